This design comes from an exercise in tuning for small area on the open sky130 flow, not from production work.
RTL that was checked went through simulation tests only; none was proved equivalent to the original.
The runs stand in the order in which they began. Some may have run side by side, so a run need not build on the results above it, and the first need not be the original design.
Some runs may be left out. An edit can pass the tests and still lose a function that they never use.
Only the layout flow was run in runs 2, 8 to 11 and 15; the RTL was not checked for function there.
In runs 12 to 18 the design's own scripts or RTL, not TritonCTS, make the clock network.
The clock input has no modelled driver; a real chip could not lean on it and would need a root buffer or a full tree.
No activity file was given, so power comes from the tool's default toggle rates.

File: design/flow/config.mk
export PLATFORM = sky130hd
export DESIGN_NAME = int_div_top
export DESIGN_NICKNAME = int_div_top
export VERILOG_FILES = /design/flow/design.v
export SDC_FILE = /design/flow/constraint.sdc
export NUM_CORES = 4
export LEC_CHECK = 0
export CAP_MARGIN = 20
export CORE_MARGIN = 2
export CORE_UTILIZATION = 40
export SLEW_MARGIN = 20
File: design/flow/constraint.sdc
create_clock -name core_clock -period 5.0 [get_ports {clk}]
set_input_delay 1.0000 -clock core_clock [delete_from_list [all_inputs] [get_ports {clk}]]
set_output_delay 1.0000 -clock core_clock [all_outputs]
set_load 0.01 [all_outputs]
File: design/flow/design.v
`timescale 1ns/1ps
`timescale 1ns/1ps
`timescale 1ns/1ps
`timescale 1ns/1ps
`timescale 1ns/1ps
`timescale 1ns/1ps
`default_nettype none
module int_div_top (
	input  wire                clk,
	input  wire                rst_n_i,
	input  logic               req_i,
	input  logic               req_op_i,        
	input  logic [63:0]        req_dividend_i,
	input  logic [63:0]        req_divisor_i,
	output logic               ack_o,
	output logic [63:0]        rsp_quotient_o,
	output logic [63:0]        rsp_remainder_o,
	output logic               rsp_div_by_zero_o
);
	localparam int W   = 16;
	localparam int NSL = 64 / W;
	localparam int JW  = $clog2(NSL);
	localparam logic [2:0] IDLE = 3'd0;
	localparam logic [2:0] S1   = 3'd1;  
	localparam logic [2:0] MAIN = 3'd2;  
	localparam logic [2:0] P1   = 3'd3;  
	localparam logic [2:0] P2   = 3'd4;
	localparam logic [2:0] ROT  = 3'd5;  
	localparam logic [2:0] HOLD = 3'd6;  
	logic [2:0]  ph_q;
	logic [7:0]  cnt_q;
	logic [63:0] r_q;     
	logic [63:0] q_q;     
	logic        rs_q;    
	logic        cb_q;    
	logic        cy_q;    
	logic        za_q;    
	logic        zf_q;    
	logic        dbz_q;
	logic [5:0]  z_q;     
	logic        fl_q;    
	logic sgn, kneg, dneg, qneg;
	assign sgn  = ~req_op_i;
	assign kneg = sgn & req_dividend_i[63];
	assign dneg = sgn & req_divisor_i[63];
	assign qneg = sgn & (req_dividend_i[63] ^ req_divisor_i[63]) & ~dbz_q;
	logic [JW-1:0] j;
	logic [5:0]    t;
	logic          last;
	assign j    = cnt_q[JW-1:0];
	assign t    = cnt_q[JW+5:JW];
	assign last = (j == JW'(NSL - 1));
	logic in_s1, in_main, in_p1, in_p2, in_rot, pass, en;
	assign in_s1   = (ph_q == S1);
	assign in_main = (ph_q == MAIN);
	assign in_p1   = (ph_q == P1);
	assign in_p2   = (ph_q == P2);
	assign in_rot  = (ph_q == ROT);
	assign pass    = in_s1 | in_main | in_p1 | in_p2;
	assign en      = in_s1 | in_main |
	                 (in_p1 & (rs_q | (kneg & ~zf_q))) |
	                 (in_p2 & kneg & ~rs_q & ~zf_q);
	logic [W-1:0] sl, a, b, dsl, sum;
	logic         cbin, sub, inv, cin, cout, a64, nsign, zs, zacc, qbit, xbit;
	assign sl   = r_q[W-1:0];
	assign cbin = (j == '0) ? q_q[63] : cb_q;
	assign a    = in_main ? {sl[W-2:0], cbin} :
	              (in_p1 | in_p2) ? sl : {W{kneg}};
	assign dsl  = req_divisor_i[j*W +: W];
	assign sub  = ~rs_q;
	assign inv  = sub ^ dneg;
	assign b    = dsl ^ {W{inv}};
	assign cin  = (j == '0) ? inv : cy_q;
	assign {cout, sum} = {1'b0, a} + {1'b0, b} + {{W{1'b0}}, cin};
	assign a64   = in_main ? sl[W-1] : rs_q;
	assign nsign = a64 ^ sub ^ cout;
	assign zs    = (sum == '0);
	assign zacc  = zs & ((j == '0) | za_q);
	assign qbit  = ~(nsign ^ kneg);
	assign xbit  = qbit ^ qneg;
	logic hit, flip, c0;
	assign c0   = qneg ^ (kneg & zf_q);
	assign hit  = (cnt_q[5:0] == z_q);
	assign flip = c0 & (fl_q | hit);
	always_ff @(posedge clk) begin
		cb_q <= sl[W-1];
		cy_q <= cout;
		za_q <= zacc;
		if (ph_q == IDLE) begin
			q_q  <= req_dividend_i;
			rs_q <= kneg;
			z_q  <= '0;
			fl_q <= 1'b0;
		end else begin
			if (pass & en) begin
				r_q <= {sum, r_q[63:W]};
				if (last) begin
					rs_q <= nsign;
					zf_q <= zacc & ~nsign;
				end
			end
			if (in_s1 & last) begin
				dbz_q <= qbit;
			end
			if (in_main & last) begin
				q_q <= {q_q[62:0], xbit};
				if (!xbit) z_q <= t;
			end
			if (in_rot) begin
				q_q  <= {q_q[62:0], q_q[63] ^ flip};
				fl_q <= fl_q | hit;
			end
		end
	end
	logic [2:0] ph_d;
	logic [7:0] cnt_d;
	always_comb begin
		ph_d  = ph_q;
		cnt_d = cnt_q + 8'd1;
		case (ph_q)
			IDLE: begin
				cnt_d = '0;
				if (req_i) ph_d = S1;
			end
			S1:   if (last) begin ph_d = MAIN; cnt_d = '0; end
			MAIN: if (cnt_q == 8'(NSL * 64 - 1)) begin ph_d = P1; cnt_d = '0; end
			P1:   if (last) begin ph_d = P2; cnt_d = '0; end
			P2:   if (last) begin ph_d = ROT; cnt_d = '0; end
			ROT:  if (cnt_q[5:0] == 6'd63) ph_d = req_i ? HOLD : IDLE;
			HOLD: if (!req_i) ph_d = IDLE;
			default: ph_d = IDLE;
		endcase
	end
	always_ff @(posedge clk) begin
		cnt_q <= cnt_d;
	end
	always_ff @(posedge clk or negedge rst_n_i) begin
		if (!rst_n_i) begin
			ph_q <= IDLE;
		end else begin
			ph_q <= ph_d;
		end
	end
	assign ack_o             = (ph_q == HOLD);
	assign rsp_quotient_o    = q_q;
	assign rsp_remainder_o   = r_q;
	assign rsp_div_by_zero_o = dbz_q;
endmodule
`default_nettype wire
File: design/flow/run.sh
#!/bin/bash
# synth_recipe.tcl (not shown) runs the flow's synth.tcl, then flattens the netlist and writes it again
# the make line also repeats each setting of config.mk as NAME=value (left out here)
make -C /OpenROAD-flow-scripts/flow DESIGN_CONFIG=/design/flow/config.mk WORK_HOME=/design/flow/orfs CLKGATE_MAP_FILE= SYNTH_SCRIPT=/design/flow/synth_recipe.tcl finish
==> results of run 1 <==
==> worst paths after layout <==
path | start | to | slack, ns | depth (start not counted)
worst min register to register | r_q[37] | r_q[21] | 0.45 | 0
max in group asynchronous | rst_n_i | ph_q[2] | 4.09 | 1
worst max-delay path | req_op_i | zf_q | 0.59 | 13
worst max register to register | ph_q[1] | zf_q | 0.79 | 14
worst min-delay path | r_q[37] | r_q[21] | 0.45 | 0
min in group asynchronous | rst_n_i | ph_q[0] | 0.76 | 1
==> layout make-up <==
type                       count  share of cell area [%]
timing repair buffer         280                   24.23
tap                          265                   2.916
multi-input combinational    530                   28.80
antenna                        1                 0.02200
inverter                      18                  0.5941
sequential                   152                   38.42
clock inverter                14                   1.243
clock buffer                  18                   3.774
==> layout by cell type (no fill, tap or decap), types with 4 or more instances in the layout <==
cell             netlist  layout
nand3_1                8       8
edfxtp_1             131     131
a21o_1                10       9
o21ai_0               33      32
ha_1                  18      18
nor2_1                45      44
nor2b_1                7       7
xor2_1                24      24
inv_6                  0       4
a31oi_1               22      22
buf_4                  0      19
nand2_1              210     210
dfxtp_1               18      18
mux2i_1               10      10
mux4_2                16      16
a211oi_1               7       7
inv_1                 18      18
xnor2_1               14      13
nor3_1                12      12
clkbuf_16              0      17
or3_1                  5       4
a21oi_1               30      30
clkdlybuf4s50_1        0     261
==> per-layer routing <==
layer	share of wire, %	vias up
met2	46	219
met3	7.2	21
met4	1.4	0
met5	0	-
met1	45	3146
li1	-	3161
==> worst reg2reg max path, stage by stage, from the launching register on <==
cell      delay (ns)
dfrtp_1         0.37
or2_2           0.39
nor2_1          0.26
buf_4           0.29
o21ai_0         0.14
nand3_1         0.09
o21ai_0         0.11
fa_1            0.44
inv_1           0.09
fa_1            0.44
or4_1           0.53
a2111o_1        0.32
nor4_1          0.22
nand4b_1        0.18
nor4_2          0.15
==> sequential cells by signal, summed over array words and instances (netlist names) <==
signal and flops:
q_q 64, r_q 64, cnt_q 8, z_q 6, ph_q 3, cb_q 1
cy_q 1, dbz_q 1, fl_q 1, rs_q 1, za_q 1, zf_q 1
==> cells by family (layout without fill, tap and decap cells) <==
kind of cell | Yosys count | count (layout) | synth area share (%)
other | 0 | 1 | 0
AOI/OAI and AO/OA | 127 | 127 | 10.20
buffers and inverters | 60 | 330 | 2.872
adders and majority gates | 20 | 20 | 3.383
DFF | 152 | 152 | 55.72
xor gates and xnor gates | 39 | 39 | 4.548
and+or+nand+nor | 315 | 315 | 16.98
muxes | 29 | 29 | 6.303
==> power groups by stage <==
stage	Clock, mW	Combinational (mW)	Sequential, mW
after CTS	1.30	6.54	2.86
after global routing	1.35	7.15	2.93
after floorplan	0	3.77	3.07
after global placement	0	6.46	2.86
after detailed placement	0	6.49	2.87
final	1.27	6.54	2.85
==> results by group, run 1 <==
Die
  • # rows: 51
  • Die area: 0.02074 mm²
  • Initial Utilization: 40.56%
  • Core ar.: 0.01933 mm²
  • IO Pins: 262
  • Die Y-Extent: 144.0 µm
  • Die W: 144.0 µm

Synthesis
  • Syn Inst Count: 742
  • Post-synthesis cell area: 0.007841 mm²
  • Top-count cell post-synth: nand2_1
  • Post-synth EDFFs: 131
  • Synth async-reset ratio: 1.974%
  • Post-synth top area share: 50.17%
  • Synth Flop Type: edfxtp_1
  • Yosys cell types: 61
  • Register area share after synthesis: 55.72%
  • Post-synth top area cell: edfxtp_1
  • Synth warn: 1
  • Top cells by area, synth: edfxtp_1, nand2_1, dfxtp_1, mux4_2, ha_1
  • Register bit total from synthesis: 152
  • Synth top cells by count: nand2_1, edfxtp_1, nor2_1
  • Net Count, Synth: 894
  • Mean area per synthesized cell: 10.57 µm²

Setup path
  • Critical path launch point type: input pin
  • Critical path capture point type: register
  • Critical path's top delay family: simple AND/OR/NAND/NOR gates
  • Critical path's most frequent cell: or3_1
  • Cell with the largest stage delay on the worst path: clkdlybuf4s50_1
  • CP arrival: 4.66 ns
  • Critical Path RT: 5.26 ns
  • Critical-path cell list: clkdlybuf4s50_1 > nand2b_1 > or3_1 > buf_4 > a31oi_1 > ha_1 > and2_4 > a221o_1 > or3_1 > a2111o_1 > nor4_1 > nand4b_1 > nor4_2
  • Largest fanout on the critical path: 15
  • Crit path kind: input pin to register
  • Slowest stage delay, CP: 0.49 ns
  • WP buf/inv: 2

Routing
  • Routed vias: 6547
  • Initial DRC Count: 481
  • First-pass DRT Iterations: 5
  • Routed vias/inst: 5.123
  • ANT nets after route: 0
  • Drt wl/cell: 17.92 µm
  • Final wirelength: 22900 µm
  • Residual DRC: 0

Global routing
  • Global routing's busiest layer: met2
  • Initial antenna violation count: 1
  • Met2 GRT Util: 34.29%
  • Total track usage: 22.06%
  • Met1 usage: 29.96%
  • First-pass GRT wire length: 34650 µm
  • Vias in the first global route: 6376
  • Met3 usage in global routing: 6.623%
  • Gr ovfl total: 0
  • Largest net degree at the start of global routing: 66

Place
  • GPL Wtd Cong: 0.8413
  • Hpwl dp: 16970 µm
  • Dpl cells: 1245
  • Placed cell area: 0.01080 mm²
  • Place WS: 0.1719 ns
  • Port-buffer cells: 261

Clock tree
  • Clk sinks: 152
  • CTS buffer count: 17
  • Clk pin slew, worst setup/hold paths: 0.06 ns
  • CTS Hold Buffers Added: 0
  • Root Buffer: clkbuf_16
  • Clock Latency Late Sink: 0.43 ns
  • Post-CTS sizing: 0
  • Max clock buf depth: 2
  • Post-CTS Setup Bufs: 0
  • CTS tree: built
  • Htree depth: 4

Timing
  • PnR worst setup slack: 0.5949 ns
  • Min cycle time layout: 4.405 ns
  • Final hold violation count: 0
  • Slew @ Worst Pin: 0.8427 ns
  • Final-report setup violation count: 0
  • WHS: 0.4489 ns
  • F_max: 0.2270 GHz
  • Fin crit share: 88.10%
  • Worst clock skew: 0.01025 ns
  • Slew Limit Headroom: 43.82%
  • RSZ-0062 raised after global routing: no
  • Fin Setup TNS: 0 ns
  • Fin. max-slew vios: 0

Final layout
  • Layout overhead on the synthesized area: 45.03%
  • Multi-input logic area: 0.003276 mm²
  • Filler Cell Count: 1672
  • Nets: 1151
  • Non-Filler Instances: 1278
  • Final core utilization: 58.82%
  • Layout cell share with drive strength beyond 1: 8.300%
  • Finished Cell Area: 0.01137 mm²
  • Register area: 0.004369 mm²

Power
  • Int Power: 6.010 mW
  • Net switching power: 4.642 mW
  • Sequential Power Share: 26.7%
  • Clk network pwr share: 11.9%
  • Logic gate share of total power: 61.4%
  • Leakage power total: 4.405 nW
  • Worst IR Drop VDD: 414.3 µV
  • Switching Fraction: 43.58%
  • Power Total: 10.65 mW
  • Pwr Density: 936.7 mW/mm²

Worst hold path
  • Worst min-delay path class: register to register

Flow run
  • Maximum capacitance violations: 0

Status
  • Status: finished clean
==> run 2: changes to the inputs <==
--- a/design/flow/design.v
+++ b/design/flow/design.v
@@ -63,7 +63,7 @@
 	logic [W-1:0] sl, a, b, dsl, sum;
 	logic         cbin, sub, inv, cin, cout, a64, nsign, zs, zacc, qbit, xbit;
 	assign sl   = r_q[W-1:0];
-	assign cbin = (j == '0) ? q_q[63] : cb_q;
+	assign cbin = (j == '0) ? req_dividend_i[~t] : cb_q;
 	assign a    = in_main ? {sl[W-2:0], cbin} :
 	              (in_p1 | in_p2) ? sl : {W{kneg}};
 	assign dsl  = req_divisor_i[j*W +: W];
@@ -87,7 +87,6 @@
 		cy_q <= cout;
 		za_q <= zacc;
 		if (ph_q == IDLE) begin
-			q_q  <= req_dividend_i;
 			rs_q <= kneg;
 			z_q  <= '0;
 			fl_q <= 1'b0;
==> design/flow/flow/run.sh (new file) <==
#!/bin/bash
# Standard ORFS layout, with the port buffers made from the smallest buffer cell.
set -euo pipefail
export BUFFER_PORTS_ARGS="-buffer_cell sky130_fd_sc_hd__buf_1"
bash standard.sh > standard.log 2>&1
==> design/flow/standard.sh (new file) <==
#!/bin/bash
# synth_recipe.tcl (not shown) runs the flow's synth.tcl, then flattens the netlist and writes it again
# the make line also repeats each setting of config.mk as NAME=value (left out here)
make -C /OpenROAD-flow-scripts/flow DESIGN_CONFIG=/design/flow/config.mk WORK_HOME=/design/flow/orfs CLKGATE_MAP_FILE= SYNTH_SCRIPT=/design/flow/synth_recipe.tcl "${@:-finish}"
--- a/design/flow/config.mk
+++ b/design/flow/config.mk
@@ -8,4 +8,5 @@
 export CAP_MARGIN = 20
 export CORE_MARGIN = 2
 export CORE_UTILIZATION = 40
+export CTS_BUF_LIST = sky130_fd_sc_hd__clkbuf_8
 export SLEW_MARGIN = 20
removed: design/flow/run.sh
==> run 2 against run 1 <==
Still clean on timing, DRC and antenna; register-to-register slack worse by 0.66 ns; final area decreased by 18%; sequential power down about 10%; cell count fell by 17%; clock power down 26%; synthesized area fell by 7.0%; sequential cell count unchanged; setup slack got worse by 0.50 ns; combinational power decreased by 29%; die area down 6.8%; critical endpoint unchanged; highest routed layer unchanged.
==> results by group, run 2 <==
Synthesis
  • Synth async-reset ratio: 1.974% (unchanged)
  • Post-synth top area cell: edfxtp_1 (unchanged)
  • Top cells by area, synth: edfxtp_1, mux4_2, dfxtp_1, xor2_1, ha_1 (was edfxtp_1, nand2_1, dfxtp_1, mux4_2, ha_1)
  • Synth top cells by count: edfxtp_1, a21oi_1, nor2_1 (was nand2_1, edfxtp_1, nor2_1)
  • Top-count cell post-synth: edfxtp_1 (was nand2_1)
  • Synth warn: 1 (unchanged)
  • Post-synthesis cell area: 0.007293 mm² (was 0.007841 mm²)
  • Register area share after synthesis: 59.91% (was 55.72%)
  • Mean area per synthesized cell: 13.92 µm² (was 10.57 µm²)
  • Net Count, Synth: 676 (was 894)
  • Syn Inst Count: 524 (was 742)
  • Post-synth EDFFs: 131 (unchanged)
  • Register bit total from synthesis: 152 (unchanged)
  • Synth Flop Type: edfxtp_1 (unchanged)
  • Post-synth top area share: 53.94% (was 50.17%)
  • Yosys cell types: 52 (was 61)

Setup path
  • Critical Path RT: 5.30 ns (was 5.26 ns)
  • Crit path kind: input pin to register (unchanged)
  • Largest fanout on the critical path: 2 (was 15)
  • CP arrival: 5.20 ns (was 4.66 ns)
  • Critical path capture point type: register (unchanged)
  • Critical path launch point type: input pin (unchanged)

Place
  • Port-buffer cells: 261 (unchanged)
  • GPL Wtd Cong: 0.8648 (was 0.8413)
  • Hpwl dp: 14210 µm (was 16970 µm)
  • Place WS: -0.4199 ns (was 0.1719 ns)

Timing
  • RSZ-0062 raised after global routing: yes (was no)
  • Min cycle time layout: 4.902 ns (was 4.405 ns)
  • Worst clock skew: 0.01751 ns (was 0.01025 ns)
  • Fin. max-slew vios: 0 (unchanged)
  • Fin crit share: 98.04% (was 88.10%)
  • Final hold violation count: 0 (unchanged)
  • Slew @ Worst Pin: 1.065 ns (was 0.8427 ns)
  • Slew Limit Headroom: 28.42% (was 43.82%)
  • Final-report setup violation count: 0 (unchanged)
  • F_max: 0.2040 GHz (was 0.2270 GHz)
  • PnR worst setup slack: 0.09798 ns (was 0.5949 ns)

Clock tree
  • Clk sinks: 152 (unchanged)
  • CTS tree: built (unchanged)
  • Max clock buf depth: 2 (unchanged)
  • Clk pin slew, worst setup/hold paths: 0.10 ns (was 0.06 ns)
  • Clock Latency Late Sink: 0.47 ns (was 0.43 ns)
  • Root Buffer: clkbuf_8 (was clkbuf_16)
  • CTS buffer count: 17 (unchanged)
  • Htree depth: 4 (unchanged)

Flow run
  • Maximum capacitance violations: 0 (unchanged)

Routing
  • Drt wl/cell: 17.55 µm (was 17.92 µm)
  • Routed vias: 5481 (was 6547)
  • Residual DRC: 0 (unchanged)
  • Final wirelength: 18620 µm (was 22900 µm)
  • Routed vias/inst: 5.166 (was 5.123)
  • First-pass DRT Iterations: 4 (was 5)
  • ANT nets after route: 0 (unchanged)
  • Initial DRC Count: 356 (was 481)

Power
  • Leakage power total: 3.177 nW (was 4.405 nW)
  • Worst IR Drop VDD: 407.4 µV (was 414.3 µV)
  • Pwr Density: 874.0 mW/mm² (was 936.7 mW/mm²)
  • Power Total: 8.116 mW (was 10.65 mW)

Final layout
  • Diode count: 0 (was 1)
  • Nets: 971 (was 1151)
  • Most common cell after layout, fill and taps aside: buf_1 (was clkdlybuf4s50_1)
  • Layout overhead on the synthesized area: 27.33% (was 45.03%)
  • Top flop regs: q_q: 64 flops, r_q: 64 flops, cnt_q: 8 flops (unchanged)
  • Filler Cell Count: 1604 (was 1672)
  • Most frequent cells in the layout: buf_1, edfxtp_1, a21oi_1 (was clkdlybuf4s50_1, nand2_1, edfxtp_1)
  • Layout cell share with drive strength beyond 1: 15.38% (was 8.300%)

Global routing
  • First-pass GRT wire length: 29390 µm (was 34650 µm)
  • Vias in the first global route: 5442 (was 6376)
  • Global routing's busiest layer: met2 (unchanged)
  • Total track usage: 19.23% (was 22.06%)
  • Largest net degree at the start of global routing: 48 (was 66)
  • Met3 usage in global routing: 4.144% (was 6.623%)
  • Met2 GRT Util: 31.35% (was 34.29%)
  • Gr ovfl total: 0 (unchanged)
  • Initial antenna violation count: 0 (was 1)
  • Met1 usage: 26.16% (was 29.96%)

Die
  • Die area: 0.01933 mm² (was 0.02074 mm²)
  • Initial Utilization: 40.74% (was 40.56%)
  • IO Pins: 262 (unchanged)
  • # rows: 49 (was 51)
  • Core ar.: 0.01790 mm² (was 0.01933 mm²)
  • Die Y-Extent: 139.0 µm (was 144.0 µm)
  • Die W: 139.0 µm (was 144.0 µm)

Status
  • Status: finished clean (unchanged)

Worst hold path
  • Worst min-delay path class: input pin to asynchronous set/reset pin (was register to register)
run 2: cell count changes in the layout (fill, tap and decap cells not counted), sizes merged, moves of 5 or more:
cell	before	now
mux2i	10	17
xor2	24	31
inv	25	20
o21ai	34	27
mux4	16	34
a21o	10	4
clkdlybuf4s50	261	0
nand2	210	31
buf	19	300
a31oi	22	4
a21oi	30	41
nor2	45	35
run 2: worst paths after layout:
check,start,end,slack (ns),cells after the start
hold / removal,rst_n_i,ph_q[2],0.33,1
max in group asynchronous,rst_n_i,ph_q[1],4.51,1
min in group core_clock,q_q[61],q_q[62],0.45,0
hold reg to reg,q_q[61],q_q[62],0.45,0
setup reg to reg,cnt_q[2],zf_q,0.13,15
setup / recovery,req_dividend_i[43],zf_q,0.1,15
run 2: metrics by stage:
step                      hold slack, ns  cells   TNS, ns  utilization (%)  area [µm²]
after detailed placement          0.4340   1026    -2.153            49.20        8807
after floorplan                   0.4499    524  -0.01914                -        7320
after CTS                         0.2981   1058         0            51.49        9218
final                             0.3301   1061         0            51.87        9286
after global routing              0.3172   1061   -0.1034            51.87        9286
after global placement            0.4284   1026    -1.031            49.20        8807
run 2: logic make-up after synthesis:
group           count (synthesis)  share of synthesized area [%]
compound gates                105                          8.629
mux                            54                          13.30
simple gates                  112                          7.308
fa+ha+maj                      20                          3.637
flops                         152                          59.91
xor+xnor                       44                          5.284
buf+inv                        37                          1.939
run 2: final cells by class:
class                   count  area, µm²  share of cell area [%]
repair buffers            301       1335                   14.38
well taps                 229      286.5                   3.085
clock inverters            15      176.4                   1.900
clock buffers              17      234.0                   2.520
multi-input cells         335       2835                   30.53
inverters                  12      45.04                  0.4850
flip-flops and latches    152       4374                   47.10
run 2: routing by layer:
metal	wire length (µm)	part of all wire, %
met5	0	0
met4	258	1.4
met1	8444	45
met3	990	5.3
met2	8931	48
run 2: report_power, final:
part	internal (mW)	switching [mW]
Combinational	1.95	2.66
Clock	0.381	0.558
Sequential	2.24	0.324
run 2: critical path, stage by stage:
cell     delay [ns]
buf_1          0.10
mux4_2         0.24
mux2i_2        0.07
mux4_2         0.47
mux2_4         0.30
a21oi_2        0.13
a21oi_2        0.07
fa_2           0.35
inv_2          0.07
fa_2           0.43
or4_1          0.50
or4_1          0.41
or4b_1         0.48
or4_4          0.44
nor4_2         0.14
run 2: repair_timing:
item	CTS	global route
endpoints found under the setup margin	0	2
setup buffers	0	1
hold buffers	0	0
resized for setup	0	5
==> run 3: changes to the inputs <==
--- a/design/flow/design.v
+++ b/design/flow/design.v
@@ -20,15 +20,11 @@
 	localparam int W   = 16;
 	localparam int NSL = 64 / W;
 	localparam int JW  = $clog2(NSL);
-	localparam logic [2:0] IDLE = 3'd0;
-	localparam logic [2:0] S1   = 3'd1;  
-	localparam logic [2:0] MAIN = 3'd2;  
-	localparam logic [2:0] P1   = 3'd3;  
-	localparam logic [2:0] P2   = 3'd4;
-	localparam logic [2:0] ROT  = 3'd5;  
-	localparam logic [2:0] HOLD = 3'd6;  
-	logic [2:0]  ph_q;
-	logic [7:0]  cnt_q;
+	localparam logic [1:0] IDLE = 2'd0;
+	localparam logic [1:0] BUSY = 2'd1;
+	localparam logic [1:0] HOLD = 2'd2;
+	logic [1:0]  st_q;
+	logic [8:0]  cnt_q;
 	logic [63:0] r_q;     
 	logic [63:0] q_q;     
 	logic        rs_q;    
@@ -39,6 +35,7 @@
 	logic        dbz_q;
 	logic [5:0]  z_q;     
 	logic        fl_q;    
+	logic        nb_q;    
 	logic sgn, kneg, dneg, qneg;
 	assign sgn  = ~req_op_i;
 	assign kneg = sgn & req_dividend_i[63];
@@ -50,12 +47,13 @@
 	assign j    = cnt_q[JW-1:0];
 	assign t    = cnt_q[JW+5:JW];
 	assign last = (j == JW'(NSL - 1));
-	logic in_s1, in_main, in_p1, in_p2, in_rot, pass, en;
-	assign in_s1   = (ph_q == S1);
-	assign in_main = (ph_q == MAIN);
-	assign in_p1   = (ph_q == P1);
-	assign in_p2   = (ph_q == P2);
-	assign in_rot  = (ph_q == ROT);
+	logic busy, in_s1, in_main, in_p1, in_p2, in_rot, pass, en;
+	assign busy    = (st_q == BUSY);
+	assign in_s1   = busy & (cnt_q[8:2] == 7'd127);
+	assign in_main = busy & ~cnt_q[8];
+	assign in_p1   = busy & (cnt_q[8:2] == 7'd64);
+	assign in_p2   = busy & (cnt_q[8:2] == 7'd65);
+	assign in_rot  = busy & (cnt_q[8:6] == 3'b101);
 	assign pass    = in_s1 | in_main | in_p1 | in_p2;
 	assign en      = in_s1 | in_main |
 	                 (in_p1 & (rs_q | (kneg & ~zf_q))) |
@@ -63,7 +61,7 @@
 	logic [W-1:0] sl, a, b, dsl, sum;
 	logic         cbin, sub, inv, cin, cout, a64, nsign, zs, zacc, qbit, xbit;
 	assign sl   = r_q[W-1:0];
-	assign cbin = (j == '0) ? req_dividend_i[~t] : cb_q;
+	assign cbin = (j == '0) ? nb_q : cb_q;
 	assign a    = in_main ? {sl[W-2:0], cbin} :
 	              (in_p1 | in_p2) ? sl : {W{kneg}};
 	assign dsl  = req_divisor_i[j*W +: W];
@@ -86,7 +84,7 @@
 		cb_q <= sl[W-1];
 		cy_q <= cout;
 		za_q <= zacc;
-		if (ph_q == IDLE) begin
+		if (st_q == IDLE) begin
 			rs_q <= kneg;
 			z_q  <= '0;
 			fl_q <= 1'b0;
@@ -111,36 +109,27 @@
 			end
 		end
 	end
-	logic [2:0] ph_d;
-	logic [7:0] cnt_d;
-	always_comb begin
-		ph_d  = ph_q;
-		cnt_d = cnt_q + 8'd1;
-		case (ph_q)
-			IDLE: begin
-				cnt_d = '0;
-				if (req_i) ph_d = S1;
-			end
-			S1:   if (last) begin ph_d = MAIN; cnt_d = '0; end
-			MAIN: if (cnt_q == 8'(NSL * 64 - 1)) begin ph_d = P1; cnt_d = '0; end
-			P1:   if (last) begin ph_d = P2; cnt_d = '0; end
-			P2:   if (last) begin ph_d = ROT; cnt_d = '0; end
-			ROT:  if (cnt_q[5:0] == 6'd63) ph_d = req_i ? HOLD : IDLE;
-			HOLD: if (!req_i) ph_d = IDLE;
-			default: ph_d = IDLE;
-		endcase
-	end
+	logic done;
+	assign done = (cnt_q == 9'd383);
+	logic [63:0] nrot;
+	assign nrot = {req_dividend_i[62:0], req_dividend_i[63]};
 	always_ff @(posedge clk) begin
-		cnt_q <= cnt_d;
+		cnt_q <= (st_q == IDLE) ? 9'd508 : cnt_q + 9'd1;
+		nb_q  <= nrot[~t];
 	end
 	always_ff @(posedge clk or negedge rst_n_i) begin
 		if (!rst_n_i) begin
-			ph_q <= IDLE;
+			st_q <= IDLE;
 		end else begin
-			ph_q <= ph_d;
+			case (st_q)
+				IDLE:    if (req_i) st_q <= BUSY;
+				BUSY:    if (done) st_q <= req_i ? HOLD : IDLE;
+				HOLD:    if (!req_i) st_q <= IDLE;
+				default: st_q <= IDLE;
+			endcase
 		end
 	end
-	assign ack_o             = (ph_q == HOLD);
+	assign ack_o             = (st_q == HOLD);
 	assign rsp_quotient_o    = q_q;
 	assign rsp_remainder_o   = r_q;
 	assign rsp_div_by_zero_o = dbz_q;
==> design/flow/flow/run.sh (replaced) <==
#!/bin/bash
# Standard ORFS layout (standard.sh, standard synthesis), with two changes:
# port buffers use the smallest buffer cell, and CTS adds no dummy clock loads.
set -euo pipefail
export BUFFER_PORTS_ARGS="-buffer_cell sky130_fd_sc_hd__buf_1"
export CTS_ARGS="-sink_clustering_enable -repair_clock_nets -dont_use_dummy_load -buf_list sky130_fd_sc_hd__clkbuf_8"
bash standard.sh > standard.log 2>&1
--- a/design/flow/config.mk
+++ b/design/flow/config.mk
@@ -5,8 +5,8 @@
 export SDC_FILE = /design/flow/constraint.sdc
 export NUM_CORES = 4
 export LEC_CHECK = 0
-export CAP_MARGIN = 20
+export CAP_MARGIN = 0
 export CORE_MARGIN = 2
 export CORE_UTILIZATION = 40
 export CTS_BUF_LIST = sky130_fd_sc_hd__clkbuf_8
-export SLEW_MARGIN = 20
+export SLEW_MARGIN = 0
==> run 3 against run 2 <==
Routed wire length down 2.0%; first-iteration DRC count up 19%; cell count down 5.7%; sequential power up 2%; clock power down 27%; synthesized cell count down 3.8%; total power down 15%; fmax up 15%; final area down 6.0%; worst hold slack better by 0.0075 ns; combinational power down 22%; global-route usage down 0.12 points; largest cell class unchanged.
==> results by group, run 3 <==
Power
  • Logic gate share of total power: 52.3% (was 56.9%)
  • Switching Fraction: 42.46% (was 43.70%)
  • Clk network pwr share: 9.9% (was 11.6%)
  • Pwr Density: 794.2 mW/mm² (was 874.0 mW/mm²)
  • Power Total: 6.932 mW (was 8.116 mW)
  • Net switching power: 2.944 mW (was 3.547 mW)
  • Worst IR Drop VDD: 308.8 µV (was 407.4 µV)
  • Sequential Power Share: 37.8% (was 31.5%)
  • Int Power: 3.988 mW (was 4.569 mW)
  • Leakage power total: 2.903 nW (was 3.177 nW)

Clock tree
  • Clk pin slew, worst setup/hold paths: 0.06 ns (was 0.10 ns)
  • CTS buffer count: 17 (unchanged)
  • Max clock buf depth: 2 (unchanged)
  • Htree depth: 4 (unchanged)
  • Post-CTS sizing: 0 (unchanged)
  • Post-CTS Setup Bufs: 0 (unchanged)
  • Root Buffer: clkbuf_8 (unchanged)
  • CTS Hold Buffers Added: 0 (unchanged)
  • Clk sinks: 153 (was 152)
  • CTS tree: built (unchanged)
  • Clock Latency Late Sink: 0.46 ns (was 0.47 ns)

Final layout
  • Nets: 925 (was 971)
  • Filler Cell Count: 1632 (was 1604)
  • Layout cell share with drive strength beyond 1: 10.75% (was 15.38%)
  • Most common cell after layout, fill and taps aside: buf_1 (unchanged)
  • Layout overhead on the synthesized area: 21.01% (was 27.33%)
  • Top flop regs: q_q: 64 flops, r_q: 64 flops, cnt_q: 9 flops (was q_q: 64 flops, r_q: 64 flops, cnt_q: 8 flops)
  • Most frequent cells in the layout: buf_1, edfxtp_1, nand2_1 (was buf_1, edfxtp_1, a21oi_1)
  • Diode count: 0 (unchanged)

Routing
  • Routed vias: 5256 (was 5481)
  • Drt wl/cell: 18.23 µm (was 17.55 µm)
  • Initial DRC Count: 425 (was 356)
  • Final wirelength: 18250 µm (was 18620 µm)
  • First-pass DRT Iterations: 5 (was 4)
  • Routed vias/inst: 5.251 (was 5.166)
  • ANT nets after route: 0 (unchanged)
  • Residual DRC: 0 (unchanged)

Setup path
  • Slowest stage delay, CP: 0.55 ns (was 0.50 ns)
  • Critical path capture point type: register (unchanged)
  • Critical path's most frequent cell: fa_1
  • Cell with the largest stage delay on the worst path: or4_1 (unchanged)
  • Critical Path RT: 5.26 ns (was 5.30 ns)
  • CP arrival: 4.54 ns (was 5.20 ns)
  • Reg2Reg Launch Point: cnt_q[7] (was cnt_q[2])
  • Critical path's top delay family: compound AO/OA/AOI/OAI gates (was simple AND/OR/NAND/NOR gates)
  • Instance count on the critical path: 15 (unchanged)
  • R2r endpoint: zf_q (unchanged)
  • Crit path kind: register to register (was input pin to register)
  • Largest fanout on the critical path: 17 (was 2)
  • WP buf/inv: 2 (unchanged)
  • Reg2Reg Depth: 15 (unchanged)
  • Critical path launch point type: register (was input pin)
  • Critical-path cell list: or4_1 > nor3_2 > buf_4 > a211oi_1 > a21o_1 > fa_1 > inv_1 > fa_1 > a211oi_2 > o21ai_2 > a31oi_2 > o2111a_1 > a311o_1 > or3_1 > nor4_2 (was buf_1 > mux4_2 > mux2i_2 > mux4_2 > mux2_4 > a21oi_2 > a21oi_2 > fa_2 > inv_2 > fa_2 > or4_1 > or4_1 > or4b_1 > or4_4 > nor4_2)
  • Flop2flop setup slack: 0.72 ns (was 0.13 ns)

Synthesis
  • Post-synth top area cell: edfxtp_1 (unchanged)
  • Register bit total from synthesis: 153 (was 152)
  • Synth async-reset ratio: 1.307% (was 1.974%)
  • Top cells by area, synth: edfxtp_1, mux4_2, dfxtp_1, xor2_1, ha_1 (unchanged)
  • XOR/XNOR Fraction of Synth Area: 5.707% (was 5.284%)
  • Post-synthesis cell area: 0.007213 mm² (was 0.007293 mm²)
  • Mean area per synthesized cell: 14.31 µm² (was 13.92 µm²)
  • Syn Inst Count: 504 (was 524)
  • Post-synth top area share: 54.54% (was 53.94%)
  • Register area share after synthesis: 60.78% (was 59.91%)
  • Post-synthesis adder-cell area fraction: 3.504% (was 3.637%)
  • Net Count, Synth: 655 (was 676)
  • Largest family of logic cells by synthesized area: multiplexers (unchanged)
  • Yosys cell types: 55 (was 52)
  • Mux cell area share after synthesis: 11.99% (was 13.30%)
  • Post-synth EDFFs: 131 (unchanged)
  • Synth top cells by count: edfxtp_1, nand2_1, mux4_2 (was edfxtp_1, a21oi_1, nor2_1)
  • Simple-gate share of the synthesized area: 7.944% (was 7.308%)
  • Synth warn: 1 (unchanged)
  • Compound-cell area share of the yosys netlist: 8.083% (was 8.629%)
  • Top-count cell post-synth: edfxtp_1 (unchanged)
  • Synth Flop Type: edfxtp_1 (unchanged)

Timing
  • Slew Limit Headroom: 38.17% (was 28.42%)
  • Slew @ Worst Pin: 0.9275 ns (was 1.065 ns)
  • Min cycle time layout: 4.280 ns (was 4.902 ns)
  • Final hold violation count: 0 (unchanged)
  • RSZ-0062 raised after global routing: no (was yes)
  • F_max: 0.2336 GHz (was 0.2040 GHz)
  • Fin Setup TNS: 0 ns (unchanged)
  • Fin. max-slew vios: 0 (unchanged)
  • Final-report setup violation count: 0 (unchanged)
  • Fin crit share: 85.60% (was 98.04%)
  • Worst clock skew: 0.03735 ns (was 0.01751 ns)

Die
  • Core ar.: 0.01784 mm² (was 0.01790 mm²)
  • # rows: 49 (unchanged)
  • Die Y-Extent: 138.3 µm (was 139.0 µm)
  • Die area: 0.01912 mm² (was 0.01933 mm²)
  • Initial Utilization: 40.43% (was 40.74%)
  • Die W: 138.3 µm (was 139.0 µm)
  • IO Pins: 262 (unchanged)

Global routing
  • First-pass GRT wire length: 28790 µm (was 29390 µm)
  • Gr ovfl total: 0 (unchanged)
  • Vias in the first global route: 5367 (was 5442)
  • Largest net degree at the start of global routing: 41 (was 48)
  • Initial antenna violation count: 0 (unchanged)
  • Total track usage: 19.11% (was 19.23%)

Status
  • Status: finished clean (unchanged)

Worst hold path
  • Worst min-delay path class: input pin to asynchronous set/reset pin (unchanged)

Place
  • GPL Wtd Cong: 0.8945 (was 0.8648)
  • Hpwl dp: 13710 µm (was 14210 µm)
  • Port-buffer cells: 261 (unchanged)

Flow run
  • Maximum capacitance violations: 0 (unchanged)
[run 3: logic make-up (layout without fill, tap and decap cells)]
logic type                 count (synthesis)  count (layout)
buffers and inverters                     34             302
AOI/OAI and AO/OA                         95              95
adders and majority gates                 19              19
DFF                                      153             153
xor gates and xnor gates                  47              47
muxes                                     40              40
and+or+nand+nor                          116             116
[run 3: worst max-delay path by stage]
stage,start,endpoint,slack [ns]
after floorplan,req_divisor_i[63],zf_q,0.42
after global placement,req_op_i,zf_q,0.50
after detailed placement,req_op_i,zf_q,0.47
after CTS,cnt_q[7],zf_q,0.72
after global routing,cnt_q[7],zf_q,0.44
final,cnt_q[7],zf_q,0.72
[run 3: through the flow]
stage / utilization [%] / std cells / setup WS (ns) / instance area, µm² / hold slack, ns
after floorplan: - / 504 / 0.4208 / 7213 / 0.4399
after global placement: 47.61 / 984 / 0.4997 / 8494 / 0.4307
after detailed placement: 47.61 / 984 / 0.4686 / 8494 / 0.4312
after CTS: 48.92 / 1001 / 0.7186 / 8728 / 0.3073
after global routing: 48.92 / 1001 / 0.4421 / 8728 / 0.3191
final: 48.92 / 1001 / 0.7198 / 8728 / 0.3377
[run 3: final cells by class]
type	instances	area (µm²)	share of cell area, %
sequential	153	4384	50.23
multi-input combinational	317	2701	30.95
timing repair buffer	275	1085	12.43
tap	229	286.5	3.283
clock buffer	17	234.0	2.681
inverter	10	37.54	0.4300
[run 3: power groups by stage]
stage | clock, mW | combinational (mW) | sequential (mW)
floorplan | 0 | 2.40 | 2.75
global placement | 0 | 3.62 | 2.62
detailed placement | 0 | 3.64 | 2.64
CTS | 0.717 | 3.65 | 2.63
global route | 0.764 | 4.00 | 2.69
finish | 0.688 | 3.62 | 2.62
[run 3: worst reg2reg max path, cell delays in order (launching register included)]
cell	delay, ns
dfxtp_1	0.39
or4_1	0.55
nor3_2	0.19
buf_4	0.29
a211oi_1	0.11
a21o_1	0.18
fa_1	0.45
inv_1	0.08
fa_1	0.24
a211oi_2	0.10
o21ai_2	0.19
a31oi_2	0.17
o2111a_1	0.28
a311o_1	0.35
or3_1	0.39
nor4_2	0.14
[run 3: per-layer routing]
layer	GRT usage (%)	vias to the layer above	share of wire, %
met5	0	-	0
met4	5.908	0	1.5
met3	4.745	21	5.1
met2	30.25	192	47
met1	26.23	2587	46
li1	-	2456	-
==> run 4: changes to the inputs <==
==> design/flow/flow/run.sh (replaced) <==
#!/bin/bash
# Standard ORFS layout (standard.sh, standard synthesis), with two changes:
# port buffers use the smallest buffer cell, and CTS adds no dummy clock loads.
set -euo pipefail
export BUFFER_PORTS_ARGS="-buffer_cell sky130_fd_sc_hd__buf_1"
export CTS_ARGS="-sink_clustering_enable -repair_clock_nets -dont_use_dummy_load -buf_list sky130_fd_sc_hd__clkbuf_8 -sink_clustering_size 24 -sink_clustering_max_diameter 100"
bash standard.sh > standard.log 2>&1
--- a/design/flow/config.mk
+++ b/design/flow/config.mk
@@ -5,8 +5,8 @@
 export SDC_FILE = /design/flow/constraint.sdc
 export NUM_CORES = 4
 export LEC_CHECK = 0
-export CAP_MARGIN = 0
+export CAP_MARGIN = 20
 export CORE_MARGIN = 2
 export CORE_UTILIZATION = 40
 export CTS_BUF_LIST = sky130_fd_sc_hd__clkbuf_8
-export SLEW_MARGIN = 0
+export SLEW_MARGIN = 20
==> run 4 against run 3 <==
Critical path depth did not move; critical endpoint unchanged; fmax did not move; via count did not move; clock skew did not move; synthesized cell count did not move; final area did not move; core utilization did not move; clock-buffer cell count did not move; clock power barely moved; largest cell class unchanged; sequential cell count did not move; largest power group unchanged; critical path type unchanged; setup slack did not move.
==> results by group, run 4 <==
Power
  • Power Total: 6.932 mW (unchanged)
  • Pwr Density: 794.2 mW/mm² (unchanged)
  • Leakage power total: 2.903 nW (unchanged)
  • Worst IR Drop VDD: 308.8 µV (unchanged)

Clock tree
  • Root Buffer: clkbuf_8 (unchanged)
  • Clk pin slew, worst setup/hold paths: 0.06 ns (about the same)
  • Post-CTS sizing: 0 (unchanged)
  • CTS tree: built (unchanged)
  • CTS Hold Buffers Added: 0 (unchanged)
  • CTS buffer count: 17 (unchanged)
  • Htree depth: 4 (unchanged)
  • Max clock buf depth: 2 (unchanged)
  • Clk sinks: 153 (unchanged)
  • Clock Latency Late Sink: 0.46 ns (about the same)
  • Post-CTS Setup Bufs: 0 (unchanged)

Timing
  • Final-report setup violation count: 0 (unchanged)
  • RSZ-0062 raised after global routing: no (unchanged)
  • Final hold violation count: 0 (unchanged)
  • Fin. max-slew vios: 0 (unchanged)
  • Slew Limit Headroom: 38.17% (unchanged)
  • Min cycle time layout: 4.280 ns (unchanged)
  • Slew @ Worst Pin: 0.9275 ns (unchanged)
  • Worst clock skew: 0.03735 ns (unchanged)
  • F_max: 0.2336 GHz (unchanged)
  • Fin Setup TNS: 0 ns (unchanged)
  • WHS: 0.3377 ns (unchanged)
  • Fin crit share: 85.60% (unchanged)

Routing
  • First-pass DRT Iterations: 5 (unchanged)
  • Initial DRC Count: 425 (unchanged)
  • ANT nets after route: 0 (unchanged)
  • Routed vias: 5256 (unchanged)
  • Final wirelength: 18250 µm (unchanged)
  • Residual DRC: 0 (unchanged)
  • Drt wl/cell: 18.23 µm (unchanged)
  • Routed vias/inst: 5.251 (unchanged)

Final layout
  • Most frequent cells in the layout: buf_1, edfxtp_1, nand2_1 (unchanged)
  • Layout cell share with drive strength beyond 1: 10.75% (unchanged)
  • Top flop regs: q_q: 64 flops, r_q: 64 flops, cnt_q: 9 flops (unchanged)
  • Nets: 925 (unchanged)
  • Finished Cell Area: 0.008728 mm² (unchanged)
  • Layout overhead on the synthesized area: 21.01% (unchanged)
  • Most common cell after layout, fill and taps aside: buf_1 (unchanged)
  • Filler Cell Count: 1632 (unchanged)
  • Non-Filler Instances: 1001 (unchanged)
  • Diode count: 0 (unchanged)

Synthesis
  • Synth async-reset ratio: 1.307% (unchanged)
  • Top-count cell post-synth: edfxtp_1 (unchanged)
  • XOR/XNOR Fraction of Synth Area: 5.707% (unchanged)
  • Net Count, Synth: 655 (unchanged)
  • Largest family of logic cells by synthesized area: multiplexers (unchanged)
  • Post-synth top area share: 54.54% (unchanged)
  • Post-synthesis adder-cell area fraction: 3.504% (unchanged)
  • Register bit total from synthesis: 153 (unchanged)
  • Top cells by area, synth: edfxtp_1, mux4_2, dfxtp_1, xor2_1, ha_1 (unchanged)
  • Synth top cells by count: edfxtp_1, nand2_1, mux4_2 (unchanged)
  • Syn Inst Count: 504 (unchanged)
  • Mean area per synthesized cell: 14.31 µm² (unchanged)
  • Synth warn: 1 (unchanged)
  • Compound-cell area share of the yosys netlist: 8.083% (unchanged)
  • Simple-gate share of the synthesized area: 7.944% (unchanged)
  • Mux cell area share after synthesis: 11.99% (unchanged)
  • Yosys cell types: 55 (unchanged)
  • Synth Flop Type: edfxtp_1 (unchanged)
  • Post-synth top area cell: edfxtp_1 (unchanged)
  • Register area share after synthesis: 60.78% (unchanged)
  • Post-synth EDFFs: 131 (unchanged)
  • Post-synthesis cell area: 0.007213 mm² (unchanged)

Setup path
  • Critical path launch point type: register (unchanged)
  • Critical path capture point type: register (unchanged)
  • CP arrival: 4.54 ns (about the same)
  • Reg2Reg Launch Point: cnt_q[7] (unchanged)
  • Crit path kind: register to register (unchanged)
  • Critical Path Source: cnt_q[7] (unchanged)
  • Critical Path RT: 5.26 ns (about the same)
  • Flop2flop setup slack: 0.72 ns (about the same)
  • Largest fanout on the critical path: 17 (unchanged)

Place
  • Dpl cells: 984 (unchanged)
  • GPL Wtd Cong: 0.8945 (unchanged)
  • Port-buffer cells: 261 (unchanged)
  • Hpwl dp: 13710 µm (unchanged)
  • Placed cell area: 0.008494 mm² (unchanged)

Status
  • Status: finished clean (unchanged)

Die
  • Initial Utilization: 40.43% (unchanged)
  • # rows: 49 (unchanged)
  • Core ar.: 0.01784 mm² (unchanged)
  • IO Pins: 262 (unchanged)
  • Die W: 138.3 µm (unchanged)
  • Die area: 0.01912 mm² (unchanged)
  • Die Y-Extent: 138.3 µm (unchanged)

Global routing
  • Vias in the first global route: 5367 (unchanged)
  • First-pass GRT wire length: 28790 µm (unchanged)
  • Initial antenna violation count: 0 (unchanged)
  • Largest net degree at the start of global routing: 41 (unchanged)
  • Gr ovfl total: 0 (unchanged)
  • Total track usage: 19.11% (unchanged)

Worst hold path
  • Worst min-delay path class: input pin to asynchronous set/reset pin (unchanged)

Flow run
  • Maximum capacitance violations: 0 (unchanged)
run 4: layer usage:
layer	part of all wire (%)	GRT usage [%]
met3	5.1	4.745
met1	46	26.23
met2	47	30.25
met4	1.5	5.908
met5	0	0
run 4: cell type report:
cell class / instances / area [µm²] / area share (%)
flip-flops and latches: 153 / 4384 / 50.23
clock buffers: 17 / 234.0 / 2.681
repair buffers: 275 / 1085 / 12.43
inverters: 10 / 37.54 / 0.4300
well taps: 229 / 286.5 / 3.283
multi-input cells: 317 / 2701 / 30.95
run 4: worst paths after layout:
check,endpoint,depth (start not counted)
min reg2reg,q_q[52],0
max in group asynchronous,st_q[0],1
max reg2reg,zf_q,15
min,st_q[1],1
max,zf_q,15
min in group core_clock,q_q[52],0
run 4: worst max-delay path: stages (launching register included):
cell      delay [ns]
dfxtp_1         0.39
or4_1           0.55
nor3_2          0.19
buf_4           0.29
a211oi_1        0.11
a21o_1          0.18
fa_1            0.45
inv_1           0.08
fa_1            0.24
a211oi_2        0.10
o21ai_2         0.19
a31oi_2         0.17
o2111a_1        0.28
a311o_1         0.35
or3_1           0.39
nor4_2          0.14
run 4: cells by family (layout without fill, tap and decap cells):
group / Yosys count / count (layout)
muxes: 40 / 40
adders and majority gates: 19 / 19
AOI/OAI and AO/OA: 95 / 95
and+or+nand+nor: 116 / 116
buffers and inverters: 34 / 302
DFF: 153 / 153
xor gates and xnor gates: 47 / 47
run 4: power breakdown:
part,leakage (nW),switching [mW],total (mW),internal [mW]
sequential,1.38,0.349,2.62,2.27
combinational,1.40,2.21,3.62,1.42
clock,0.122,0.389,0.688,0.300
run 4: through the flow:
stage / utilization, % / setup slack, ns
after floorplan: - / 0.4208
final: 48.92 / 0.7198
after global routing: 48.92 / 0.4421
after CTS: 48.92 / 0.7186
after detailed placement: 47.61 / 0.4686
after global placement: 47.61 / 0.4997
==> run 5: changes to the inputs <==
==> design/flow/flow/run.sh (replaced) <==
#!/bin/bash
# Standard ORFS layout (standard.sh, standard synthesis), with two changes:
# port buffers use the smallest buffer cell, and CTS adds no dummy clock loads.
set -euo pipefail
export BUFFER_PORTS_ARGS="-buffer_cell sky130_fd_sc_hd__buf_1"
export CTS_ARGS="-sink_clustering_enable -repair_clock_nets -dont_use_dummy_load -buf_list sky130_fd_sc_hd__clkbuf_8"
bash standard.sh > standard.log 2>&1
--- a/design/flow/config.mk
+++ b/design/flow/config.mk
@@ -7,6 +7,6 @@
 export LEC_CHECK = 0
 export CAP_MARGIN = 20
 export CORE_MARGIN = 2
-export CORE_UTILIZATION = 40
+export CORE_UTILIZATION = 60
 export CTS_BUF_LIST = sky130_fd_sc_hd__clkbuf_8
 export SLEW_MARGIN = 20
==> run 5 against run 4 <==
Synthesized cell count is the same; still clean; critical path depth is 1 higher; worst hold slack got worse by 0.0021 ns; cell count decreased by 8.2%; sequential cell count is the same; final area down 1.2%; setup slack worse by 0.074 ns; clock power down 1%; critical path type unchanged; critical endpoint unchanged.
==> results by group, run 5 <==
Timing
  • Slew Limit Headroom: 44.12% (was 38.17%)
  • Min cycle time layout: 4.354 ns (was 4.280 ns)
  • RSZ-0062 raised after global routing: no (unchanged)
  • PnR worst setup slack: 0.6459 ns (was 0.7198 ns)
  • F_max: 0.2297 GHz (was 0.2336 GHz)
  • Fin crit share: 87.08% (was 85.60%)
  • Fin Setup TNS: 0 ns (unchanged)
  • Final hold violation count: 0 (unchanged)
  • WHS: 0.3355 ns (was 0.3377 ns)
  • Slew @ Worst Pin: 0.8383 ns (was 0.9275 ns)
  • Fin. max-slew vios: 0 (unchanged)
  • Worst clock skew: 0.04034 ns (was 0.03735 ns)
  • Final-report setup violation count: 0 (unchanged)

Routing
  • First-pass DRT Iterations: 5 (unchanged)
  • Routed vias/inst: 5.800 (was 5.251)
  • Drt wl/cell: 18.30 µm (was 18.23 µm)
  • Final wirelength: 16820 µm (was 18250 µm)
  • ANT nets after route: 0 (unchanged)
  • Residual DRC: 0 (unchanged)
  • Routed vias: 5330 (was 5256)
  • Initial DRC Count: 408 (was 425)

Worst hold path
  • Worst min-delay path class: input pin to asynchronous set/reset pin (unchanged)

Global routing
  • Initial antenna violation count: 0 (unchanged)
  • Gr ovfl total: 0 (unchanged)
  • First-pass GRT wire length: 25590 µm (was 28790 µm)
  • Total track usage: 26.22% (was 19.11%)
  • Largest net degree at the start of global routing: 39 (was 41)
  • Vias in the first global route: 5023 (was 5367)

Place
  • Port-buffer cells: 261 (unchanged)
  • GPL Wtd Cong: 0.9089 (was 0.8945)
  • Placed cell area: 0.008392 mm² (was 0.008494 mm²)
  • Place WS: 0.2934 ns (was 0.4686 ns)
  • Hpwl dp: 12850 µm (was 13710 µm)

Final layout
  • Layout cell share with drive strength beyond 1: 10.75% (unchanged)
  • Top flop regs: q_q: 64 flops, r_q: 64 flops, cnt_q: 9 flops (unchanged)
  • Nets: 925 (unchanged)
  • Layout overhead on the synthesized area: 19.58% (was 21.01%)
  • Most common cell after layout, fill and taps aside: buf_1 (unchanged)
  • Most frequent cells in the layout: buf_1, edfxtp_1, nand2_1 (unchanged)
  • Finished Cell Area: 0.008626 mm² (was 0.008728 mm²)
  • Diode count: 0 (unchanged)

Setup path
  • CP arrival: 4.64 ns (was 4.54 ns)
  • Critical path capture point type: register (unchanged)
  • Critical path launch point type: register (unchanged)
  • Critical Path RT: 5.29 ns (was 5.26 ns)
  • Critical Path Source: cnt_q[4] (was cnt_q[7])
  • Reg2Reg Launch Point: cnt_q[4] (was cnt_q[7])
  • Largest fanout on the critical path: 13 (was 17)
  • Crit path kind: register to register (unchanged)

Power
  • Power Total: 6.899 mW (was 6.932 mW)
  • Switching Fraction: 42.46% (about the same)
  • Clk network pwr share: 9.9% (about the same)
  • Sequential Power Share: 38.2% (was 37.8%)
  • Int Power: 3.969 mW (was 3.988 mW)
  • Logic gate share of total power: 51.9% (was 52.3%)
  • Pwr Density: 799.8 mW/mm² (was 794.2 mW/mm²)
  • Worst IR Drop VDD: 383.2 µV (was 308.8 µV)
  • Net switching power: 2.929 mW (was 2.944 mW)
  • Leakage power total: 2.904 nW (was 2.903 nW)

Synthesis
  • Mean area per synthesized cell: 14.31 µm² (unchanged)
  • Simple-gate share of the synthesized area: 7.944% (unchanged)
  • Synth Flop Type: edfxtp_1 (unchanged)
  • Mux cell area share after synthesis: 11.99% (unchanged)
  • Yosys cell types: 55 (unchanged)
  • Top cells by area, synth: edfxtp_1, mux4_2, dfxtp_1, xor2_1, ha_1 (unchanged)
  • Register bit total from synthesis: 153 (unchanged)
  • Synth top cells by count: edfxtp_1, nand2_1, mux4_2 (unchanged)
  • Post-synthesis cell area: 0.007213 mm² (unchanged)
  • Post-synth top area share: 54.54% (unchanged)
  • Synth warn: 1 (unchanged)
  • Largest family of logic cells by synthesized area: multiplexers (unchanged)
  • Register area share after synthesis: 60.78% (unchanged)
  • Top-count cell post-synth: edfxtp_1 (unchanged)
  • Synth async-reset ratio: 1.307% (unchanged)
  • Post-synthesis adder-cell area fraction: 3.504% (unchanged)
  • Net Count, Synth: 655 (unchanged)
  • Post-synth top area cell: edfxtp_1 (unchanged)
  • Syn Inst Count: 504 (unchanged)
  • XOR/XNOR Fraction of Synth Area: 5.707% (unchanged)
  • Compound-cell area share of the yosys netlist: 8.083% (unchanged)
  • Post-synth EDFFs: 131 (unchanged)

Clock tree
  • Post-CTS sizing: 0 (unchanged)
  • Htree depth: 4 (unchanged)
  • CTS tree: built (unchanged)
  • Clock Latency Late Sink: 0.46 ns (about the same)
  • CTS buffer count: 17 (unchanged)
  • Clk sinks: 153 (unchanged)
  • Root Buffer: clkbuf_8 (unchanged)
  • Max clock buf depth: 2 (unchanged)
  • Clk pin slew, worst setup/hold paths: 0.08 ns (was 0.06 ns)
  • CTS Hold Buffers Added: 0 (unchanged)
  • Post-CTS Setup Bufs: 0 (unchanged)

Die
  • Core ar.: 0.01186 mm² (was 0.01784 mm²)
  • Die Y-Extent: 113.6 µm (was 138.3 µm)
  • Die W: 113.6 µm (was 138.3 µm)
  • IO Pins: 262 (unchanged)
  • # rows: 40 (was 49)
  • Die area: 0.01292 mm² (was 0.01912 mm²)
  • Initial Utilization: 60.81% (was 40.43%)

Status
  • Status: finished clean (unchanged)

Flow run
  • Maximum capacitance violations: 0 (unchanged)
[run 5: layer usage]
metal	track usage [%]	share of wire [%]	vias to the layer above	wire, µm
li1	-	-	2460	-
met1	35.19	41	2594	6978
met2	43.03	49	257	8283
met3	6.695	8.2	19	1381
met4	7.642	1.0	0	173
met5	0	0	-	0
[run 5: final timing paths]
path	end	slack [ns]	cells past startpoint
setup / recovery	zf_q	0.65	16
hold / removal	st_q[1]	0.34	1
setup reg to reg	zf_q	0.65	16
hold reg to reg	r_q[6]	0.42	0
max in group asynchronous	st_q[0]	4.54	1
min in group core_clock	r_q[6]	0.42	0
[run 5: area by class of cell]
class / count / area (µm²)
fillers: 852 / 3236
well taps: 147 / 183.9
repair buffers: 275 / 1085
multi-input cells: 317 / 2701
clock buffers: 17 / 234.0
inverters: 10 / 37.54
flip-flops and latches: 153 / 4384
[run 5: worst max-delay path: stages (launching register included)]
cell and delay [ns]:
dfxtp_1 0.50, or4_1 0.56, nor3_2 0.12, buf_4 0.21, nor2_1 0.08, a211oi_1 0.21
a21o_1 0.14, fa_1 0.20, inv_1 0.06, fa_1 0.43, a211oi_2 0.27, o21ai_2 0.10
a31oi_2 0.31, nor2_1 0.10, a311o_1 0.39, or3_1 0.40, nor4_2 0.13
[run 5: power by group through the flow]
stage          sequential, mW  combinational, mW  clock [mW]
6_report                 2.64               3.58       0.681
2_1_floorplan            2.75               2.40           0
5_1_grt                  2.70               3.92       0.741
3_5_place_dp             2.66               3.56           0
4_1_cts                  2.64               3.59       0.693
3_3_place_gp             2.63               3.52           0
[run 5: logic make-up after synthesis]
family	after synthesis
mux	40
simple gates	116
compound gates	95
flops	153
xor+xnor	47
buf+inv	34
fa+ha+maj	19
[run 5: metrics by stage]
step / std cells / util, %
6_report: 919 / 72.72
5_1_grt: 919 / 72.72
4_1_cts: 919 / 72.72
3_5_place_dp: 902 / 70.75
3_3_place_gp: 902 / 70.75
2_1_floorplan: 504 / -
==> run 6: changes to the inputs <==
==> design/flow/flow/run.sh (replaced) <==
#!/bin/bash
# Standard ORFS layout (standard.sh, standard synthesis), with two changes:
# port buffers use the smallest buffer cell, and CTS adds no dummy clock loads.
set -euo pipefail
export BUFFER_PORTS_ARGS="-buffer_cell sky130_fd_sc_hd__buf_1"
export CTS_ARGS="-sink_clustering_enable -repair_clock_nets -dont_use_dummy_load -buf_list sky130_fd_sc_hd__clkbuf_16 -sink_clustering_size 40 -sink_clustering_max_diameter 150"
bash standard.sh > standard.log 2>&1
--- a/design/flow/config.mk
+++ b/design/flow/config.mk
@@ -7,6 +7,6 @@
 export LEC_CHECK = 0
 export CAP_MARGIN = 20
 export CORE_MARGIN = 2
-export CORE_UTILIZATION = 60
-export CTS_BUF_LIST = sky130_fd_sc_hd__clkbuf_8
+export CORE_UTILIZATION = 40
+export CTS_BUF_LIST = sky130_fd_sc_hd__clkbuf_16
 export SLEW_MARGIN = 20
==> run 6 against run 5 <==
Combinational power is 1% higher; largest cell class unchanged; still clean; synthesized cell count stayed put; setup slack better by 0.079 ns; core utilization is 23 points lower; global-route usage is 7.1 points lower; fmax is 1.8% higher; highest routed layer unchanged; non-clock buffer count stayed put; register-to-register slack better by 0.08 ns; via count is 1.2% lower.
==> results by group, run 6 <==
Routing
  • Initial DRC Count: 376 (was 408)
  • Routed vias: 5265 (was 5330)
  • Routed vias/inst: 5.260 (was 5.800)
  • Residual DRC: 0 (unchanged)
  • First-pass DRT Iterations: 4 (was 5)
  • Final wirelength: 18280 µm (was 16820 µm)
  • Drt wl/cell: 18.26 µm (was 18.30 µm)
  • ANT nets after route: 0 (unchanged)

Timing
  • Slew Limit Headroom: 37.53% (was 44.12%)
  • Slew @ Worst Pin: 0.9370 ns (was 0.8383 ns)
  • Fin Setup TNS: 0 ns (unchanged)
  • Worst clock skew: 0.02042 ns (was 0.04034 ns)
  • RSZ-0062 raised after global routing: no (unchanged)
  • Fin. max-slew vios: 0 (unchanged)
  • Final hold violation count: 0 (unchanged)
  • Fin crit share: 85.50% (was 87.08%)
  • F_max: 0.2339 GHz (was 0.2297 GHz)
  • WHS: 0.3660 ns (was 0.3355 ns)
  • Final-report setup violation count: 0 (unchanged)
  • Min cycle time layout: 4.275 ns (was 4.354 ns)

Die
  • Initial Utilization: 40.43% (was 60.81%)
  • Die W: 138.3 µm (was 113.6 µm)
  • Die area: 0.01912 mm² (was 0.01292 mm²)
  • Core ar.: 0.01784 mm² (was 0.01186 mm²)
  • Die Y-Extent: 138.3 µm (was 113.6 µm)
  • IO Pins: 262 (unchanged)
  • # rows: 49 (was 40)

Clock tree
  • Max clock buf depth: 2 (unchanged)
  • Post-CTS sizing: 0 (unchanged)
  • Post-CTS Setup Bufs: 0 (unchanged)
  • Clk sinks: 153 (unchanged)
  • CTS tree: built (unchanged)
  • CTS buffer count: 17 (unchanged)
  • Clock Latency Late Sink: 0.42 ns (was 0.46 ns)
  • Clk pin slew, worst setup/hold paths: 0.05 ns (was 0.08 ns)
  • Htree depth: 4 (unchanged)
  • Root Buffer: clkbuf_16 (was clkbuf_8)
  • CTS Hold Buffers Added: 0 (unchanged)

Final layout
  • Most common cell after layout, fill and taps aside: buf_1 (unchanged)
  • Register area: 0.004384 mm² (unchanged)
  • Layout cell share with drive strength beyond 1: 10.75% (unchanged)
  • Non-Filler Instances: 1001 (was 919)
  • Diode count: 0 (unchanged)
  • Finished Cell Area: 0.008920 mm² (was 0.008626 mm²)
  • Top flop regs: q_q: 64 flops, r_q: 64 flops, cnt_q: 9 flops (unchanged)
  • Nets: 925 (unchanged)
  • Layout overhead on the synthesized area: 23.66% (was 19.58%)
  • Most frequent cells in the layout: buf_1, edfxtp_1, nand2_1 (unchanged)
  • Multi-input logic area: 0.002701 mm² (unchanged)
  • Filler Cell Count: 1606 (was 852)

Power
  • Worst IR Drop VDD: 326.7 µV (was 383.2 µV)
  • Pwr Density: 813.6 mW/mm² (was 799.8 mW/mm²)
  • Leakage power total: 2.990 nW (was 2.904 nW)

Setup path
  • Crit path kind: register to register (unchanged)
  • Flop2flop setup slack: 0.72 ns (was 0.65 ns)
  • Critical-path cell list: or4_1 > nor3_2 > buf_4 > a211oi_1 > a21o_1 > fa_1 > inv_1 > fa_1 > a211oi_2 > o21ai_2 > a31oi_2 > o2111a_1 > a311o_1 > or3_1 > nor4_2 (was or4_1 > nor3_2 > buf_4 > nor2_1 > a211oi_1 > a21o_1 > fa_1 > inv_1 > fa_1 > a211oi_2 > o21ai_2 > a31oi_2 > nor2_1 > a311o_1 > or3_1 > nor4_2)
  • Cell with the largest stage delay on the worst path: or4_1 (unchanged)
  • Critical Path RT: 5.23 ns (was 5.29 ns)
  • Slowest stage delay, CP: 0.55 ns (was 0.56 ns)
  • Reg2Reg Launch Point: cnt_q[7] (was cnt_q[4])
  • Reg2Reg Depth: 15 (was 16)
  • Largest fanout on the critical path: 17 (was 13)
  • Critical path's most frequent cell: fa_1
  • Critical path's top delay family: compound AO/OA/AOI/OAI gates (unchanged)
  • CP arrival: 4.50 ns (was 4.64 ns)
  • Critical path launch point type: register (unchanged)
  • R2r endpoint: zf_q (unchanged)
  • WP buf/inv: 2 (unchanged)
  • Critical path capture point type: register (unchanged)

Place
  • Dpl cells: 984 (was 902)
  • Port-buffer cells: 261 (unchanged)
  • Placed cell area: 0.008494 mm² (was 0.008392 mm²)
  • GPL Wtd Cong: 0.8945 (was 0.9089)
  • Hpwl dp: 13710 µm (was 12850 µm)

Synthesis
  • Top cells by area, synth: edfxtp_1, mux4_2, dfxtp_1, xor2_1, ha_1 (unchanged)
  • Synth Flop Type: edfxtp_1 (unchanged)
  • Synth async-reset ratio: 1.307% (unchanged)
  • Register area share after synthesis: 60.78% (unchanged)
  • Synth top cells by count: edfxtp_1, nand2_1, mux4_2 (unchanged)
  • Register bit total from synthesis: 153 (unchanged)
  • Syn Inst Count: 504 (unchanged)
  • Post-synth top area cell: edfxtp_1 (unchanged)
  • Post-synth EDFFs: 131 (unchanged)
  • Yosys cell types: 55 (unchanged)
  • Post-synthesis cell area: 0.007213 mm² (unchanged)
  • Top-count cell post-synth: edfxtp_1 (unchanged)
  • Post-synth top area share: 54.54% (unchanged)
  • Net Count, Synth: 655 (unchanged)
  • Mean area per synthesized cell: 14.31 µm² (unchanged)
  • Synth warn: 1 (unchanged)

Global routing
  • Vias in the first global route: 5373 (was 5023)
  • Initial antenna violation count: 0 (unchanged)
  • Total track usage: 19.10% (was 26.22%)
  • First-pass GRT wire length: 28790 µm (was 25590 µm)
  • Gr ovfl total: 0 (unchanged)
  • Largest net degree at the start of global routing: 41 (was 39)

Flow run
  • Maximum capacitance violations: 0 (unchanged)

Worst hold path
  • Worst min-delay path class: input pin to asynchronous set/reset pin (unchanged)

Status
  • Status: finished clean (unchanged)
-- run 6: cell counts after synthesis --
No cell type changed its count.
-- run 6: through the flow --
stage	setup WS [ns]	utilization, %	power (mW)
6_report	0.7249	50.00	7.257
5_1_grt	0.4464	50.00	7.797
4_1_cts	0.7187	50.00	7.327
3_5_place_dp	0.4686	47.61	6.279
3_3_place_gp	0.4997	47.61	6.240
2_1_floorplan	0.4208	-	5.153
-- run 6: logic make-up (layout without fill, tap and decap cells) --
group	after synthesis	in the layout	share of synthesized area, %
and+or+nand+nor	116	116	7.945
AOI/OAI and AO/OA	95	95	8.083
adders and majority gates	19	19	3.504
DFF	153	153	60.78
buffers and inverters	34	302	1.995
muxes	40	40	11.99
xor gates and xnor gates	47	47	5.707
-- run 6: how the worst max path moves through the flow --
| stage | start | end | slack (ns) | depth (start not counted) |
|---|---|---|---|---|
| 6_report | cnt_q[7] | zf_q | 0.72 | 15 |
| 5_1_grt | cnt_q[7] | zf_q | 0.45 | 15 |
| 4_1_cts | cnt_q[7] | zf_q | 0.72 | 15 |
| 3_5_place_dp | req_op_i | zf_q | 0.47 | 13 |
| 3_3_place_gp | req_op_i | zf_q | 0.50 | 14 |
| 2_1_floorplan | req_divisor_i[63] | zf_q | 0.42 | 14 |
-- run 6: cell type report --
class / count / area share, %
Sequential cell: 153 / 49.15
Multi-Input combinational cell: 317 / 30.28
Inverter: 10 / 0.4208
Tap cell: 229 / 3.212
Clock buffer: 17 / 4.769
Timing Repair Buffer: 275 / 12.16
-- run 6: layer usage --
metal  routed length (µm)  track usage [%]  vias up
li1                     -                -     2464
met1                 8268            25.96     2587
met2                 8696            30.43      185
met3                  997            4.988       29
met4                  315            5.747        0
met5                    0                0        -
-- run 6: report_power, final --
group          internal [mW]  switching [mW]
clock                  0.588           0.424
combinational           1.42            2.20
sequential              2.27           0.351
total                   4.28            2.98
==> run 7: changes to the inputs <==
==> design/flow/flow/run.sh (replaced) <==
#!/bin/bash
# Standard ORFS layout (standard.sh, standard synthesis), with two changes:
# port buffers use the smallest buffer cell, and CTS adds no dummy clock loads.
set -euo pipefail
export BUFFER_PORTS_ARGS="-buffer_cell sky130_fd_sc_hd__buf_1"
export CTS_ARGS="-sink_clustering_enable -repair_clock_nets -dont_use_dummy_load -buf_list sky130_fd_sc_hd__clkbuf_8"
bash standard.sh > standard.log 2>&1
--- a/design/flow/config.mk
+++ b/design/flow/config.mk
@@ -8,5 +8,5 @@
 export CAP_MARGIN = 20
 export CORE_MARGIN = 2
 export CORE_UTILIZATION = 40
-export CTS_BUF_LIST = sky130_fd_sc_hd__clkbuf_16
+export CTS_BUF_LIST = sky130_fd_sc_hd__clkbuf_8
 export SLEW_MARGIN = 20
==> run 7 against run 6 <==
Fmax is 0.12% lower; combinational power about the same; first-iteration DRC count grew 13%; cell count stayed put; sequential power hardly changed; global-route usage barely moved; critical path depth did not move; register-to-register slack barely moved; final area fell by 2.1%.
==> results by group, run 7 <==
Place
  • GPL Wtd Cong: 0.8945 (unchanged)
  • Hpwl dp: 13710 µm (unchanged)
  • Port-buffer cells: 261 (unchanged)
  • Place WS: 0.4686 ns (unchanged)

Routing
  • Residual DRC: 0 (unchanged)
  • Initial DRC Count: 425 (was 376)
  • Routed vias: 5256 (was 5265)
  • First-pass DRT Iterations: 5 (was 4)
  • Drt wl/cell: 18.23 µm (was 18.26 µm)
  • Routed vias/inst: 5.251 (was 5.260)
  • ANT nets after route: 0 (unchanged)
  • Final wirelength: 18250 µm (was 18280 µm)

Setup path
  • Reg2Reg Depth: 15 (unchanged)
  • Largest fanout on the critical path: 17 (unchanged)
  • Critical-path cell list: or4_1 > nor3_2 > buf_4 > a211oi_1 > a21o_1 > fa_1 > inv_1 > fa_1 > a211oi_2 > o21ai_2 > a31oi_2 > o2111a_1 > a311o_1 > or3_1 > nor4_2 (unchanged)
  • Critical path's top delay family: compound AO/OA/AOI/OAI gates (unchanged)
  • R2r endpoint: zf_q (unchanged)
  • Cell with the largest stage delay on the worst path: or4_1 (unchanged)
  • Critical path launch point type: register (unchanged)
  • CP arrival: 4.54 ns (was 4.50 ns)
  • Critical path capture point type: register (unchanged)
  • Critical Path RT: 5.26 ns (was 5.23 ns)
  • Instance count on the critical path: 15 (unchanged)
  • Reg2Reg Launch Point: cnt_q[7] (unchanged)
  • Slowest stage delay, CP: 0.55 ns (about the same)
  • WP buf/inv: 2 (unchanged)
  • Crit path kind: register to register (unchanged)
  • Critical path's most frequent cell: fa_1 (unchanged)
  • Flop2flop setup slack: 0.72 ns (about the same)

Die
  • Die W: 138.3 µm (unchanged)
  • Initial Utilization: 40.43% (unchanged)
  • IO Pins: 262 (unchanged)
  • Die area: 0.01912 mm² (unchanged)
  • Core ar.: 0.01784 mm² (unchanged)
  • Die Y-Extent: 138.3 µm (unchanged)
  • # rows: 49 (unchanged)

Power
  • Logic gate share of total power: 52.3% (was 49.9%)
  • Int Power: 3.988 mW (was 4.280 mW)
  • Pwr Density: 794.2 mW/mm² (was 813.6 mW/mm²)
  • Worst IR Drop VDD: 308.8 µV (was 326.7 µV)
  • Clk network pwr share: 9.9% (was 13.9%)
  • Switching Fraction: 42.46% (was 41.03%)
  • Leakage power total: 2.903 nW (was 2.990 nW)
  • Sequential Power Share: 37.8% (was 36.2%)
  • Net switching power: 2.944 mW (was 2.978 mW)

Status
  • Status: finished clean (unchanged)

Clock tree
  • Max clock buf depth: 2 (unchanged)
  • Root Buffer: clkbuf_8 (was clkbuf_16)
  • CTS buffer count: 17 (unchanged)
  • CTS tree: built (unchanged)
  • Clk pin slew, worst setup/hold paths: 0.06 ns (was 0.05 ns)
  • CTS Hold Buffers Added: 0 (unchanged)
  • Post-CTS sizing: 0 (unchanged)
  • Clock Latency Late Sink: 0.46 ns (was 0.42 ns)
  • Clk sinks: 153 (unchanged)
  • Htree depth: 4 (unchanged)
  • Post-CTS Setup Bufs: 0 (unchanged)

Synthesis
  • Synth Flop Type: edfxtp_1 (unchanged)
  • Syn Inst Count: 504 (unchanged)
  • Yosys cell types: 55 (unchanged)
  • Post-synthesis adder-cell area fraction: 3.504% (unchanged)
  • Largest family of logic cells by synthesized area: multiplexers (unchanged)
  • XOR/XNOR Fraction of Synth Area: 5.707% (unchanged)
  • Synth async-reset ratio: 1.307% (unchanged)
  • Register bit total from synthesis: 153 (unchanged)
  • Post-synthesis cell area: 0.007213 mm² (unchanged)
  • Top-count cell post-synth: edfxtp_1 (unchanged)
  • Post-synth EDFFs: 131 (unchanged)
  • Synth top cells by count: edfxtp_1, nand2_1, mux4_2 (unchanged)
  • Post-synth top area cell: edfxtp_1 (unchanged)
  • Mean area per synthesized cell: 14.31 µm² (unchanged)
  • Net Count, Synth: 655 (unchanged)
  • Post-synth top area share: 54.54% (unchanged)
  • Top cells by area, synth: edfxtp_1, mux4_2, dfxtp_1, xor2_1, ha_1 (unchanged)
  • Simple-gate share of the synthesized area: 7.944% (unchanged)
  • Compound-cell area share of the yosys netlist: 8.083% (unchanged)
  • Mux cell area share after synthesis: 11.99% (unchanged)
  • Synth warn: 1 (unchanged)
  • Register area share after synthesis: 60.78% (unchanged)

Global routing
  • Total track usage: 19.11% (was 19.10%)
  • First-pass GRT wire length: 28790 µm (unchanged)
  • Largest net degree at the start of global routing: 41 (unchanged)
  • Initial antenna violation count: 0 (unchanged)
  • Vias in the first global route: 5367 (was 5373)
  • Gr ovfl total: 0 (unchanged)

Flow run
  • Maximum capacitance violations: 0 (unchanged)

Timing
  • F_max: 0.2336 GHz (was 0.2339 GHz)
  • Fin crit share: 85.60% (was 85.50%)
  • Min cycle time layout: 4.280 ns (was 4.275 ns)
  • Slew @ Worst Pin: 0.9275 ns (was 0.9370 ns)
  • RSZ-0062 raised after global routing: no (unchanged)
  • Fin. max-slew vios: 0 (unchanged)
  • PnR worst setup slack: 0.7198 ns (was 0.7249 ns)
  • Final-report setup violation count: 0 (unchanged)
  • Fin Setup TNS: 0 ns (unchanged)
  • Slew Limit Headroom: 38.17% (was 37.53%)
  • Worst clock skew: 0.03735 ns (was 0.02042 ns)
  • Final hold violation count: 0 (unchanged)

Worst hold path
  • Worst min-delay path class: input pin to asynchronous set/reset pin (unchanged)

Final layout
  • Top flop regs: q_q: 64 flops, r_q: 64 flops, cnt_q: 9 flops (unchanged)
  • Layout overhead on the synthesized area: 21.01% (was 23.66%)
  • Most common cell after layout, fill and taps aside: buf_1 (unchanged)
  • Most frequent cells in the layout: buf_1, edfxtp_1, nand2_1 (unchanged)
  • Nets: 925 (unchanged)
  • Diode count: 0 (unchanged)
  • Layout cell share with drive strength beyond 1: 10.75% (unchanged)
  • Filler Cell Count: 1632 (was 1606)
run 7: worst reg2reg max path, stage by stage, from the launching register on:
cell	delay [ns]
dfxtp_1	0.39
or4_1	0.55
nor3_2	0.19
buf_4	0.29
a211oi_1	0.11
a21o_1	0.18
fa_1	0.45
inv_1	0.08
fa_1	0.24
a211oi_2	0.10
o21ai_2	0.19
a31oi_2	0.17
o2111a_1	0.28
a311o_1	0.35
or3_1	0.39
nor4_2	0.14
run 7: cell type report:
cell class	instances	area, µm²	area share (%)
clock buffers	17	234.0	2.681
inverters	10	37.54	0.4300
multi-input cells	317	2701	30.95
flip-flops and latches	153	4384	50.23
well taps	229	286.5	3.283
repair buffers	275	1085	12.43
run 7: worst max-delay path by stage:
stage	from	to	slack, ns
global placement	req_op_i	zf_q	0.50
floorplan	req_divisor_i[63]	zf_q	0.42
global route	cnt_q[7]	zf_q	0.44
finish	cnt_q[7]	zf_q	0.72
detailed placement	req_op_i	zf_q	0.47
CTS	cnt_q[7]	zf_q	0.72
run 7: power groups by stage:
| stage | Clock, mW | Sequential (mW) | Combinational [mW] |
|---|---|---|---|
| after floorplan | 0 | 2.75 | 2.40 |
| after global placement | 0 | 2.62 | 3.62 |
| after detailed placement | 0 | 2.64 | 3.64 |
| after CTS | 0.717 | 2.63 | 3.65 |
| after global routing | 0.764 | 2.69 | 4.00 |
| final | 0.688 | 2.62 | 3.62 |
run 7: routing by layer:
layer	wire [µm]	global-route usage, %	up-vias
met5	0	0	-
met4	278	5.908	0
met3	938	4.745	21
met2	8659	30.25	192
met1	8367	26.23	2587
li1	-	-	2456
run 7: kinds of logic (layout without fill, tap and decap cells):
kind of cell | after synthesis | count (layout)
AND/OR/NAND/NOR | 116 | 116
buffers and inverters | 34 | 302
XOR/XNOR | 47 | 47
AO/OA/AOI/OAI | 95 | 95
flip-flops | 153 | 153
multiplexers | 40 | 40
adder cells (fa/ha/maj) | 19 | 19
run 7: per-stage QoR:
step	power, mW	util [%]	instances	cell area (µm²)	hold slack [ns]
final	6.932	48.92	1001	8728	0.3377
after global routing	7.460	48.92	1001	8728	0.3191
after CTS	6.998	48.92	1001	8728	0.3073
after detailed placement	6.279	47.61	984	8494	0.4312
after global placement	6.240	47.61	984	8494	0.4307
after floorplan	5.153	-	504	7213	0.4399
==> run 8: changes to the inputs <==
--- a/design/flow/design.v
+++ b/design/flow/design.v
@@ -69,7 +69,13 @@
 	assign inv  = sub ^ dneg;
 	assign b    = dsl ^ {W{inv}};
 	assign cin  = (j == '0) ? inv : cy_q;
-	assign {cout, sum} = {1'b0, a} + {1'b0, b} + {{W{1'b0}}, cin};
+	logic [W:0] c;
+	assign c[0] = cin;
+	for (genvar i = 0; i < W; i++) begin : g_add
+		assign sum[i]   = a[i] ^ b[i] ^ c[i];
+		assign c[i + 1] = (a[i] & b[i]) | (c[i] & (a[i] ^ b[i]));
+	end
+	assign cout = c[W];
 	assign a64   = in_main ? sl[W-1] : rs_q;
 	assign nsign = a64 ^ sub ^ cout;
 	assign zs    = (sum == '0);
@@ -86,7 +92,6 @@
 		za_q <= zacc;
 		if (st_q == IDLE) begin
 			rs_q <= kneg;
-			z_q  <= '0;
 			fl_q <= 1'b0;
 		end else begin
 			if (pass & en) begin
@@ -101,7 +106,7 @@
 			end
 			if (in_main & last) begin
 				q_q <= {q_q[62:0], xbit};
-				if (!xbit) z_q <= t;
+				if (!xbit || t == '0) z_q <= t;  
 			end
 			if (in_rot) begin
 				q_q  <= {q_q[62:0], q_q[63] ^ flip};
@@ -113,9 +118,21 @@
 	assign done = (cnt_q == 9'd383);
 	logic [63:0] nrot;
 	assign nrot = {req_dividend_i[62:0], req_dividend_i[63]};
+	logic [15:0] nm1;
+	logic [3:0]  nm2;
+	logic        nb_d;
+	logic [5:0]  ti;
+	assign ti = ~t;
+	for (genvar i = 0; i < 16; i++) begin : g_nm1
+		assign nm1[i] = nrot[4*i + ti[1:0]];
+	end
+	for (genvar i = 0; i < 4; i++) begin : g_nm2
+		assign nm2[i] = nm1[4*i + ti[3:2]];
+	end
+	assign nb_d = nm2[ti[5:4]];
 	always_ff @(posedge clk) begin
 		cnt_q <= (st_q == IDLE) ? 9'd508 : cnt_q + 9'd1;
-		nb_q  <= nrot[~t];
+		nb_q  <= nb_d;
 	end
 	always_ff @(posedge clk or negedge rst_n_i) begin
 		if (!rst_n_i) begin
==> run 8 against run 7 <==
Now fails the layout checks on setup timing; register-to-register slack got worse by 3.1 ns; die area fell by 4.3%; core utilization is 3.7 points higher; sequential share of layout area rose by 0.31 points.
==> results by group, run 8 <==
Status
  • Status: finished with violations (was finished clean)
  • SO Faults: setup timing

Power
  • Int Power: 4.122 mW (was 3.988 mW)
  • Sequential Power Share: 38.9% (was 37.8%)
  • Pwr Density: 753.3 mW/mm² (was 794.2 mW/mm²)
  • Logic gate share of total power: 51.0% (was 52.3%)
  • Net switching power: 2.502 mW (was 2.944 mW)
  • Clk network pwr share: 10.2% (was 9.9%)
  • Worst IR Drop VDD: 283.2 µV (was 308.8 µV)
  • Switching Fraction: 37.77% (was 42.46%)
  • Leakage power total: 2.936 nW (was 2.903 nW)

Final layout
  • Finished Cell Area: 0.008793 mm² (was 0.008728 mm²)
  • Most frequent cells in the layout: buf_1, edfxtp_1, buf_4 (was buf_1, edfxtp_1, nand2_1)
  • Register area: 0.004444 mm² (was 0.004384 mm²)
  • Most common cell after layout, fill and taps aside: buf_1 (unchanged)
  • Diode count: 0 (unchanged)
  • Nets: 886 (was 925)
  • Layout cell share with drive strength beyond 1: 18.53% (was 10.75%)
  • Top flop regs: q_q: 64 flops, r_q: 64 flops, cnt_q: 9 flops (unchanged)
  • Filler Cell Count: 1493 (was 1632)
  • Non-Filler Instances: 954 (was 1001)
  • Layout overhead on the synthesized area: 27.62% (was 21.01%)
  • Multi-input logic area: 0.002376 mm² (was 0.002701 mm²)

Routing
  • First-pass DRT Iterations: 5 (unchanged)
  • Initial DRC Count: 245 (was 425)
  • Drt wl/cell: 17.51 µm (was 18.23 µm)
  • Final wirelength: 16700 µm (was 18250 µm)
  • Routed vias: 4815 (was 5256)
  • ANT nets after route: 0 (unchanged)
  • Routed vias/inst: 5.047 (was 5.251)
  • Residual DRC: 0 (unchanged)

Synthesis
  • Post-synthesis cell area: 0.006890 mm² (was 0.007213 mm²)
  • Mean area per synthesized cell: 16.06 µm² (was 14.31 µm²)
  • Post-synth top area cell: edfxtp_1 (unchanged)
  • Post-synth top area share: 59.71% (was 54.54%)
  • Register area share after synthesis: 64.50% (was 60.78%)
  • Register bit total from synthesis: 153 (unchanged)
  • Yosys cell types: 54 (was 55)
  • Syn Inst Count: 429 (was 504)
  • Synth top cells by count: edfxtp_1, nand2_1, mux4_2 (unchanged)
  • Top-count cell post-synth: edfxtp_1 (unchanged)
  • Synth async-reset ratio: 1.307% (unchanged)
  • Net Count, Synth: 579 (was 655)
  • Top cells by area, synth: edfxtp_1, mux4_2, fa_1, dfxtp_1, xor2_1 (was edfxtp_1, mux4_2, dfxtp_1, xor2_1, ha_1)
  • Synth Flop Type: edfxtp_1 (unchanged)
  • Post-synth EDFFs: 137 (was 131)
  • Synth warn: 1 (unchanged)

Timing
  • Final hold violation count: 0 (unchanged)
  • Fin crit share: 150.3% (was 85.60%)
  • Final-report setup violation count: 19 (was 0)
  • F_max: 0.1331 GHz (was 0.2336 GHz)
  • PnR worst setup slack: -2.515 ns (was 0.7198 ns)
  • RSZ-0062 raised after global routing: yes (was no)
  • Worst clock skew: 0.02514 ns (was 0.03735 ns)
  • Slew Limit Headroom: 45.31% (was 38.17%)
  • Fin. max-slew vios: 0 (unchanged)
  • Slew @ Worst Pin: 0.8204 ns (was 0.9275 ns)
  • Min cycle time layout: 7.515 ns (was 4.280 ns)

Die
  • Die W: 135.2 µm (was 138.3 µm)
  • Initial Utilization: 41.26% (was 40.43%)
  • IO Pins: 262 (unchanged)
  • Core ar.: 0.01670 mm² (was 0.01784 mm²)
  • Die Y-Extent: 135.2 µm (was 138.3 µm)
  • Die area: 0.01829 mm² (was 0.01912 mm²)
  • # rows: 47 (was 49)

Setup path
  • Critical path's top delay family: adder cells (was compound AO/OA/AOI/OAI gates)
  • WP buf/inv: 5 (was 2)
  • Instance count on the critical path: 25 (was 15)
  • Flop2flop setup slack: -2.43 ns (was 0.72 ns)
  • Slowest stage delay, CP: 0.48 ns (was 0.55 ns)
  • Reg2Reg Depth: 27 (was 15)
  • Critical path capture point type: register (unchanged)
  • Critical path launch point type: input pin (was register)
  • R2r endpoint: z_q[5] (was zf_q)
  • Largest fanout on the critical path: 6 (was 17)
  • Cell with the largest stage delay on the worst path: mux4_2 (was or4_1)
  • Reg2Reg Launch Point: cnt_q[7] (unchanged)
  • Critical Path RT: 5.11 ns (was 5.26 ns)
  • Critical path's most frequent cell: fa_2 (was fa_1)
  • CP arrival: 7.62 ns (was 4.54 ns)
  • Crit path kind: input pin to register (was register to register)

Clock tree
  • Clock Latency Late Sink: 0.44 ns (was 0.46 ns)
  • Htree depth: 4 (unchanged)
  • Clk sinks: 153 (unchanged)
  • Root Buffer: clkbuf_8 (unchanged)
  • CTS buffer count: 17 (unchanged)
  • CTS tree: built (unchanged)
  • Max clock buf depth: 2 (unchanged)
  • Clk pin slew, worst setup/hold paths: 0.07 ns (was 0.06 ns)

Global routing
  • Total track usage: 18.69% (was 19.11%)
  • Vias in the first global route: 4966 (was 5367)
  • Largest net degree at the start of global routing: 66 (was 41)
  • Initial antenna violation count: 0 (unchanged)
  • First-pass GRT wire length: 25900 µm (was 28790 µm)
  • Gr ovfl total: 0 (unchanged)

Place
  • Port-buffer cells: 261 (unchanged)
  • Dpl cells: 935 (was 984)
  • Placed cell area: 0.008471 mm² (was 0.008494 mm²)
  • GPL Wtd Cong: 0.8231 (was 0.8945)
  • Hpwl dp: 12990 µm (was 13710 µm)

Flow run
  • Maximum capacitance violations: 0 (unchanged)

Worst hold path
  • Worst min-delay path class: input pin to asynchronous set/reset pin (unchanged)
run 8: changes by cell type after synthesis, moves of 7 or more:
cell      delta
xor2_1       -9
clkbuf_1    -10
ha_1        -15
mux4_2      -10
a21oi_1     -30
nand2_1     -13
nor2_1       -7
nor3_1       -8
a31oi_1     +14
fa_1        +14
o21ai_1     -14
run 8: power groups by stage:
stage | registers (mW) | clock network (mW) | logic, mW
floorplan | 2.74 | 0 | 1.69
global placement | 2.57 | 0 | 3.10
detailed placement | 2.60 | 0 | 3.15
CTS | 2.59 | 0.704 | 3.35
global route | 2.64 | 0.756 | 3.71
finish | 2.57 | 0.674 | 3.38
run 8: area by class of cell:
type	count	area share, %
flip-flops and latches	153	50.54
inverters	15	0.6403
well taps	220	3.130
clock buffers	17	2.661
repair buffers	313	16.01
multi-input cells	236	27.02
run 8: cell families after synthesis:
kind of cell / synth area share [%]
fa+ha+maj: 5.012
mux: 10.71
flops: 64.50
simple gates: 6.392
xor+xnor: 4.758
compound gates: 5.611
buf+inv: 3.014
run 8: routing by layer:
| layer | global-route usage [%] | vias up | part of all wire [%] |
|---|---|---|---|
| met4 | 5.729 | 0 | 1.3 |
| met1 | 25.16 | 2322 | 43 |
| met5 | 0 | - | 0 |
| met2 | 29.30 | 244 | 47 |
| met3 | 5.836 | 17 | 8.5 |
| li1 | - | 2232 | - |
run 8: worst max-delay path by stage:
| stage | from | endpoint |
|---|---|---|
| after floorplan | req_divisor_i[63] | z_q[0] |
| after CTS | req_divisor_i[0] | z_q[2] |
| final | req_divisor_i[0] | z_q[5] |
| after detailed placement | req_op_i | zf_q |
| after global routing | req_divisor_i[0] | z_q[5] |
| after global placement | req_op_i | z_q[4] |
run 8: metrics by stage:
step	power, mW	setup slack, ns	hold WS [ns]	setup TNS [ns]	util [%]
after CTS	6.642	-2.479	0.3068	-36.28	52.57
after floorplan	4.426	-2.684	0.4029	-39.32	-
after global routing	7.101	-2.649	0.3066	-38.98	52.65
after global placement	5.670	-2.913	0.4285	-44.85	50.72
after detailed placement	5.753	-2.985	0.4332	-45.89	50.72
final	6.624	-2.515	0.3367	-36.85	52.65
run 8: repair_timing:
action	CTS	global route
resized for setup	17	8
pin swaps	2	4
setup buffers	2	4
hold buffers	0	0
setup endpoints to repair	19	19
==> run 9: changes to the inputs <==
--- a/design/flow/design.v
+++ b/design/flow/design.v
@@ -69,13 +69,15 @@
 	assign inv  = sub ^ dneg;
 	assign b    = dsl ^ {W{inv}};
 	assign cin  = (j == '0) ? inv : cy_q;
-	logic [W:0] c;
+	localparam int CH = 4;
+	logic [W/CH:0] c;
 	assign c[0] = cin;
-	for (genvar i = 0; i < W; i++) begin : g_add
-		assign sum[i]   = a[i] ^ b[i] ^ c[i];
-		assign c[i + 1] = (a[i] & b[i]) | (c[i] & (a[i] ^ b[i]));
+	for (genvar i = 0; i < W / CH; i++) begin : g_add
+		logic [CH+1:0] t2;
+		assign t2 = {1'b0, a[i*CH +: CH], 1'b1} + {1'b0, b[i*CH +: CH], c[i]};
+		assign {c[i + 1], sum[i*CH +: CH]} = t2[CH+1:1];
 	end
-	assign cout = c[W];
+	assign cout = c[W/CH];
 	assign a64   = in_main ? sl[W-1] : rs_q;
 	assign nsign = a64 ^ sub ^ cout;
 	assign zs    = (sum == '0);
==> run 9 against run 8 <==
The layout still fails its checks (setup timing); sequential power hardly changed; sequential cell count stayed put; core utilization is 1.4 points higher; cell count is 7.2% higher; setup slack better by 2.5 ns.
==> results by group, run 9 <==
Clock tree
  • Clk sinks: 153 (unchanged)
  • Root Buffer: clkbuf_8 (unchanged)
  • CTS Hold Buffers Added: 0 (unchanged)
  • Clock Latency Late Sink: 0.44 ns (about the same)
  • CTS tree: built (unchanged)
  • Clk pin slew, worst setup/hold paths: 0.08 ns (was 0.07 ns)
  • CTS buffer count: 17 (unchanged)
  • Htree depth: 4 (unchanged)
  • Max clock buf depth: 2 (unchanged)

Die
  • Die area: 0.01896 mm² (was 0.01829 mm²)
  • Die W: 137.7 µm (was 135.2 µm)
  • Core ar.: 0.01736 mm² (was 0.01670 mm²)
  • IO Pins: 262 (unchanged)
  • Initial Utilization: 41.18% (was 41.26%)
  • # rows: 48 (was 47)
  • Die Y-Extent: 137.7 µm (was 135.2 µm)

Place
  • Hpwl dp: 15190 µm (was 12990 µm)
  • Port-buffer cells: 261 (unchanged)
  • Place WS: -0.5518 ns (was -2.985 ns)
  • GPL Wtd Cong: 0.8779 (was 0.8231)

Setup path
  • CP arrival: 5.34 ns (was 7.62 ns)
  • Critical path capture point type: register (unchanged)
  • Critical path launch point type: input pin (unchanged)
  • Reg2Reg Depth: 20 (was 27)
  • Flop2flop setup slack: -0.02 ns (was -2.43 ns)
  • Critical Path Source: req_op_i (was req_divisor_i[0])
  • Crit path kind: input pin to register (unchanged)
  • Worst Setup EP: zf_q (was z_q[5])
  • R2r endpoint: zf_q (was z_q[5])
  • Largest fanout on the critical path: 11 (was 6)
  • Reg2Reg Launch Point: cnt_q[7] (unchanged)
  • Critical Path RT: 5.30 ns (was 5.11 ns)

Final layout
  • Final core utilization: 54.04% (was 52.65%)
  • Top flop regs: q_q: 64 flops, r_q: 64 flops, cnt_q: 9 flops (unchanged)
  • Diode count: 0 (unchanged)
  • Filler Cell Count: 1509 (was 1493)
  • Most common cell after layout, fill and taps aside: buf_1 (unchanged)
  • Layout cell share with drive strength beyond 1: 21.30% (was 18.53%)
  • Most frequent cells in the layout: buf_1, edfxtp_1, buf_4 (unchanged)
  • Layout overhead on the synthesized area: 31.21% (was 27.62%)
  • Nets: 954 (was 886)

Synthesis
  • Synth async-reset ratio: 1.307% (unchanged)
  • Synth Flop Type: edfxtp_1 (unchanged)
  • Mean area per synthesized cell: 15.24 µm² (was 16.06 µm²)
  • Synth warn: 1 (unchanged)
  • Post-synthesis cell area: 0.007148 mm² (was 0.006890 mm²)
  • Post-synth top area share: 57.55% (was 59.71%)
  • Synth top cells by count: edfxtp_1, mux4_2, nand2_1 (was edfxtp_1, nand2_1, mux4_2)
  • Yosys cell types: 56 (was 54)
  • Top cells by area, synth: edfxtp_1, mux4_2, dfxtp_1, xor2_1, ha_1 (was edfxtp_1, mux4_2, fa_1, dfxtp_1, xor2_1)
  • Syn Inst Count: 469 (was 429)
  • Post-synth EDFFs: 137 (unchanged)
  • Post-synth top area cell: edfxtp_1 (unchanged)
  • Register area share after synthesis: 62.17% (was 64.50%)
  • Top-count cell post-synth: edfxtp_1 (unchanged)
  • Register bit total from synthesis: 153 (unchanged)
  • Net Count, Synth: 623 (was 579)

Routing
  • Drt wl/cell: 18.52 µm (was 17.51 µm)
  • Routed vias: 5336 (was 4815)
  • Initial DRC Count: 243 (was 245)
  • First-pass DRT Iterations: 4 (was 5)
  • Final wirelength: 18950 µm (was 16700 µm)
  • ANT nets after route: 0 (unchanged)
  • Residual DRC: 0 (unchanged)
  • Routed vias/inst: 5.216 (was 5.047)

Timing
  • Fin crit share: 100.8% (was 150.3%)
  • Slew Limit Headroom: 53.46% (was 45.31%)
  • WHS: 0.3203 ns (was 0.3367 ns)
  • Worst clock skew: 0.03260 ns (was 0.02514 ns)
  • Slew @ Worst Pin: 0.6957 ns (was 0.8204 ns)
  • PnR worst setup slack: -0.03878 ns (was -2.515 ns)
  • Min cycle time layout: 5.039 ns (was 7.515 ns)
  • RSZ-0062 raised after global routing: yes (unchanged)
  • Final-report setup violation count: 1 (was 19)
  • Fin Setup TNS: -0.03878 ns (was -36.85 ns)
  • Final hold violation count: 0 (unchanged)
  • F_max: 0.1985 GHz (was 0.1331 GHz)
  • Fin. max-slew vios: 0 (unchanged)

Global routing
  • First-pass GRT wire length: 28030 µm (was 25900 µm)
  • Largest net degree at the start of global routing: 36 (was 66)
  • Initial antenna violation count: 0 (unchanged)
  • Gr ovfl total: 0 (unchanged)
  • Total track usage: 19.89% (was 18.69%)
  • Vias in the first global route: 5298 (was 4966)

Power
  • Pwr Density: 807.8 mW/mm² (was 753.3 mW/mm²)
  • Leakage power total: 3.217 nW (was 2.936 nW)
  • Worst IR Drop VDD: 347.9 µV (was 283.2 µV)

Status
  • Status: finished with violations (unchanged)
  • SO Faults: setup timing (unchanged)

Worst hold path
  • Worst min-delay path class: input pin to asynchronous set/reset pin (unchanged)

Flow run
  • Maximum capacitance violations: 0 (unchanged)
-- run 9: changes by cell type in the layout (fill, tap and decap cells not counted), moves of 6 or more --
cell / previous run / this run
buf_4: 44 / 65
nor3_1: 1 / 7
mux4_2: 27 / 37
fa_2: 16 / 1
o21ai_0: 4 / 16
buf_6: 9 / 1
ha_1: 2 / 16
inv_2: 6 / 0
-- run 9: area by class of cell --
class                   instances  area, µm²  area share [%]
flip-flops and latches        153       4446           47.40
multi-input cells             285       2814           30.00
repair buffers                331       1559           16.62
well taps                     225      281.5           3.002
clock buffers                  17      234.0           2.495
inverters                      12      45.04          0.4803
-- run 9: what timing repair did --
| item | in CTS | in global routing |
|---|---|---|
| endpoints found under the setup margin | 2 | 2 |
| gates resized for setup | 11 | 30 |
| pin swaps | 5 | 13 |
| setup buffers | 2 | 2 |
-- run 9: how the worst min path moves through the flow --
stage / to
floorplan: z_q[0]
global placement: r_q[40]
CTS: st_q[1]
global route: st_q[1]
finish: st_q[1]
detailed placement: r_q[8]
-- run 9: power by group --
| group | internal [mW] | switching [mW] | total [mW] |
|---|---|---|---|
| Combinational | 1.96 | 2.38 | 4.34 |
| Sequential | 2.26 | 0.292 | 2.56 |
| Clock | 0.299 | 0.384 | 0.683 |
-- run 9: metal layers --
metal	track usage, %	up-vias	routed length, µm
met5	0	-	0
met4	6.300	0	251
met3	4.047	18	1337
met2	32.64	231	9133
met1	26.61	2608	8225
li1	-	2479	-
-- run 9: logic make-up (layout without fill, tap and decap cells) --
kind of cell / after synthesis / after routing / share of synthesized area, %
adder cells (fa/ha/maj): 22 / 22 / 4.271
buffers and inverters: 31 / 360 / 1.663
XOR/XNOR: 43 / 43 / 5.479
flip-flops: 153 / 153 / 62.17
multiplexers: 41 / 41 / 12.25
AO/OA/AOI/OAI: 81 / 81 / 7.194
AND/OR/NAND/NOR: 98 / 98 / 6.967
-- run 9: per-stage QoR --
stage / total power [mW] / std cells / cell area (µm²)
floorplan: 4.882 / 469 / 7212
global placement: 6.562 / 1002 / 8951
detailed placement: 6.641 / 1002 / 8951
CTS: 7.408 / 1021 / 9229
global route: 8.111 / 1023 / 9379
finish: 7.576 / 1023 / 9379
-- run 9: worst max-delay path: stages --
cell       delay [ns]
buf_1            0.12
and2b_2          0.28
xnor2_4          0.18
buf_12           0.16
xor2_1           0.24
ha_4             0.25
a21oi_1          0.15
o21ai_2          0.09
a32oi_2          0.22
or3b_4           0.43
a31oi_4          0.20
fa_2             0.22
nor2b_1          0.04
o21a_1           0.18
or3_4            0.35
a2111oi_4        0.29
or3b_1           0.38
or4_4            0.44
nor2_2           0.09
==> run 10: changes to the inputs <==
--- a/design/flow/design.v
+++ b/design/flow/design.v
@@ -69,15 +69,7 @@
 	assign inv  = sub ^ dneg;
 	assign b    = dsl ^ {W{inv}};
 	assign cin  = (j == '0) ? inv : cy_q;
-	localparam int CH = 4;
-	logic [W/CH:0] c;
-	assign c[0] = cin;
-	for (genvar i = 0; i < W / CH; i++) begin : g_add
-		logic [CH+1:0] t2;
-		assign t2 = {1'b0, a[i*CH +: CH], 1'b1} + {1'b0, b[i*CH +: CH], c[i]};
-		assign {c[i + 1], sum[i*CH +: CH]} = t2[CH+1:1];
-	end
-	assign cout = c[W/CH];
+	assign {cout, sum} = {1'b0, a} + {1'b0, b} + {{W{1'b0}}, cin};
 	assign a64   = in_main ? sl[W-1] : rs_q;
 	assign nsign = a64 ^ sub ^ cout;
 	assign zs    = (sum == '0);
==> run 10 against run 9 <==
The run now finishes clean; via count down 6.7%; critical path depth down 6; routed wire length down 8.6%; non-clock buffer count down 53; combinational power down 24%; core utilization down 4.1 points; fmax up 12%; clock skew down 0.0092 ns; setup slack better by 0.53 ns; register-to-register slack better by 0.51 ns; die area down 0.56%; sequential cell count unchanged; largest cell class unchanged.
==> results by group, run 10 <==
Place
  • Hpwl dp: 13510 µm (was 15190 µm)
  • Port-buffer cells: 261 (unchanged)
  • GPL Wtd Cong: 0.8883 (was 0.8779)
  • Place WS: 0.1574 ns (was -0.5518 ns)
  • Dpl cells: 951 (was 1002)

Routing
  • Initial DRC Count: 243 (unchanged)
  • Routed vias: 4978 (was 5336)
  • Routed vias/inst: 5.143 (was 5.216)
  • Residual DRC: 0 (unchanged)
  • Final wirelength: 17330 µm (was 18950 µm)
  • ANT nets after route: 0 (unchanged)
  • First-pass DRT Iterations: 4 (unchanged)
  • Drt wl/cell: 17.90 µm (was 18.52 µm)

Synthesis
  • Syn Inst Count: 469 (unchanged)
  • Yosys cell types: 56 (unchanged)
  • Register bit total from synthesis: 153 (unchanged)
  • Post-synth EDFFs: 137 (unchanged)
  • Synth async-reset ratio: 1.307% (unchanged)
  • Post-synth top area share: 57.89% (was 57.55%)
  • Synth warn: 1 (unchanged)
  • Mean area per synthesized cell: 15.15 µm² (was 15.24 µm²)
  • Net Count, Synth: 620 (was 623)
  • Top-count cell post-synth: edfxtp_1 (unchanged)
  • Post-synth top area cell: edfxtp_1 (unchanged)
  • Top cells by area, synth: edfxtp_1, mux4_2, dfxtp_1, xor2_1, ha_1 (unchanged)
  • Post-synthesis cell area: 0.007107 mm² (was 0.007148 mm²)
  • Synth top cells by count: edfxtp_1, mux4_2, nand2_1 (unchanged)
  • Synth Flop Type: edfxtp_1 (unchanged)
  • Register area share after synthesis: 62.54% (was 62.17%)

Status
  • Status: finished clean (was finished with violations)

Final layout
  • Top flop regs: q_q: 64 flops, r_q: 64 flops, cnt_q: 9 flops (unchanged)
  • Nets: 896 (was 954)
  • Layout overhead on the synthesized area: 21.88% (was 31.21%)
  • Most common cell after layout, fill and taps aside: buf_1 (unchanged)
  • Diode count: 0 (unchanged)
  • Multi-input logic area: 0.002550 mm² (was 0.002814 mm²)
  • Register area: 0.004444 mm² (was 0.004446 mm²)
  • Non-Filler Instances: 968 (was 1023)
  • Most frequent cells in the layout: buf_1, edfxtp_1, mux4_2 (was buf_1, edfxtp_1, buf_4)
  • Filler Cell Count: 1589 (was 1509)
  • Layout cell share with drive strength beyond 1: 11.84% (was 21.30%)
  • Final core utilization: 49.91% (was 54.04%)

Timing
  • Worst clock skew: 0.02344 ns (was 0.03260 ns)
  • Min cycle time layout: 4.511 ns (was 5.039 ns)
  • Fin Setup TNS: 0 ns (was -0.03878 ns)
  • Final-report setup violation count: 0 (was 1)
  • PnR worst setup slack: 0.4890 ns (was -0.03878 ns)
  • RSZ-0062 raised after global routing: no (was yes)
  • Fin. max-slew vios: 0 (unchanged)
  • Slew @ Worst Pin: 0.8505 ns (was 0.6957 ns)
  • Final hold violation count: 0 (unchanged)
  • F_max: 0.2217 GHz (was 0.1985 GHz)
  • Slew Limit Headroom: 43.30% (was 53.46%)
  • Fin crit share: 90.22% (was 100.8%)

Setup path
  • CP arrival: 4.75 ns (was 5.34 ns)
  • Critical Path RT: 5.24 ns (was 5.30 ns)
  • Crit path kind: register to register (was input pin to register)
  • Critical path capture point type: register (unchanged)
  • R2r endpoint: zf_q (unchanged)
  • Reg2Reg Launch Point: cnt_q[6] (was cnt_q[7])
  • Critical-path cell list: or4_1 > nor3_2 > buf_4 > a211oi_1 > a21o_1 > fa_1 > inv_1 > fa_1 > or4_1 > or4_4 > nor4b_2 > nand4b_1 > nor4_2 (was buf_1 > and2b_2 > xnor2_4 > buf_12 > xor2_1 > ha_4 > a21oi_1 > o21ai_2 > a32oi_2 > or3b_4 > a31oi_4 > fa_2 > nor2b_1 > o21a_1 > or3_4 > a2111oi_4 > or3b_1 > or4_4 > nor2_2)
  • Critical path launch point type: register (was input pin)
  • Slowest stage delay, CP: 0.55 ns (was 0.44 ns)
  • Largest fanout on the critical path: 17 (was 11)
  • Flop2flop setup slack: 0.49 ns (was -0.02 ns)
  • Cell with the largest stage delay on the worst path: or4_1 (was or4_4)
  • Reg2Reg Depth: 13 (was 20)

Clock tree
  • Post-CTS Setup Bufs: 0 (was 2)
  • Clk pin slew, worst setup/hold paths: 0.07 ns (was 0.08 ns)
  • CTS Hold Buffers Added: 0 (unchanged)
  • CTS tree: built (unchanged)
  • Max clock buf depth: 2 (unchanged)
  • Post-CTS sizing: 0 (was 11)
  • Root Buffer: clkbuf_8 (unchanged)
  • Clock Latency Late Sink: 0.45 ns (was 0.44 ns)
  • Clk sinks: 153 (unchanged)
  • Htree depth: 4 (unchanged)
  • CTS buffer count: 17 (unchanged)

Power
  • Sequential Power Share: 39.6% (was 33.7%)
  • Pwr Density: 761.4 mW/mm² (was 807.8 mW/mm²)
  • Power Total: 6.596 mW (was 7.576 mW)
  • Switching Fraction: 40.35% (was 40.27%)
  • Int Power: 3.934 mW (was 4.525 mW)
  • Worst IR Drop VDD: 268.1 µV (was 347.9 µV)
  • Clk network pwr share: 10.3% (was 9.0%)
  • Logic gate share of total power: 50.1% (was 57.3%)
  • Net switching power: 2.661 mW (was 3.051 mW)
  • Leakage power total: 2.913 nW (was 3.217 nW)

Die
  • Die area: 0.01885 mm² (was 0.01896 mm²)
  • Die Y-Extent: 137.3 µm (was 137.7 µm)
  • # rows: 48 (unchanged)
  • IO Pins: 262 (unchanged)
  • Core ar.: 0.01736 mm² (unchanged)
  • Initial Utilization: 40.95% (was 41.18%)
  • Die W: 137.3 µm (was 137.7 µm)

Worst hold path
  • Worst min-delay path class: input pin to asynchronous set/reset pin (unchanged)

Global routing
  • First-pass GRT wire length: 25450 µm (was 28030 µm)
  • Vias in the first global route: 4880 (was 5298)
  • Largest net degree at the start of global routing: 36 (unchanged)
  • Total track usage: 18.05% (was 19.89%)
  • Gr ovfl total: 0 (unchanged)
  • Initial antenna violation count: 0 (unchanged)

Flow run
  • Maximum capacitance violations: 0 (unchanged)
[run 10: kinds of logic after synthesis]
kind of cell	share of synthesized area, %
compound gates	7.166
xor+xnor	5.546
fa+ha+maj	3.556
buf+inv	1.760
flops	62.54
mux	12.32
simple gates	7.113
[run 10: stage by stage]
stage	hold slack [ns]	cell area (µm²)
detailed placement	0.4316	8428
CTS	0.3112	8662
global route	0.3066	8662
global placement	0.4299	8428
floorplan	0.4064	7114
finish	0.3439	8662
[run 10: final cells by class]
| cell class | instances | area share [%] |
|---|---|---|
| Timing Repair Buffer | 278 | 12.78 |
| Inverter | 12 | 0.5200 |
| Multi-Input combinational cell | 283 | 29.44 |
| Sequential cell | 153 | 51.31 |
| Clock buffer | 17 | 2.701 |
| Tap cell | 225 | 3.250 |
[run 10: routing by layer]
| layer | up-vias | track usage [%] | share of wire [%] |
|---|---|---|---|
| li1 | 2346 | - | - |
| met1 | 2433 | 22.38 | 42 |
| met2 | 187 | 30.60 | 51 |
| met3 | 12 | 5.004 | 6.1 |
| met4 | 0 | 5.899 | 1.2 |
| met5 | - | 0 | 0 |
[run 10: how the worst max path moves through the flow]
stage                      startpoint  endpoint  slack, ns  cells after the start
finish                       cnt_q[6]      zf_q       0.49                     13
global route                 cnt_q[6]      zf_q       0.18                     16
CTS                          cnt_q[6]      zf_q       0.47                     13
detailed placement  req_divisor_i[63]      zf_q       0.16                     14
global placement    req_divisor_i[63]    z_q[1]       0.23                     15
floorplan           req_divisor_i[63]    z_q[0]       0.05                     15
[run 10: power groups by stage]
| stage | logic [mW] | clock network [mW] | registers (mW) |
|---|---|---|---|
| 4_1_cts | 3.35 | 0.703 | 2.63 |
| 3_5_place_dp | 3.34 | 0 | 2.65 |
| 5_1_grt | 3.67 | 0.763 | 2.69 |
| 3_3_place_gp | 3.27 | 0 | 2.61 |
| 6_report | 3.30 | 0.679 | 2.61 |
| 2_1_floorplan | 2.18 | 0 | 2.78 |
[run 10: worst max-delay path: cells and delay by family (launching register included)]
kind,cells,cell delay (ns)
AND/OR/NAND/NOR,7,2.44
adder cells (fa/ha/maj),2,0.86
flip-flops,1,0.36
buffers and inverters,2,0.36
AO/OA/AOI/OAI,2,0.29
==> run 11: changes to the inputs <==
--- a/design/flow/design.v
+++ b/design/flow/design.v
@@ -27,7 +27,8 @@
 	logic [8:0]  cnt_q;
 	logic [63:0] r_q;     
 	logic [63:0] q_q;     
-	logic        rs_q;    
+	logic        iv_q;    
+	logic        rs;      
 	logic        cb_q;    
 	logic        cy_q;    
 	logic        za_q;    
@@ -56,8 +57,8 @@
 	assign in_rot  = busy & (cnt_q[8:6] == 3'b101);
 	assign pass    = in_s1 | in_main | in_p1 | in_p2;
 	assign en      = in_s1 | in_main |
-	                 (in_p1 & (rs_q | (kneg & ~zf_q))) |
-	                 (in_p2 & kneg & ~rs_q & ~zf_q);
+	                 (in_p1 & (rs | (kneg & ~zf_q))) |
+	                 (in_p2 & kneg & ~rs & ~zf_q);
 	logic [W-1:0] sl, a, b, dsl, sum;
 	logic         cbin, sub, inv, cin, cout, a64, nsign, zs, zacc, qbit, xbit;
 	assign sl   = r_q[W-1:0];
@@ -65,12 +66,39 @@
 	assign a    = in_main ? {sl[W-2:0], cbin} :
 	              (in_p1 | in_p2) ? sl : {W{kneg}};
 	assign dsl  = req_divisor_i[j*W +: W];
-	assign sub  = ~rs_q;
-	assign inv  = sub ^ dneg;
+	assign sub  = iv_q ^ dneg;
+	assign rs   = ~sub;
+	assign inv  = iv_q;
 	assign b    = dsl ^ {W{inv}};
 	assign cin  = (j == '0) ? inv : cy_q;
-	assign {cout, sum} = {1'b0, a} + {1'b0, b} + {{W{1'b0}}, cin};
-	assign a64   = in_main ? sl[W-1] : rs_q;
+	localparam int L = $clog2(W);
+	logic [W-1:0] bg, bp, gv, pv;
+	always_comb begin
+		bg = a & b;
+		bp = a ^ b;
+		gv = bg;
+		pv = bp;
+		gv[0] = bg[0] | (bp[0] & cin);
+		for (int l = 0; l < L; l++) begin
+			for (int i = 0; i < W; i++) begin
+				if ((i + 1) % (2 << l) == 0) begin
+					gv[i] = gv[i] | (pv[i] & gv[i - (1 << l)]);
+					pv[i] = pv[i] & pv[i - (1 << l)];
+				end
+			end
+		end
+		for (int l = L - 2; l >= 0; l--) begin
+			for (int i = 0; i < W; i++) begin
+				if ((i + 1) % (2 << l) == (1 << l) && i >= (2 << l)) begin
+					gv[i] = gv[i] | (pv[i] & gv[i - (1 << l)]);
+					pv[i] = pv[i] & pv[i - (1 << l)];
+				end
+			end
+		end
+	end
+	assign sum  = bp ^ {gv[W-2:0], cin};
+	assign cout = gv[W-1];
+	assign a64   = in_main ? sl[W-1] : rs;
 	assign nsign = a64 ^ sub ^ cout;
 	assign zs    = (sum == '0);
 	assign zacc  = zs & ((j == '0) | za_q);
@@ -85,13 +113,13 @@
 		cy_q <= cout;
 		za_q <= zacc;
 		if (st_q == IDLE) begin
-			rs_q <= kneg;
+			iv_q <= ~kneg ^ dneg;
 			fl_q <= 1'b0;
 		end else begin
 			if (pass & en) begin
 				r_q <= {sum, r_q[63:W]};
 				if (last) begin
-					rs_q <= nsign;
+					iv_q <= ~nsign ^ dneg;
 					zf_q <= zacc & ~nsign;
 				end
 			end
==> run 11 against run 10 <==
Still clean; clock skew decreased by 0.0014 ns; routed wire length is 3.6% higher; fmax shrank 1.8%; combinational power down 7.6%; critical path depth grew 5; synthesized cell count down 4.7%; sequential cell count unchanged; non-clock buffer count rose by 2; core utilization hardly changed; total power decreased by 4.6%; clock-buffer cell count did not move; setup slack got worse by 0.084 ns; critical path type unchanged; largest cell class unchanged.
==> results by group, run 11 <==
Global routing
  • First-pass GRT wire length: 26790 µm (was 25450 µm)
  • Gr ovfl total: 0 (unchanged)
  • Total track usage: 19.33% (was 18.05%)
  • Vias in the first global route: 4935 (was 4880)
  • Largest net degree at the start of global routing: 53 (was 36)
  • Initial antenna violation count: 0 (unchanged)

Die
  • # rows: 48 (unchanged)
  • Core ar.: 0.01724 mm² (was 0.01736 mm²)
  • IO Pins: 262 (unchanged)
  • Die area: 0.01866 mm² (was 0.01885 mm²)
  • Die Y-Extent: 136.6 µm (was 137.3 µm)
  • Initial Utilization: 40.80% (was 40.95%)
  • Die W: 136.6 µm (was 137.3 µm)

Final layout
  • Nets: 881 (was 896)
  • Multi-input logic area: 0.002444 mm² (was 0.002550 mm²)
  • Register area: 0.004444 mm² (unchanged)
  • Most common cell after layout, fill and taps aside: buf_1 (unchanged)
  • Filler Cell Count: 1520 (was 1589)
  • Diode count: 0 (unchanged)
  • Most frequent cells in the layout: buf_1, edfxtp_1, mux4_2 (unchanged)
  • Layout cell share with drive strength beyond 1: 11.08% (was 11.84%)
  • Layout overhead on the synthesized area: 22.20% (was 21.88%)
  • Top flop regs: q_q: 64 flops, r_q: 64 flops, cnt_q: 9 flops (unchanged)

Clock tree
  • Post-CTS sizing: 0 (unchanged)
  • CTS tree: built (unchanged)
  • CTS buffer count: 17 (unchanged)
  • Root Buffer: clkbuf_8 (unchanged)
  • Max clock buf depth: 2 (unchanged)
  • Clock Latency Late Sink: 0.44 ns (was 0.45 ns)
  • Clk pin slew, worst setup/hold paths: 0.07 ns (about the same)
  • Post-CTS Setup Bufs: 0 (unchanged)
  • Clk sinks: 153 (unchanged)
  • CTS Hold Buffers Added: 0 (unchanged)
  • Htree depth: 4 (unchanged)

Flow run
  • Maximum capacitance violations: 0 (unchanged)

Setup path
  • R2r endpoint: zf_q (unchanged)
  • Reg2Reg Launch Point: cnt_q[4] (was cnt_q[6])
  • Critical Path RT: 5.29 ns (was 5.24 ns)
  • Worst Setup EP: zf_q (unchanged)
  • Reg2Reg Depth: 18 (was 13)
  • Flop2flop setup slack: 0.41 ns (was 0.49 ns)
  • CP arrival: 4.89 ns (was 4.75 ns)
  • Largest fanout on the critical path: 3 (was 17)
  • Critical path capture point type: register (unchanged)
  • Critical Path Source: cnt_q[4] (was cnt_q[6])
  • Crit path kind: register to register (unchanged)
  • Critical path launch point type: register (unchanged)

Timing
  • Slew @ Worst Pin: 0.8941 ns (was 0.8505 ns)
  • Min cycle time layout: 4.595 ns (was 4.511 ns)
  • Fin Setup TNS: 0 ns (unchanged)
  • Fin. max-slew vios: 0 (unchanged)
  • Slew Limit Headroom: 40.18% (was 43.30%)
  • Fin crit share: 91.89% (was 90.22%)
  • Worst clock skew: 0.02201 ns (was 0.02344 ns)
  • F_max: 0.2176 GHz (was 0.2217 GHz)
  • Final hold violation count: 0 (unchanged)
  • Final-report setup violation count: 0 (unchanged)
  • RSZ-0062 raised after global routing: no (unchanged)

Synthesis
  • Top-count cell post-synth: edfxtp_1 (unchanged)
  • Post-synth top area cell: edfxtp_1 (unchanged)
  • Synth top cells by count: edfxtp_1, mux4_2, xor2_1 (was edfxtp_1, mux4_2, nand2_1)
  • Top cells by area, synth: edfxtp_1, mux4_2, xor2_1, dfxtp_1, ha_1 (was edfxtp_1, mux4_2, dfxtp_1, xor2_1, ha_1)
  • Mean area per synthesized cell: 15.73 µm² (was 15.15 µm²)
  • Synth warn: 1 (unchanged)
  • Syn Inst Count: 447 (was 469)
  • Net Count, Synth: 604 (was 620)
  • Yosys cell types: 47 (was 56)
  • Post-synth top area share: 58.49% (was 57.89%)
  • Synth async-reset ratio: 1.307% (unchanged)
  • Synth Flop Type: edfxtp_1 (unchanged)
  • Post-synthesis cell area: 0.007033 mm² (was 0.007107 mm²)
  • Post-synth EDFFs: 137 (unchanged)
  • Register area share after synthesis: 63.19% (was 62.54%)
  • Register bit total from synthesis: 153 (unchanged)

Place
  • Hpwl dp: 14280 µm (was 13510 µm)
  • GPL Wtd Cong: 0.8410 (was 0.8883)
  • Port-buffer cells: 261 (unchanged)

Power
  • Power Total: 6.295 mW (was 6.596 mW)
  • Pwr Density: 732.4 mW/mm² (was 761.4 mW/mm²)
  • Leakage power total: 2.871 nW (was 2.913 nW)
  • Worst IR Drop VDD: 288.2 µV (was 268.1 µV)

Routing
  • Final wirelength: 17950 µm (was 17330 µm)
  • Routed vias: 4920 (was 4978)
  • Drt wl/cell: 18.95 µm (was 17.90 µm)
  • First-pass DRT Iterations: 5 (was 4)
  • ANT nets after route: 0 (unchanged)
  • Routed vias/inst: 5.195 (was 5.143)
  • Initial DRC Count: 343 (was 243)
  • Residual DRC: 0 (unchanged)

Status
  • Status: finished clean (unchanged)

Worst hold path
  • Worst min-delay path class: input pin to asynchronous set/reset pin (unchanged)
==> run 11: changes by cell type after synthesis, sizes merged, moves of 3 or more <==
cell / before / now
a31oi: 3 / 18
and3: 6 / 1
fa: 2 / 9
inv: 12 / 15
a21oi: 29 / 11
xnor2: 17 / 9
buf: 5 / 13
o21ai: 25 / 18
or3: 4 / 0
xor2: 28 / 36
clkbuf: 16 / 9
nor2b: 9 / 3
==> run 11: cells by family (layout without fill, tap and decap cells) <==
kind of cell	Yosys count	after routing	synth area share, %
fa+ha+maj	25	25	5.408
flops	153	153	63.19
mux	39	39	12.15
buf+inv	37	312	2.295
compound gates	67	67	5.871
simple gates	81	81	5.480
xor+xnor	45	45	5.604
==> run 11: how the worst min path moves through the flow <==
stage | start | endpoint | cells past startpoint
3_5_place_dp | r_q[53] | r_q[37] | 0
5_1_grt | rst_n_i | st_q[0] | 1
3_3_place_gp | r_q[19] | r_q[3] | 0
4_1_cts | rst_n_i | st_q[0] | 1
6_report | rst_n_i | st_q[0] | 1
2_1_floorplan | cnt_q[4] | z_q[2] | 0
==> run 11: worst max-delay path, stage by stage, from the launching register on <==
cell and delay [ns]:
dfxtp_1 0.31, or4_1 0.56, nor2_2 0.12, a21oi_1 0.09
a311oi_1 0.25, a21oi_1 0.09, fa_1 0.45, fa_1 0.42
a211oi_1 0.27, o211ai_1 0.14, a41oi_1 0.33, inv_2 0.07
a21oi_1 0.16, o21bai_1 0.09, fa_1 0.38, xor2_1 0.17
nor4_1 0.17, and4_1 0.24, nor2b_1 0.13
==> run 11: report_power, final <==
part           internal (mW)  switching, mW  total, mW  leakage, nW
combinational           1.20           1.85       3.05         1.37
clock                  0.300          0.379      0.679        0.122
sequential              2.25          0.307       2.56         1.38
total                   3.76           2.54       6.29         2.87
==> run 11: stage by stage <==
stage	hold WS [ns]	util (%)	std cells	cell area, µm²	setup slack (ns)
floorplan	0.4029	-	447	7037	0.3053
global placement	0.4285	48.50	930	8361	0.2077
detailed placement	0.4318	48.50	930	8361	0.1286
CTS	0.3084	49.86	947	8594	0.4201
global route	0.3214	49.86	947	8594	0.06660
finish	0.3463	49.86	947	8594	0.4054
==> run 11: layout make-up <==
cell class | instances | share of cell area (%)
multi-input combinational | 257 | 28.43
timing repair buffer | 280 | 13.20
tap | 225 | 3.276
sequential | 153 | 51.71
clock buffer | 17 | 2.722
inverter | 15 | 0.6551
==> run 11: per-layer routing <==
layer  global-route usage, %  vias to the layer above  routed length, µm
li1                        -                     2255                  -
met1                   25.94                     2379               7615
met2                   31.03                      268               8499
met3                   3.926                       18               1548
met4                   7.465                        0                288
met5                       0                        -                  0
==> run 12: changes to the inputs <==
--- a/design/flow/design.v
+++ b/design/flow/design.v
@@ -63,8 +63,11 @@
 	logic         cbin, sub, inv, cin, cout, a64, nsign, zs, zacc, qbit, xbit;
 	assign sl   = r_q[W-1:0];
 	assign cbin = (j == '0) ? nb_q : cb_q;
-	assign a    = in_main ? {sl[W-2:0], cbin} :
-	              (in_p1 | in_p2) ? sl : {W{kneg}};
+	logic sel_sh, sel_un, sel_k;
+	assign sel_sh = in_main;
+	assign sel_un = in_p1 | in_p2;
+	assign sel_k  = in_s1 & kneg;
+	assign a    = ({sl[W-2:0], cbin} & {W{sel_sh}}) | (sl & {W{sel_un}}) | {W{sel_k}};
 	assign dsl  = req_divisor_i[j*W +: W];
 	assign sub  = iv_q ^ dneg;
 	assign rs   = ~sub;
==> design/flow/flow/run.sh (replaced) <==
#!/bin/bash
# Standard ORFS layout (standard.sh, standard synthesis) with two changes:
# port buffers use the smallest buffer cell, and flow/mycts.tcl builds the clock
# tree (one clkbuf_8 root, 6 clkbuf_16 leaves) in place of ORFS's CTS.
set -euo pipefail
export BUFFER_PORTS_ARGS="-buffer_cell sky130_fd_sc_hd__buf_1"
export MCTS_NB=6
export MCTS_BUF=sky130_fd_sc_hd__clkbuf_16
export MCTS_ROOT=sky130_fd_sc_hd__clkbuf_8
bash standard.sh place > place.log 2>&1
bash standard.sh run RUN_SCRIPT=$PWD/flow/mycts.tcl RUN_LOG_NAME_STEM=4_1_cts > cts.log 2>&1
bash standard.sh finish > finish.log 2>&1
==> design/flow/flow/mycts.tcl (new file) <==
# Clock tree made by hand: the clock port drives one root clock buffer, which
# drives MCTS_NB leaf clock buffers, each driving one cluster of registers
# (balanced k-means on their placement).
# Otherwise the same steps as ORFS's cts.tcl.
utl::set_metrics_stage "cts__{}"
source $::env(SCRIPTS_DIR)/load.tcl
erase_non_stage_variables cts
load_design 3_place.odb 3_place.sdc

set nb $::env(MCTS_NB)
set block [ord::get_db_block]
set master [[ord::get_db] findMaster $::env(MCTS_BUF)]
set clknet [$block findNet clk]

set sinks {}
foreach it [$clknet getITerms] {
  if { [$it getIoType] == "INPUT" } {
    set loc [[$it getInst] getLocation]
    lappend sinks [list $it [lindex $loc 0] [lindex $loc 1]]
  }
}
set ns [llength $sinks]
puts "manual cts: $ns sinks, $nb buffers of $::env(MCTS_BUF)"

# initial centers spread on a grid over the sink bounding box
set xs {}; set ys {}
foreach s $sinks { lappend xs [lindex $s 1]; lappend ys [lindex $s 2] }
set x0 [tcl::mathfunc::min {*}$xs]; set x1 [tcl::mathfunc::max {*}$xs]
set y0 [tcl::mathfunc::min {*}$ys]; set y1 [tcl::mathfunc::max {*}$ys]
set nc [expr {int(ceil(sqrt($nb)))}]
set nr [expr {int(ceil(double($nb) / $nc))}]
set centers {}
for {set k 0} {$k < $nb} {incr k} {
  set c [expr {$k % $nc}]; set r [expr {$k / $nc}]
  lappend centers [list [expr {$x0 + ($c + 0.5) * ($x1 - $x0) / $nc}] [expr {$y0 + ($r + 0.5) * ($y1 - $y0) / $nr}]]
}
# balanced k-means: each cluster takes at most cap sinks
set cap [expr {int(ceil(double($ns) / $nb)) + 2}]
for {set iter 0} {$iter < 20} {incr iter} {
  set cand {}
  foreach s $sinks {
    set k 0
    foreach c $centers {
      set d [expr {abs([lindex $s 1] - [lindex $c 0]) + abs([lindex $s 2] - [lindex $c 1])}]
      lappend cand [list $d $k [lindex $s 0] [lindex $s 1] [lindex $s 2]]
      incr k
    }
  }
  set cand [lsort -real -index 0 $cand]
  array unset asg; array unset cnt
  for {set k 0} {$k < $nb} {incr k} { set cnt($k) 0; set sx($k) 0.0; set sy($k) 0.0 }
  foreach c $cand {
    lassign $c d k it x y
    if { [info exists asg($it)] || $cnt($k) >= $cap } { continue }
    set asg($it) $k
    incr cnt($k)
    set sx($k) [expr {$sx($k) + $x}]; set sy($k) [expr {$sy($k) + $y}]
  }
  set centers {}
  for {set k 0} {$k < $nb} {incr k} {
    lappend centers [list [expr {$sx($k) / max(1, $cnt($k))}] [expr {$sy($k) / max(1, $cnt($k))}]]
  }
}
for {set k 0} {$k < $nb} {incr k} {
  set inst [odb::dbInst_create $block $master "clkbuf_m_$k"]
  set net [odb::dbNet_create $block "clknet_m_$k"]
  $net setSigType CLOCK
  lassign [lindex $centers $k] cx cy
  $inst setLocation [expr {int($cx)}] [expr {int($cy)}]
  $inst setPlacementStatus PLACED
  [$inst findITerm A] connect $clknet
  [$inst findITerm X] connect $net
  set bnet($k) $net
  puts "manual cts: buffer $k drives $cnt($k) sinks"
}
set root [odb::dbInst_create $block [[ord::get_db] findMaster $::env(MCTS_ROOT)] "clkbuf_m_root"]
set rnet [odb::dbNet_create $block "clknet_m_root"]
$rnet setSigType CLOCK
set rx 0.0; set ry 0.0
foreach c $centers { set rx [expr {$rx + [lindex $c 0] / $nb}]; set ry [expr {$ry + [lindex $c 1] / $nb}] }
$root setLocation [expr {int($rx)}] [expr {int($ry)}]
$root setPlacementStatus PLACED
[$root findITerm A] connect $clknet
[$root findITerm X] connect $rnet
for {set k 0} {$k < $nb} {incr k} {
  set a [[$block findInst "clkbuf_m_$k"] findITerm A]
  $a disconnect
  $a connect $rnet
}
foreach s $sinks {
  set it [lindex $s 0]
  set k $asg($it)
  $it disconnect
  $it connect $bnet($k)
}
global_connect
set_propagated_clock [all_clocks]

estimate_parasitics -placement
set result [catch { detailed_placement } msg]
if { $result != 0 } { error "Detailed placement failed in CTS: $msg" }
estimate_parasitics -placement
report_clock_skew
repair_timing_helper
set result [catch { detailed_placement } msg]
if { $result != 0 } { error "Detailed placement failed in CTS: $msg" }
check_placement -verbose
report_metrics 4 "cts final"
orfs_write_db $::env(RESULTS_DIR)/4_1_cts.odb
orfs_write_sdc $::env(RESULTS_DIR)/4_cts.sdc
--- a/design/flow/config.mk
+++ b/design/flow/config.mk
@@ -8,5 +8,4 @@
 export CAP_MARGIN = 20
 export CORE_MARGIN = 2
 export CORE_UTILIZATION = 40
-export CTS_BUF_LIST = sky130_fd_sc_hd__clkbuf_8
 export SLEW_MARGIN = 20
==> run 12 against run 11 <==
Routed wire length shrank 8.4%; sequential share of layout area grew 0.73 points; die area shrank 0.33%; register-to-register slack gained 0.03 ns; total power shrank 5.7%; sequential power is essentially flat; synthesized area shrank 0.34%; clock power shrank 13%.
==> results by group, run 12 <==
Routing
  • ANT nets after route: 0 (unchanged)
  • Final wirelength: 16450 µm (was 17950 µm)
  • Routed vias/inst: 5.117 (was 5.195)
  • Drt wl/cell: 17.75 µm (was 18.95 µm)
  • Residual DRC: 0 (unchanged)
  • Routed vias: 4743 (was 4920)
  • Initial DRC Count: 253 (was 343)
  • First-pass DRT Iterations: 4 (was 5)

Synthesis
  • Yosys cell types: 45 (was 47)
  • Post-synthesis cell area: 0.007009 mm² (was 0.007033 mm²)
  • Top cells by area, synth: edfxtp_1, mux4_2, dfxtp_1, xor2_1, ha_1 (was edfxtp_1, mux4_2, xor2_1, dfxtp_1, ha_1)
  • Synth async-reset ratio: 1.307% (unchanged)
  • Net Count, Synth: 592 (was 604)
  • Register area share after synthesis: 63.41% (was 63.19%)
  • Mean area per synthesized cell: 16.11 µm² (was 15.73 µm²)
  • Synth Flop Type: edfxtp_1 (unchanged)
  • Register bit total from synthesis: 153 (unchanged)
  • Synth top cells by count: edfxtp_1, nand2_1, mux4_2 (was edfxtp_1, mux4_2, xor2_1)
  • Post-synth EDFFs: 137 (unchanged)
  • Syn Inst Count: 435 (was 447)
  • Synth warn: 1 (unchanged)
  • Post-synth top area share: 58.69% (was 58.49%)
  • Post-synth top area cell: edfxtp_1 (unchanged)
  • Top-count cell post-synth: edfxtp_1 (unchanged)

Die
  • Initial Utilization: 40.66% (was 40.80%)
  • Core ar.: 0.01724 mm² (unchanged)
  • # rows: 48 (unchanged)
  • Die area: 0.01860 mm² (was 0.01866 mm²)
  • Die Y-Extent: 136.4 µm (was 136.6 µm)
  • IO Pins: 262 (unchanged)
  • Die W: 136.4 µm (was 136.6 µm)

Final layout
  • Layout overhead on the synthesized area: 20.92% (was 22.20%)
  • Top flop regs: q_q: 64 flops, r_q: 64 flops, cnt_q: 9 flops (unchanged)
  • Nets: 860 (was 881)
  • Most frequent cells in the layout: buf_1, edfxtp_1, nand2_1 (was buf_1, edfxtp_1, mux4_2)
  • Final core utilization: 49.17% (was 49.86%)
  • Most common cell after layout, fill and taps aside: buf_1 (unchanged)
  • Layout cell share with drive strength beyond 1: 9.130% (was 11.08%)
  • Filler Cell Count: 1556 (was 1520)

Setup path
  • Critical path launch point type: input pin (was register)
  • Crit path kind: input pin to register (was register to register)
  • Slowest stage delay, CP: 0.48 ns (was 0.56 ns)
  • Critical path's top delay family: adder cells (was compound AO/OA/AOI/OAI gates)
  • Critical path's most frequent cell: fa_1
  • Largest fanout on the critical path: 3 (unchanged)
  • Critical Path RT: 5.18 ns (was 5.29 ns)
  • Cell with the largest stage delay on the worst path: mux4_2 (was or4_1)
  • Critical-path cell list: buf_1 > mux4_2 > xor2_1 > fa_1 > fa_1 > a211oi_1 > o211ai_1 > a41oi_1 > inv_1 > a21oi_1 > o21bai_1 > fa_1 > xor2_1 > nor4_1 > and4_1 > nor2b_1 (was or4_1 > nor2_2 > a21oi_1 > a311oi_1 > a21oi_1 > fa_1 > fa_1 > a211oi_1 > o211ai_1 > a41oi_1 > inv_2 > a21oi_1 > o21bai_1 > fa_1 > xor2_1 > nor4_1 > and4_1 > nor2b_1)
  • Critical path capture point type: register (unchanged)
  • CP arrival: 4.77 ns (was 4.89 ns)
  • WP buf/inv: 2 (was 1)

Clock tree
  • Post-CTS Setup Bufs: 0 (unchanged)
  • CTS Hold Buffers Added: 0 (unchanged)
  • Clock Latency Late Sink: 0.41 ns (was 0.44 ns)
  • Post-CTS sizing: 0 (unchanged)
  • Clk pin slew, worst setup/hold paths: 0.10 ns (was 0.07 ns)

Global routing
  • Global routing's busiest layer: met2 (unchanged)
  • Met1 usage: 24.34% (was 25.94%)
  • Largest net degree at the start of global routing: 36 (was 53)
  • Met2 GRT Util: 28.39% (was 31.03%)
  • Gr ovfl total: 0 (unchanged)
  • Initial antenna violation count: 0 (unchanged)
  • Met3 usage in global routing: 1.305% (was 3.926%)
  • Vias in the first global route: 4765 (was 4935)
  • Total track usage: 16.78% (was 19.33%)
  • First-pass GRT wire length: 24920 µm (was 26790 µm)

Timing
  • Final-report setup violation count: 0 (unchanged)
  • F_max: 0.2181 GHz (was 0.2176 GHz)
  • Min cycle time layout: 4.585 ns (was 4.595 ns)
  • RSZ-0062 raised after global routing: no (unchanged)
  • Worst clock skew: 0.01697 ns (was 0.02201 ns)
  • Final hold violation count: 0 (unchanged)
  • Slew @ Worst Pin: 0.9045 ns (was 0.8941 ns)
  • Fin crit share: 91.69% (was 91.89%)
  • Fin Setup TNS: 0 ns (unchanged)
  • Fin. max-slew vios: 0 (unchanged)
  • Slew Limit Headroom: 39.56% (was 40.18%)

Place
  • GPL Wtd Cong: 0.8346 (was 0.8410)
  • Hpwl dp: 12950 µm (was 14280 µm)
  • Port-buffer cells: 261 (unchanged)

Power
  • Sequential Power Share: 43.4% (was 40.7%)
  • Leakage power total: 2.922 nW (was 2.871 nW)
  • Int Power: 3.588 mW (was 3.757 mW)
  • Net switching power: 2.346 mW (was 2.538 mW)
  • Clk network pwr share: 10.0% (was 10.8%)
  • Worst IR Drop VDD: 255.0 µV (was 288.2 µV)
  • Switching Fraction: 39.54% (was 40.31%)
  • Pwr Density: 700.1 mW/mm² (was 732.4 mW/mm²)
  • Logic gate share of total power: 46.6% (was 48.5%)

Flow run
  • Maximum capacitance violations: 0 (unchanged)

Worst hold path
  • Worst min-delay path class: input pin to asynchronous set/reset pin (unchanged)

Status
  • Status: finished clean (unchanged)
run 12: cell count changes in the layout (fill, tap and decap cells not counted), sizes merged, moves of 3 or more:
cell,previous run,this run
a22oi,0,16
xor2,36,32
nand3,4,7
clkbuf,17,7
o21ai,18,9
nor2b,3,8
a31oi,18,2
a211oi,5,2
run 12: worst paths after layout:
kind / end / cells after the start / startpoint / slack (ns)
max: zf_q / 16 / req_divisor_i[48] / 0.42
min in group core_clock: r_q[10] / 0 / r_q[26] / 0.45
min: st_q[1] / 1 / rst_n_i / 0.35
min reg2reg: r_q[10] / 0 / r_q[26] / 0.45
max in group asynchronous: st_q[0] / 1 / rst_n_i / 4.52
max reg2reg: zf_q / 16 / cnt_q[0] / 0.44
run 12: layout make-up:
type | count | area (µm²) | area share, %
sequential | 153 | 4444 | 52.44
tap | 225 | 281.5 | 3.322
buffer | 7 | 163.9 | 1.934
antenna | 1 | 2.502 | 0.02952
multi-input combinational | 250 | 2427 | 28.64
timing repair buffer | 278 | 1107 | 13.06
inverter | 13 | 48.80 | 0.5757
run 12: kinds of logic after synthesis:
logic type / share of synthesized area [%]
multiplexers: 12.42
AO/OA/AOI/OAI: 5.105
flip-flops: 63.41
buffers and inverters: 2.142
adder cells (fa/ha/maj): 5.427
XOR/XNOR: 5.480
AND/OR/NAND/NOR: 6.016
run 12: worst register-to-register path, stage by stage (launching register included):
cell      delay [ns]
dfxtp_1         0.37
buf_4           0.21
mux4_2          0.54
xor2_1          0.18
fa_1            0.47
fa_1            0.43
a211oi_1        0.28
o211ai_1        0.15
a41oi_1         0.33
inv_1           0.13
a21oi_1         0.16
o21bai_1        0.10
fa_1            0.38
xor2_1          0.23
nor4_1          0.07
and4_1          0.18
nor2b_1         0.12
run 12: power groups by stage:
stage | clock network (mW) | logic [mW] | registers, mW
after floorplan | 0 | 1.71 | 2.72
after global placement | 0 | 2.70 | 2.59
after detailed placement | 0 | 2.79 | 2.61
after CTS | 0.607 | 2.79 | 2.59
after global routing | 0.650 | 3.07 | 2.65
final | 0.591 | 2.77 | 2.58
run 12: metrics by stage:
stage               hold slack, ns  cell area [µm²]  total power, mW  instances  setup WS (ns)
floorplan                   0.4064             7013            4.432        435         0.2952
global placement            0.4312             8309            5.293        919         0.1411
detailed placement          0.4354             8309            5.406        919        0.04068
global route                0.3434             8473            6.367        926         0.2073
finish                      0.3528             8476            5.933        927         0.4154
run 12: metal layers:
metal	up-vias	wire (µm)	part of all wire (%)
met5	-	0	0
met4	0	261	1.6
met3	16	924	5.6
met2	170	7765	47
met1	2350	7498	46
li1	2207	-	-
==> run 13: changes to the inputs <==
==> design/flow/flow/run.sh (replaced) <==
#!/bin/bash
# Standard ORFS layout (standard.sh, standard synthesis) with two changes:
# port buffers use the smallest buffer cell, and flow/mycts.tcl builds the clock
# tree (one clkbuf_8 root, 8 clkbuf_8 leaves) in place of ORFS's CTS.
set -euo pipefail
export BUFFER_PORTS_ARGS="-buffer_cell sky130_fd_sc_hd__buf_1"
export MCTS_NB=8
export MCTS_BUF=sky130_fd_sc_hd__clkbuf_8
export MCTS_ROOT=sky130_fd_sc_hd__clkbuf_8
bash standard.sh place > place.log 2>&1
bash standard.sh run RUN_SCRIPT=$PWD/flow/mycts.tcl RUN_LOG_NAME_STEM=4_1_cts > cts.log 2>&1
bash standard.sh finish > finish.log 2>&1
==> run 13 against run 12 <==
Via count is 0.30% higher; largest cell class unchanged; sequential cell count stayed put; core utilization is 0.25 points lower; clock power is 13% lower; total power is 1.4% lower; fmax hardly changed; sequential share of layout area is 0.26 points higher; final area is 0.50% lower; first-iteration DRC count is 18% lower; routed wire length is 0.54% higher; sequential power hardly changed; synthesized cell count stayed put.
==> results by group, run 13 <==
Synthesis
  • Top-count cell post-synth: edfxtp_1 (unchanged)
  • Post-synthesis cell area: 0.007009 mm² (unchanged)
  • Register bit total from synthesis: 153 (unchanged)
  • Net Count, Synth: 592 (unchanged)
  • Synth top cells by count: edfxtp_1, nand2_1, mux4_2 (unchanged)
  • Syn Inst Count: 435 (unchanged)
  • Post-synth top area cell: edfxtp_1 (unchanged)
  • Yosys cell types: 45 (unchanged)
  • Post-synth EDFFs: 137 (unchanged)
  • Top cells by area, synth: edfxtp_1, mux4_2, dfxtp_1, xor2_1, ha_1 (unchanged)
  • Synth async-reset ratio: 1.307% (unchanged)
  • Synth warn: 1 (unchanged)
  • Mean area per synthesized cell: 16.11 µm² (unchanged)
  • Synth Flop Type: edfxtp_1 (unchanged)
  • Register area share after synthesis: 63.41% (unchanged)
  • Post-synth top area share: 58.69% (unchanged)

Power
  • Power Total: 5.850 mW (was 5.933 mW)
  • Pwr Density: 693.7 mW/mm² (was 700.1 mW/mm²)
  • Leakage power total: 2.905 nW (was 2.922 nW)
  • Worst IR Drop VDD: 253.6 µV (was 255.0 µV)

Die
  • Die Y-Extent: 136.4 µm (unchanged)
  • Die area: 0.01860 mm² (unchanged)
  • Die W: 136.4 µm (unchanged)
  • Initial Utilization: 40.66% (unchanged)
  • # rows: 48 (unchanged)
  • Core ar.: 0.01724 mm² (unchanged)
  • IO Pins: 262 (unchanged)

Final layout
  • Top flop regs: q_q: 64 flops, r_q: 64 flops, cnt_q: 9 flops (unchanged)
  • Most frequent cells in the layout: buf_1, edfxtp_1, nand2_1 (unchanged)
  • Layout overhead on the synthesized area: 20.31% (was 20.92%)
  • Nets: 862 (was 860)
  • Multi-input logic area: 0.002427 mm² (unchanged)
  • Diode count: 0 (was 1)
  • Layout cell share with drive strength beyond 1: 9.388% (was 9.130%)
  • Filler Cell Count: 1563 (was 1556)
  • Register area: 0.004444 mm² (unchanged)
  • Most common cell after layout, fill and taps aside: buf_1 (unchanged)

Global routing
  • Total track usage: 16.83% (was 16.78%)
  • Initial antenna violation count: 0 (unchanged)
  • Vias in the first global route: 4776 (was 4765)
  • Largest net degree at the start of global routing: 36 (unchanged)
  • Gr ovfl total: 0 (unchanged)
  • First-pass GRT wire length: 24960 µm (was 24920 µm)

Routing
  • Drt wl/cell: 17.82 µm (was 17.75 µm)
  • Routed vias: 4757 (was 4743)
  • Final wirelength: 16540 µm (was 16450 µm)
  • Residual DRC: 0 (unchanged)
  • First-pass DRT Iterations: 4 (unchanged)
  • Initial DRC Count: 207 (was 253)
  • Routed vias/inst: 5.126 (was 5.117)
  • ANT nets after route: 0 (unchanged)

Timing
  • Slew Limit Headroom: 40.44% (was 39.56%)
  • F_max: 0.2179 GHz (was 0.2181 GHz)
  • Fin. max-slew vios: 0 (unchanged)
  • Worst clock skew: 0.02644 ns (was 0.01697 ns)
  • Final hold violation count: 0 (unchanged)
  • Min cycle time layout: 4.589 ns (was 4.585 ns)
  • Slew @ Worst Pin: 0.8914 ns (was 0.9045 ns)
  • RSZ-0062 raised after global routing: no (unchanged)
  • Final-report setup violation count: 0 (unchanged)
  • Fin Setup TNS: 0 ns (unchanged)
  • Fin crit share: 91.78% (was 91.69%)
  • PnR worst setup slack: 0.4112 ns (was 0.4154 ns)

Setup path
  • Critical-path cell list: buf_1 > mux4_2 > xor2_1 > fa_1 > fa_1 > a211oi_1 > o211ai_1 > a41oi_1 > inv_1 > a21oi_1 > o21bai_1 > fa_1 > xor2_1 > nor4_1 > and4_1 > nor2b_1 (unchanged)
  • Crit path kind: input pin to register (unchanged)
  • CP arrival: 4.78 ns (was 4.77 ns)
  • Cell with the largest stage delay on the worst path: mux4_2 (unchanged)
  • Critical path's most frequent cell: fa_1 (unchanged)
  • Critical path capture point type: register (unchanged)
  • Critical Path RT: 5.19 ns (was 5.18 ns)
  • Slowest stage delay, CP: 0.48 ns (about the same)
  • Critical path launch point type: input pin (unchanged)
  • Largest fanout on the critical path: 3 (unchanged)

Place
  • Place WS: 0.04068 ns (unchanged)
  • GPL Wtd Cong: 0.8346 (unchanged)
  • Port-buffer cells: 261 (unchanged)
  • Hpwl dp: 12950 µm (unchanged)

Clock tree
  • Clock Latency Late Sink: 0.42 ns (was 0.41 ns)
  • Clk pin slew, worst setup/hold paths: 0.12 ns (was 0.10 ns)
  • Post-CTS sizing: 0 (unchanged)
  • CTS Hold Buffers Added: 0 (unchanged)
  • Post-CTS Setup Bufs: 0 (unchanged)

Status
  • Status: finished clean (unchanged)

Worst hold path
  • Worst min-delay path class: input pin to asynchronous set/reset pin (unchanged)

Flow run
  • Maximum capacitance violations: 0 (unchanged)
-- run 13: cell counts after synthesis --
No cell type changed its count.
-- run 13: logic make-up (layout without fill, tap and decap cells) --
family	Yosys count	after routing	share of synthesized area (%)
mux	39	39	12.42
simple gates	90	90	6.016
buf+inv	32	300	2.142
compound gates	53	53	5.105
fa+ha+maj	25	25	5.427
flops	153	153	63.41
xor+xnor	43	43	5.480
-- run 13: per-stage QoR --
step                cells  instance area, µm²  hold WS [ns]  util (%)
detailed placement    919                8309        0.4354     48.21
finish                928                8433        0.3746     48.93
global placement      919                8309        0.4312     48.21
global route          928                8433        0.3542     48.93
floorplan             435                7013        0.4064         -
-- run 13: final timing paths --
check,startpoint,slack (ns),endpoint,depth (start not counted)
max,req_divisor_i[48],0.41,zf_q,16
min,rst_n_i,0.37,st_q[0],1
max reg2reg,cnt_q[0],0.43,zf_q,16
min reg2reg,q_q[0],0.46,q_q[1],0
max in group asynchronous,rst_n_i,4.50,st_q[1],1
min in group core_clock,q_q[0],0.46,q_q[1],0
-- run 13: per-layer routing --
layer | routed length [µm] | global-route usage [%] | vias up
met5 | 0 | 0 | -
li1 | - | - | 2207
met2 | 7811 | 28.56 | 176
met1 | 7431 | 24.02 | 2357
met4 | 287 | 2.720 | 0
met3 | 1008 | 1.603 | 17
-- run 13: power breakdown --
group | switching, mW | total [mW] | internal (mW)
sequential | 0.337 | 2.58 | 2.24
combinational | 1.65 | 2.76 | 1.11
clock | 0.348 | 0.513 | 0.164
total | 2.33 | 5.85 | 3.52
-- run 13: worst max-delay path, delay by kind of cell --
family | cells | cell delay (ns)
adders and majority gates | 3 | 1.28
xor gates and xnor gates | 2 | 0.41
muxes | 1 | 0.48
buffers and inverters | 2 | 0.21
AOI/OAI and AO/OA | 5 | 1.02
and+or+nand+nor | 3 | 0.38
-- run 13: area by class of cell --
type,instances,area share (%)
Sequential cell,153,52.70
Multi-Input combinational cell,250,28.78
Timing Repair Buffer,278,13.13
Tap cell,225,3.338
Buffer,9,1.469
Inverter,13,0.5786
==> run 14: changes to the inputs <==
==> design/flow/flow/run.sh (replaced) <==
#!/bin/bash
# Standard ORFS layout (standard.sh, standard synthesis) with two changes:
# port buffers use the smallest buffer cell, and flow/mycts.tcl builds the clock
# tree (one clkbuf_8 root, 10 clkbuf_8 leaves) in place of ORFS's CTS.
set -euo pipefail
export BUFFER_PORTS_ARGS="-buffer_cell sky130_fd_sc_hd__buf_1"
export MCTS_NB=10
export MCTS_BUF=sky130_fd_sc_hd__clkbuf_8
export MCTS_ROOT=sky130_fd_sc_hd__clkbuf_8
bash standard.sh place > place.log 2>&1
bash standard.sh run RUN_SCRIPT=$PWD/flow/mycts.tcl RUN_LOG_NAME_STEM=4_1_cts > cts.log 2>&1
bash standard.sh finish > finish.log 2>&1
==> run 14 against run 13 <==
Register-to-register slack better by 0.02 ns; die area is the same; worst hold slack worse by 0.050 ns; first-iteration DRC count increased by 24%; core utilization up 0.16 points; clock power rose by 8.6%; synthesized area unchanged; global-route usage about the same; critical path type unchanged; largest cell class unchanged; largest power group unchanged.
==> results by group, run 14 <==
Status
  • Status: finished clean (unchanged)

Synthesis
  • Mean area per synthesized cell: 16.11 µm² (unchanged)
  • Post-synthesis cell area: 0.007009 mm² (unchanged)
  • Post-synth EDFFs: 137 (unchanged)
  • Syn Inst Count: 435 (unchanged)
  • Top-count cell post-synth: edfxtp_1 (unchanged)
  • Post-synth top area share: 58.69% (unchanged)
  • Top cells by area, synth: edfxtp_1, mux4_2, dfxtp_1, xor2_1, ha_1 (unchanged)
  • Synth warn: 1 (unchanged)
  • Yosys cell types: 45 (unchanged)
  • Register bit total from synthesis: 153 (unchanged)
  • Synth Flop Type: edfxtp_1 (unchanged)
  • Synth top cells by count: edfxtp_1, nand2_1, mux4_2 (unchanged)
  • Synth async-reset ratio: 1.307% (unchanged)
  • Register area share after synthesis: 63.41% (unchanged)
  • Post-synth top area cell: edfxtp_1 (unchanged)
  • Net Count, Synth: 592 (unchanged)

Power
  • Worst IR Drop VDD: 296.2 µV (was 253.6 µV)
  • Pwr Density: 696.7 mW/mm² (was 693.7 mW/mm²)
  • Switching Fraction: 39.76% (was 39.90%)
  • Logic gate share of total power: 46.8% (was 47.2%)
  • Net switching power: 2.344 mW (was 2.334 mW)
  • Int Power: 3.551 mW (was 3.515 mW)
  • Clk network pwr share: 9.4% (was 8.8%)
  • Leakage power total: 2.920 nW (was 2.905 nW)
  • Sequential Power Share: 43.7% (was 44.0%)

Setup path
  • Flop2flop setup slack: 0.45 ns (was 0.43 ns)
  • Critical path launch point type: input pin (unchanged)
  • Critical Path Source: req_divisor_i[48] (unchanged)
  • R2r endpoint: zf_q (unchanged)
  • Critical path capture point type: register (unchanged)
  • Largest fanout on the critical path: 3 (unchanged)
  • Reg2Reg Launch Point: cnt_q[0] (unchanged)
  • Worst Setup EP: zf_q (unchanged)
  • Crit path kind: input pin to register (unchanged)
  • CP arrival: 4.76 ns (was 4.78 ns)
  • Reg2Reg Depth: 16 (unchanged)
  • Critical Path RT: 5.18 ns (was 5.19 ns)

Timing
  • Fin crit share: 91.68% (was 91.78%)
  • Min cycle time layout: 4.584 ns (was 4.589 ns)
  • WHS: 0.3249 ns (was 0.3746 ns)
  • Worst clock skew: 0.02643 ns (was 0.02644 ns)
  • Slew Limit Headroom: 40.19% (was 40.44%)
  • RSZ-0062 raised after global routing: no (unchanged)
  • Slew @ Worst Pin: 0.8951 ns (was 0.8914 ns)
  • Final hold violation count: 0 (unchanged)
  • F_max: 0.2182 GHz (was 0.2179 GHz)
  • Final-report setup violation count: 0 (unchanged)
  • Fin. max-slew vios: 0 (unchanged)
  • Fin Setup TNS: 0 ns (unchanged)

Final layout
  • Top flop regs: q_q: 64 flops, r_q: 64 flops, cnt_q: 9 flops (unchanged)
  • Most frequent cells in the layout: buf_1, edfxtp_1, nand2_1 (unchanged)
  • Diode count: 0 (unchanged)
  • Layout cell share with drive strength beyond 1: 9.645% (was 9.388%)
  • Layout overhead on the synthesized area: 20.71% (was 20.31%)
  • Filler Cell Count: 1562 (was 1563)
  • Nets: 864 (was 862)
  • Most common cell after layout, fill and taps aside: buf_1 (unchanged)

Clock tree
  • Clock Latency Late Sink: 0.43 ns (was 0.42 ns)
  • Clk pin slew, worst setup/hold paths: 0.11 ns (was 0.12 ns)
  • Post-CTS sizing: 0 (unchanged)
  • Post-CTS Setup Bufs: 0 (unchanged)
  • CTS Hold Buffers Added: 0 (unchanged)

Global routing
  • Total track usage: 16.85% (was 16.83%)
  • Met1 usage: 24.17% (was 24.02%)
  • Global routing's busiest layer: met2 (unchanged)
  • Met3 usage in global routing: 1.715% (was 1.603%)
  • Gr ovfl total: 0 (unchanged)
  • Met2 GRT Util: 28.28% (was 28.56%)
  • Initial antenna violation count: 0 (unchanged)
  • Largest net degree at the start of global routing: 36 (unchanged)
  • Vias in the first global route: 4776 (unchanged)
  • First-pass GRT wire length: 24980 µm (was 24960 µm)

Die
  • IO Pins: 262 (unchanged)
  • # rows: 48 (unchanged)
  • Die Y-Extent: 136.4 µm (unchanged)
  • Die W: 136.4 µm (unchanged)
  • Initial Utilization: 40.66% (unchanged)
  • Core ar.: 0.01724 mm² (unchanged)
  • Die area: 0.01860 mm² (unchanged)

Routing
  • ANT nets after route: 0 (unchanged)
  • Final wirelength: 16500 µm (was 16540 µm)
  • Routed vias: 4743 (was 4757)
  • Initial DRC Count: 257 (was 207)
  • First-pass DRT Iterations: 6 (was 4)
  • Routed vias/inst: 5.100 (was 5.126)
  • Drt wl/cell: 17.75 µm (was 17.82 µm)
  • Residual DRC: 0 (unchanged)

Place
  • Hpwl dp: 12950 µm (unchanged)
  • Port-buffer cells: 261 (unchanged)
  • GPL Wtd Cong: 0.8346 (unchanged)

Worst hold path
  • Worst min-delay path class: input pin to asynchronous set/reset pin (unchanged)

Flow run
  • Maximum capacitance violations: 0 (unchanged)
run 14: worst min-delay path by stage:
stage             start  endpoint  cells after the start
2_1_floorplan  cnt_q[4]    z_q[2]                      0
3_3_place_gp    r_q[41]   r_q[25]                      0
3_5_place_dp    r_q[31]   r_q[15]                      0
4_1_cts         rst_n_i   st_q[0]                      1
5_1_grt         rst_n_i   st_q[1]                      1
6_report        rst_n_i   st_q[0]                      1
run 14: power by group through the flow:
stage / Clock [mW] / Combinational [mW] / Sequential (mW)
after floorplan: 0 / 1.71 / 2.72
after global placement: 0 / 2.70 / 2.59
after detailed placement: 0 / 2.79 / 2.61
after CTS: 0.578 / 2.79 / 2.59
after global routing: 0.619 / 3.07 / 2.65
final: 0.557 / 2.76 / 2.58
run 14: critical path: stages:
cell and delay [ns]:
buf_1 0.08, mux4_2 0.48, xor2_1 0.18, fa_1 0.47, fa_1 0.43, a211oi_1 0.28
o211ai_1 0.15, a41oi_1 0.32, inv_1 0.12, a21oi_1 0.16, o21bai_1 0.10, fa_1 0.38
xor2_1 0.23, nor4_1 0.07, and4_1 0.19, nor2b_1 0.12
run 14: cells by family after synthesis:
logic type	Yosys count	synth area share [%]
AO/OA/AOI/OAI	53	5.105
flip-flops	153	63.41
AND/OR/NAND/NOR	90	6.016
XOR/XNOR	43	5.480
adder cells (fa/ha/maj)	25	5.427
multiplexers	39	12.42
buffers and inverters	32	2.142
run 14: final cells by class:
| cell class | instances | area [µm²] | area share (%) |
|---|---|---|---|
| flip-flops and latches | 153 | 4444 | 52.53 |
| multi-input cells | 250 | 2427 | 28.69 |
| plain buffers | 11 | 151.4 | 1.789 |
| well taps | 225 | 281.5 | 3.327 |
| inverters | 13 | 48.80 | 0.5768 |
| repair buffers | 278 | 1107 | 13.09 |
run 14: routing by layer:
layer / vias to the layer above / part of all wire [%]
met2: 189 / 47
met4: 0 / 1.6
met5: - / 0
met3: 15 / 6.6
met1: 2329 / 45
li1: 2210 / -
run 14: per-stage QoR:
stage	power, mW	instance area (µm²)	std cells	util [%]	setup slack [ns]
final	5.895	8461	930	49.09	0.4161
after global routing	6.336	8461	930	49.09	0.1784
after detailed placement	5.406	8309	919	48.21	0.04068
after global placement	5.293	8309	919	48.21	0.1411
after floorplan	4.432	7013	435	-	0.2952
==> run 15: changes to the inputs <==
--- a/design/flow/design.v
+++ b/design/flow/design.v
@@ -35,7 +35,6 @@
 	logic        zf_q;    
 	logic        dbz_q;
 	logic [5:0]  z_q;     
-	logic        fl_q;    
 	logic        nb_q;    
 	logic sgn, kneg, dneg, qneg;
 	assign sgn  = ~req_op_i;
@@ -68,7 +67,14 @@
 	assign sel_un = in_p1 | in_p2;
 	assign sel_k  = in_s1 & kneg;
 	assign a    = ({sl[W-2:0], cbin} & {W{sel_sh}}) | (sl & {W{sel_un}}) | {W{sel_k}};
-	assign dsl  = req_divisor_i[j*W +: W];
+	logic [NSL-1:0] jh;
+	for (genvar k = 0; k < NSL; k++) begin : g_jh
+		assign jh[k] = (j == JW'(k));
+	end
+	always_comb begin
+		dsl = '0;
+		for (int k = 0; k < NSL; k++) dsl = dsl | (req_divisor_i[k*W +: W] & {W{jh[k]}});
+	end
 	assign sub  = iv_q ^ dneg;
 	assign rs   = ~sub;
 	assign inv  = iv_q;
@@ -107,17 +113,15 @@
 	assign zacc  = zs & ((j == '0) | za_q);
 	assign qbit  = ~(nsign ^ kneg);
 	assign xbit  = qbit ^ qneg;
-	logic hit, flip, c0;
+	logic flip, c0;
 	assign c0   = qneg ^ (kneg & zf_q);
-	assign hit  = (cnt_q[5:0] == z_q);
-	assign flip = c0 & (fl_q | hit);
+	assign flip = c0 & (cnt_q[5:0] >= z_q);  
 	always_ff @(posedge clk) begin
 		cb_q <= sl[W-1];
 		cy_q <= cout;
 		za_q <= zacc;
 		if (st_q == IDLE) begin
 			iv_q <= ~kneg ^ dneg;
-			fl_q <= 1'b0;
 		end else begin
 			if (pass & en) begin
 				r_q <= {sum, r_q[63:W]};
@@ -135,7 +139,6 @@
 			end
 			if (in_rot) begin
 				q_q  <= {q_q[62:0], q_q[63] ^ flip};
-				fl_q <= fl_q | hit;
 			end
 		end
 	end
==> run 15 against run 14 <==
Setup slack got worse by 0.021 ns; still clean; largest cell class unchanged; core utilization up 0.14 points; synthesized area decreased by 0.29%; global-route usage rose by 0.48 points.
==> results by group, run 15 <==
Final layout
  • Final core utilization: 49.23% (was 49.09%)
  • Most frequent cells in the layout: buf_1, edfxtp_1, ha_1 (was buf_1, edfxtp_1, nand2_1)
  • Register area: 0.004424 mm² (was 0.004444 mm²)
  • Most common cell after layout, fill and taps aside: buf_1 (unchanged)
  • Layout cell share with drive strength beyond 1: 7.521% (was 9.645%)
  • Multi-input logic area: 0.002401 mm² (was 0.002427 mm²)
  • Layout overhead on the synthesized area: 20.98% (was 20.71%)
  • Top flop regs: q_q: 64 flops, r_q: 64 flops, cnt_q: 9 flops (unchanged)
  • Diode count: 0 (unchanged)
  • Finished Cell Area: 0.008456 mm² (was 0.008461 mm²)
  • Nets: 885 (was 864)
  • Filler Cell Count: 1598 (was 1562)

Place
  • Port-buffer cells: 261 (unchanged)
  • GPL Wtd Cong: 0.8656 (was 0.8346)
  • Place WS: 0.05440 ns (was 0.04068 ns)
  • Hpwl dp: 13210 µm (was 12950 µm)
  • Placed cell area: 0.008297 mm² (was 0.008309 mm²)

Timing
  • RSZ-0062 raised after global routing: no (unchanged)
  • Fin Setup TNS: 0 ns (unchanged)
  • Slew @ Worst Pin: 0.8638 ns (was 0.8951 ns)
  • Fin crit share: 92.11% (was 91.68%)
  • WHS: 0.3631 ns (was 0.3249 ns)
  • Worst clock skew: 0.02111 ns (was 0.02643 ns)
  • Slew Limit Headroom: 42.41% (was 40.19%)
  • Fin. max-slew vios: 0 (unchanged)
  • Min cycle time layout: 4.605 ns (was 4.584 ns)
  • PnR worst setup slack: 0.3947 ns (was 0.4161 ns)
  • Final hold violation count: 0 (unchanged)
  • Final-report setup violation count: 0 (unchanged)
  • F_max: 0.2171 GHz (was 0.2182 GHz)

Routing
  • Drt wl/cell: 18.30 µm (was 17.75 µm)
  • Routed vias: 4964 (was 4743)
  • Initial DRC Count: 362 (was 257)
  • Routed vias/inst: 5.264 (was 5.100)
  • ANT nets after route: 0 (unchanged)
  • Residual DRC: 0 (unchanged)
  • First-pass DRT Iterations: 5 (was 6)
  • Final wirelength: 17260 µm (was 16500 µm)

Die
  • Initial Utilization: 40.69% (was 40.66%)
  • Die Y-Extent: 136.2 µm (was 136.4 µm)
  • # rows: 48 (unchanged)
  • Core ar.: 0.01718 mm² (was 0.01724 mm²)
  • Die W: 136.2 µm (was 136.4 µm)
  • Die area: 0.01855 mm² (was 0.01860 mm²)
  • IO Pins: 262 (unchanged)

Synthesis
  • Register area share after synthesis: 63.30% (was 63.41%)
  • Synth top cells by count: edfxtp_1, ha_1, inv_1 (was edfxtp_1, nand2_1, mux4_2)
  • Post-synth EDFFs: 137 (unchanged)
  • Net Count, Synth: 615 (was 592)
  • Syn Inst Count: 450 (was 435)
  • Yosys cell types: 49 (was 45)
  • Mean area per synthesized cell: 15.53 µm² (was 16.11 µm²)
  • Post-synthesis cell area: 0.006989 mm² (was 0.007009 mm²)
  • Top-count cell post-synth: edfxtp_1 (unchanged)
  • Synth warn: 1 (unchanged)
  • Synth Flop Type: edfxtp_1 (unchanged)
  • Synth async-reset ratio: 1.316% (was 1.307%)
  • Top cells by area, synth: edfxtp_1, mux4_2, ha_1, dfxtp_1, xnor2_1 (was edfxtp_1, mux4_2, dfxtp_1, xor2_1, ha_1)
  • Register bit total from synthesis: 152 (was 153)
  • Post-synth top area share: 58.86% (was 58.69%)
  • Post-synth top area cell: edfxtp_1 (unchanged)

Power
  • Clk network pwr share: 9.1% (was 9.4%)
  • Logic gate share of total power: 48.5% (was 46.8%)
  • Net switching power: 2.468 mW (was 2.344 mW)
  • Worst IR Drop VDD: 296.0 µV (was 296.2 µV)
  • Switching Fraction: 40.70% (was 39.76%)
  • Leakage power total: 2.908 nW (was 2.920 nW)
  • Pwr Density: 717.0 mW/mm² (was 696.7 mW/mm²)
  • Int Power: 3.595 mW (was 3.551 mW)
  • Sequential Power Share: 42.4% (was 43.7%)

Setup path
  • Critical Path RT: 5.29 ns (was 5.18 ns)
  • Critical path capture point type: register (unchanged)
  • Crit path kind: register to register (was input pin to register)
  • Critical Path Source: cnt_q[0] (was req_divisor_i[48])
  • Worst Setup EP: zf_q (unchanged)
  • Flop2flop setup slack: 0.39 ns (was 0.45 ns)
  • Reg2Reg Launch Point: cnt_q[0] (unchanged)
  • Largest fanout on the critical path: 7 (was 3)
  • CP arrival: 4.89 ns (was 4.76 ns)
  • Critical path launch point type: register (was input pin)
  • R2r endpoint: zf_q (unchanged)
  • Reg2Reg Depth: 19 (was 16)

Global routing
  • First-pass GRT wire length: 25410 µm (was 24980 µm)
  • Gr ovfl total: 0 (unchanged)
  • Total track usage: 17.33% (was 16.85%)
  • Initial antenna violation count: 0 (unchanged)
  • Largest net degree at the start of global routing: 42 (was 36)
  • Vias in the first global route: 4813 (was 4776)

Worst hold path
  • Worst min-delay path class: input pin to asynchronous set/reset pin (unchanged)

Status
  • Status: finished clean (unchanged)

Clock tree
  • Post-CTS Setup Bufs: 0 (unchanged)
  • Post-CTS sizing: 0 (unchanged)
  • Clock Latency Late Sink: 0.43 ns (about the same)
  • CTS Hold Buffers Added: 0 (unchanged)
  • Clk pin slew, worst setup/hold paths: 0.09 ns (was 0.11 ns)

Flow run
  • Maximum capacitance violations: 0 (unchanged)
-- run 15: power by group through the flow --
| stage | clock network [mW] | logic, mW | registers [mW] |
|---|---|---|---|
| global placement | 0 | 2.87 | 2.57 |
| floorplan | 0 | 1.81 | 2.72 |
| global route | 0.621 | 3.27 | 2.63 |
| detailed placement | 0 | 2.95 | 2.60 |
| finish | 0.553 | 2.94 | 2.57 |
| CTS | 0.587 | 2.95 | 2.57 |
-- run 15: through the flow --
step	std cells	power (mW)
after detailed placement	932	5.543
after global routing	943	6.517
final	943	6.063
after global placement	932	5.445
after floorplan	450	4.529
-- run 15: area by class of cell --
type	count	area share, %
flip-flops and latches	152	52.32
inverters	22	0.9766
multi-input cells	254	28.40
plain buffers	11	1.790
repair buffers	279	13.18
well taps	225	3.329
-- run 15: kinds of logic after synthesis --
| group | count (synthesis) | synth area share [%] |
|---|---|---|
| xor+xnor | 39 | 4.995 |
| fa+ha+maj | 33 | 6.874 |
| compound gates | 84 | 9.649 |
| simple gates | 74 | 5.120 |
| flops | 152 | 63.30 |
| buf+inv | 44 | 2.685 |
| mux | 24 | 7.376 |
-- run 15: critical path, cell delays in order, from the launching register on --
cell	delay, ns
dfxtp_1	0.46
inv_1	0.14
ha_1	0.24
a22o_1	0.18
a221oi_1	0.40
xor2_1	0.23
fa_1	0.21
inv_1	0.06
fa_1	0.42
a211oi_1	0.29
o211ai_1	0.16
a41oi_2	0.28
inv_1	0.10
a21oi_1	0.15
o21bai_1	0.09
fa_1	0.38
xor2_1	0.19
nor4_1	0.22
nand4_1	0.16
nor2_1	0.13
-- run 15: how the worst min path moves through the flow --
stage,to,slack [ns],depth (start not counted)
global placement,r_q[11],0.43,0
floorplan,z_q[5],0.43,0
global route,st_q[1],0.33,1
CTS,st_q[0],0.31,1
finish,st_q[1],0.36,1
detailed placement,q_q[48],0.43,0
-- run 15: layer usage --
| layer | GRT usage, % | part of all wire [%] | vias up |
|---|---|---|---|
| li1 | - | - | 2295 |
| met1 | 26.01 | 45 | 2455 |
| met2 | 28.06 | 47 | 191 |
| met3 | 1.603 | 5.9 | 23 |
| met4 | 2.662 | 1.9 | 0 |
| met5 | 0 | 0 | - |
==> run 16: changes to the inputs <==
--- a/design/flow/design.v
+++ b/design/flow/design.v
@@ -36,6 +36,7 @@
 	logic        dbz_q;
 	logic [5:0]  z_q;     
 	logic        nb_q;    
+	logic        fl_q;    
 	logic sgn, kneg, dneg, qneg;
 	assign sgn  = ~req_op_i;
 	assign kneg = sgn & req_dividend_i[63];
@@ -113,15 +114,17 @@
 	assign zacc  = zs & ((j == '0) | za_q);
 	assign qbit  = ~(nsign ^ kneg);
 	assign xbit  = qbit ^ qneg;
-	logic flip, c0;
+	logic hit, flip, c0;
 	assign c0   = qneg ^ (kneg & zf_q);
-	assign flip = c0 & (cnt_q[5:0] >= z_q);  
+	assign hit  = (cnt_q[5:0] == z_q);
+	assign flip = c0 & (fl_q | hit);  
 	always_ff @(posedge clk) begin
 		cb_q <= sl[W-1];
 		cy_q <= cout;
 		za_q <= zacc;
 		if (st_q == IDLE) begin
 			iv_q <= ~kneg ^ dneg;
+			fl_q <= 1'b0;
 		end else begin
 			if (pass & en) begin
 				r_q <= {sum, r_q[63:W]};
@@ -139,6 +142,7 @@
 			end
 			if (in_rot) begin
 				q_q  <= {q_q[62:0], q_q[63] ^ flip};
+				fl_q <= fl_q | hit;
 			end
 		end
 	end
--- a/design/flow/config.mk
+++ b/design/flow/config.mk
@@ -8,4 +8,5 @@
 export CAP_MARGIN = 20
 export CORE_MARGIN = 2
 export CORE_UTILIZATION = 40
+export GPL_TIMING_DRIVEN = 0
 export SLEW_MARGIN = 20
==> run 16 against run 15 <==
Clock skew is 0.017 ns higher; core utilization is 0.38 points higher; still clean on timing, DRC and antenna; worst hold slack worse by 0.029 ns; largest cell class unchanged; critical path depth stayed put; global-route usage is 0.77 points higher.
==> results by group, run 16 <==
Status
  • Status: finished clean (unchanged)

Routing
  • Routed vias: 5038 (was 4964)
  • Drt wl/cell: 19.08 µm (was 18.30 µm)
  • Final wirelength: 17900 µm (was 17260 µm)
  • Routed vias/inst: 5.371 (was 5.264)
  • ANT nets after route: 0 (unchanged)
  • First-pass DRT Iterations: 5 (unchanged)
  • Residual DRC: 0 (unchanged)
  • Initial DRC Count: 324 (was 362)

Final layout
  • Layout overhead on the synthesized area: 22.86% (was 20.98%)
  • Non-Filler Instances: 938 (was 943)
  • Register area: 0.004448 mm² (was 0.004424 mm²)
  • Filler Cell Count: 1520 (was 1598)
  • Most common cell after layout, fill and taps aside: buf_1 (unchanged)
  • Top flop regs: q_q: 64 flops, r_q: 64 flops, cnt_q: 9 flops (unchanged)
  • Nets: 874 (was 885)
  • Diode count: 0 (unchanged)
  • Multi-input logic area: 0.002372 mm² (was 0.002401 mm²)
  • Layout cell share with drive strength beyond 1: 9.257% (was 7.521%)
  • Most frequent cells in the layout: buf_1, edfxtp_1, xnor2_1 (was buf_1, edfxtp_1, ha_1)

Power
  • Pwr Density: 735.4 mW/mm² (was 717.0 mW/mm²)
  • Worst IR Drop VDD: 318.6 µV (was 296.0 µV)
  • Leakage power total: 2.870 nW (was 2.908 nW)
  • Power Total: 6.245 mW (was 6.063 mW)

Setup path
  • Critical Path RT: 5.26 ns (was 5.29 ns)
  • Critical path's most frequent cell: fa_1
  • Critical path launch point type: input pin (was register)
  • CP arrival: 5.09 ns (was 4.89 ns)
  • Crit path kind: input pin to register (was register to register)
  • Cell with the largest stage delay on the worst path: fa_1 (was dfxtp_1)
  • Critical path capture point type: register (unchanged)
  • Slowest stage delay, CP: 0.40 ns (was 0.46 ns)
  • Critical-path cell list: buf_1 > nand2b_1 > nor3_4 > clkbuf_2 > a221oi_2 > fa_1 > inv_1 > fa_1 > a211oi_1 > o211ai_1 > a41oi_2 > inv_1 > a21oi_1 > o21bai_1 > fa_1 > xor2_1 > nor4_1 > nand4_1 > nor2_1 (was inv_1 > ha_1 > a22o_1 > a221oi_1 > xor2_1 > fa_1 > inv_1 > fa_1 > a211oi_1 > o211ai_1 > a41oi_2 > inv_1 > a21oi_1 > o21bai_1 > fa_1 > xor2_1 > nor4_1 > nand4_1 > nor2_1)
  • Largest fanout on the critical path: 10 (was 7)

Timing
  • Worst clock skew: 0.03799 ns (was 0.02111 ns)
  • Min cycle time layout: 4.829 ns (was 4.605 ns)
  • PnR worst setup slack: 0.1707 ns (was 0.3947 ns)
  • Fin. max-slew vios: 0 (unchanged)
  • WHS: 0.3338 ns (was 0.3631 ns)
  • Slew Limit Headroom: 43.77% (was 42.41%)
  • Final hold violation count: 0 (unchanged)
  • Final-report setup violation count: 0 (unchanged)
  • Fin crit share: 96.59% (was 92.11%)
  • F_max: 0.2071 GHz (was 0.2171 GHz)
  • Slew @ Worst Pin: 0.8417 ns (was 0.8638 ns)

Global routing
  • Total track usage: 18.10% (was 17.33%)
  • First-pass GRT wire length: 26110 µm (was 25410 µm)
  • Largest net degree at the start of global routing: 65 (was 42)
  • Vias in the first global route: 4842 (was 4813)
  • Gr ovfl total: 0 (unchanged)
  • Initial antenna violation count: 0 (unchanged)

Synthesis
  • Synth Flop Type: edfxtp_1 (unchanged)
  • Register bit total from synthesis: 153 (was 152)
  • Yosys cell types: 46 (was 49)
  • Synth warn: 1 (unchanged)
  • Syn Inst Count: 440 (was 450)
  • Mean area per synthesized cell: 15.71 µm² (was 15.53 µm²)
  • Post-synthesis cell area: 0.006912 mm² (was 0.006989 mm²)
  • Synth async-reset ratio: 1.307% (was 1.316%)
  • Post-synth EDFFs: 137 (unchanged)
  • Net Count, Synth: 599 (was 615)
  • Post-synth top area share: 59.52% (was 58.86%)
  • Top-count cell post-synth: edfxtp_1 (unchanged)
  • Top cells by area, synth: edfxtp_1, mux4_2, dfxtp_1, ha_1, xnor2_1 (was edfxtp_1, mux4_2, ha_1, dfxtp_1, xnor2_1)
  • Post-synth top area cell: edfxtp_1 (unchanged)
  • Synth top cells by count: edfxtp_1, xnor2_1, mux4_2, xor2_1, nand2_1 (was edfxtp_1, ha_1, inv_1)
  • Register area share after synthesis: 64.30% (was 63.30%)

Place
  • Port-buffer cells: 261 (unchanged)
  • Place WS: -0.7966 ns (was 0.05440 ns)
  • Hpwl dp: 13830 µm (was 13210 µm)
  • Dpl cells: 929 (was 932)
  • GPL Wtd Cong: 0.9390 (was 0.8656)

Die
  • Die area: 0.01835 mm² (was 0.01855 mm²)
  • # rows: 48 (unchanged)
  • Initial Utilization: 40.38% (was 40.69%)
  • Die W: 135.5 µm (was 136.2 µm)
  • Die Y-Extent: 135.5 µm (was 136.2 µm)
  • Core ar.: 0.01712 mm² (was 0.01718 mm²)
  • IO Pins: 262 (unchanged)

Flow run
  • Maximum capacitance violations: 0 (unchanged)

Worst hold path
  • Worst min-delay path class: input pin to asynchronous set/reset pin (unchanged)

Clock tree
  • Clock Latency Late Sink: 0.43 ns (about the same)
  • Clk pin slew, worst setup/hold paths: 0.11 ns (was 0.09 ns)
  • CTS Hold Buffers Added: 0 (unchanged)
-- run 16: logic make-up after synthesis --
kind of cell / share of synthesized area [%]
DFF: 64.30
AOI/OAI and AO/OA: 9.522
and+or+nand+nor: 4.960
xor gates and xnor gates: 5.811
buffers and inverters: 2.389
adders and majority gates: 5.865
muxes: 7.151
-- run 16: per-stage QoR --
step	util, %	area, µm²	setup TNS [ns]
3_5_place_dp	48.36	8278	-6.449
3_3_place_gp	47.79	8179	-13.97
6_report	49.61	8492	0
2_1_floorplan	-	6918	0
5_1_grt	49.61	8492	-0.004814
-- run 16: routing by layer --
| layer | wire length, µm | track usage (%) |
|---|---|---|
| met5 | 0 | 0 |
| met4 | 471 | 4.225 |
| met3 | 1282 | 1.496 |
| met2 | 8439 | 30.34 |
| met1 | 7702 | 25.90 |
-- run 16: layout make-up --
cell class / instances / share of cell area, %
Sequential cell: 153 / 52.38
Multi-Input combinational cell: 248 / 27.94
Timing Repair Buffer: 265 / 12.60
Tap cell: 225 / 3.315
Buffer: 30 / 3.020
Inverter: 17 / 0.7514
-- run 16: path summary, 6_finish.rpt --
path	from	endpoint	cells after the start	slack, ns
setup / recovery	req_op_i	zf_q	19	0.17
hold / removal	rst_n_i	st_q[1]	1	0.33
setup reg to reg	cnt_q[0]	zf_q	19	0.22
hold reg to reg	q_q[51]	q_q[52]	0	0.43
max in group asynchronous	rst_n_i	st_q[0]	1	4.51
min in group core_clock	q_q[51]	q_q[52]	0	0.43
-- run 16: worst max-delay path, delay by kind of cell --
kind	cells	cell delay, ns
buf+inv	4	0.58
simple gates	5	0.97
compound gates	6	1.34
xor+xnor	1	0.18
fa+ha+maj	3	1.01
-- run 16: report_power, final --
| part | total [mW] | switching (mW) | leakage (nW) | internal, mW |
|---|---|---|---|---|
| registers | 2.56 | 0.317 | 1.38 | 2.24 |
| clock network | 0.561 | 0.363 | 0.0791 | 0.198 |
| logic | 3.13 | 1.89 | 1.41 | 1.24 |
-- run 16: repair_timing --
action | CTS | global route
resized for setup | 11 | 14
endpoints found under the setup margin | 9 | 8
hold endpoints to repair | 0 | 0
pin swaps | 0 | 2
setup buffers | 0 | 1
==> run 17: changes to the inputs <==
--- a/design/flow/config.mk
+++ b/design/flow/config.mk
@@ -8,5 +8,4 @@
 export CAP_MARGIN = 20
 export CORE_MARGIN = 2
 export CORE_UTILIZATION = 40
-export GPL_TIMING_DRIVEN = 0
 export SLEW_MARGIN = 20
==> run 17 against run 16 <==
Still clean on timing, DRC and antenna; first-iteration DRC count rose by 12%; register-to-register slack improved by 0.24 ns; worst hold slack improved by 0.018 ns; sequential power barely moved; cell count fell by 0.53%; synthesized cell count did not move; die area did not move; synthesized area did not move; sequential cell count did not move; core utilization fell by 0.56 points; setup slack improved by 0.29 ns; routed wire length fell by 2.0%; largest power group unchanged.
==> results by group, run 17 <==
Worst hold path
  • Worst min-delay path class: input pin to asynchronous set/reset pin (unchanged)

Routing
  • Initial DRC Count: 362 (was 324)
  • Residual DRC: 0 (unchanged)
  • First-pass DRT Iterations: 4 (was 5)
  • ANT nets after route: 0 (unchanged)
  • Final wirelength: 17530 µm (was 17900 µm)
  • Routed vias: 4950 (was 5038)
  • Drt wl/cell: 18.79 µm (was 19.08 µm)
  • Routed vias/inst: 5.305 (was 5.371)

Timing
  • Slew @ Worst Pin: 0.8637 ns (was 0.8417 ns)
  • WHS: 0.3516 ns (was 0.3338 ns)
  • Fin Setup TNS: 0 ns (unchanged)
  • F_max: 0.2204 GHz (was 0.2071 GHz)
  • PnR worst setup slack: 0.4625 ns (was 0.1707 ns)
  • Worst clock skew: 0.02378 ns (was 0.03799 ns)
  • RSZ-0062 raised after global routing: no
  • Final hold violation count: 0 (unchanged)
  • Fin crit share: 90.75% (was 96.59%)
  • Min cycle time layout: 4.537 ns (was 4.829 ns)
  • Fin. max-slew vios: 0 (unchanged)
  • Final-report setup violation count: 0 (unchanged)
  • Slew Limit Headroom: 42.42% (was 43.77%)

Final layout
  • Most frequent cells in the layout: buf_1, edfxtp_1, xnor2_1 (unchanged)
  • Nets: 868 (was 874)
  • Filler Cell Count: 1546 (was 1520)
  • Finished Cell Area: 0.008397 mm² (was 0.008492 mm²)
  • Layout overhead on the synthesized area: 21.49% (was 22.86%)
  • Register area: 0.004446 mm² (was 0.004448 mm²)
  • Layout cell share with drive strength beyond 1: 8.345% (was 9.257%)
  • Most common cell after layout, fill and taps aside: buf_1 (unchanged)
  • Non-Filler Instances: 933 (was 938)
  • Multi-input logic area: 0.002345 mm² (was 0.002372 mm²)
  • Top flop regs: q_q: 64 flops, r_q: 64 flops, cnt_q: 9 flops (unchanged)

Clock tree
  • Post-CTS Setup Bufs: 0 (unchanged)
  • CTS Hold Buffers Added: 0 (unchanged)
  • Post-CTS sizing: 0 (was 11)
  • Clock Latency Late Sink: 0.44 ns (was 0.43 ns)
  • Clk pin slew, worst setup/hold paths: 0.09 ns (was 0.11 ns)

Synthesis
  • Synth Flop Type: edfxtp_1 (unchanged)
  • Post-synth top area share: 59.52% (unchanged)
  • Synth top cells by count: edfxtp_1, xnor2_1, mux4_2, xor2_1, nand2_1 (unchanged)
  • Synth async-reset ratio: 1.307% (unchanged)
  • Top cells by area, synth: edfxtp_1, mux4_2, dfxtp_1, ha_1, xnor2_1 (unchanged)
  • Post-synth EDFFs: 137 (unchanged)
  • Post-synthesis cell area: 0.006912 mm² (unchanged)
  • Register bit total from synthesis: 153 (unchanged)
  • Net Count, Synth: 599 (unchanged)
  • Yosys cell types: 46 (unchanged)
  • Register area share after synthesis: 64.30% (unchanged)
  • Mean area per synthesized cell: 15.71 µm² (unchanged)
  • Top-count cell post-synth: edfxtp_1 (unchanged)
  • Synth warn: 1 (unchanged)
  • Post-synth top area cell: edfxtp_1 (unchanged)
  • Syn Inst Count: 440 (unchanged)

Die
  • IO Pins: 262 (unchanged)
  • Core ar.: 0.01712 mm² (unchanged)
  • Initial Utilization: 40.38% (unchanged)
  • Die area: 0.01835 mm² (unchanged)
  • Die Y-Extent: 135.5 µm (unchanged)
  • Die W: 135.5 µm (unchanged)
  • # rows: 48 (unchanged)

Setup path
  • Instance count on the critical path: 18 (was 19)
  • Critical-path cell list: inv_1 > ha_2 > mux2_2 > a221oi_1 > fa_1 > inv_1 > fa_1 > a211oi_1 > o211ai_1 > a41oi_1 > inv_1 > a21oi_1 > o21bai_1 > fa_1 > xor2_1 > nor4_2 > nand4_1 > nor2_1 (was buf_1 > nand2b_1 > nor3_4 > clkbuf_2 > a221oi_2 > fa_1 > inv_1 > fa_1 > a211oi_1 > o211ai_1 > a41oi_2 > inv_1 > a21oi_1 > o21bai_1 > fa_1 > xor2_1 > nor4_1 > nand4_1 > nor2_1)
  • Crit path kind: register to register (was input pin to register)
  • Largest fanout on the critical path: 6 (was 10)
  • WP buf/inv: 3 (was 4)
  • Slowest stage delay, CP: 0.40 ns (about the same)
  • CP arrival: 4.84 ns (was 5.09 ns)
  • Critical path capture point type: register (unchanged)
  • Critical path launch point type: register (was input pin)
  • Critical Path RT: 5.30 ns (was 5.26 ns)
  • Cell with the largest stage delay on the worst path: dfxtp_1 (was fa_1)
  • Critical path's top delay family: compound AO/OA/AOI/OAI gates (unchanged)
  • Reg2Reg Depth: 18 (was 19)

Place
  • GPL Wtd Cong: 0.9182 (was 0.9390)
  • Port-buffer cells: 261 (unchanged)
  • Place WS: -0.1893 ns (was -0.7966 ns)
  • Placed cell area: 0.008220 mm² (was 0.008278 mm²)
  • Dpl cells: 921 (was 929)
  • Hpwl dp: 13380 µm (was 13830 µm)

Power
  • Worst IR Drop VDD: 363.1 µV (was 318.6 µV)
  • Leakage power total: 2.842 nW (was 2.870 nW)
  • Pwr Density: 727.6 mW/mm² (was 735.4 mW/mm²)

Global routing
  • Total track usage: 17.92% (was 18.10%)
  • Initial antenna violation count: 1 (was 0)
  • Gr ovfl total: 0 (unchanged)
  • Met2 GRT Util: 29.81% (was 30.34%)
  • Met1 usage: 24.61% (was 25.90%)
  • Global routing's busiest layer: met2 (unchanged)
  • First-pass GRT wire length: 25870 µm (was 26110 µm)
  • Met3 usage in global routing: 2.581% (was 1.496%)
  • Vias in the first global route: 4916 (was 4842)
  • Largest net degree at the start of global routing: 67 (was 65)

Flow run
  • Maximum capacitance violations: 0 (unchanged)

Status
  • Status: finished clean (unchanged)
[run 17: cells by family after synthesis]
group                      share of synthesized area [%]
adders and majority gates                          5.865
muxes                                              7.151
AOI/OAI and AO/OA                                  9.522
xor gates and xnor gates                           5.811
and+or+nand+nor                                    4.960
DFF                                                64.30
buffers and inverters                              2.389
[run 17: path summary, 6_finish.rpt]
check                              start  slack [ns]  endpoint
worst max-delay path            cnt_q[1]        0.46      zf_q
worst min-delay path             rst_n_i        0.35   st_q[0]
worst max register to register  cnt_q[1]        0.46      zf_q
worst min register to register   q_q[27]        0.44   q_q[28]
max in group asynchronous        rst_n_i        4.50   st_q[1]
min in group core_clock          q_q[27]        0.44   q_q[28]
[run 17: where the power goes]
part           switching [mW]  internal, mW  total (mW)  leakage (nW)
Combinational            1.81          1.17        2.97          1.38
Sequential              0.333          2.24        2.58          1.38
Clock                   0.360         0.197       0.558        0.0791
Total                    2.50          3.61        6.11          2.84
[run 17: metrics by stage]
step | power (mW) | utilization, %
5_1_grt | 6.555 | 49.06
3_5_place_dp | 5.556 | 48.03
6_report | 6.109 | 49.06
2_1_floorplan | 4.526 | -
3_3_place_gp | 5.459 | 48.03
[run 17: final cells by class]
type | instances | share of cell area [%]
Antenna cell | 1 | 0.02980
Buffer | 11 | 1.803
Inverter | 17 | 0.7599
Multi-Input combinational cell | 248 | 27.92
Sequential cell | 153 | 52.94
Tap cell | 225 | 3.353
Timing Repair Buffer | 278 | 13.19
[run 17: per-layer routing]
| metal | wire length [µm] | up-vias |
|---|---|---|
| li1 | - | 2256 |
| met1 | 7325 | 2405 |
| met2 | 8185 | 254 |
| met3 | 1458 | 35 |
| met4 | 564 | 0 |
| met5 | 0 | - |
==> run 18: changes to the inputs <==
==> design/flow/flow/run.sh (replaced) <==
#!/bin/bash
# Standard ORFS layout (standard.sh, standard synthesis) with two changes:
# port buffers use the smallest buffer cell, and flow/mycts.tcl builds the clock
# tree (one clkbuf_8 root, 9 clkbuf_8 leaves) in place of ORFS's CTS.
set -euo pipefail
export BUFFER_PORTS_ARGS="-buffer_cell sky130_fd_sc_hd__buf_1"
export MCTS_NB=9
export MCTS_BUF=sky130_fd_sc_hd__clkbuf_8
export MCTS_ROOT=sky130_fd_sc_hd__clkbuf_8
bash standard.sh place > place.log 2>&1
bash standard.sh run RUN_SCRIPT=$PWD/flow/mycts.tcl RUN_LOG_NAME_STEM=4_1_cts > cts.log 2>&1
bash standard.sh finish > finish.log 2>&1
==> run 18 against run 17 <==
Critical path type unchanged; worst hold slack better by 0.0027 ns; total power is 0.24% lower; still clean; synthesized area stayed put; sequential share of layout area is 0.087 points higher; synthesized cell count stayed put; combinational power hardly changed; sequential power hardly changed; fmax is 0.78% lower; final area is 0.16% lower; register-to-register slack worse by 0.04 ns.
==> results by group, run 18 <==
Timing
  • Worst clock skew: 0.03724 ns (was 0.02378 ns)
  • Min cycle time layout: 4.573 ns (was 4.537 ns)
  • Final-report setup violation count: 0 (unchanged)
  • F_max: 0.2187 GHz (was 0.2204 GHz)
  • Slew @ Worst Pin: 0.8418 ns (was 0.8637 ns)
  • Final hold violation count: 0 (unchanged)
  • PnR worst setup slack: 0.4271 ns (was 0.4625 ns)
  • Slew Limit Headroom: 43.88% (was 42.42%)
  • Fin crit share: 91.46% (was 90.75%)
  • WHS: 0.3543 ns (was 0.3516 ns)
  • Fin. max-slew vios: 0 (unchanged)
  • Fin Setup TNS: 0 ns (unchanged)
  • RSZ-0062 raised after global routing: no (unchanged)

Routing
  • Routed vias/inst: 5.332 (was 5.305)
  • ANT nets after route: 0 (unchanged)
  • Final wirelength: 17570 µm (was 17530 µm)
  • Routed vias: 4969 (was 4950)
  • First-pass DRT Iterations: 4 (unchanged)
  • Drt wl/cell: 18.85 µm (was 18.79 µm)
  • Initial DRC Count: 318 (was 362)
  • Residual DRC: 0 (unchanged)

Worst hold path
  • Worst min-delay path class: input pin to asynchronous set/reset pin (unchanged)

Synthesis
  • Post-synthesis cell area: 0.006912 mm² (unchanged)
  • Synth warn: 1 (unchanged)
  • Top cells by area, synth: edfxtp_1, mux4_2, dfxtp_1, ha_1, xnor2_1 (unchanged)
  • Yosys cell types: 46 (unchanged)
  • Post-synth EDFFs: 137 (unchanged)
  • Synth top cells by count: edfxtp_1, xnor2_1, mux4_2, xor2_1, nand2_1 (unchanged)
  • Synth async-reset ratio: 1.307% (unchanged)
  • Post-synth top area cell: edfxtp_1 (unchanged)
  • Synth Flop Type: edfxtp_1 (unchanged)
  • Register bit total from synthesis: 153 (unchanged)
  • Mean area per synthesized cell: 15.71 µm² (unchanged)
  • Top-count cell post-synth: edfxtp_1 (unchanged)
  • Post-synth top area share: 59.52% (unchanged)
  • Net Count, Synth: 599 (unchanged)
  • Syn Inst Count: 440 (unchanged)
  • Register area share after synthesis: 64.30% (unchanged)

Clock tree
  • Clk pin slew, worst setup/hold paths: 0.11 ns (was 0.09 ns)
  • Clock Latency Late Sink: 0.42 ns (was 0.44 ns)
  • Post-CTS Setup Bufs: 0 (unchanged)
  • CTS Hold Buffers Added: 0 (unchanged)
  • Post-CTS sizing: 0 (unchanged)

Final layout
  • Most common cell after layout, fill and taps aside: buf_1 (unchanged)
  • Finished Cell Area: 0.008383 mm² (was 0.008397 mm²)
  • Non-Filler Instances: 932 (was 933)
  • Filler Cell Count: 1545 (was 1546)
  • Most frequent cells in the layout: buf_1, edfxtp_1, xnor2_1 (unchanged)
  • Final core utilization: 48.98% (was 49.06%)
  • Layout overhead on the synthesized area: 21.29% (was 21.49%)
  • Layout cell share with drive strength beyond 1: 8.215% (was 8.345%)
  • Nets: 867 (was 868)
  • Top flop regs: q_q: 64 flops, r_q: 64 flops, cnt_q: 9 flops (unchanged)

Global routing
  • Initial antenna violation count: 1 (unchanged)
  • Gr ovfl total: 0 (unchanged)
  • Vias in the first global route: 4950 (was 4916)
  • Largest net degree at the start of global routing: 67 (unchanged)
  • First-pass GRT wire length: 26000 µm (was 25870 µm)
  • Total track usage: 18.04% (was 17.92%)

Die
  • Initial Utilization: 40.38% (unchanged)
  • Die area: 0.01835 mm² (unchanged)
  • Core ar.: 0.01712 mm² (unchanged)
  • Die Y-Extent: 135.5 µm (unchanged)
  • # rows: 48 (unchanged)
  • Die W: 135.5 µm (unchanged)
  • IO Pins: 262 (unchanged)

Power
  • Pwr Density: 727.0 mW/mm² (was 727.6 mW/mm²)
  • Worst IR Drop VDD: 365.4 µV (was 363.1 µV)
  • Leakage power total: 2.835 nW (was 2.842 nW)
  • Power Total: 6.095 mW (was 6.109 mW)

Place
  • Place WS: -0.1893 ns (unchanged)
  • Placed cell area: 0.008220 mm² (unchanged)
  • Port-buffer cells: 261 (unchanged)
  • Hpwl dp: 13380 µm (unchanged)
  • GPL Wtd Cong: 0.9182 (unchanged)
  • Dpl cells: 921 (unchanged)

Setup path
  • Critical Path RT: 5.30 ns (about the same)
  • Critical path capture point type: register (unchanged)
  • Largest fanout on the critical path: 6 (unchanged)
  • Critical path launch point type: register (unchanged)
  • CP arrival: 4.87 ns (was 4.84 ns)
  • Crit path kind: register to register (unchanged)

Status
  • Status: finished clean (unchanged)

Flow run
  • Maximum capacitance violations: 0 (unchanged)
run 18: cell count changes in the layout (fill, tap and decap cells not counted), sizes merged:
cell and delta:
clkbuf -1
run 18: area by class of cell:
| type | count | area [µm²] | area share [%] |
|---|---|---|---|
| multi-input cells | 248 | 2345 | 27.97 |
| repair buffers | 278 | 1107 | 13.21 |
| well taps | 225 | 281.5 | 3.358 |
| inverters | 17 | 63.81 | 0.7612 |
| flip-flops and latches | 153 | 4446 | 53.03 |
| diodes | 1 | 2.502 | 0.02985 |
| plain buffers | 10 | 137.6 | 1.642 |
run 18: cells by family (layout without fill, tap and decap cells):
logic type	after synthesis	after routing	share of synthesized area, %
compound gates	82	82	9.522
xor+xnor	45	45	5.811
fa+ha+maj	27	27	5.865
buf+inv	39	305	2.389
flops	153	153	64.30
mux	23	23	7.151
other cells	0	1	0
simple gates	71	71	4.960
run 18: metal layers:
layer	track usage, %	part of all wire [%]
met1	24.71	41
met2	30.34	47
met3	2.581	8.5
met4	4.919	3.0
met5	0	0
run 18: worst max-delay path, stage by stage, from the launching register on:
cell	delay, ns
dfxtp_1	0.40
inv_1	0.12
ha_2	0.26
mux2_2	0.35
a221oi_1	0.33
fa_1	0.24
inv_1	0.05
fa_1	0.40
a211oi_1	0.30
o211ai_1	0.17
a41oi_1	0.35
inv_1	0.11
a21oi_1	0.18
o21bai_1	0.10
fa_1	0.38
xor2_1	0.18
nor4_2	0.22
nand4_1	0.17
nor2_1	0.13
run 18: report_power, final:
group / switching [mW] / total [mW] / internal (mW)
Combinational: 1.81 / 2.98 / 1.17
Clock: 0.360 / 0.541 / 0.181
Sequential: 0.331 / 2.57 / 2.24
run 18: worst paths after layout:
check	startpoint	endpoint	slack [ns]	cells past startpoint
max	cnt_q[1]	zf_q	0.43	18
min	rst_n_i	st_q[1]	0.35	1
max reg2reg	cnt_q[1]	zf_q	0.43	18
min reg2reg	r_q[47]	r_q[31]	0.43	0
max in group asynchronous	rst_n_i	st_q[0]	4.50	1
min in group core_clock	r_q[47]	r_q[31]	0.43	0

[afterwards: timing with drivers on the ports]
How much do the figures lean on ideal ports? The routed layouts below were timed once more, with nothing changed but the port constraints.
Step 1 (the two cells are an assumption about what drives the block):
set clk [get_ports {clk}]
set_driving_cell -lib_cell sky130_fd_sc_hd__clkbuf_16 $clk
set_driving_cell -lib_cell sky130_fd_sc_hd__buf_2 [delete_from_list [all_inputs] $clk]
Step 2, shift: input delay + t, output delay - t, t = (earliest + latest rising clock arrival at the registers) / 2. This alone moves slack from input paths to output paths.
Slacks: ideal / step 1 / step 2; pairs: ideal / step 1.
run | shift t [ns] | setup slack, ns | slew at the worst register clock pin (ns)
run 1 | 0.468 | 0.595 / 0.582 / 0.114 | 0.07 / 0.07
run 2 | 0.502 | 0.098 / 0.105 / -0.397 | 0.11 / 0.11
run 3 | 0.477 | 0.720 / 0.720 / 0.400 | 0.10 / 0.10
run 4 | 0.477 | 0.720 / 0.720 / 0.400 | 0.10 / 0.10
run 5 | 0.473 | 0.646 / 0.646 / 0.293 | 0.09 / 0.09
run 6 | 0.451 | 0.725 / 0.725 / 0.409 | 0.07 / 0.07
run 7 | 0.477 | 0.720 / 0.720 / 0.400 | 0.10 / 0.10
run 8 | 0.472 | -2.515 / -2.510 / -2.982 | 0.08 / 0.08
run 9 | 0.469 | -0.039 / -0.052 / -0.521 | 0.10 / 0.10
run 10 | 0.467 | 0.489 / 0.489 / 0.160 | 0.09 / 0.09
run 11 | 0.469 | 0.405 / 0.405 / 0.071 | 0.08 / 0.08
run 12 | 0.445 | 0.415 / 0.433 / -0.012 | 0.10 / 0.10
run 13 | 0.439 | 0.411 / 0.427 / -0.012 | 0.12 / 0.12
run 14 | 0.461 | 0.416 / 0.434 / -0.026 | 0.11 / 0.11
run 15 | 0.455 | 0.395 / 0.395 / 0.093 | 0.11 / 0.11
run 16 | 0.450 | 0.171 / 0.158 / -0.292 | 0.11 / 0.11
run 17 | 0.466 | 0.463 / 0.463 / 0.136 | 0.11 / 0.11
run 18 | 0.446 | 0.427 / 0.427 / 0.134 | 0.11 / 0.11
Met with ideal ports but missed after step 2: setup timing in 5 of these runs. The setup slack of run 2, which loses most, moves by +0.007 ns with the drivers and by -0.495 ns with both steps.
